Background: an optimization exercise with open tools, aiming at small area, a short achievable clock period and few clock cycles per item. Do not read the settings as production practice. RTL that was checked went through simulation tests only; none was proved equivalent to the original. Runs are listed by start time; runs that overlapped did not see each other's results, and the first one shown may already differ from the original design. The series may have gaps, and a smaller design here may also do less where the tests do not look. The RTL of runs 3, 4, 7, 8, 10, 11 and 15 to 22 was laid out without a check of its function. In runs 17, 18, 20, 22, 23 and 25 to 30 the design's own scripts or RTL, not TritonCTS, make the clock network. No driver is modelled on the clock port, so clock power and skew are understated where the tree is cut down; a real chip needs a root buffer or a tree. Power is estimated from default activity; no workload was simulated.

==> design/flow/design.v <==
package if_fetch_pkg;
    localparam int unsigned INST_ADDR_W = 32;
    localparam int unsigned INST_W      = 32;
    typedef logic [INST_ADDR_W-1:0] inst_addr_bus_t;
    typedef logic [INST_W-1:0]      inst_bus_t;
    localparam inst_addr_bus_t RESET_PC_DEFAULT = 32'h0000_0000;
endpackage
module if_fetch
#(
    parameter if_fetch_pkg::inst_addr_bus_t RESET_PC = if_fetch_pkg::RESET_PC_DEFAULT
) (
    input  logic           clk,
    input  logic           rst,
    input  logic           stall_in,
    input  logic           branch_flag_in,
    input  if_fetch_pkg::inst_addr_bus_t branch_target_in,
    input  logic           mem_busy_in,
    input  logic           get_inst_in,
    input  if_fetch_pkg::inst_addr_bus_t inst_pc_in,
    input  if_fetch_pkg::inst_bus_t      inst_in,
    output logic           if_req_out,
    output if_fetch_pkg::inst_addr_bus_t addr_if_out,
    output if_fetch_pkg::inst_addr_bus_t pc_out,
    output if_fetch_pkg::inst_bus_t      inst_out,
    output logic           inst_valid_out,
    output logic           if_stall_req_out
);
    logic [31:2] fetch_q;      
    logic [31:2] pc_q;         
    logic [31:0] inst_q;       
    logic        valid_q;
    logic        discard_q;    
    logic        req_q;
    logic        ours_busy_c;  
    logic        hold_c;       
    logic        take_c;       
    assign ours_busy_c = mem_busy_in && !get_inst_in && (inst_pc_in[1:0] == 2'b00);
    assign hold_c      = valid_q && stall_in && !branch_flag_in;
    assign take_c      = get_inst_in && !discard_q && !branch_flag_in && !(valid_q && stall_in);
    always_ff @(posedge clk or posedge rst) begin
        if (rst) begin
            fetch_q   <= RESET_PC[31:2];
            valid_q   <= 1'b0;
            discard_q <= 1'b0;
            req_q     <= 1'b0;
        end else begin
            req_q <= 1'b1;
            if (branch_flag_in) begin
                fetch_q   <= branch_target_in[31:2];
                discard_q <= ours_busy_c;
                valid_q   <= 1'b0;
            end else begin
                if (take_c) fetch_q <= fetch_q + 30'd1;
                if (get_inst_in) discard_q <= 1'b0;
                valid_q <= hold_c || take_c;
            end
        end
    end
    always_ff @(posedge clk) begin
        if (!hold_c) begin
            pc_q   <= fetch_q;
            inst_q <= inst_in;
        end
    end
    assign if_req_out       = req_q;
    assign if_stall_req_out = req_q;
    assign addr_if_out      = {fetch_q, 2'b00};
    assign pc_out           = {pc_q, 2'b00};
    assign inst_out         = inst_q;
    assign inst_valid_out   = valid_q;
endmodule
==> design/flow/run.sh <==
#!/bin/bash
# synth_recipe.tcl (not shown) runs the flow's synth.tcl, then flattens the netlist and writes it again
# the make line also repeats each setting of config.mk as NAME=value (left out here)
make -C /OpenROAD-flow-scripts/flow DESIGN_CONFIG=/design/flow/config.mk WORK_HOME=/design/flow/orfs CLKGATE_MAP_FILE= SYNTH_SCRIPT=/design/flow/synth_recipe.tcl finish
==> design/flow/config.mk <==
export PLATFORM = sky130hd
export DESIGN_NAME = if_fetch
export DESIGN_NICKNAME = if_fetch
export VERILOG_FILES = /design/flow/design.v
export SDC_FILE = /design/flow/constraint.sdc
export NUM_CORES = 4
export LEC_CHECK = 0
export CAP_MARGIN = 20
export CORE_MARGIN = 2
export CORE_UTILIZATION = 40
export SLEW_MARGIN = 20
==> design/flow/constraint.sdc <==
create_clock -name core_clock -period 7.0 [get_ports {clk}]
set_input_delay 1.4000 -clock core_clock [delete_from_list [all_inputs] [get_ports {clk}]]
set_output_delay 1.4000 -clock core_clock [all_outputs]
set_load 0.01 [all_outputs]
==> results.cfg, run 1 <==
[sta]
max_freq_ghz = 0.2510
rsz0062_at_grt = false
clock_skew_ns = 0.01812
maxSlewHeadroom_pct = 39.20
maxSlewViolCount = 0
worstMarginPinSlew_ns = 0.9091
layout_min_cycle_time_ns = 3.984
hold_viol_final = 0
fin_setup_tns_ns = 0
setup_violations = 0
finalCritPeriodShare_pct = 56.92

[synth]
synth_area_per_cell_um2 = 13.20
synthFlopType = edfxtp_1
ys_types = 37
synthCells = 294
async_flop_share_pct = 34.74
synth_top_area_cell = edfxtp_1
ys_seq_elements = 95
netlist_area_mm2 = 0.003881
synth_top_area_share_pct = 47.97
synthTopCellsByArea = edfxtp_1 48%, dfrtp_1 21%, o31ai_1 3.3%
synth_warnings = 1
seq_area_frac_synth_pct = 69.25
synth_edf_count = 62

[finish]
final_cells = 588
nFillCells = 758
antenna_cells = 0
utilization_pct = 62.86
regArea_mm2 = 0.002688
multi_input_comb_area_mm2 = 0.001106
area_growth_pct = 51.06
layout_common_cells = 164 x clkdlybuf4s50_1, 62 x edfxtp_1, 33 x dfrtp_1
drive_above_1_share_pct = 5.011
finalInstanceArea_mm2 = 0.005863
final_common_cell = clkdlybuf4s50_1
final_nets = 557

[clock_tree]
clk_pin_slew_ns = 0.09
clock_path_buffers = 2
cts-root-buf = clkbuf_8
cts_hold_buf = 0
cts_setup_buffers = 0
cts_tree = built
numCtsBuffers = 9
clock_latency_ns = 0.36
ctsResizeCount = 0
cts_sinks = 95
htreeDepth = 3

[critical_path]
cp-startpoint = get_inst_in
cp.arrival_ns = 4.26
worstSetupPathType = in2reg
ff2ff_setup_slack_ns = 4.16
r2r-start = discard_q$_DFFE_PP0P_
start_kind = input pin
critPathCaptureType = flop
timing.rr.end = fetch_q[11]$_DFFE_PP0P_
reg2regPathDepth = 4
required_ns = 7.27
path_max_fanout = 21

[min_path]
hp-class = reg2reg
hold_end = pc_q[31]$_DFFE_PN_
hold_start = fetch_q[31]$_DFFE_PP0P_
whs_path_depth = 0

[grt]
grt_pass1_vias = 2843
grt_max_degree = 63
grt_usage_pct = 18.61
grt_first_pass_wirelength_um = 14880
gr-total-overflow = 0
grt_antenna_before_repair = 0

[place]
place_congestion = 0.7673
dp_cells = 572
placed_cell_area_mm2 = 0.005619
dp_hpwl_um = 6830
portBuffers = 164

[run]
drv_cap = 0

[route]
routed_via_density = 5.216
drc = 0
routed_wl_um = 9919
drtIter0Drc = 149
antenna_left = 0
vias = 3067
firstDrtPassIters = 5
wl_per_cell_um = 16.87

[power_and_ir_drop]
p_per_area_mw_per_mm2 = 231.8
power.leakage_nw = 2.133
vdd_drop_max_mv = 0.1083
p_total_mw = 1.359

[floorplanning]
coreArea_mm2 = 0.009328
num_rows = 35
die_width_um = 102.5
initial_core_util_pct = 41.61
die_area_mm2 = 0.01051
die_h_um = 102.5
num_io_pins = 201

[run_status]
status = complete, no violations
cell type report:
| class | count | share of cell area (%) |
|---|---|---|
| Clock buffer | 10 | 2.177 |
| Clock inverter | 6 | 1.985 |
| Inverter | 2 | 0.1280 |
| Multi-Input combinational cell | 180 | 18.86 |
| Sequential cell | 95 | 45.84 |
| Tap cell | 129 | 2.753 |
| Timing Repair Buffer | 166 | 28.25 |
state kept, by name, summed over array words and instances (netlist names):
name / cells
discard_q: 1
fetch_q: 30
inst_q: 32
pc_q: 30
req_q: 1
valid_q: 1
metal layers:
layer	track usage [%]	routed length [um]
met5	0	0
met4	5.231	62
met3	5.288	963
met2	29.86	4622
met1	24.97	4270
synthesized netlist by cell type (all sizes together) (6+ instances only):
cell / n
or4: 17
o31ai: 17
nand2: 18
nand3: 14
nand4: 19
dfrtp: 33
buf: 8
a31oi: 18
nor2: 23
and4: 6
o21ai: 9
edfxtp: 62
clkbuf: 12
worst max path at each step:
stage | endpoint | depth (start not counted)
after floorplan | inst_q[0]$_DFFE_PN_ | 4
after global placement | fetch_q[21]$_DFFE_PP0P_ | 5
after detailed placement | fetch_q[17]$_DFFE_PP0P_ | 5
after CTS | fetch_q[11]$_DFFE_PP0P_ | 5
after global routing | fetch_q[11]$_DFFE_PP0P_ | 5
final | fetch_q[11]$_DFFE_PP0P_ | 5
report_power, final:
group	switching [mW]	internal [mW]
Sequential	0.0397	0.653
Combinational	0.0950	0.138
Clock	0.194	0.240
Total	0.328	1.03
worst max-delay path, stage by stage:
cell	delay [ns]
clkdlybuf4s50_1	0.47
nor2b_1	0.68
nand3_1	0.79
or4_1	0.72
a31oi_1	0.19
per-stage QoR:
stage / hold slack, ns / worst slack (ns)
4_1_cts: 0.5192 / 3.037
2_1_floorplan: 0.5004 / 2.769
5_1_grt: 0.5459 / 2.762
3_3_place_gp: 0.4783 / 2.768
3_5_place_dp: 0.4953 / 2.672
6_report: 0.5188 / 3.016
cells by family after synthesis:
logic type	share of synthesized area, %
adder cells (fa/ha/maj)	0.3223
flip-flops	69.25
XOR/XNOR	1.354
multiplexers	0.5480
AND/OR/NAND/NOR	16.83
AO/OA/AOI/OAI	8.640
buffers and inverters	2.869
other	0.1935
Testbench counts, summed over its fixed seeds: cycles 202,670, insts 34,194.
==> inputs of run 2 (changes only) <==
==> design/flow/flow/run.sh (new file) <==
#!/bin/bash
set -euo pipefail
bash standard.sh \
  BUFFER_PORTS_ARGS="-buffer_cell sky130_fd_sc_hd__buf_1" \
  finish > standard_flow.log 2>&1
==> design/flow/standard.sh (new file) <==
#!/bin/bash
# synth_recipe.tcl (not shown) runs the flow's synth.tcl, then flattens the netlist and writes it again
# the make line also repeats each setting of config.mk as NAME=value (left out here)
make -C /OpenROAD-flow-scripts/flow DESIGN_CONFIG=/design/flow/config.mk WORK_HOME=/design/flow/orfs CLKGATE_MAP_FILE= SYNTH_SCRIPT=/design/flow/synth_recipe.tcl "${@:-finish}"
removed: design/flow/run.sh
==> results.cfg, run 2 <==
[synth]
async_flop_share_pct = 34.74
synth_area_per_cell_um2 = 13.20
synth_top_area_cell = edfxtp_1
synthTopCellsByCount = 62 x edfxtp_1, 33 x dfrtp_1, 23 x nor2_1
synth_warnings = 1
synthTopCellsByArea = edfxtp_1 48%, dfrtp_1 21%, o31ai_1 3.3%
ys_seq_elements = 95
ys_types = 37
yosysMostFrequentCell = edfxtp_1
synthCells = 294
synth_top_area_share_pct = 47.97
seq_area_frac_synth_pct = 69.25
synthFlopType = edfxtp_1
netlist_area_mm2 = 0.003881
synth_edf_count = 62

[place]
dp_cells = 573
dp_hpwl_um = 6278
place_congestion = 0.7842
portBuffers = 164

[clock_tree]
cts_setup_buffers = 0
numCtsBuffers = 9
cts-root-buf = clkbuf_8
clock_latency_ns = 0.35
cts_tree = built
clk_pin_slew_ns = 0.09
cts_hold_buf = 0
clock_path_buffers = 2
ctsResizeCount = 0
htreeDepth = 3
cts_sinks = 95

[sta]
worstMarginPinSlew_ns = 0.8983
maxSlewHeadroom_pct = 40.12
clock_skew_ns = 0.009426
max_freq_ghz = 0.2787
layout_min_cycle_time_ns = 3.589
fin_setup_tns_ns = 0
maxSlewViolCount = 0
rsz0062_at_grt = false
hold_viol_final = 0
setup_violations = 0
finalCritPeriodShare_pct = 51.27

[critical_path]
critPathSlowestCell = nand3_1
reg2regPathDepth = 4
worstSetupPathType = in2reg
timing.rr.end = fetch_q[29]$_DFFE_PP0P_
critPathCaptureType = flop
required_ns = 7.27
ff2ff_setup_slack_ns = 4.19
start_kind = input pin
r2r-start = discard_q$_DFFE_PP0P_
cp_num_buf_inv = 1
crit_cells = 5
path_delay_family = simple AND/OR/NAND/NOR gates
cp.arrival_ns = 3.86
max_stage_delay_ns = 0.78
endpoint = fetch_q[29]$_DFFE_PP0P_
path_max_fanout = 21
cp-startpoint = get_inst_in
cp_cell_sequence = buf_1 > nor2b_1 > nand3_1 > or4_1 > a31oi_1

[grt]
grt_antenna_before_repair = 0
grt_first_pass_wirelength_um = 13530
grt_usage_pct = 17.08
gr-total-overflow = 0
grt_pass1_vias = 2682
grt_max_degree = 63

[power_and_ir_drop]
vdd_drop_max_mv = 0.1016
seqPwrFrac_pct = 54.7
power.leakage_nw = 1.683
switching_power_mw = 0.3205
p_int_mw = 0.9436
power_frac_clock_pct = 33.7
p_per_area_mw_per_mm2 = 261.2
comb_power_share_pct = 11.6
p_sw_share_pct = 25.36

[floorplanning]
die_width_um = 102.5
die_area_mm2 = 0.01051
num_rows = 35
initial_core_util_pct = 41.61
num_io_pins = 201
die_h_um = 102.5
coreArea_mm2 = 0.009328

[finish]
largest_register = inst_q
area_growth_pct = 24.69
final_cells = 588
layout_common_cells = 164 x buf_1, 62 x edfxtp_1, 33 x dfrtp_1
top_regs = inst_q: 32 flops, fetch_q: 30 flops, pc_q: 30 flops
multi_input_comb_area_mm2 = 0.001106
regArea_mm2 = 0.002688
antenna_cells = 0
nFillCells = 846
final_common_cell = buf_1
largest_reg_flops = 32
drive_above_1_share_pct = 5.229
final_nets = 558

[run]
drv_cap = 0

[route]
routed_wl_um = 9244
routed_via_density = 5.170
antenna_left = 0
drtIter0Drc = 127
vias = 3040
wl_per_cell_um = 15.72
drc = 0
firstDrtPassIters = 4

[min_path]
whs_path_depth = 0
hp-class = reg2reg

[run_status]
status = complete, no violations
==> run 2: logic make-up after synthesis <==
| kind of cell | synth area share [%] |
|---|---|
| simple gates | 16.83 |
| flops | 69.25 |
| compound gates | 8.640 |
| buf+inv | 2.869 |
| xor+xnor | 1.354 |
| other cells | 0.1935 |
| mux | 0.5480 |
| fa+ha+maj | 0.3223 |
==> run 2: worst min-delay path by stage <==
stage | start | endpoint
finish | fetch_q[31]$_DFFE_PP0P_ | pc_q[31]$_DFFE_PN_
CTS | fetch_q[31]$_DFFE_PP0P_ | pc_q[31]$_DFFE_PN_
floorplan | discard_q$_DFFE_PP0P_ | discard_q$_DFFE_PP0P_
detailed placement | fetch_q[31]$_DFFE_PP0P_ | pc_q[31]$_DFFE_PN_
global route | fetch_q[31]$_DFFE_PP0P_ | pc_q[31]$_DFFE_PN_
global placement | fetch_q[31]$_DFFE_PP0P_ | pc_q[31]$_DFFE_PN_
==> run 2: worst reg2reg max path: stages, from the launching register on <==
cell,delay [ns]
dfrtp_1,0.38
nor2b_1,0.66
nand3_1,0.78
or4_1,0.72
a31oi_1,0.18
==> run 2: final cells by class <==
| cell class | instances | share of cell area (%) |
|---|---|---|
| inverter | 2 | 0.1551 |
| multi-input combinational | 180 | 22.85 |
| clock buffer | 9 | 2.559 |
| timing repair buffer | 167 | 13.19 |
| sequential | 95 | 55.53 |
| tap | 129 | 3.335 |
| clock inverter | 6 | 2.378 |
==> run 2: power groups by stage <==
| stage | clock network (mW) | logic, mW | registers [mW] |
|---|---|---|---|
| floorplan | 0 | 0.0594 | 0.723 |
| global placement | 0 | 0.146 | 0.702 |
| detailed placement | 0 | 0.149 | 0.704 |
| CTS | 0.442 | 0.149 | 0.692 |
| global route | 0.459 | 0.166 | 0.699 |
| finish | 0.426 | 0.146 | 0.692 |
==> run 2: per-layer routing <==
layer	part of all wire [%]	GRT usage, %
met3	10	5.085
met2	46	27.40
met1	43	22.35
met5	0	0
met4	1.3	5.641
==> run 2: metrics by stage <==
| step | power (mW) | worst slack [ns] | hold slack [ns] | cell area, um2 | util, % |
|---|---|---|---|---|---|
| finish | 1.264 | 3.411 | 0.5258 | 4840 | 51.88 |
| global route | 1.324 | 3.171 | 0.5585 | 4840 | 51.88 |
| CTS | 1.283 | 3.438 | 0.5209 | 4840 | 51.88 |
| detailed placement | 0.8528 | 3.061 | 0.4954 | 4601 | 49.32 |
| global placement | 0.8488 | 3.075 | 0.5007 | 4601 | 49.32 |
| floorplan | 0.7819 | 2.769 | 0.5004 | 3892 | - |
==> inputs of run 3 (changes only) <==
--- a/design/flow/design.v
+++ b/design/flow/design.v
@@ -27,4 +27,4 @@
 );
-    logic [31:2] fetch_q;      
     logic [31:2] pc_q;         
+    logic        next_q;       
     logic [31:0] inst_q;       
@@ -33,2 +33,3 @@
     logic        req_q;
+    logic [31:2] fetch_c;      
     logic        ours_busy_c;  
@@ -36,2 +37,3 @@
     logic        take_c;       
+    assign fetch_c     = pc_q + {29'd0, next_q};
     assign ours_busy_c = mem_busy_in && !get_inst_in && (inst_pc_in[1:0] == 2'b00);
@@ -41,3 +43,4 @@
         if (rst) begin
-            fetch_q   <= RESET_PC[31:2];
+            pc_q      <= RESET_PC[31:2];
+            next_q    <= 1'b0;
             valid_q   <= 1'b0;
@@ -48,3 +51,4 @@
             if (branch_flag_in) begin
-                fetch_q   <= branch_target_in[31:2];
+                pc_q      <= branch_target_in[31:2];
+                next_q    <= 1'b0;
                 discard_q <= ours_busy_c;
@@ -52,3 +56,6 @@
             end else begin
-                if (take_c) fetch_q <= fetch_q + 30'd1;
+                if (take_c) begin
+                    pc_q   <= fetch_c;
+                    next_q <= 1'b1;
+                end
                 if (get_inst_in) discard_q <= 1'b0;
@@ -59,6 +66,3 @@
     always_ff @(posedge clk) begin
-        if (!hold_c) begin
-            pc_q   <= fetch_q;
-            inst_q <= inst_in;
-        end
+        if (!hold_c) inst_q <= inst_in;
     end
@@ -66,3 +70,3 @@
     assign if_stall_req_out = req_q;
-    assign addr_if_out      = {fetch_q, 2'b00};
+    assign addr_if_out      = {fetch_c, 2'b00};
     assign pc_out           = {pc_q, 2'b00};
--- a/design/flow/config.mk
+++ b/design/flow/config.mk
@@ -10,2 +10,3 @@
 export CORE_UTILIZATION = 40
+export SETUP_SLACK_MARGIN = 4.5
 export SLEW_MARGIN = 20
==> results.cfg, run 3 <==
[run_status]
status = complete, no violations

[synth]
synthCells = 308
synth_top_area_cell = edfxtp_1
async_flop_share_pct = 51.52
synth_warnings = 1
synth.mux.area_fraction_pct = 0.8827
synth-xor-area-share_pct = 7.209
synthFlopType = dfrtp_1
synth_simple_gate_area_share_pct = 20.96
ys_types = 50
ys_seq_elements = 66
seq_area_frac_synth_pct = 53.25
synth_area_per_cell_um2 = 11.05
synthTopCellsByCount = 34 x dfrtp_1, 32 x edfxtp_1, 31 x nand2_1
synth_top_area_share_pct = 28.25
yosysMostFrequentCell = dfrtp_1
synthTopCellsByArea = edfxtp_1 28%, dfrtp_1 25%, xnor2_1 5.4%
synth-compound-area-share_pct = 12.10
netlist_area_mm2 = 0.003402
synthAdderAreaFrac_pct = 1.103
synth_comb_area_leader = simple AND/OR/NAND/NOR gates
synth_edf_count = 32

[critical_path]
critPathCaptureType = output port
max_stage_delay_ns = 0.49
path_max_fanout = 7
worstSetupPathType = reg2out
cp_cell_sequence = nand3_4 > nor4_4 > buf_12 > nand4_1 > xnor2_2 > buf_2
cp_num_buf_inv = 2
start_kind = flop
path_delay_family = simple AND/OR/NAND/NOR gates
required_ns = 5.60
cp.arrival_ns = 2.10
critPathSlowestCell = dfrtp_2

[sta]
rsz0062_at_grt = true
worstMarginPinSlew_ns = 0.5904
hold_viol_final = 0
max_freq_ghz = 0.2855
fin_setup_tns_ns = 0
layout_min_cycle_time_ns = 3.502
maxSlewViolCount = 0
clock_skew_ns = 0.01338
finalCritPeriodShare_pct = 50.03
setup_violations = 0
maxSlewHeadroom_pct = 60.55

[finish]
area_growth_pct = 69.66
top_regs = inst_q: 32 flops, pc_q: 30 flops
largest_reg_flops = 32
finalInstanceArea_mm2 = 0.005772
layout_common_cells = 135 x buf_1, 42 x buf_4, 32 x edfxtp_1
largest_register = inst_q
drive_above_1_share_pct = 43.25
final_nets = 641
utilization_pct = 70.25
final_common_cell = buf_1
antenna_cells = 0

[clock_tree]
clk_pin_slew_ns = 0.08
clock_path_buffers = 2
cts-root-buf = clkbuf_8
cts_tree = built
cts_sinks = 66
htreeDepth = 3
numCtsBuffers = 9
clock_latency_ns = 0.35

[min_path]
hp-class = reg2reg

[place]
dp_hpwl_um = 6559
placed_cell_area_mm2 = 0.004403
place_congestion = 0.7787
portBuffers = 164

[floorplanning]
num_rows = 33
die_width_um = 96.22
initial_core_util_pct = 41.40
die_area_mm2 = 0.009258
die_h_um = 96.22
num_io_pins = 201
coreArea_mm2 = 0.008217

[route]
drtIter0Drc = 142
wl_per_cell_um = 18.28
drc = 0
vias = 3419
antenna_left = 0
routed_wl_um = 11810
routed_via_density = 5.293
firstDrtPassIters = 5

[grt]
grt_max_degree = 35
grt_antenna_before_repair = 0
gr-total-overflow = 0
grt_pass1_vias = 3195
grt_first_pass_wirelength_um = 16830
grt_usage_pct = 24.48

[power_and_ir_drop]
power.leakage_nw = 2.429
vdd_drop_max_mv = 0.1373
p_per_area_mw_per_mm2 = 207.1
p_total_mw = 1.195

[run]
drv_cap = 0
-- run 3: cell types whose count changed after synthesis, sizes merged, moves of 13 or more --
| cell | previous run | this run |
|---|---|---|
| o31ai | 17 | 1 |
| xnor2 | 1 | 21 |
| or4 | 17 | 0 |
| nand2 | 18 | 31 |
| edfxtp | 62 | 32 |
| a31oi | 18 | 1 |
-- run 3: kinds of logic (layout without fill, tap and decap cells) --
| family | after synthesis | in the layout |
|---|---|---|
| buf+inv | 28 | 252 |
| mux | 3 | 3 |
| other cells | 2 | 5 |
| simple gates | 120 | 126 |
| xor+xnor | 28 | 28 |
| compound gates | 58 | 58 |
| fa+ha+maj | 3 | 3 |
| flops | 66 | 66 |
-- run 3: worst min-delay path, stage by stage (launching register included) --
cell and delay, ns:
dfrtp_1 0.39, nand2b_1 0.07, a21oi_1 0.05
-- run 3: power by group --
group / switching, mW / total (mW) / internal, mW
Sequential: 0.0513 / 0.496 / 0.445
Clock: 0.156 / 0.431 / 0.275
Combinational: 0.139 / 0.268 / 0.129
Total: 0.346 / 1.20 / 0.849
-- run 3: routing by layer --
metal	part of all wire, %	vias to the layer above	global-route usage [%]
met5	0	-	0
met2	49	156	41.15
li1	-	1596	-
met1	41	1653	30.66
met3	8.1	14	5.795
met4	1.6	0	8.690
-- run 3: repair_timing --
action	CTS	global route
endpoints found under the hold margin	0	0
gates resized for setup	97	36
setup buffers	45	17
cloned	9	1
hold buffers	0	0
endpoints found under the setup margin	64	65
pin swaps	28	15
-- run 3: path summary, 6_finish.rpt --
path,startpoint,endpoint,slack [ns],depth (start not counted)
max,pc_q[6]$_DFFE_PP0P_,addr_if_out[25],3.50,6
min,discard_q$_DFFE_PP0P_,discard_q$_DFFE_PP0P_,0.54,2
max reg2reg,pc_q[6]$_DFFE_PP0P_,pc_q[29]$_DFFE_PP0P_,4.81,9
min reg2reg,discard_q$_DFFE_PP0P_,discard_q$_DFFE_PP0P_,0.54,2
max in group asynchronous,rst,pc_q[11]$_DFFE_PP0P_,5.50,3
min in group asynchronous,rst,pc_q[23]$_DFFE_PP0P_,1.12,3
-- run 3: area by class of cell --
cell class / instances / area, um2
clock buffer: 10 / 127.6
clock inverter: 6 / 137.6
fill: 625 / 2445
inverter: 4 / 16.27
multi-input combinational: 223 / 2092
sequential: 66 / 1841
tap: 105 / 131.4
timing repair buffer: 232 / 1426
-- run 3: metrics by stage --
stage	hold WS [ns]	instances	setup slack, ns
final	0.5428	646	3.498
after global routing	0.5797	646	3.402
after CTS	0.5440	628	3.512
after detailed placement	0.5346	558	3.086
after global placement	0.5240	558	3.114
after floorplan	0.5057	311	3.946
==> inputs of run 4 (changes only) <==
--- a/design/flow/config.mk
+++ b/design/flow/config.mk
@@ -10,3 +10,3 @@
 export CORE_UTILIZATION = 40
-export SETUP_SLACK_MARGIN = 4.5
+export SETUP_SLACK_MARGIN = 5
 export SLEW_MARGIN = 20
==> results.cfg, run 4 <==
[place]
place_congestion = 0.7621
portBuffers = 164
place_ws_ns = 2.989
dp_hpwl_um = 6432
placed_cell_area_mm2 = 0.004417
dp_cells = 557

[grt]
grt_usage_pct = 25.82
gr-total-overflow = 0
grt_first_pass_wirelength_um = 17740
grt_antenna_before_repair = 0
grt_max_degree = 35
grt_pass1_vias = 3300

[clock_tree]
cts_sinks = 66
clk_pin_slew_ns = 0.08
htreeDepth = 3
cts-root-buf = clkbuf_8
cts_tree = built
clock_path_buffers = 2
clock_latency_ns = 0.36
numCtsBuffers = 9

[critical_path]
cp_common_cell = buf_6
cp.arrival_ns = 2.12
worstSetupPathType = reg2out
reg2regPathDepth = 9
cp-startpoint = next_q$_DFFE_PP0P_
max_stage_delay_ns = 0.43
critPathSlowestCell = dfrtp_2
timing.rr.end = pc_q[17]$_DFFE_PP0P_
start_kind = flop
endpoint = addr_if_out[13]
critPathCaptureType = output port
cp_cell_sequence = ha_4 > nand4_4 > buf_6 > buf_6 > nor3_4 > and3_4 > xnor2_2 > buf_2
required_ns = 5.60
r2r-start = next_q$_DFFE_PP0P_
path_max_fanout = 3
ff2ff_setup_slack_ns = 4.71

[route]
routed_wl_um = 13210
antenna_left = 0
firstDrtPassIters = 4
vias = 3615
drtIter0Drc = 159
routed_via_density = 5.224
drc = 0
wl_per_cell_um = 19.08

[synth]
netlist_area_mm2 = 0.003402
synth_top_area_share_pct = 28.25
ys_types = 50
ys_seq_elements = 66
synth_area_per_cell_um2 = 11.05
synthTopCellsByCount = 34 x dfrtp_1, 32 x edfxtp_1, 31 x nand2_1
yosysMostFrequentCell = dfrtp_1
synth_top_area_cell = edfxtp_1
synthTopCellsByArea = edfxtp_1 28%, dfrtp_1 25%, xnor2_1 5.4%
synthFlopType = dfrtp_1
async_flop_share_pct = 51.52
synth_warnings = 1
seq_area_frac_synth_pct = 53.25
synthCells = 308
synth_edf_count = 32

[finish]
final_common_cell = buf_1
drive_above_1_share_pct = 61.16
final_cells = 692
top_regs = inst_q: 32 flops, pc_q: 30 flops
largest_reg_flops = 32
utilization_pct = 77.68
final_nets = 687
layout_common_cells = 80 x buf_1, 66 x buf_4, 52 x buf_6
finalInstanceArea_mm2 = 0.006382
antenna_cells = 0
largest_register = inst_q
area_growth_pct = 87.61

[floorplanning]
num_io_pins = 201
die_width_um = 96.22
die_area_mm2 = 0.009258
coreArea_mm2 = 0.008217
initial_core_util_pct = 41.40
die_h_um = 96.22
num_rows = 33

[power_and_ir_drop]
p_per_area_mw_per_mm2 = 192.4
power.leakage_nw = 2.847
p_total_mw = 1.228
vdd_drop_max_mv = 0.1223

[run]
drv_cap = 0

[min_path]
hp-class = reg2reg

[run_status]
status = complete, no violations

[sta]
maxSlewHeadroom_pct = 45.26
fin_setup_tns_ns = 0
layout_min_cycle_time_ns = 3.524
worstMarginPinSlew_ns = 0.8193
finalCritPeriodShare_pct = 50.35
maxSlewViolCount = 0
rsz0062_at_grt = true
timing.final.ws_setup_ns = 3.476
max_freq_ghz = 0.2837
holdWs_ns = 0.5399
clock_skew_ns = 0.01474
setup_violations = 0
hold_viol_final = 0
## run 4: cell types whose count changed in the layout (fill, tap and decap cells not counted), moves of 8 or more
cell / previous run / this run
buf_2: 25 / 34
buf_1: 135 / 80
dfrtp_1: 11 / 3
buf_6: 17 / 52
buf_4: 42 / 66
clkbuf_2: 1 / 34
dfrtp_2: 23 / 31
## run 4: power by group
group,internal (mW),switching [mW],leakage [nW]
Combinational,0.173,0.168,2.02
Clock,0.238,0.161,0.117
Sequential,0.446,0.0421,0.713
Total,0.857,0.371,2.85
## run 4: timing repair
item                                    in CTS  in global routing
gates resized for setup                    152                103
hold buffers                                 0                  0
setup buffers                               62                 45
pin swaps                                   47                 36
cloned                                      12                  0
endpoints found under the setup margin     160                126
## run 4: metal layers
layer / part of all wire [%] / up-vias / global-route usage (%)
li1: - / 1689 / -
met1: 41 / 1741 / 33.53
met2: 50 / 167 / 42.30
met3: 7.8 / 18 / 5.247
met4: 1.7 / 0 / 9.881
met5: 0 / - / 0
## run 4: cell families after synthesis
group | share of synthesized area, %
simple gates | 20.96
flops | 53.25
compound gates | 12.10
xor+xnor | 7.209
buf+inv | 4.266
fa+ha+maj | 1.103
mux | 0.8827
other cells | 0.2208
## run 4: how the worst min path moves through the flow
| stage | cells past startpoint | end | start | slack, ns |
|---|---|---|---|---|
| after floorplan | 2 | discard_q$_DFFE_PP0P_ | discard_q$_DFFE_PP0P_ | 0.50 |
| after global placement | 2 | discard_q$_DFFE_PP0P_ | discard_q$_DFFE_PP0P_ | 0.52 |
| after detailed placement | 2 | discard_q$_DFFE_PP0P_ | discard_q$_DFFE_PP0P_ | 0.53 |
| after CTS | 2 | discard_q$_DFFE_PP0P_ | discard_q$_DFFE_PP0P_ | 0.54 |
| after global routing | 2 | discard_q$_DFFE_PP0P_ | discard_q$_DFFE_PP0P_ | 0.57 |
| final | 2 | discard_q$_DFFE_PP0P_ | discard_q$_DFFE_PP0P_ | 0.54 |
## run 4: cell type report
type	count	area, um2
multi-input cells	226	2243
fillers	535	1834
repair buffers	275	1894
flip-flops and latches	66	1851
well taps	105	131.4
clock buffers	10	127.6
inverters	4	20.02
clock inverters	6	115.1
## run 4: critical path, delay by kind of cell, from the launching register on
family / cells / cell delay (ns)
XOR/XNOR: 1 / 0.10
buffers and inverters: 3 / 0.44
flip-flops: 1 / 0.43
adder cells (fa/ha/maj): 1 / 0.17
AND/OR/NAND/NOR: 3 / 0.63
==> inputs of run 5 (changes only) <==
--- a/design/flow/design.v
+++ b/design/flow/design.v
@@ -27,4 +27,4 @@
 );
+    logic [31:2] fetch_q;      
     logic [31:2] pc_q;         
-    logic        next_q;       
     logic [31:0] inst_q;       
@@ -33,3 +33,2 @@
     logic        req_q;
-    logic [31:2] fetch_c;      
     logic        ours_busy_c;  
@@ -37,3 +36,2 @@
     logic        take_c;       
-    assign fetch_c     = pc_q + {29'd0, next_q};
     assign ours_busy_c = mem_busy_in && !get_inst_in && (inst_pc_in[1:0] == 2'b00);
@@ -43,4 +41,3 @@
         if (rst) begin
-            pc_q      <= RESET_PC[31:2];
-            next_q    <= 1'b0;
+            fetch_q   <= RESET_PC[31:2];
             valid_q   <= 1'b0;
@@ -51,4 +48,3 @@
             if (branch_flag_in) begin
-                pc_q      <= branch_target_in[31:2];
-                next_q    <= 1'b0;
+                fetch_q   <= branch_target_in[31:2];
                 discard_q <= ours_busy_c;
@@ -56,6 +52,3 @@
             end else begin
-                if (take_c) begin
-                    pc_q   <= fetch_c;
-                    next_q <= 1'b1;
-                end
+                if (take_c) fetch_q <= fetch_q + 30'd1;
                 if (get_inst_in) discard_q <= 1'b0;
@@ -66,3 +59,6 @@
     always_ff @(posedge clk) begin
-        if (!hold_c) inst_q <= inst_in;
+        if (!hold_c) begin
+            pc_q   <= fetch_q;
+            inst_q <= inst_in;
+        end
     end
@@ -70,3 +66,3 @@
     assign if_stall_req_out = req_q;
-    assign addr_if_out      = {fetch_c, 2'b00};
+    assign addr_if_out      = {fetch_q, 2'b00};
     assign pc_out           = {pc_q, 2'b00};
--- a/design/flow/config.mk
+++ b/design/flow/config.mk
@@ -7,2 +7,3 @@
 export LEC_CHECK = 0
+export ABC_AREA = 1
 export CAP_MARGIN = 20
==> results.cfg, run 5 <==
[sta]
maxSlewHeadroom_pct = 48.35
finalCritPeriodShare_pct = 33.60
maxSlewViolCount = 0
fin_setup_tns_ns = 0
holdWs_ns = 0.5870
hold_viol_final = 0
max_freq_ghz = 0.4251
rsz0062_at_grt = true
worstMarginPinSlew_ns = 0.7731
clock_skew_ns = 0.01331
layout_min_cycle_time_ns = 2.352
setup_violations = 0
timing.final.ws_setup_ns = 4.648

[synth]
yosysMostFrequentCell = nand2_1
synth_simple_gate_area_share_pct = 26.20
synth_area_per_cell_um2 = 9.438
synth_edf_count = 62
synth_comb_area_leader = simple AND/OR/NAND/NOR gates
synth.mux.area_fraction_pct = 0
synth-compound-area-share_pct = 5.771
async_flop_share_pct = 34.74
seq_area_frac_synth_pct = 61.37
synth-xor-area-share_pct = 0
synth_top_area_share_pct = 42.51
synth_warnings = 1
ys_types = 31
netlist_area_mm2 = 0.004379
synth_top_area_cell = edfxtp_1
synthFlopType = edfxtp_1
ys_seq_elements = 95
synthTopCellsByArea = edfxtp_1 43%, dfrtp_1 19%, nand2_1 12%
synthTopCellsByCount = 137 x nand2_1, 65 x nor2_1, 62 x edfxtp_1
synthAdderAreaFrac_pct = 0.2857
synthCells = 464

[place]
placed_cell_area_mm2 = 0.005199
dp_cells = 755
portBuffers = 164
place_congestion = 0.8655
dp_hpwl_um = 7576
place_ws_ns = 3.663

[grt]
grt_antenna_before_repair = 0
use_met2_pct = 35.18
gr-total-overflow = 0
grt_pass1_vias = 3846
grt_first_pass_wirelength_um = 18920
grt-busiest-layer = met2
grt_use_met1_pct = 27.13
use_met3_pct = 4.961
grt_usage_pct = 21.48
grt_max_degree = 51

[route]
vias = 4017
wl_per_cell_um = 15.11
drc = 0
firstDrtPassIters = 4
routed_wl_um = 12610
antenna_left = 0
routed_via_density = 4.811
drtIter0Drc = 195

[clock_tree]
cts_sinks = 95
htreeDepth = 3
clock_latency_ns = 0.37
cts_hold_buf = 0
numCtsBuffers = 9
clock_path_buffers = 2
cts_tree = built
cts-root-buf = clkbuf_8
clk_pin_slew_ns = 0.10

[finish]
largest_reg_flops = 32
final_cells = 835
utilization_pct = 58.56
drive_above_1_share_pct = 31.94
largest_register = inst_q
final_common_cell = nand2_1
finalInstanceArea_mm2 = 0.006292
top_regs = inst_q: 32 flops, fetch_q: 30 flops, pc_q: 30 flops
final_nets = 793
layout_common_cells = 136 x nand2_1, 81 x buf_1, 65 x clkbuf_2
area_growth_pct = 43.69
antenna_cells = 0

[critical_path]
worstSetupPathType = reg2out
critPathCaptureType = output port
max_stage_delay_ns = 0.45
crit_cells = 1
cp.arrival_ns = 0.95
reg2regPathDepth = 11
start_kind = flop
path_delay_family = flip-flops
required_ns = 5.60
critPathSlowestCell = dfrtp_2
cp_cell_sequence = buf_6
cp_num_buf_inv = 1
path_max_fanout = 2

[power_and_ir_drop]
vdd_drop_max_mv = 0.09228
p_per_area_mw_per_mm2 = 227.2
power.leakage_nw = 2.823
p_total_mw = 1.430

[floorplanning]
die_width_um = 108.6
initial_core_util_pct = 40.75
coreArea_mm2 = 0.01075
num_io_pins = 201
die_area_mm2 = 0.01180
num_rows = 38
die_h_um = 108.6

[min_path]
whs_path_depth = 3
hp-class = reg2reg

[run]
drv_cap = 0

[run_status]
status = complete, no violations
run 5: timing repair:
action	4_1_cts	5_1_grt
gates cloned	7	2
pin swaps	11	5
setup buffers	46	9
gates resized for setup	58	94
endpoints found under the setup margin	189	187
run 5: power by group:
part	internal [mW]	switching (mW)	leakage, nW
registers	0.670	0.0287	1.01
clock network	0.165	0.200	0.0913
logic	0.157	0.208	1.72
total	0.993	0.437	2.82
run 5: layout make-up:
type                       count  area, um2
timing repair buffer         220       1340
fill                         974       4453
timing repair inverter         1      6.256
clock buffer                   9      123.9
sequential                    95       2706
clock inverter                 7      70.07
tap                          140      175.2
inverter                      49      216.5
multi-input combinational    314       1654
run 5: routing by layer:
layer / share of wire (%) / wire length, um
met3: 9.6 / 1216
met1: 42 / 5266
met4: 2.6 / 329
met5: 0 / 0
met2: 46 / 5802
run 5: logic make-up after synthesis:
logic type,count (synthesis)
other,2
buffers and inverters,65
AND/OR/NAND/NOR,259
AO/OA/AOI/OAI,42
adder cells (fa/ha/maj),1
flip-flops,95
run 5: worst reg2reg max path, delay by kind of cell (launching register included):
family	cells	cell delay [ns]
DFF	1	0.39
and+or+nand+nor	9	1.03
buffers and inverters	2	0.24
run 5: final timing paths:
| kind | slack [ns] | startpoint | endpoint |
|---|---|---|---|
| worst max-delay path | 4.65 | fetch_q[18]$_DFFE_PP0P_ | addr_if_out[18] |
| worst min-delay path | 0.59 | discard_q$_DFFE_PP0P_ | valid_q$_DFF_PP0_ |
| worst max register to register | 5.25 | fetch_q[6]$_DFFE_PP0P_ | fetch_q[25]$_DFFE_PP0P_ |
| worst min register to register | 0.59 | discard_q$_DFFE_PP0P_ | valid_q$_DFF_PP0_ |
| max in group asynchronous | 5.38 | rst | fetch_q[6]$_DFFE_PP0P_ |
| min in group asynchronous | 1.14 | rst | fetch_q[10]$_DFFE_PP0P_ |
Testbench counts for the RTL of run 5, summed over its fixed seeds: cycles 202,670, insts 34,194.
==> inputs of run 6 (changes only) <==
--- a/design/flow/config.mk
+++ b/design/flow/config.mk
@@ -7,3 +7,2 @@
 export LEC_CHECK = 0
-export ABC_AREA = 1
 export CAP_MARGIN = 20
==> results.cfg, run 6 <==
[run_status]
status = complete, no violations

[finish]
largest_reg_flops = 32
area_growth_pct = 57.77
final_nets = 648
drive_above_1_share_pct = 45.64
final_common_cell = clkbuf_2
nFillCells = 742
layout_common_cells = 78 x clkbuf_2, 70 x buf_1, 65 x buf_4
top_regs = inst_q: 32 flops, fetch_q: 30 flops, pc_q: 30 flops
largest_register = inst_q
antenna_cells = 0

[critical_path]
required_ns = 7.28
path_max_fanout = 7
cp.arrival_ns = 2.70
critPathCaptureType = flop
worstSetupPathType = in2reg
start_kind = input pin

[sta]
max_freq_ghz = 0.4122
rsz0062_at_grt = true
hold_viol_final = 0
clock_skew_ns = 0.01321
finalCritPeriodShare_pct = 34.65
worstMarginPinSlew_ns = 0.7830
maxSlewViolCount = 0
layout_min_cycle_time_ns = 2.426
timing.final.ws_setup_ns = 4.574
setup_violations = 0
fin_setup_tns_ns = 0
maxSlewHeadroom_pct = 47.69

[clock_tree]
cts-root-buf = clkbuf_8
cts_tree = built
cts_hold_buf = 0
clock_latency_ns = 0.36
clock_path_buffers = 2
numCtsBuffers = 9
htreeDepth = 3
cts_sinks = 95
clk_pin_slew_ns = 0.10

[floorplanning]
die_h_um = 102.5
coreArea_mm2 = 0.009328
die_area_mm2 = 0.01051
initial_core_util_pct = 41.61
num_io_pins = 201
num_rows = 35
die_width_um = 102.5

[power_and_ir_drop]
comb_power_share_pct = 21.7
switching_power_mw = 0.3885
power.leakage_nw = 2.450
p_int_mw = 0.9223
power_frac_clock_pct = 26.6
p_sw_share_pct = 29.64
p_per_area_mw_per_mm2 = 214.1
seqPwrFrac_pct = 51.7
vdd_drop_max_mv = 0.1064
p_total_mw = 1.311

[grt]
grt_usage_pct = 22.36
grt_first_pass_wirelength_um = 17390
grt_pass1_vias = 3248
grt_max_degree = 34
grt_antenna_before_repair = 0
gr-total-overflow = 0

[place]
place_ws_ns = 3.829
portBuffers = 164
place_congestion = 0.7742
dp_hpwl_um = 6325

[route]
antenna_left = 0
routed_via_density = 5.311
drc = 0
vias = 3606
firstDrtPassIters = 4
drtIter0Drc = 153
routed_wl_um = 12640
wl_per_cell_um = 18.61

[synth]
async_flop_share_pct = 34.74
yosysMostFrequentCell = edfxtp_1
seq_area_frac_synth_pct = 69.25
ys_types = 37
synth_top_area_cell = edfxtp_1
ys_seq_elements = 95
synth_warnings = 1
netlist_area_mm2 = 0.003881
synthFlopType = edfxtp_1
synthTopCellsByArea = edfxtp_1 48%, dfrtp_1 21%, o31ai_1 3.3%
synth_top_area_share_pct = 47.97
synth_area_per_cell_um2 = 13.20
synth_edf_count = 62
synthTopCellsByCount = 62 x edfxtp_1, 33 x dfrtp_1, 23 x nor2_1
synthCells = 294

[min_path]
hp-class = reg2reg

[run]
drv_cap = 0
[run 6: changes by cell type in the layout (fill, tap and decap cells not counted), sizes merged, moves of 16 or more]
cell   before  now
nand2     147   18
or4         0   17
nor2       80   23
inv        50    4
a31oi       2   18
o31ai       1   17
nand4       0   19
[run 6: routing by layer]
| layer | share of wire, % | wire length, um | track usage, % |
|---|---|---|---|
| met1 | 41 | 5149 | 30.24 |
| met2 | 48 | 6032 | 36.55 |
| met3 | 9.8 | 1232 | 5.492 |
| met4 | 1.7 | 221 | 5.436 |
| met5 | 0 | 0 | 0 |
[run 6: power groups by stage]
stage	sequential [mW]	combinational, mW	clock [mW]
2_1_floorplan	0.722	0.0693	0
3_3_place_gp	0.702	0.150	0
3_5_place_dp	0.705	0.152	0
4_1_cts	0.677	0.248	0.357
5_1_grt	0.682	0.305	0.376
6_report	0.677	0.284	0.349
[run 6: area by class of cell]
| class | instances | area (um2) | share of cell area, % |
|---|---|---|---|
| multi-input cells | 190 | 1405 | 22.95 |
| flip-flops and latches | 95 | 2711 | 44.28 |
| well taps | 129 | 161.4 | 2.636 |
| clock buffers | 9 | 123.9 | 2.023 |
| clock inverters | 7 | 61.31 | 1.001 |
| repair inverters | 2 | 32.53 | 0.5313 |
| inverters | 2 | 37.54 | 0.6130 |
| repair buffers | 245 | 1590 | 25.97 |
[run 6: worst paths after layout]
kind                                           end               startpoint  cells past startpoint  slack, ns
max in group asynchronous  fetch_q[16]$_DFFE_PP0P_                      rst                      2       5.36
min                             pc_q[31]$_DFFE_PN_  fetch_q[31]$_DFFE_PP0P_                      0       0.52
max                        fetch_q[20]$_DFFE_PP0P_              get_inst_in                      7       4.57
min reg2reg                     pc_q[31]$_DFFE_PN_  fetch_q[31]$_DFFE_PP0P_                      0       0.52
max reg2reg                fetch_q[27]$_DFFE_PP0P_   fetch_q[4]$_DFFE_PP0P_                      6       4.87
min in group asynchronous  fetch_q[24]$_DFFE_PP0P_                      rst                      2       1.15
[run 6: cells by family after synthesis]
| kind of cell | after synthesis | share of synthesized area [%] |
|---|---|---|
| AND/OR/NAND/NOR | 115 | 16.83 |
| flip-flops | 95 | 69.25 |
| AO/OA/AOI/OAI | 51 | 8.640 |
| buffers and inverters | 22 | 2.869 |
| XOR/XNOR | 6 | 1.354 |
| other | 2 | 0.1935 |
| multiplexers | 2 | 0.5480 |
| adder cells (fa/ha/maj) | 1 | 0.3223 |
[run 6: through the flow]
step | util [%] | std cells | hold slack [ns] | instance area [um2]
after floorplan | - | 297 | 0.5198 | 4050
after global placement | 49.77 | 571 | 0.4719 | 4642
after detailed placement | 49.77 | 571 | 0.4864 | 4642
after CTS | 61.37 | 658 | 0.5121 | 5724
after global routing | 65.65 | 679 | 0.5472 | 6123
final | 65.65 | 679 | 0.5249 | 6123
[run 6: critical path: stages]
cell and delay, ns:
buf_6 0.07, nor2b_4 0.16, buf_6 0.15, nand3_4 0.17, buf_4 0.21, or4_4 0.40, a31oi_1 0.14
[run 6: timing repair]
item | 4_1_cts | 5_1_grt
endpoints found under the setup margin | 185 | 187
resized for setup | 67 | 108
setup buffers | 59 | 19
pin swaps | 20 | 24
cloned | 12 | 2
==> inputs of run 7 (changes only) <==
--- a/design/flow/design.v
+++ b/design/flow/design.v
@@ -32,3 +32,4 @@
     logic        discard_q;    
-    logic        req_q;
+    logic        req_q;        
+    logic [31:2] fetch_inc_c;
     logic        ours_busy_c;  
@@ -36,8 +37,8 @@
     logic        take_c;       
+    assign fetch_inc_c = fetch_q + 30'd1;
     assign ours_busy_c = mem_busy_in && !get_inst_in && (inst_pc_in[1:0] == 2'b00);
-    assign hold_c      = valid_q && stall_in && !branch_flag_in;
-    assign take_c      = get_inst_in && !discard_q && !branch_flag_in && !(valid_q && stall_in);
+    assign hold_c      = valid_q && stall_in;
+    assign take_c      = get_inst_in && !discard_q && !hold_c;
     always_ff @(posedge clk or posedge rst) begin
         if (rst) begin
-            fetch_q   <= RESET_PC[31:2];
             valid_q   <= 1'b0;
@@ -46,13 +47,14 @@
         end else begin
-            req_q <= 1'b1;
-            if (branch_flag_in) begin
-                fetch_q   <= branch_target_in[31:2];
-                discard_q <= ours_busy_c;
-                valid_q   <= 1'b0;
-            end else begin
-                if (take_c) fetch_q <= fetch_q + 30'd1;
-                if (get_inst_in) discard_q <= 1'b0;
-                valid_q <= hold_c || take_c;
-            end
+            req_q     <= 1'b1;
+            valid_q   <= !branch_flag_in && (hold_c || (get_inst_in && !discard_q));
+            discard_q <= branch_flag_in ? ours_busy_c : (discard_q && !get_inst_in);
         end
+    end
+    always_ff @(posedge clk) begin
+        if (branch_flag_in)
+            fetch_q <= branch_target_in[31:2];
+        else if (!req_q)
+            fetch_q <= RESET_PC[31:2];
+        else if (take_c)
+            fetch_q <= fetch_inc_c;
     end
--- a/design/flow/config.mk
+++ b/design/flow/config.mk
@@ -10,3 +10,3 @@
 export CORE_UTILIZATION = 40
-export SETUP_SLACK_MARGIN = 5
+export SETUP_SLACK_MARGIN = 4.8
 export SLEW_MARGIN = 20
==> results.cfg, run 7 <==
[sta]
rsz0062_at_grt = true
clock_skew_ns = 0.009248
fin_setup_tns_ns = 0
maxSlewViolCount = 0
layout_min_cycle_time_ns = 2.418
max_freq_ghz = 0.4136
finalCritPeriodShare_pct = 34.54
hold_viol_final = 0
setup_violations = 0

[synth]
ys_types = 42
synth_warnings = 1
synth_top_area_share_pct = 68.79
async_flop_share_pct = 3.158
synthFlopType = edfxtp_1
synth_top_area_cell = edfxtp_1
synth_edf_count = 92
seq_area_frac_synth_pct = 70.65
netlist_area_mm2 = 0.004016
synthTopCellsByCount = 92 x edfxtp_1, 41 x nand2_1, 18 x nor2_1
ys_seq_elements = 95
synthCells = 294
synthTopCellsByArea = edfxtp_1 69%, nand2_1 3.8%, xnor2_1 2.6%
synth_area_per_cell_um2 = 13.66
yosysMostFrequentCell = edfxtp_1

[run_status]
status = complete, no violations

[critical_path]
critPathSlowestCell = edfxtp_1
required_ns = 5.60
start_kind = flop
cp_num_buf_inv = 1
critPathCaptureType = output port
cp_cell_sequence = clkbuf_2
worstSetupPathType = reg2out
path_delay_family = flip-flops
max_stage_delay_ns = 0.48
path_max_fanout = 3
cp.arrival_ns = 1.02

[floorplanning]
die_width_um = 104.2
die_area_mm2 = 0.01086
num_io_pins = 201
num_rows = 36
die_h_um = 104.2
initial_core_util_pct = 41.09
coreArea_mm2 = 0.009774

[finish]
largest_reg_flops = 32
final_cells = 658
final_common_cell = edfxtp_1
area_growth_pct = 41.15
final_nets = 623
largest_register = inst_q
top_regs = inst_q: 32 flops, fetch_q: 30 flops, pc_q: 30 flops
utilization_pct = 58.00
layout_common_cells = 92 x edfxtp_1, 79 x buf_1, 77 x clkbuf_2
drive_above_1_share_pct = 33.52
antenna_cells = 0

[clock_tree]
clk_pin_slew_ns = 0.10
clock_latency_ns = 0.36
htreeDepth = 3
numCtsBuffers = 9
cts_tree = built
cts-root-buf = clkbuf_8
clock_path_buffers = 2
cts_sinks = 95

[grt]
grt_usage_pct = 19.87
grt_antenna_before_repair = 0
grt_max_degree = 61
grt_first_pass_wirelength_um = 16630
grt_pass1_vias = 3151
gr-total-overflow = 0

[route]
antenna_left = 0
drc = 0
routed_wl_um = 10800
wl_per_cell_um = 16.41
vias = 3293
firstDrtPassIters = 5
drtIter0Drc = 252
routed_via_density = 5.005

[place]
portBuffers = 164
dp_cells = 583
place_congestion = 0.7857
dp_hpwl_um = 6794

[run]
drv_cap = 0

[power_and_ir_drop]
p_per_area_mw_per_mm2 = 243.6
power.leakage_nw = 2.333
vdd_drop_max_mv = 0.09499

[min_path]
hp-class = reg2reg
-- run 7: changes by cell type in the layout (fill, tap and decap cells not counted), moves of 14 or more --
cell and delta:
a31oi_1 -14, buf_6 -14, dfrtp_2 -18, edfxtp_1 +30, nand2_1 +22
-- run 7: cell type report --
| class | instances | area [um2] |
|---|---|---|
| clock buffer | 9 | 123.9 |
| clock inverter | 7 | 118.9 |
| fill | 852 | 4105 |
| inverter | 5 | 22.52 |
| multi-input combinational | 183 | 1140 |
| sequential | 95 | 2839 |
| tap | 133 | 166.4 |
| timing repair buffer | 226 | 1259 |
-- run 7: stage by stage --
step | power [mW] | instance area (um2) | hold slack [ns] | setup slack, ns
6_report | 1.381 | 5669 | 0.5400 | 4.582
5_1_grt | 1.440 | 5669 | 0.5536 | 4.554
4_1_cts | 1.366 | 5391 | 0.5216 | 4.575
3_5_place_dp | 0.8959 | 4783 | 0.5217 | 3.414
3_3_place_gp | 0.8915 | 4783 | 0.5163 | 3.470
2_1_floorplan | 0.8218 | 4080 | 0.4980 | 4.178
-- run 7: report_power, final --
group	switching, mW	internal, mW	leakage [nW]
clock network	0.197	0.239	0.118
registers	0.0233	0.689	1.02
logic	0.129	0.104	1.20
total	0.349	1.03	2.33
-- run 7: layer usage --
layer / track usage (%) / vias up / share of wire (%)
li1: - / 1572 / -
met1: 24.97 / 1534 / 43
met4: 8.398 / 0 / 2.1
met5: 0 / - / 0
met3: 5.388 / 18 / 7.2
met2: 32.47 / 169 / 48
-- run 7: repair_timing --
action                                  in CTS  in global routing
hold buffers                                 0                  0
resized for setup                           16                 89
setup buffers                               40                 17
gates cloned                                 1                  1
endpoints found under the setup margin     213                157
pin swaps                                    1                  2
-- run 7: cell families after synthesis --
kind of cell             after synthesis  share of synthesized area (%)
XOR/XNOR                              14                          3.053
flip-flops                            95                          70.65
multiplexers                           2                         0.4985
AND/OR/NAND/NOR                      116                          15.20
adder cells (fa/ha/maj)                1                         0.3115
buffers and inverters                 19                          2.336
other                                  2                         0.1870
AO/OA/AOI/OAI                         45                          7.757
-- run 7: final timing paths --
check                                           start               endpoint  slack [ns]  cells after the start
worst max-delay path            fetch_q[21]$_DFFE_PP_        addr_if_out[21]        4.58                      1
worst min-delay path             fetch_q[2]$_DFFE_PP_      pc_q[2]$_DFFE_PN_        0.54                      0
min in group asynchronous                         rst    discard_q$_DFF_PP0_        0.85                      2
worst min register to register   fetch_q[2]$_DFFE_PP_      pc_q[2]$_DFFE_PN_        0.54                      0
worst max register to register   fetch_q[2]$_DFFE_PP_  fetch_q[26]$_DFFE_PP_        4.87                      9
max in group asynchronous                         rst        req_q$_DFF_PP0_        6.02                      2
==> inputs of run 8 (changes only) <==
--- a/design/flow/config.mk
+++ b/design/flow/config.mk
@@ -10,3 +10,3 @@
 export CORE_UTILIZATION = 40
-export SETUP_SLACK_MARGIN = 4.8
+export SETUP_SLACK_MARGIN = 4.5
 export SLEW_MARGIN = 20
==> results.cfg, run 8 <==
[finish]
final_common_cell = buf_1
top_regs = inst_q: 32 flops, fetch_q: 30 flops, pc_q: 30 flops
drive_above_1_share_pct = 11.90
finalInstanceArea_mm2 = 0.005211
area_growth_pct = 29.75
largest_reg_flops = 32
layout_common_cells = 163 x buf_1, 92 x edfxtp_1, 41 x nand2_1
largest_register = inst_q
antenna_cells = 0
final_nets = 594

[sta]
layout_min_cycle_time_ns = 2.442
maxSlewHeadroom_pct = 48.74
max_freq_ghz = 0.4095
worstMarginPinSlew_ns = 0.7690
hold_viol_final = 0
fin_setup_tns_ns = 0
timing.final.ws_setup_ns = 4.558
rsz0062_at_grt = true
clock_skew_ns = 0.008053
setup_violations = 0
finalCritPeriodShare_pct = 34.88
maxSlewViolCount = 0

[clock_tree]
cts-root-buf = clkbuf_8
htreeDepth = 3
cts_hold_buf = 0
clock_latency_ns = 0.36
cts_tree = built
numCtsBuffers = 9
cts_sinks = 95
clock_path_buffers = 2
clk_pin_slew_ns = 0.09

[run]
drv_cap = 0

[critical_path]
critPathSlowestCell = edfxtp_1
path_delay_family = flip-flops
reg2regPathDepth = 5
cp_num_buf_inv = 1
path_max_fanout = 8
required_ns = 5.60
cp.arrival_ns = 1.04
timing.rr.end = fetch_q[22]$_DFFE_PP_
start_kind = flop
max_stage_delay_ns = 0.51
ff2ff_setup_slack_ns = 4.67
cp_cell_sequence = buf_1
worstSetupPathType = reg2out
r2r-start = fetch_q[2]$_DFFE_PP_
crit_cells = 1
critPathCaptureType = output port

[synth]
synth_edf_count = 92
ys_seq_elements = 95
synth_warnings = 1
yosysMostFrequentCell = edfxtp_1
synthFlopType = edfxtp_1
synth_area_per_cell_um2 = 13.66
synthCells = 294
async_flop_share_pct = 3.158
seq_area_frac_synth_pct = 70.65
netlist_area_mm2 = 0.004016
ys_types = 42
synth_top_area_share_pct = 68.79
synthTopCellsByArea = edfxtp_1 69%, nand2_1 3.8%, xnor2_1 2.6%
synth_top_area_cell = edfxtp_1
synthTopCellsByCount = 92 x edfxtp_1, 41 x nand2_1, 18 x nor2_1

[place]
dp_hpwl_um = 6497
place_congestion = 0.7606
place_ws_ns = 3.198
placed_cell_area_mm2 = 0.004768
portBuffers = 164

[min_path]
hold_end = pc_q[16]$_DFFE_PN_
hold_start = fetch_q[16]$_DFFE_PP_
whs_path_depth = 0
hp-class = reg2reg

[route]
routed_wl_um = 10090
antenna_left = 0
vias = 3155
drtIter0Drc = 191
wl_per_cell_um = 16.04
firstDrtPassIters = 4
routed_via_density = 5.016
drc = 0

[grt]
grt_max_degree = 61
grt_pass1_vias = 2990
grt_first_pass_wirelength_um = 15550
gr-total-overflow = 0
grt_antenna_before_repair = 0
grt_usage_pct = 18.41

[power_and_ir_drop]
p_int_mw = 0.8943
p_per_area_mw_per_mm2 = 236.8
vdd_drop_max_mv = 0.07794
switching_power_mw = 0.3400
power.leakage_nw = 1.858
comb_power_share_pct = 15.1
p_sw_share_pct = 27.54
seqPwrFrac_pct = 58.4
power_frac_clock_pct = 26.4

[floorplanning]
die_area_mm2 = 0.01086
die_width_um = 104.2
die_h_um = 104.2
initial_core_util_pct = 41.09
num_io_pins = 201
num_rows = 36
coreArea_mm2 = 0.009774

[run_status]
status = complete, no violations
==> run 8: logic make-up after synthesis <==
group,Yosys count,synth area share [%]
other cells,2,0.1870
xor+xnor,14,3.053
fa+ha+maj,1,0.3115
simple gates,116,15.20
mux,2,0.4985
buf+inv,19,2.336
flops,95,70.65
compound gates,45,7.757
==> run 8: area by class of cell <==
class / count / area [um2]
Tap cell: 133 / 166.4
Timing Repair Buffer: 197 / 892.1
Clock buffer: 10 / 127.6
Inverter: 5 / 22.52
Sequential cell: 95 / 2839
Fill cell: 926 / 4563
Multi-Input combinational cell: 183 / 1119
Clock inverter: 6 / 45.04
==> run 8: how the worst max path moves through the flow <==
stage | from | end | slack, ns
2_1_floorplan | stall_in | inst_q[0]$_DFFE_PN_ | 4.18
3_3_place_gp | branch_flag_in | fetch_q[25]$_DFFE_PP_ | 3.17
3_5_place_dp | branch_flag_in | fetch_q[25]$_DFFE_PP_ | 3.20
4_1_cts | branch_flag_in | fetch_q[25]$_DFFE_PP_ | 4.44
5_1_grt | fetch_q[2]$_DFFE_PP_ | fetch_q[22]$_DFFE_PP_ | 4.49
6_report | fetch_q[22]$_DFFE_PP_ | addr_if_out[22] | 4.56
==> run 8: routing by layer <==
layer | part of all wire (%) | track usage, % | vias to the layer above
met3 | 7.1 | 4.511 | 18
met5 | 0 | 0 | -
met4 | 2.4 | 9.266 | 0
met2 | 47 | 29.84 | 153
li1 | - | - | 1505
met1 | 43 | 23.04 | 1479
==> run 8: power groups by stage <==
stage	Combinational (mW)	Clock, mW	Sequential (mW)
after floorplan	0.0505	0	0.769
after global placement	0.142	0	0.749
after detailed placement	0.144	0	0.751
after CTS	0.166	0.337	0.728
after global routing	0.205	0.363	0.728
final	0.187	0.326	0.721
==> run 8: timing repair <==
item	in CTS	in global routing
setup buffers	11	18
endpoints found under the setup margin	67	17
cloned	0	1
resized for setup	6	3
==> run 8: through the flow <==
step | power [mW] | utilization, % | hold slack [ns] | std cells
finish | 1.234 | 53.32 | 0.5277 | 629
global route | 1.296 | 53.32 | 0.5510 | 629
CTS | 1.231 | 51.69 | 0.5475 | 610
detailed placement | 0.8942 | 48.78 | 0.5250 | 583
global placement | 0.8909 | 48.78 | 0.5170 | 583
floorplan | 0.8193 | - | 0.4987 | 297
==> inputs of run 9 (changes only) <==
--- a/design/flow/design.v
+++ b/design/flow/design.v
@@ -32,4 +32,3 @@
     logic        discard_q;    
-    logic        req_q;        
-    logic [31:2] fetch_inc_c;
+    logic        req_q;
     logic        ours_busy_c;  
@@ -37,8 +36,8 @@
     logic        take_c;       
-    assign fetch_inc_c = fetch_q + 30'd1;
     assign ours_busy_c = mem_busy_in && !get_inst_in && (inst_pc_in[1:0] == 2'b00);
-    assign hold_c      = valid_q && stall_in;
-    assign take_c      = get_inst_in && !discard_q && !hold_c;
+    assign hold_c      = valid_q && stall_in && !branch_flag_in;
+    assign take_c      = get_inst_in && !discard_q && !branch_flag_in && !(valid_q && stall_in);
     always_ff @(posedge clk or posedge rst) begin
         if (rst) begin
+            fetch_q   <= RESET_PC[31:2];
             valid_q   <= 1'b0;
@@ -47,14 +46,13 @@
         end else begin
-            req_q     <= 1'b1;
-            valid_q   <= !branch_flag_in && (hold_c || (get_inst_in && !discard_q));
-            discard_q <= branch_flag_in ? ours_busy_c : (discard_q && !get_inst_in);
+            req_q <= 1'b1;
+            if (branch_flag_in) begin
+                fetch_q   <= branch_target_in[31:2];
+                discard_q <= ours_busy_c;
+                valid_q   <= 1'b0;
+            end else begin
+                if (take_c) fetch_q <= fetch_q + 30'd1;
+                if (get_inst_in) discard_q <= 1'b0;
+                valid_q <= hold_c || take_c;
+            end
         end
-    end
-    always_ff @(posedge clk) begin
-        if (branch_flag_in)
-            fetch_q <= branch_target_in[31:2];
-        else if (!req_q)
-            fetch_q <= RESET_PC[31:2];
-        else if (take_c)
-            fetch_q <= fetch_inc_c;
     end
==> results.cfg, run 9 <==
[run_status]
status = complete, no violations

[critical_path]
required_ns = 5.60
start_kind = flop
timing.rr.end = fetch_q[23]$_DFFE_PP0P_
path_delay_family = flip-flops
cp_cell_sequence = buf_1
cp-startpoint = valid_q$_DFF_PP0_
critPathCaptureType = output port
worstSetupPathType = reg2out
reg2regPathDepth = 4
ff2ff_setup_slack_ns = 5.06
crit_cells = 1
critPathSlowestCell = dfrtp_1
path_max_fanout = 5
cp.arrival_ns = 1.15
cp_num_buf_inv = 1
endpoint = inst_valid_out
r2r-start = fetch_q[5]$_DFFE_PP0P_
max_stage_delay_ns = 0.59

[synth]
synth_edf_count = 62
seq_area_frac_synth_pct = 69.25
async_flop_share_pct = 34.74
synth_warnings = 1
synthTopCellsByCount = 62 x edfxtp_1, 33 x dfrtp_1, 23 x nor2_1
synthFlopType = edfxtp_1
ys_seq_elements = 95
netlist_area_mm2 = 0.003881
synthCells = 294
synthTopCellsByArea = edfxtp_1 48%, dfrtp_1 21%, o31ai_1 3.3%
synth_top_area_share_pct = 47.97
yosysMostFrequentCell = edfxtp_1
synth_top_area_cell = edfxtp_1
ys_types = 37
synth_area_per_cell_um2 = 13.20

[place]
place_congestion = 0.7270
portBuffers = 164
dp_hpwl_um = 6163
dp_cells = 572
placed_cell_area_mm2 = 0.004618

[finish]
drive_above_1_share_pct = 11.67
final_nets = 578
largest_reg_flops = 32
largest_register = inst_q
multi_input_comb_area_mm2 = 0.001196
regArea_mm2 = 0.002695
finalInstanceArea_mm2 = 0.005034
top_regs = inst_q: 32 flops, fetch_q: 30 flops, pc_q: 30 flops
antenna_cells = 0
nFillCells = 868
final_cells = 609
area_growth_pct = 29.69
final_common_cell = buf_1
layout_common_cells = 164 x buf_1, 62 x edfxtp_1, 27 x dfrtp_1

[route]
drtIter0Drc = 128
routed_via_density = 5.148
routed_wl_um = 9926
antenna_left = 0
drc = 0
vias = 3135
firstDrtPassIters = 4
wl_per_cell_um = 16.30

[sta]
fin_setup_tns_ns = 0
maxSlewHeadroom_pct = 64.91
max_freq_ghz = 0.3923
worstMarginPinSlew_ns = 0.5264
maxSlewViolCount = 0
setup_violations = 0
holdWs_ns = 0.5204
layout_min_cycle_time_ns = 2.549
rsz0062_at_grt = true
hold_viol_final = 0
finalCritPeriodShare_pct = 36.41
clock_skew_ns = 0.01665

[power_and_ir_drop]
power_frac_clock_pct = 28.5
comb_power_share_pct = 13.8
power.leakage_nw = 1.754
vdd_drop_max_mv = 0.1240
switching_power_mw = 0.3463
p_per_area_mw_per_mm2 = 238.1
seqPwrFrac_pct = 57.7
p_total_mw = 1.198
p_sw_share_pct = 28.90
p_int_mw = 0.8522

[clock_tree]
clk_pin_slew_ns = 0.10
cts_tree = built
htreeDepth = 3
clock_path_buffers = 2
numCtsBuffers = 9
cts_hold_buf = 0
cts_sinks = 95
cts-root-buf = clkbuf_8
clock_latency_ns = 0.36

[floorplanning]
num_io_pins = 201
die_h_um = 102.5
initial_core_util_pct = 41.61
coreArea_mm2 = 0.009328
num_rows = 35
die_width_um = 102.5
die_area_mm2 = 0.01051

[min_path]
hp-class = reg2reg

[grt]
grt_antenna_before_repair = 0
grt_usage_pct = 17.39
gr-total-overflow = 0
grt_pass1_vias = 2711
grt_first_pass_wirelength_um = 13910
grt_max_degree = 63

[run]
drv_cap = 0
==> run 9: cell count changes after synthesis, moves of 8 or more <==
cell,before,now
o31ai_1,0,17
edfxtp_1,92,62
xnor2_1,12,1
o21ai_0,17,9
nand4_1,9,18
nand2_1,41,18
dfrtp_1,3,33
a31oi_1,4,18
or4_1,0,17
==> run 9: worst min path at each step <==
stage | start | to | depth (start not counted)
after global placement | fetch_q[31]$_DFFE_PP0P_ | pc_q[31]$_DFFE_PN_ | 0
after detailed placement | fetch_q[31]$_DFFE_PP0P_ | pc_q[31]$_DFFE_PN_ | 0
final | fetch_q[31]$_DFFE_PP0P_ | pc_q[31]$_DFFE_PN_ | 0
after CTS | fetch_q[31]$_DFFE_PP0P_ | pc_q[31]$_DFFE_PN_ | 0
after global routing | fetch_q[31]$_DFFE_PP0P_ | pc_q[31]$_DFFE_PN_ | 0
after floorplan | fetch_q[31]$_DFFE_PP0P_ | pc_q[31]$_DFFE_PN_ | 0
==> run 9: timing repair <==
item / CTS / global route
cloned: 0 / 3
setup endpoints to repair: 83 / 88
setup buffers: 0 / 18
resized for setup: 4 / 10
pin swaps: 1 / 4
hold endpoints to repair: 0 / 0
==> run 9: kinds of logic (layout without fill, tap and decap cells) <==
family          count (synthesis)  in the layout  synth area share [%]
xor+xnor                        6              6                 1.354
compound gates                 51             51                 8.640
buf+inv                        22            202                 2.869
flops                          95             95                 69.25
fa+ha+maj                       1              1                0.3223
mux                             2              2                0.5480
simple gates                  115            118                 16.83
other cells                     2              5                0.1935
==> run 9: stage by stage <==
stage | util, % | setup WS (ns)
detailed placement | 49.51 | 3.599
finish | 53.96 | 4.451
CTS | 51.70 | 4.216
floorplan | - | 4.343
global route | 53.96 | 4.400
global placement | 49.51 | 3.615
==> run 9: power by group through the flow <==
stage | sequential (mW) | clock, mW | combinational, mW
6_report | 0.692 | 0.341 | 0.165
5_1_grt | 0.701 | 0.372 | 0.184
4_1_cts | 0.691 | 0.354 | 0.152
3_5_place_dp | 0.703 | 0 | 0.150
3_3_place_gp | 0.702 | 0 | 0.148
2_1_floorplan | 0.722 | 0 | 0.0644
==> run 9: area by class of cell <==
type                    count  area share (%)
clock buffers              10           2.535
clock inverters             6           1.094
inverters                   2          0.3977
multi-input cells         183           23.76
flip-flops and latches     95           53.54
well taps                 129           3.207
repair buffers            184           15.46
==> run 9: layer usage <==
metal / vias up / GRT usage, % / routed length (um) / share of wire, %
met3: 11 / 4.339 / 888 / 8.9
met1: 1468 / 23.14 / 4246 / 43
met2: 145 / 27.90 / 4682 / 47
met4: 0 / 6.154 / 109 / 1.1
met5: - / 0 / 0 / 0
li1: 1511 / - / - / -
Testbench counts for the RTL of run 9, summed over its fixed seeds: cycles 202,670, insts 34,194.
==> inputs of run 10 (changes only) <==
--- a/design/flow/design.v
+++ b/design/flow/design.v
@@ -32,3 +32,4 @@
     logic        discard_q;    
-    logic        req_q;
+    logic        req_q;        
+    logic [31:2] fetch_inc_c;
     logic        ours_busy_c;  
@@ -36,8 +37,8 @@
     logic        take_c;       
+    assign fetch_inc_c = fetch_q + 30'd1;
     assign ours_busy_c = mem_busy_in && !get_inst_in && (inst_pc_in[1:0] == 2'b00);
-    assign hold_c      = valid_q && stall_in && !branch_flag_in;
-    assign take_c      = get_inst_in && !discard_q && !branch_flag_in && !(valid_q && stall_in);
+    assign hold_c      = valid_q && stall_in;
+    assign take_c      = get_inst_in && !discard_q && !hold_c;
     always_ff @(posedge clk or posedge rst) begin
         if (rst) begin
-            fetch_q   <= RESET_PC[31:2];
             valid_q   <= 1'b0;
@@ -46,13 +47,14 @@
         end else begin
-            req_q <= 1'b1;
-            if (branch_flag_in) begin
-                fetch_q   <= branch_target_in[31:2];
-                discard_q <= ours_busy_c;
-                valid_q   <= 1'b0;
-            end else begin
-                if (take_c) fetch_q <= fetch_q + 30'd1;
-                if (get_inst_in) discard_q <= 1'b0;
-                valid_q <= hold_c || take_c;
-            end
+            req_q     <= 1'b1;
+            valid_q   <= !branch_flag_in && (hold_c || (get_inst_in && !discard_q));
+            discard_q <= branch_flag_in ? ours_busy_c : (discard_q && !get_inst_in);
         end
+    end
+    always_ff @(posedge clk) begin
+        if (branch_flag_in)
+            fetch_q <= branch_target_in[31:2];
+        else if (!req_q)
+            fetch_q <= RESET_PC[31:2];
+        else if (take_c)
+            fetch_q <= fetch_inc_c;
     end
--- a/design/flow/config.mk
+++ b/design/flow/config.mk
@@ -10,2 +10,5 @@
 export CORE_UTILIZATION = 40
+export CTS_BUF_LIST = sky130_fd_sc_hd__clkbuf_16
+export CTS_CLUSTER_DIAMETER = 150
+export CTS_CLUSTER_SIZE = 50
 export SETUP_SLACK_MARGIN = 4.5
==> results.cfg, run 10 <==
[run_status]
status = complete, no violations

[power_and_ir_drop]
p_per_area_mw_per_mm2 = 257.6
p_total_mw = 1.349
switching_power_mw = 0.3516
seqPwrFrac_pct = 54.2
vdd_drop_max_mv = 0.09328
power.leakage_nw = 1.860
p_sw_share_pct = 26.06
p_int_mw = 0.9975
power_frac_clock_pct = 33.4
comb_power_share_pct = 12.5

[route]
wl_per_cell_um = 16.03
routed_via_density = 5.097
firstDrtPassIters = 4
antenna_left = 0
drc = 0
vias = 3155
routed_wl_um = 9922
drtIter0Drc = 153

[place]
place_ws_ns = 3.198
portBuffers = 164
dp_hpwl_um = 6497
place_congestion = 0.7606
placed_cell_area_mm2 = 0.004768

[critical_path]
r2r-start = fetch_q[2]$_DFFE_PP_
endpoint = addr_if_out[30]
cp.arrival_ns = 1.03
critPathSlowestCell = edfxtp_1
crit_cells = 1
ff2ff_setup_slack_ns = 4.65
max_stage_delay_ns = 0.48
path_delay_family = flip-flops
critPathCaptureType = output port
cp-startpoint = fetch_q[30]$_DFFE_PP_
required_ns = 5.60
worstSetupPathType = reg2out
cp_num_buf_inv = 1
reg2regPathDepth = 5
timing.rr.end = fetch_q[22]$_DFFE_PP_
path_max_fanout = 6
start_kind = flop
cp_cell_sequence = buf_1

[floorplanning]
die_area_mm2 = 0.01086
num_io_pins = 201
die_width_um = 104.2
initial_core_util_pct = 41.09
coreArea_mm2 = 0.009774
num_rows = 36
die_h_um = 104.2

[sta]
maxSlewViolCount = 0
clock_skew_ns = 0.007491
rsz0062_at_grt = false
fin_setup_tns_ns = 0
worstMarginPinSlew_ns = 0.7776
hold_viol_final = 0
maxSlewHeadroom_pct = 48.16
finalCritPeriodShare_pct = 34.78
setup_violations = 0
layout_min_cycle_time_ns = 2.435
timing.final.ws_setup_ns = 4.565
max_freq_ghz = 0.4107

[finish]
antenna_cells = 0
finalInstanceArea_mm2 = 0.005238
largest_reg_flops = 32
layout_common_cells = 163 x buf_1, 92 x edfxtp_1, 41 x nand2_1
nFillCells = 904
regArea_mm2 = 0.002839
area_growth_pct = 30.40
final_nets = 584
drive_above_1_share_pct = 10.08
final_common_cell = buf_1
multi_input_comb_area_mm2 = 0.001119
largest_register = inst_q
top_regs = inst_q: 32 flops, fetch_q: 30 flops, pc_q: 30 flops

[min_path]
hp-class = reg2reg
whs_path_depth = 0

[synth]
ys_seq_elements = 95
synthTopCellsByArea = edfxtp_1 69%, nand2_1 3.8%, xnor2_1 2.6%
synthCells = 294
synth_top_area_cell = edfxtp_1
ys_types = 42
yosysMostFrequentCell = edfxtp_1
synth_edf_count = 92
synth_area_per_cell_um2 = 13.66
netlist_area_mm2 = 0.004016
synth_top_area_share_pct = 68.79
seq_area_frac_synth_pct = 70.65
async_flop_share_pct = 3.158
synthFlopType = edfxtp_1
synthTopCellsByCount = 92 x edfxtp_1, 41 x nand2_1, 18 x nor2_1
synth_warnings = 1

[grt]
grt_antenna_before_repair = 0
grt_first_pass_wirelength_um = 15400
grt_max_degree = 61
grt_usage_pct = 18.05
grt_pass1_vias = 2951
gr-total-overflow = 0

[clock_tree]
cts_tree = built
clock_path_buffers = 2
htreeDepth = 3
numCtsBuffers = 9
clock_latency_ns = 0.34
clk_pin_slew_ns = 0.07
cts-root-buf = clkbuf_16
cts_hold_buf = 0
cts_sinks = 95

[run]
drv_cap = 0
[run 10: power by group through the flow]
| stage | Sequential [mW] | Clock [mW] | Combinational (mW) |
|---|---|---|---|
| global route | 0.737 | 0.488 | 0.185 |
| finish | 0.731 | 0.450 | 0.168 |
| global placement | 0.749 | 0 | 0.142 |
| CTS | 0.739 | 0.461 | 0.146 |
| detailed placement | 0.751 | 0 | 0.144 |
| floorplan | 0.769 | 0 | 0.0505 |
[run 10: final cells by class]
| type | count | share of cell area [%] |
|---|---|---|
| Clock buffer | 9 | 4.300 |
| Clock inverter | 7 | 0.9317 |
| Inverter | 5 | 0.4300 |
| Multi-Input combinational cell | 183 | 21.36 |
| Sequential cell | 95 | 54.20 |
| Tap cell | 133 | 3.177 |
| Timing Repair Buffer | 187 | 15.60 |
[run 10: how the worst min path moves through the flow]
stage / startpoint / endpoint
6_report: fetch_q[11]$_DFFE_PP_ / pc_q[11]$_DFFE_PN_
2_1_floorplan: discard_q$_DFF_PP0_ / discard_q$_DFF_PP0_
4_1_cts: fetch_q[31]$_DFFE_PP_ / pc_q[31]$_DFFE_PN_
5_1_grt: fetch_q[11]$_DFFE_PP_ / pc_q[11]$_DFFE_PN_
3_5_place_dp: fetch_q[31]$_DFFE_PP_ / pc_q[31]$_DFFE_PN_
3_3_place_gp: discard_q$_DFF_PP0_ / discard_q$_DFF_PP0_
[run 10: layer usage]
metal	up-vias	part of all wire (%)	track usage (%)
met5	-	0	0
met4	0	1.7	7.143
met3	15	6.7	4.010
met2	152	48	29.89
met1	1494	44	23.14
li1	1494	-	-
[run 10: kinds of logic (layout without fill, tap and decap cells)]
logic type                 after synthesis  in the layout  synth area share, %
AOI/OAI and AO/OA                       45             45                7.757
xor gates and xnor gates                14             14                3.053
adders and majority gates                1              1               0.3115
buffers and inverters                   19            208                2.336
DFF                                     95             95                70.65
muxes                                    2              2               0.4985
other                                    2              5               0.1870
and+or+nand+nor                        116            116                15.20
[run 10: repair_timing]
item                                    CTS  global route
setup buffers                             0            19
endpoints found under the setup margin   55            15
gates cloned                              0             1
gates resized for setup                   8             1
pin swaps                                 0             0
[run 10: stage by stage]
step / cells / util (%) / hold WS (ns)
after floorplan: 297 / - / 0.4987
after global placement: 583 / 48.78 / 0.5170
after detailed placement: 583 / 48.78 / 0.5250
after CTS: 599 / 51.95 / 0.5409
after global routing: 619 / 53.58 / 0.4925
final: 619 / 53.58 / 0.4905
==> inputs of run 11 (changes only) <==
--- a/design/flow/config.mk
+++ b/design/flow/config.mk
@@ -7,2 +7,3 @@
 export LEC_CHECK = 0
+export ABC_CLOCK_PERIOD_IN_PS = 1500
 export CAP_MARGIN = 20
@@ -10,5 +11,2 @@
 export CORE_UTILIZATION = 40
-export CTS_BUF_LIST = sky130_fd_sc_hd__clkbuf_16
-export CTS_CLUSTER_DIAMETER = 150
-export CTS_CLUSTER_SIZE = 50
 export SETUP_SLACK_MARGIN = 4.5
==> results.cfg, run 11 <==
[floorplanning]
die_h_um = 104.2
die_area_mm2 = 0.01086
initial_core_util_pct = 41.09
die_width_um = 104.2
coreArea_mm2 = 0.009774
num_rows = 36
num_io_pins = 201

[clock_tree]
cts-root-buf = clkbuf_8
cts_sinks = 95
cts_tree = built
clock_path_buffers = 2
htreeDepth = 3
clock_latency_ns = 0.36
numCtsBuffers = 9
clk_pin_slew_ns = 0.09

[sta]
maxSlewViolCount = 0
hold_viol_final = 0
layout_min_cycle_time_ns = 2.442
setup_violations = 0
max_freq_ghz = 0.4095
clock_skew_ns = 0.008053
worstMarginPinSlew_ns = 0.7690
maxSlewHeadroom_pct = 48.74
rsz0062_at_grt = true
fin_setup_tns_ns = 0
finalCritPeriodShare_pct = 34.88

[synth]
synth_warnings = 1
synthCells = 294
synth_edf_count = 92
synth_top_area_share_pct = 68.79
synthTopCellsByArea = edfxtp_1 69%, nand2_1 3.8%, xnor2_1 2.6%
synthFlopType = edfxtp_1
async_flop_share_pct = 3.158
synthTopCellsByCount = 92 x edfxtp_1, 41 x nand2_1, 18 x nor2_1
synth_top_area_cell = edfxtp_1
synth_area_per_cell_um2 = 13.66
yosysMostFrequentCell = edfxtp_1
ys_seq_elements = 95
ys_types = 42
seq_area_frac_synth_pct = 70.65
netlist_area_mm2 = 0.004016

[route]
vias = 3155
firstDrtPassIters = 4
drc = 0
routed_via_density = 5.016
dr_wl_met2_um = 4785
routed_wl_um = 10090
wl_met3_um = 719
m1WireLength_um = 4343
wl_per_cell_um = 16.04
antenna_left = 0
drtIter0Drc = 191
top_layer = met4

[finish]
top_regs = inst_q: 32 flops, fetch_q: 30 flops, pc_q: 30 flops
largest_register = inst_q
regArea_mm2 = 0.002839
multi_input_comb_area_mm2 = 0.001119
largest_reg_flops = 32
antenna_cells = 0
nFillCells = 926
final_nets = 594
final_common_cell = buf_1
layout_common_cells = 163 x buf_1, 92 x edfxtp_1, 41 x nand2_1
drive_above_1_share_pct = 11.90
area_growth_pct = 29.75

[power_and_ir_drop]
p_per_area_mw_per_mm2 = 236.8
p_total_mw = 1.234
power.leakage_nw = 1.858
vdd_drop_max_mv = 0.07794

[critical_path]
cp.arrival_ns = 1.04
critPathSlowestCell = edfxtp_1
reg2regPathDepth = 5
ff2ff_setup_slack_ns = 4.67
cp_cell_sequence = buf_1
start_kind = flop
path_max_fanout = 8
timing.rr.end = fetch_q[22]$_DFFE_PP_
cp_num_buf_inv = 1
path_delay_family = flip-flops
r2r-start = fetch_q[2]$_DFFE_PP_
crit_cells = 1
endpoint = addr_if_out[22]
cp-startpoint = fetch_q[22]$_DFFE_PP_
worstSetupPathType = reg2out
max_stage_delay_ns = 0.51
required_ns = 5.60
critPathCaptureType = output port

[place]
dp_hpwl_um = 6497
portBuffers = 164
place_congestion = 0.7606

[grt]
grt_antenna_before_repair = 0
grt_usage_pct = 18.41
grt_max_degree = 61
grt_pass1_vias = 2990
gr-total-overflow = 0
grt_first_pass_wirelength_um = 15550

[run]
drv_cap = 0

[run_status]
status = complete, no violations

[min_path]
hp-class = reg2reg
run 11: cell counts after synthesis:
No cell type changed its count.
run 11: worst reg2reg max path, delay by kind of cell (launching register included):
family          cells  cell delay, ns
compound gates      2            0.48
fa+ha+maj           1            0.26
flops               1            0.47
simple gates        2            0.88
run 11: worst min-delay path by stage:
stage                                      from             endpoint  cells after the start
final                     fetch_q[16]$_DFFE_PP_   pc_q[16]$_DFFE_PN_                      0
after global routing      fetch_q[16]$_DFFE_PP_   pc_q[16]$_DFFE_PN_                      0
after CTS                 fetch_q[31]$_DFFE_PP_   pc_q[31]$_DFFE_PN_                      0
after detailed placement  fetch_q[31]$_DFFE_PP_   pc_q[31]$_DFFE_PN_                      0
after global placement      discard_q$_DFF_PP0_  discard_q$_DFF_PP0_                      2
after floorplan             discard_q$_DFF_PP0_  discard_q$_DFF_PP0_                      2
run 11: kinds of logic after synthesis:
kind of cell             Yosys count  share of synthesized area (%)
AND/OR/NAND/NOR                  116                          15.20
flip-flops                        95                          70.65
AO/OA/AOI/OAI                     45                          7.757
buffers and inverters             19                          2.336
XOR/XNOR                          14                          3.053
other                              2                         0.1870
multiplexers                       2                         0.4985
adder cells (fa/ha/maj)            1                         0.3115
run 11: routing by layer:
layer | up-vias | track usage [%]
met5 | - | 0
met4 | 0 | 9.266
met3 | 18 | 4.511
met2 | 153 | 29.84
met1 | 1479 | 23.04
li1 | 1505 | -
run 11: where the power goes:
group | switching (mW) | total (mW) | leakage [nW] | internal (mW)
Sequential | 0.0320 | 0.721 | 1.02 | 0.689
Clock | 0.196 | 0.326 | 0.0805 | 0.131
Combinational | 0.112 | 0.187 | 0.757 | 0.0744
run 11: metrics by stage:
stage	utilization [%]	area (um2)	cells	worst slack, ns	hold WS (ns)
after floorplan	-	4041	297	4.178	0.4987
after CTS	51.69	5052	610	4.442	0.5475
after global routing	53.32	5211	629	4.493	0.5510
final	53.32	5211	629	4.558	0.5277
after global placement	48.78	4768	583	3.173	0.5170
after detailed placement	48.78	4768	583	3.198	0.5250
run 11: area by class of cell:
cell class | instances | share of cell area, %
multi-input cells | 183 | 21.46
repair buffers | 197 | 17.12
clock inverters | 6 | 0.8643
well taps | 133 | 3.193
clock buffers | 10 | 2.449
flip-flops and latches | 95 | 54.48
inverters | 5 | 0.4322
run 11: timing repair:
action                                  CTS  global route
resized for setup                         6             3
hold buffers                              0             0
cloned                                    0             1
endpoints found under the setup margin   67            17
setup buffers                            11            18
==> inputs of run 12 (changes only) <==
--- a/design/flow/design.v
+++ b/design/flow/design.v
@@ -32,4 +32,3 @@
     logic        discard_q;    
-    logic        req_q;        
-    logic [31:2] fetch_inc_c;
+    logic        req_q;
     logic        ours_busy_c;  
@@ -37,8 +36,8 @@
     logic        take_c;       
-    assign fetch_inc_c = fetch_q + 30'd1;
     assign ours_busy_c = mem_busy_in && !get_inst_in && (inst_pc_in[1:0] == 2'b00);
-    assign hold_c      = valid_q && stall_in;
-    assign take_c      = get_inst_in && !discard_q && !hold_c;
+    assign hold_c      = valid_q && stall_in && !branch_flag_in;
+    assign take_c      = get_inst_in && !discard_q && !branch_flag_in && !(valid_q && stall_in);
     always_ff @(posedge clk or posedge rst) begin
         if (rst) begin
+            fetch_q   <= RESET_PC[31:2];
             valid_q   <= 1'b0;
@@ -47,14 +46,13 @@
         end else begin
-            req_q     <= 1'b1;
-            valid_q   <= !branch_flag_in && (hold_c || (get_inst_in && !discard_q));
-            discard_q <= branch_flag_in ? ours_busy_c : (discard_q && !get_inst_in);
+            req_q <= 1'b1;
+            if (branch_flag_in) begin
+                fetch_q   <= branch_target_in[31:2];
+                discard_q <= ours_busy_c;
+                valid_q   <= 1'b0;
+            end else begin
+                if (take_c) fetch_q <= fetch_q + 30'd1;
+                if (get_inst_in) discard_q <= 1'b0;
+                valid_q <= hold_c || take_c;
+            end
         end
-    end
-    always_ff @(posedge clk) begin
-        if (branch_flag_in)
-            fetch_q <= branch_target_in[31:2];
-        else if (!req_q)
-            fetch_q <= RESET_PC[31:2];
-        else if (take_c)
-            fetch_q <= fetch_inc_c;
     end
==> results.cfg, run 12 <==
[run_status]
status = complete, no violations

[synth]
ys_seq_elements = 95
synth_edf_count = 62
yosysMostFrequentCell = edfxtp_1
synth_top_area_cell = edfxtp_1
synthFlopType = edfxtp_1
synthCells = 294
seq_area_frac_synth_pct = 69.25
synth_area_per_cell_um2 = 13.20
synthTopCellsByCount = 62 x edfxtp_1, 33 x dfrtp_1, 23 x nor2_1
netlist_area_mm2 = 0.003881
async_flop_share_pct = 34.74
synthTopCellsByArea = edfxtp_1 48%, dfrtp_1 21%, o31ai_1 3.3%
synth_top_area_share_pct = 47.97
ys_types = 37
synth_warnings = 1

[sta]
clock_skew_ns = 0.01665
setup_violations = 0
hold_viol_final = 0
max_freq_ghz = 0.3923
layout_min_cycle_time_ns = 2.549
rsz0062_at_grt = true
maxSlewHeadroom_pct = 64.91
maxSlewViolCount = 0
fin_setup_tns_ns = 0
worstMarginPinSlew_ns = 0.5264
finalCritPeriodShare_pct = 36.41

[power_and_ir_drop]
p_int_mw = 0.8522
switching_power_mw = 0.3463
comb_power_share_pct = 13.8
power.leakage_nw = 1.754
p_sw_share_pct = 28.90
p_per_area_mw_per_mm2 = 238.1
vdd_drop_max_mv = 0.1240
power_frac_clock_pct = 28.5
seqPwrFrac_pct = 57.7

[place]
dp_hpwl_um = 6163
placed_cell_area_mm2 = 0.004618
place_congestion = 0.7270
portBuffers = 164

[finish]
drive_above_1_share_pct = 11.67
final_nets = 578
utilization_pct = 53.96
largest_register = inst_q
layout_common_cells = 164 x buf_1, 62 x edfxtp_1, 27 x dfrtp_1
antenna_cells = 0
final_common_cell = buf_1
top_regs = inst_q: 32 flops, fetch_q: 30 flops, pc_q: 30 flops
finalInstanceArea_mm2 = 0.005034
largest_reg_flops = 32
area_growth_pct = 29.69

[critical_path]
path_max_fanout = 5
path_delay_family = flip-flops
worstSetupPathType = reg2out
ff2ff_setup_slack_ns = 5.06
reg2regPathDepth = 4
required_ns = 5.60
cp_cell_sequence = buf_1
cp_num_buf_inv = 1
r2r-start = fetch_q[5]$_DFFE_PP0P_
max_stage_delay_ns = 0.59
cp.arrival_ns = 1.15
critPathSlowestCell = dfrtp_1
timing.rr.end = fetch_q[23]$_DFFE_PP0P_
start_kind = flop
critPathCaptureType = output port

[grt]
grt_max_degree = 63
grt_usage_pct = 17.39
gr-total-overflow = 0
grt_first_pass_wirelength_um = 13910
grt_pass1_vias = 2711
grt_antenna_before_repair = 0

[route]
vias = 3135
routed_wl_um = 9926
routed_via_density = 5.148
drtIter0Drc = 128
antenna_left = 0
firstDrtPassIters = 4
wl_per_cell_um = 16.30
drc = 0

[min_path]
hold_end = pc_q[31]$_DFFE_PN_
hold_start = fetch_q[31]$_DFFE_PP0P_
whs_path_depth = 0
hp-class = reg2reg

[floorplanning]
num_io_pins = 201
die_area_mm2 = 0.01051
die_width_um = 102.5
coreArea_mm2 = 0.009328
die_h_um = 102.5
num_rows = 35
initial_core_util_pct = 41.61

[clock_tree]
cts_tree = built
clock_path_buffers = 2
cts_sinks = 95
clock_latency_ns = 0.36
clk_pin_slew_ns = 0.10
cts-root-buf = clkbuf_8
htreeDepth = 3
numCtsBuffers = 9

[run]
drv_cap = 0
==> run 12: worst max path at each step <==
stage	startpoint	to	slack, ns	depth (start not counted)
6_report	valid_q$_DFF_PP0_	inst_valid_out	4.45	1
5_1_grt	branch_flag_in	pc_q[7]$_DFFE_PN_	4.40	4
4_1_cts	branch_flag_in	inst_q[18]$_DFFE_PN_	4.22	4
3_5_place_dp	stall_in	fetch_q[16]$_DFFE_PP0P_	3.60	5
3_3_place_gp	stall_in	fetch_q[14]$_DFFE_PP0P_	3.62	5
2_1_floorplan	branch_flag_in	inst_q[0]$_DFFE_PN_	4.34	4
==> run 12: per-stage QoR <==
| stage | instances | hold slack [ns] | setup WS (ns) | power, mW |
|---|---|---|---|---|
| after detailed placement | 572 | 0.4976 | 3.599 | 0.8532 |
| after CTS | 588 | 0.5238 | 4.216 | 1.198 |
| after global placement | 572 | 0.4873 | 3.615 | 0.8494 |
| final | 609 | 0.5204 | 4.451 | 1.198 |
| after global routing | 609 | 0.5534 | 4.400 | 1.256 |
| after floorplan | 297 | 0.5198 | 4.343 | 0.7866 |
==> run 12: logic make-up after synthesis <==
| family | count (synthesis) | share of synthesized area (%) |
|---|---|---|
| compound gates | 51 | 8.640 |
| fa+ha+maj | 1 | 0.3223 |
| simple gates | 115 | 16.83 |
| xor+xnor | 6 | 1.354 |
| other cells | 2 | 0.1935 |
| flops | 95 | 69.25 |
| mux | 2 | 0.5480 |
| buf+inv | 22 | 2.869 |
==> run 12: per-layer routing <==
metal / track usage [%] / vias up / share of wire (%)
li1: - / 1511 / -
met1: 23.14 / 1468 / 43
met2: 27.90 / 145 / 47
met3: 4.339 / 11 / 8.9
met4: 6.154 / 0 / 1.1
met5: 0 / - / 0
==> run 12: power groups by stage <==
stage / logic [mW] / registers [mW] / clock network, mW
after global placement: 0.148 / 0.702 / 0
final: 0.165 / 0.692 / 0.341
after floorplan: 0.0644 / 0.722 / 0
after detailed placement: 0.150 / 0.703 / 0
after CTS: 0.152 / 0.691 / 0.354
after global routing: 0.184 / 0.701 / 0.372
==> run 12: cell type report <==
cell class,count,area [um2]
tap,129,161.4
inverter,2,20.02
clock buffer,10,127.6
sequential,95,2695
timing repair buffer,184,778.2
multi-input combinational,183,1196
clock inverter,6,55.05
fill,868,4294
==> run 12: timing repair <==
item                       in CTS  in global routing
pin swaps                       1                  4
resized for setup               4                 10
cloned                          0                  3
hold buffers                    0                  0
setup buffers                   0                 18
setup endpoints to repair      83                 88
Testbench counts for the RTL of run 12, summed over its fixed seeds: cycles 202,670, insts 34,194.
==> inputs of run 13 (changes only) <==
==> design/flow/design.v (replaced) <==
package if_fetch_pkg;
    localparam int unsigned INST_ADDR_W = 32;
    localparam int unsigned INST_W      = 32;
    typedef logic [INST_ADDR_W-1:0] inst_addr_bus_t;
    typedef logic [INST_W-1:0]      inst_bus_t;
    localparam inst_addr_bus_t RESET_PC_DEFAULT = 32'h0000_0000;
endpackage
module if_fetch
#(
    parameter if_fetch_pkg::inst_addr_bus_t RESET_PC = if_fetch_pkg::RESET_PC_DEFAULT
) (
    input  logic           clk,
    input  logic           rst,
    input  logic           stall_in,
    input  logic           branch_flag_in,
    input  if_fetch_pkg::inst_addr_bus_t branch_target_in,
    input  logic           mem_busy_in,
    input  logic           get_inst_in,
    input  if_fetch_pkg::inst_addr_bus_t inst_pc_in,
    input  if_fetch_pkg::inst_bus_t      inst_in,
    output logic           if_req_out,
    output if_fetch_pkg::inst_addr_bus_t addr_if_out,
    output if_fetch_pkg::inst_addr_bus_t pc_out,
    output if_fetch_pkg::inst_bus_t      inst_out,
    output logic           inst_valid_out,
    output logic           if_stall_req_out
);
    localparam int unsigned BLK_W = 5;            
    localparam int unsigned LO    = 2 + BLK_W;    
    logic [31:LO]   blk_q;        
    logic [LO-1:2]  fetch_lo_q;   
    logic [LO-1:2]  pc_lo_q;      
    logic [31:0]    inst_q;       
    logic           valid_q;
    logic           discard_q;    
    logic           cross_q;      
    logic           req_q;
    logic           ours_busy_c;  
    logic           hold_c;       
    logic           take_c;       
    logic           cross_d;
    assign ours_busy_c = mem_busy_in && !get_inst_in && (inst_pc_in[1:0] == 2'b00);
    assign hold_c      = valid_q && stall_in;
    assign take_c      = get_inst_in && !discard_q && !hold_c;
    assign cross_d     = !branch_flag_in &&
                         (cross_q ? stall_in : (take_c && (&fetch_lo_q)));
    always_ff @(posedge clk or posedge rst) begin
        if (rst) begin
            blk_q      <= RESET_PC[31:LO];
            fetch_lo_q <= RESET_PC[LO-1:2];
            valid_q    <= 1'b0;
            discard_q  <= 1'b0;
            cross_q    <= 1'b0;
            req_q      <= 1'b0;
        end else begin
            cross_q   <= cross_d;
            req_q     <= !cross_d;
            valid_q   <= !branch_flag_in && (hold_c || (get_inst_in && !discard_q));
            discard_q <= branch_flag_in ? ours_busy_c : (discard_q && !get_inst_in);
            if (branch_flag_in) begin
                blk_q      <= branch_target_in[31:LO];
                fetch_lo_q <= branch_target_in[LO-1:2];
            end else begin
                if (cross_q && !stall_in) blk_q <= blk_q + 1'b1;
                if (take_c) fetch_lo_q <= fetch_lo_q + 1'b1;
            end
        end
    end
    always_ff @(posedge clk) begin
        if (!hold_c) begin
            pc_lo_q <= fetch_lo_q;
            inst_q  <= inst_in;
        end
    end
    assign if_req_out       = req_q;
    assign if_stall_req_out = req_q;
    assign addr_if_out      = {blk_q, fetch_lo_q, 2'b00};
    assign pc_out           = {blk_q, pc_lo_q, 2'b00};
    assign inst_out         = inst_q;
    assign inst_valid_out   = valid_q;
endmodule
--- a/design/flow/config.mk
+++ b/design/flow/config.mk
@@ -7,3 +7,2 @@
 export LEC_CHECK = 0
-export ABC_CLOCK_PERIOD_IN_PS = 1500
 export CAP_MARGIN = 20
==> results.cfg, run 13 <==
[clock_tree]
htreeDepth = 3
cts-root-buf = clkbuf_8
cts_hold_buf = 0
clock_latency_ns = 0.34
clk_pin_slew_ns = 0.08
numCtsBuffers = 9
cts_tree = built
cts_sinks = 71
clock_path_buffers = 2

[grt]
grt_usage_pct = 18.47
grt_max_degree = 43
grt_pass1_vias = 2442
gr-total-overflow = 0
grt_first_pass_wirelength_um = 12410
grt_use_met1_pct = 23.55
grt_antenna_before_repair = 0
use_met2_pct = 30.60
grt-busiest-layer = met2
use_met3_pct = 4.254

[finish]
layout_common_cells = 163 x buf_1, 37 x edfxtp_1, 33 x dfrtp_1
drive_above_1_share_pct = 8.605
final_common_cell = buf_1
largest_register = inst_q
antenna_cells = 0
final_nets = 530
utilization_pct = 52.24
largest_reg_flops = 32
nFillCells = 762
area_growth_pct = 25.41
top_regs = inst_q: 32 flops, blk_q: 25 flops

[critical_path]
start_kind = flop
cp_cell_sequence = buf_1
reg2regPathDepth = 4
path_max_fanout = 8
crit_cells = 1
required_ns = 5.60
critPathCaptureType = output port
cp_num_buf_inv = 1
critPathSlowestCell = dfrtp_1
cp.arrival_ns = 1.05
path_delay_family = flip-flops
max_stage_delay_ns = 0.50
worstSetupPathType = reg2out

[sta]
clock_skew_ns = 0.009133
layout_min_cycle_time_ns = 2.452
hold_viol_final = 0
finalCritPeriodShare_pct = 35.02
maxSlewViolCount = 0
fin_setup_tns_ns = 0
max_freq_ghz = 0.4079
setup_violations = 0
timing.final.ws_setup_ns = 4.548
rsz0062_at_grt = false
maxSlewHeadroom_pct = 59.65
worstMarginPinSlew_ns = 0.5997

[synth]
ys_types = 36
synthCells = 277
synth_warnings = 1
synthTopCellsByArea = edfxtp_1 34%, dfrtp_1 26%, buf_4 7.2%
synth_top_area_share_pct = 34.34
synth_edf_count = 37
netlist_area_mm2 = 0.003236
synthTopCellsByCount = 37 x edfxtp_1, 34 x dfrtp_1, 33 x nand2_1
synth_area_per_cell_um2 = 11.68
synth_top_area_cell = edfxtp_1
synthFlopType = edfxtp_1
async_flop_share_pct = 47.89
yosysMostFrequentCell = edfxtp_1
ys_seq_elements = 71
seq_area_frac_synth_pct = 60.63

[place]
place_ws_ns = 3.931
dp_hpwl_um = 5606
portBuffers = 164
place_congestion = 0.7466

[route]
antenna_left = 0
drtIter0Drc = 57
drc = 0
routed_wl_um = 7881
firstDrtPassIters = 4
routed_via_density = 4.955
vias = 2636
wl_per_cell_um = 14.81

[min_path]
whs_path_depth = 2
hp-class = reg2reg

[floorplanning]
die_h_um = 93.94
die_width_um = 93.94
coreArea_mm2 = 0.007767
initial_core_util_pct = 41.66
die_area_mm2 = 0.008825
num_io_pins = 201
num_rows = 32

[run_status]
status = complete, no violations

[run]
drv_cap = 0

[power_and_ir_drop]
vdd_drop_max_mv = 0.09982
p_per_area_mw_per_mm2 = 247.9
power.leakage_nw = 1.481
[run 13: changes by cell type after synthesis, moves of 9 or more]
cell	previous run	this run
o21ai_0	9	18
or4_1	17	6
nand3_1	14	5
o31ai_1	17	5
nand2_1	18	33
edfxtp_1	62	37
buf_4	5	31
[run 13: path summary, 6_finish.rpt]
kind / slack [ns] / endpoint / start
worst max register to register: 4.74 / blk_q[31]$_DFFE_PP0P_ / blk_q[12]$_DFFE_PP0P_
min in group asynchronous: 1.12 / blk_q[31]$_DFFE_PP0P_ / rst
worst min-delay path: 0.53 / discard_q$_DFF_PP0_ / discard_q$_DFF_PP0_
worst min register to register: 0.53 / discard_q$_DFF_PP0_ / discard_q$_DFF_PP0_
worst max-delay path: 4.55 / pc_out[11] / blk_q[11]$_DFFE_PP0P_
max in group asynchronous: 5.52 / blk_q[10]$_DFFE_PP0P_ / rst
[run 13: through the flow]
stage	power, mW	std cells	cell area (um2)	hold slack (ns)
6_report	1.006	532	4058	0.5334
5_1_grt	1.057	532	4058	0.5601
4_1_cts	1.019	531	4025	0.5370
3_5_place_dp	0.6516	509	3751	0.5190
3_3_place_gp	0.6481	509	3751	0.5003
2_1_floorplan	0.6045	280	3257	0.5004
[run 13: kinds of logic (layout without fill, tap and decap cells)]
logic type               count (synthesis)  after routing  share of synthesized area (%)
AND/OR/NAND/NOR                         95             95                          15.62
flip-flops                              71             71                          60.63
multiplexers                             5              5                          1.624
other                                    1              4                         0.1159
XOR/XNOR                                15             15                          4.060
adder cells (fa/ha/maj)                  3              3                          1.160
buffers and inverters                   45            195                          8.855
AO/OA/AOI/OAI                           42             42                          7.928
[run 13: final cells by class]
cell class	count	area, um2	share of cell area (%)
repair inverters	1	7.507	0.1850
clock buffers	10	127.6	3.145
flip-flops and latches	71	1963	48.38
well taps	102	127.6	3.145
inverters	6	26.28	0.6475
repair buffers	172	683.2	16.84
multi-input cells	164	1028	25.35
clock inverters	6	93.84	2.313
[run 13: what timing repair did]
item | 4_1_cts | 5_1_grt
setup buffers | 5 | 1
gates resized for setup | 3 | 8
pin swaps | 0 | 1
gates cloned | 1 | 0
endpoints found under the setup margin | 13 | 13
[run 13: metal layers]
layer	wire length [um]	vias up
met5	0	-
met4	113	0
met3	696	12
met2	3782	123
met1	3289	1230
li1	-	1271
[run 13: power by group]
| part | internal (mW) | switching [mW] | total (mW) |
|---|---|---|---|
| Combinational | 0.0508 | 0.0818 | 0.133 |
| Clock | 0.203 | 0.158 | 0.362 |
| Sequential | 0.478 | 0.0342 | 0.512 |
| Total | 0.731 | 0.274 | 1.01 |
Testbench counts for the RTL of run 13, summed over its fixed seeds: cycles 203,539, insts 34,194.
==> inputs of run 14 (changes only) <==
--- a/design/flow/design.v
+++ b/design/flow/design.v
@@ -27,3 +27,3 @@
 );
-    localparam int unsigned BLK_W = 5;            
+    localparam int unsigned BLK_W = 4;            
     localparam int unsigned LO    = 2 + BLK_W;    
==> design/flow/flow/run.sh (replaced) <==
#!/bin/bash
set -euo pipefail
bash standard.sh \
  BUFFER_PORTS_ARGS="-buffer_cell sky130_fd_sc_hd__buf_1" \
  CTS_ARGS="-sink_clustering_enable -repair_clock_nets -sink_clustering_size 80 -sink_clustering_max_diameter 500 -buf_list sky130_fd_sc_hd__clkbuf_16 -root_buf sky130_fd_sc_hd__clkbuf_16" \
  finish > standard_flow.log 2>&1
==> results.cfg, run 14 <==
[sta]
fin_setup_tns_ns = 0
finalCritPeriodShare_pct = 34.92
hold_viol_final = 0
setup_violations = 0
max_freq_ghz = 0.4091
layout_min_cycle_time_ns = 2.445
holdWs_ns = 0.5311
maxSlewViolCount = 0
rsz0062_at_grt = false
clock_skew_ns = 0.007280

[grt]
grt_first_pass_wirelength_um = 10510
gr-total-overflow = 0
grt_usage_pct = 15.66
grt_pass1_vias = 2176
grt_antenna_before_repair = 0
grt_max_degree = 42

[synth]
synth_edf_count = 36
synthFlopType = edfxtp_1
synthTopCellsByCount = 36 x edfxtp_1, 34 x dfrtp_1, 33 x buf_4
seq_area_frac_synth_pct = 60.62
synth_top_area_cell = edfxtp_1
ys_seq_elements = 70
netlist_area_mm2 = 0.003187
synthTopCellsByArea = edfxtp_1 34%, dfrtp_1 27%, buf_4 7.8%
yosysMostFrequentCell = edfxtp_1
synth_warnings = 1
synth_top_area_share_pct = 33.92
async_flop_share_pct = 48.57
synth_area_per_cell_um2 = 11.67
synthCells = 273
ys_types = 41

[run]
drv_cap = 0

[critical_path]
r2r-start = blk_q[8]$_DFFE_PP0P_
worstSetupPathType = in2reg
max_stage_delay_ns = 0.44
critPathCaptureType = flop
timing.rr.end = blk_q[28]$_DFFE_PP0P_
reg2regPathDepth = 4
cp_cell_sequence = buf_2 > and4b_2 > nand4_4 > or4_1 > a31oi_1
required_ns = 7.24
critPathSlowestCell = or4_1
ff2ff_setup_slack_ns = 5.10
path_max_fanout = 7
start_kind = input pin
cp.arrival_ns = 2.69

[finish]
layout_common_cells = 163 x buf_1, 36 x edfxtp_1, 34 x dfrtp_1
final_common_cell = buf_1
top_regs = inst_q: 32 flops, blk_q: 26 flops
largest_reg_flops = 32
nFillCells = 730
area_growth_pct = 26.78
final_nets = 520
drive_above_1_share_pct = 7.838
largest_register = inst_q
antenna_cells = 0

[floorplanning]
initial_core_util_pct = 41.24
die_area_mm2 = 0.008697
coreArea_mm2 = 0.007727
die_width_um = 93.26
num_rows = 32
num_io_pins = 201
die_h_um = 93.26

[power_and_ir_drop]
comb_power_share_pct = 11.7
switching_power_mw = 0.2792
power_frac_clock_pct = 41.6
p_sw_share_pct = 25.99
p_per_area_mw_per_mm2 = 265.9
seqPwrFrac_pct = 46.6
p_total_mw = 1.074
power.leakage_nw = 1.513
p_int_mw = 0.7949
vdd_drop_max_mv = 0.1324

[place]
portBuffers = 164
place_congestion = 0.7898
dp_hpwl_um = 5007

[route]
drtIter0Drc = 66
vias = 2548
wl_per_cell_um = 13.66
antenna_left = 0
routed_wl_um = 7146
firstDrtPassIters = 4
drc = 0
routed_via_density = 4.872

[clock_tree]
clock_latency_ns = 0.32
cts_tree = built
cts-root-buf = clkbuf_16
clk_pin_slew_ns = 0.06
numCtsBuffers = 9
htreeDepth = 3
cts_sinks = 70
clock_path_buffers = 2
cts_hold_buf = 0

[run_status]
status = complete, no violations

[min_path]
hold_end = discard_q$_DFF_PP0_
hp-class = reg2reg
hold_start = discard_q$_DFF_PP0_
whs_path_depth = 2
-- run 14: power groups by stage --
stage | Combinational [mW] | Sequential, mW | Clock, mW
finish | 0.126 | 0.501 | 0.447
global route | 0.142 | 0.506 | 0.481
CTS | 0.128 | 0.501 | 0.456
detailed placement | 0.127 | 0.509 | 0
global placement | 0.126 | 0.507 | 0
floorplan | 0.0723 | 0.520 | 0
-- run 14: through the flow --
step           area, um2  utilization [%]  setup WS (ns)  cells
5_1_grt             4040            52.28          4.499    523
3_5_place_dp        3676            47.57          3.824    502
6_report            4040            52.28          4.555    523
4_1_cts             3993            51.67          4.464    520
3_3_place_gp        3676            47.57          3.860    502
2_1_floorplan       3224                -          4.458    276
-- run 14: final cells by class --
class / instances / area [um2] / share of cell area, %
Sequential cell: 70 / 1932 / 47.82
Timing Repair Buffer: 170 / 665.6 / 16.48
Inverter: 4 / 17.52 / 0.4336
Clock buffer: 9 / 225.2 / 5.574
Clock inverter: 7 / 73.82 / 1.827
Tap cell: 102 / 127.6 / 3.159
Multi-Input combinational cell: 161 / 998.5 / 24.71
-- run 14: cells by family after synthesis --
group	share of synthesized area (%)
simple gates	15.74
xor+xnor	3.847
fa+ha+maj	0.7851
mux	0.9815
compound gates	8.402
flops	60.62
other cells	0.1177
buf+inv	9.501
-- run 14: critical path: cells and delay by family --
kind                   cells  cell delay, ns
AOI/OAI and AO/OA          1            0.16
and+or+nand+nor            3            0.97
buffers and inverters      1            0.16
-- run 14: worst max-delay path by stage --
stage                                endpoint           start
finish                  blk_q[31]$_DFFE_PP0P_        stall_in
global route            blk_q[31]$_DFFE_PP0P_        stall_in
CTS                           req_q$_DFF_PP0_        stall_in
detailed placement  fetch_lo_q[5]$_DFFE_PP0P_  branch_flag_in
global placement    fetch_lo_q[5]$_DFFE_PP0P_  branch_flag_in
floorplan               blk_q[21]$_DFFE_PP0P_        stall_in
-- run 14: routing by layer --
| layer | up-vias | routed length (um) | GRT usage [%] |
|---|---|---|---|
| met5 | - | 0 | 0 |
| met4 | 0 | 85 | 5.515 |
| met3 | 9 | 650 | 5.157 |
| met2 | 125 | 3219 | 23.74 |
| met1 | 1172 | 3191 | 21.09 |
| li1 | 1242 | - | - |
-- run 14: timing repair --
| action | CTS | global route |
|---|---|---|
| resized for setup | 2 | 6 |
| setup buffers | 2 | 2 |
| pin swaps | 1 | 3 |
| hold endpoints to repair | 0 | 0 |
| cloned | 0 | 1 |
| setup endpoints to repair | 17 | 12 |
Testbench counts for the RTL of run 14, summed over its fixed seeds: cycles 204,444, insts 34,194.
==> inputs of run 15 (changes only) <==
--- a/design/flow/design.v
+++ b/design/flow/design.v
@@ -7,2 +7,25 @@
 endpackage
+module if_fetch_inc
+#(
+    parameter int unsigned W = 8
+) (
+    input  logic [W-1:0] a,
+    output logic [W-1:0] y
+);
+    assign y = a + 1'b1;
+endmodule
+module if_fetch_pick
+#(
+    parameter int unsigned W = 8
+) (
+    input  logic [W-1:0] a,
+    input  logic [W-1:0] b,
+    input  logic [W-1:0] c,
+    input  logic         sa,
+    input  logic         sb,
+    input  logic         sc,
+    output logic [W-1:0] y
+);
+    assign y = ({W{sa}} & a) | ({W{sb}} & b) | ({W{sc}} & c);
+endmodule
 module if_fetch
@@ -29,2 +52,3 @@
     localparam int unsigned LO    = 2 + BLK_W;    
+    localparam int unsigned HI_W  = 32 - LO;
     logic [31:LO]   blk_q;        
@@ -40,3 +64,6 @@
     logic           take_c;       
+    logic           adv_c;        
     logic           cross_d;
+    logic [31:LO]   blk_inc_c, blk_d;
+    logic [LO-1:2]  lo_inc_c, lo_d;
     assign ours_busy_c = mem_busy_in && !get_inst_in && (inst_pc_in[1:0] == 2'b00);
@@ -44,4 +71,19 @@
     assign take_c      = get_inst_in && !discard_q && !hold_c;
+    assign adv_c       = cross_q && !stall_in;
     assign cross_d     = !branch_flag_in &&
                          (cross_q ? stall_in : (take_c && (&fetch_lo_q)));
+    if_fetch_inc #(.W(HI_W)) u_blk_inc (.a(blk_q), .y(blk_inc_c));
+    if_fetch_inc #(.W(BLK_W)) u_lo_inc (.a(fetch_lo_q), .y(lo_inc_c));
+    if_fetch_pick #(.W(HI_W)) u_blk_pick (
+        .a  (branch_target_in[31:LO]), .sa (branch_flag_in),
+        .b  (blk_inc_c),               .sb (!branch_flag_in && adv_c),
+        .c  (blk_q),                   .sc (!branch_flag_in && !adv_c),
+        .y  (blk_d)
+    );
+    if_fetch_pick #(.W(BLK_W)) u_lo_pick (
+        .a  (branch_target_in[LO-1:2]), .sa (branch_flag_in),
+        .b  (lo_inc_c),                 .sb (!branch_flag_in && take_c),
+        .c  (fetch_lo_q),               .sc (!branch_flag_in && !take_c),
+        .y  (lo_d)
+    );
     always_ff @(posedge clk or posedge rst) begin
@@ -55,13 +97,8 @@
         end else begin
-            cross_q   <= cross_d;
-            req_q     <= !cross_d;
-            valid_q   <= !branch_flag_in && (hold_c || (get_inst_in && !discard_q));
-            discard_q <= branch_flag_in ? ours_busy_c : (discard_q && !get_inst_in);
-            if (branch_flag_in) begin
-                blk_q      <= branch_target_in[31:LO];
-                fetch_lo_q <= branch_target_in[LO-1:2];
-            end else begin
-                if (cross_q && !stall_in) blk_q <= blk_q + 1'b1;
-                if (take_c) fetch_lo_q <= fetch_lo_q + 1'b1;
-            end
+            blk_q      <= blk_d;
+            fetch_lo_q <= lo_d;
+            cross_q    <= cross_d;
+            req_q      <= !cross_d;
+            valid_q    <= !branch_flag_in && (hold_c || (get_inst_in && !discard_q));
+            discard_q  <= branch_flag_in ? ours_busy_c : (discard_q && !get_inst_in);
         end
==> design/flow/flow/run.sh (replaced) <==
#!/bin/bash
set -euo pipefail
bash standard.sh \
  BUFFER_PORTS_ARGS="-buffer_cell sky130_fd_sc_hd__buf_1" \
  finish > standard_flow.log 2>&1
==> results.cfg, run 15 <==
[run_status]
status = complete, no violations

[sta]
maxSlewHeadroom_pct = 56.91
layout_min_cycle_time_ns = 2.585
holdWs_ns = 0.5422
rsz0062_at_grt = true
setup_violations = 0
finalCritPeriodShare_pct = 36.92
maxSlewViolCount = 0
max_freq_ghz = 0.3869
hold_viol_final = 0
fin_setup_tns_ns = 0
clock_skew_ns = 0.01080
worstMarginPinSlew_ns = 0.6446

[grt]
grt_first_pass_wirelength_um = 11520
grt_antenna_before_repair = 0
grt_pass1_vias = 2350
gr-total-overflow = 0
grt_usage_pct = 17.02
grt_max_degree = 44

[route]
m1WireLength_um = 3203
top_layer = met4
drtIter0Drc = 74
routed_wl_um = 7557
wl_met3_um = 753
dr_wl_met2_um = 3482
drc = 0
antenna_left = 0
routed_via_density = 5.004
vias = 2657
firstDrtPassIters = 4
wl_per_cell_um = 14.23

[critical_path]
start_kind = input pin
path_delay_family = simple AND/OR/NAND/NOR gates
critPathCaptureType = flop
worstSetupPathType = in2reg
endpoint = blk_q[31]$_DFF_PP0_
cp_num_buf_inv = 2
required_ns = 7.26
cp_common_cell = or4_4
crit_cells = 6
reg2regPathDepth = 5
ff2ff_setup_slack_ns = 4.85
r2r-start = blk_q[6]$_DFF_PP0_
max_stage_delay_ns = 0.46
cp_cell_sequence = buf_8 > nand4b_4 > or4_4 > buf_6 > or4_4 > a31oi_1
cp.arrival_ns = 2.84
critPathSlowestCell = or4_4
timing.rr.end = blk_q[24]$_DFF_PP0_
cp-startpoint = stall_in
path_max_fanout = 4

[run]
drv_cap = 0

[finish]
area_growth_pct = 26.00
antenna_cells = 0
final_common_cell = buf_1
layout_common_cells = 163 x buf_1, 36 x edfxtp_1, 33 x dfrtp_1
drive_above_1_share_pct = 8.159
utilization_pct = 52.19
top_regs = inst_q: 32 flops, blk_q: 26 flops
largest_reg_flops = 32
largest_register = inst_q
final_nets = 528

[synth]
async_flop_share_pct = 48.57
synth_area_per_cell_um2 = 11.47
synthTopCellsByCount = 36 x edfxtp_1, 34 x dfrtp_1, 31 x buf_4
synth_top_area_share_pct = 33.78
ys_seq_elements = 70
seq_area_frac_synth_pct = 60.36
synthCells = 279
synthFlopType = edfxtp_1
synth_warnings = 1
ys_types = 34
synth_top_area_cell = edfxtp_1
netlist_area_mm2 = 0.003201
yosysMostFrequentCell = edfxtp_1
synthTopCellsByArea = edfxtp_1 34%, dfrtp_1 27%, buf_4 7.3%
synth_edf_count = 36

[clock_tree]
cts_sinks = 70
clock_path_buffers = 2
cts-root-buf = clkbuf_8
cts_tree = built
numCtsBuffers = 9
clock_latency_ns = 0.33
htreeDepth = 3
clk_pin_slew_ns = 0.08

[place]
dp_hpwl_um = 5198
portBuffers = 164
place_congestion = 0.7419

[floorplanning]
num_rows = 32
die_h_um = 93.45
num_io_pins = 201
initial_core_util_pct = 41.42
coreArea_mm2 = 0.007727
die_area_mm2 = 0.008733
die_width_um = 93.45

[power_and_ir_drop]
p_int_mw = 0.7229
seqPwrFrac_pct = 50.7
vdd_drop_max_mv = 0.08236
p_per_area_mw_per_mm2 = 245.8
p_total_mw = 0.9912
power.leakage_nw = 1.456
switching_power_mw = 0.2684
power_frac_clock_pct = 36.3
p_sw_share_pct = 27.07
comb_power_share_pct = 13.0

[min_path]
hp-class = reg2reg
## run 15: what timing repair did
action                                  in CTS  in global routing
setup buffers                                7                  0
gates cloned                                 1                  0
endpoints found under the setup margin      16                 17
gates resized for setup                     11                  8
hold buffers                                 0                  0
pin swaps                                    4                  6
## run 15: cell families after synthesis
family                     count (synthesis)  synth area share [%]
AOI/OAI and AO/OA                         43                 8.327
xor gates and xnor gates                  14                 3.831
adders and majority gates                  2                0.7817
buffers and inverters                     50                 9.616
DFF                                       70                 60.36
muxes                                      3                0.9773
other                                      1                0.1172
and+or+nand+nor                           96                 15.99
## run 15: power by group through the flow
stage / Clock, mW / Sequential (mW) / Combinational (mW)
after floorplan: 0 / 0.523 / 0.0725
after global placement: 0 / 0.510 / 0.128
after detailed placement: 0 / 0.511 / 0.128
after CTS: 0.373 / 0.503 / 0.130
after global routing: 0.387 / 0.508 / 0.145
final: 0.360 / 0.503 / 0.128
## run 15: area by class of cell
class,count,area (um2)
Fill cell,765,3695
Sequential cell,70,1933
Multi-Input combinational cell,163,1016
Timing Repair Buffer,173,705.7
Clock buffer,10,127.6
Tap cell,102,127.6
Clock inverter,6,93.84
Inverter,7,28.78
## run 15: tightest hold or removal path, delay by kind of cell (launching register included)
family / cells / cell delay (ns)
AOI/OAI and AO/OA: 1 / 0.05
DFF: 1 / 0.39
and+or+nand+nor: 1 / 0.07
## run 15: how the worst min path moves through the flow
stage                                        from                    to  slack, ns  depth (start not counted)
after detailed placement      discard_q$_DFF_PP0_   discard_q$_DFF_PP0_       0.53                          2
after global placement    fetch_lo_q[5]$_DFF_PP0_  pc_lo_q[5]$_DFFE_PN_       0.52                          0
after floorplan               discard_q$_DFF_PP0_   discard_q$_DFF_PP0_       0.50                          2
final                         discard_q$_DFF_PP0_   discard_q$_DFF_PP0_       0.54                          2
after global routing          discard_q$_DFF_PP0_   discard_q$_DFF_PP0_       0.57                          2
after CTS                     discard_q$_DFF_PP0_   discard_q$_DFF_PP0_       0.54                          2
## run 15: stage by stage
| step | setup slack (ns) | cells | instance area [um2] |
|---|---|---|---|
| finish | 4.415 | 531 | 4033 |
| floorplan | 4.223 | 282 | 3232 |
| CTS | 4.304 | 531 | 4004 |
| global placement | 3.713 | 507 | 3696 |
| global route | 4.375 | 531 | 4033 |
| detailed placement | 3.686 | 507 | 3696 |
## run 15: routing by layer
| layer | GRT usage [%] | vias up |
|---|---|---|
| li1 | - | 1284 |
| met1 | 23.38 | 1223 |
| met2 | 25.96 | 137 |
| met3 | 3.787 | 13 |
| met4 | 7.353 | 0 |
| met5 | 0 | - |
==> inputs of run 16 (changes only) <==
--- a/design/flow/config.mk
+++ b/design/flow/config.mk
@@ -12 +12,2 @@
 export SLEW_MARGIN = 20
+export SYNTH_HIERARCHICAL = 1
==> results.cfg, run 16 <==
[grt]
grt_pass1_vias = 2350
gr-total-overflow = 0
grt_first_pass_wirelength_um = 11860
grt_antenna_before_repair = 0
grt_usage_pct = 17.46
grt_max_degree = 39

[finish]
regArea_mm2 = 0.001936
top_regs = inst_q: 32 flops, blk_q: 26 flops
layout_common_cells = 164 x buf_1, 36 x edfxtp_1, 35 x inv_1
final_nets = 517
nFillCells = 810
largest_register = inst_q
final_common_cell = buf_1
antenna_cells = 0
largest_reg_flops = 32
area_growth_pct = 21.25
drive_above_1_share_pct = 7.656
multi_input_comb_area_um2 = 994.7

[floorplanning]
die_h_um = 95.44
initial_core_util_pct = 40.91
die_width_um = 95.44
num_io_pins = 201
coreArea_mm2 = 0.008175
num_rows = 33
die_area_mm2 = 0.009109

[run]
drv_cap = 0

[critical_path]
start_kind = flop
cp_cell_sequence = buf_1
required_ns = 5.60
cp_num_buf_inv = 1
cp.arrival_ns = 1.02
path_max_fanout = 7
critPathSlowestCell = dfrtp_1
critPathCaptureType = output port
ff2ff_setup_slack_ns = 4.95
worstSetupPathType = reg2out
max_stage_delay_ns = 0.48
path_delay_family = flip-flops

[synth]
synthFlopType = edfxtp_1
synth_area_per_cell_um2 = 12.34
ys_seq_elements = 70
seq_area_frac_synth_pct = 57.76
synth_top_area_cell = edfxtp_1
synthTopCellsByCount = 36 x edfxtp_1, 35 x inv_1, 34 x dfrtp_1
synth_warnings = 7
synth_top_area_share_pct = 32.32
netlist_area_mm2 = 0.003344
ys_types = 34
yosysMostFrequentCell = edfxtp_1
synthCells = 271
synth_edf_count = 36
async_flop_share_pct = 48.57
synthTopCellsByArea = edfxtp_1 32%, dfrtp_1 25%, a222oi_1 9.0%

[route]
drtIter0Drc = 208
wl_per_cell_um = 14.83
antenna_left = 0
vias = 2627
drc = 0
routed_wl_um = 7758
firstDrtPassIters = 6
routed_via_density = 5.023

[power_and_ir_drop]
comb_power_share_pct = 13.9
p_int_mw = 0.7286
vdd_drop_max_mv = 0.08604
p_total_mw = 1.006
seqPwrFrac_pct = 50.6
p_sw_share_pct = 27.57
power.leakage_nw = 1.622
p_per_area_mw_per_mm2 = 248.1
switching_power_mw = 0.2774
power_frac_clock_pct = 35.6

[sta]
layout_min_cycle_time_ns = 2.418
clock_skew_ns = 0.01068
maxSlewViolCount = 0
fin_setup_tns_ns = 0
hold_viol_final = 0
finalCritPeriodShare_pct = 34.54
rsz0062_at_grt = true
max_freq_ghz = 0.4136
setup_violations = 0

[clock_tree]
cts_hold_buf = 0
numCtsBuffers = 9
clock_latency_ns = 0.35
clock_path_buffers = 2
cts_sinks = 70
clk_pin_slew_ns = 0.07
cts_tree = built
htreeDepth = 3
cts-root-buf = clkbuf_8

[min_path]
hp-class = reg2reg

[place]
place_congestion = 0.7307
portBuffers = 164
dp_hpwl_um = 5500

[run_status]
status = complete, no violations
run 16: changes by cell type after synthesis, sizes merged, moves of 14 or more:
| cell | before | now |
|---|---|---|
| nand2 | 29 | 14 |
| inv | 6 | 35 |
| a222oi | 0 | 30 |
| or4 | 14 | 0 |
| o21ai | 15 | 1 |
run 16: metal layers:
metal	track usage, %	vias to the layer above	part of all wire, %
li1	-	1237	-
met1	22.49	1281	42
met2	28.58	99	51
met3	4.585	10	5.8
met4	5.952	0	1.2
met5	0	-	0
run 16: kinds of logic (layout without fill, tap and decap cells):
group	after synthesis	count (layout)	share of synthesized area, %
xor gates and xnor gates	26	26	6.809
buffers and inverters	75	219	13.36
AOI/OAI and AO/OA	36	36	10.06
DFF	70	70	57.76
adders and majority gates	2	2	0.7481
and+or+nand+nor	61	61	11.15
other	1	4	0.1121
run 16: power by group through the flow:
stage               combinational (mW)  clock (mW)  sequential (mW)
global route                     0.157       0.389            0.515
floorplan                       0.0844           0            0.528
detailed placement               0.141           0            0.517
global placement                 0.139           0            0.515
finish                           0.139       0.358            0.509
CTS                              0.141       0.368            0.509
run 16: repair_timing:
action                     4_1_cts  5_1_grt
setup buffers                    0        0
resized for setup                0        5
setup endpoints to repair        0       24
run 16: per-stage QoR:
step | hold slack (ns) | setup WS [ns] | instance area [um2] | util (%) | instances
2_1_floorplan | 0.4853 | 4.659 | 3356 | - | 274
3_3_place_gp | 0.5026 | 4.162 | 3822 | 46.76 | 507
3_5_place_dp | 0.5071 | 4.157 | 3822 | 46.76 | 507
4_1_cts | 0.5241 | 4.507 | 4039 | 49.40 | 523
5_1_grt | 0.5877 | 4.494 | 4055 | 49.60 | 523
6_report | 0.5542 | 4.582 | 4055 | 49.60 | 523
run 16: layout make-up:
class / count / share of cell area (%)
repair buffers: 168 / 15.92
well taps: 105 / 3.240
clock buffers: 11 / 3.240
flip-flops and latches: 70 / 47.73
clock inverters: 5 / 2.098
multi-input cells: 129 / 24.53
inverters: 35 / 3.240
run 16: path summary, 6_finish.rpt:
| check | to | startpoint | cells after the start |
|---|---|---|---|
| max | addr_if_out[2] | fetch_lo_q[2]$_DFF_PP0_ | 1 |
| min | discard_q$_DFF_PP0_ | discard_q$_DFF_PP0_ | 2 |
| max reg2reg | blk_q[22]$_DFF_PP0_ | blk_q[7]$_DFF_PP0_ | 7 |
| min reg2reg | discard_q$_DFF_PP0_ | discard_q$_DFF_PP0_ | 2 |
| max in group asynchronous | blk_q[15]$_DFF_PP0_ | rst | 3 |
| min in group asynchronous | fetch_lo_q[3]$_DFF_PP0_ | rst | 3 |
==> inputs of run 17 (changes only) <==
--- a/design/flow/design.v
+++ b/design/flow/design.v
@@ -61,2 +61,3 @@
     logic           req_q;
+    logic           init_c;       
     logic           ours_busy_c;  
@@ -64,6 +65,6 @@
     logic           take_c;       
-    logic           adv_c;        
     logic           cross_d;
-    logic [31:LO]   blk_inc_c, blk_d;
-    logic [LO-1:2]  lo_inc_c, lo_d;
+    logic [31:LO]   blk_inc_c, blk_step_c, blk_pick_c, blk_d;
+    logic [LO-1:2]  lo_inc_c, lo_pick_c, lo_d;
+    assign init_c      = !req_q && !cross_q;
     assign ours_busy_c = mem_busy_in && !get_inst_in && (inst_pc_in[1:0] == 2'b00);
@@ -71,3 +72,2 @@
     assign take_c      = get_inst_in && !discard_q && !hold_c;
-    assign adv_c       = cross_q && !stall_in;
     assign cross_d     = !branch_flag_in &&
@@ -76,7 +76,8 @@
     if_fetch_inc #(.W(BLK_W)) u_lo_inc (.a(fetch_lo_q), .y(lo_inc_c));
+    assign blk_step_c = cross_q ? blk_inc_c : blk_q;
     if_fetch_pick #(.W(HI_W)) u_blk_pick (
         .a  (branch_target_in[31:LO]), .sa (branch_flag_in),
-        .b  (blk_inc_c),               .sb (!branch_flag_in && adv_c),
-        .c  (blk_q),                   .sc (!branch_flag_in && !adv_c),
-        .y  (blk_d)
+        .b  (blk_step_c),              .sb (!branch_flag_in && !init_c && !stall_in),
+        .c  (blk_q),                   .sc (!branch_flag_in && !init_c && stall_in),
+        .y  (blk_pick_c)
     );
@@ -84,10 +85,10 @@
         .a  (branch_target_in[LO-1:2]), .sa (branch_flag_in),
-        .b  (lo_inc_c),                 .sb (!branch_flag_in && take_c),
-        .c  (fetch_lo_q),               .sc (!branch_flag_in && !take_c),
-        .y  (lo_d)
+        .b  (lo_inc_c),                 .sb (!branch_flag_in && !init_c && take_c),
+        .c  (fetch_lo_q),               .sc (!branch_flag_in && !init_c && !take_c),
+        .y  (lo_pick_c)
     );
+    assign blk_d = blk_pick_c | ({HI_W{init_c}} & RESET_PC[31:LO]);
+    assign lo_d  = lo_pick_c | ({BLK_W{init_c}} & RESET_PC[LO-1:2]);
     always_ff @(posedge clk or posedge rst) begin
         if (rst) begin
-            blk_q      <= RESET_PC[31:LO];
-            fetch_lo_q <= RESET_PC[LO-1:2];
             valid_q    <= 1'b0;
@@ -97,4 +98,2 @@
         end else begin
-            blk_q      <= blk_d;
-            fetch_lo_q <= lo_d;
             cross_q    <= cross_d;
@@ -104,2 +103,6 @@
         end
+    end
+    always_ff @(posedge clk) begin
+        blk_q      <= blk_d;
+        fetch_lo_q <= lo_d;
     end
==> design/flow/flow/run.sh (replaced) <==
#!/bin/bash
set -euo pipefail
bash standard.sh \
  BUFFER_PORTS_ARGS="-buffer_cell sky130_fd_sc_hd__buf_1" \
  MCTS_GROUPS=4 MCTS_CELL=sky130_fd_sc_hd__clkbuf_16 \
  PRE_CTS_TCL="$PWD/flow/manual_cts.tcl" \
  finish > standard_flow.log 2>&1
==> design/flow/flow/manual_cts.tcl (new file) <==
# Clock distribution made by hand: the clock port drives a few clock buffers,
# each placed at the centre of the flip-flops it feeds (the flip-flops split
# into equal groups by position), so every register sees the same one-buffer
# clock path. Replaces clock_tree_synthesis for this small design.
set mcts_groups [expr {[info exists ::env(MCTS_GROUPS)] ? $::env(MCTS_GROUPS) : 4}]
set mcts_cell [expr {[info exists ::env(MCTS_CELL)] ? $::env(MCTS_CELL) : "sky130_fd_sc_hd__clkbuf_8"}]

set mcts_block [ord::get_db_block]
set mcts_clk [$mcts_block findNet clk]
set mcts_sinks {}
foreach it [$mcts_clk getITerms] {
  set inst [$it getInst]
  set loc [$inst getLocation]
  lappend mcts_sinks [list $it [lindex $loc 0] [lindex $loc 1]]
}
puts "manual cts: [llength $mcts_sinks] sinks, $mcts_groups groups of $mcts_cell"

# Split into groups: halve along x, then along y, as many times as needed.
proc mcts_split {items n axis} {
  if {$n <= 1} { return [list $items] }
  set idx [expr {$axis == 0 ? 1 : 2}]
  set sorted [lsort -integer -index $idx $items]
  set half [expr {[llength $sorted] / 2}]
  set a [lrange $sorted 0 [expr {$half - 1}]]
  set b [lrange $sorted $half end]
  set next [expr {1 - $axis}]
  return [concat [mcts_split $a [expr {$n / 2}] $next] [mcts_split $b [expr {$n / 2}] $next]]
}
set mcts_parts [mcts_split $mcts_sinks $mcts_groups 0]

set mcts_master [[ord::get_db] findMaster $mcts_cell]
set k 0
foreach part $mcts_parts {
  set sx 0; set sy 0
  foreach s $part { incr sx [lindex $s 1]; incr sy [lindex $s 2] }
  set n [llength $part]
  set cx [expr {$sx / $n}]
  set cy [expr {$sy / $n}]
  set buf [odb::dbInst_create $mcts_block $mcts_master "mcts_clkbuf_$k"]
  set net [odb::dbNet_create $mcts_block "mcts_clknet_$k"]
  $net setSigType CLOCK
  [$buf findITerm A] connect $mcts_clk
  [$buf findITerm X] connect $net
  foreach s $part {
    set it [lindex $s 0]
    $it disconnect
    $it connect $net
  }
  $buf setLocation $cx $cy
  $buf setPlacementStatus PLACED
  puts "manual cts: mcts_clkbuf_$k at ($cx, $cy) drives $n sinks"
  incr k
}
$mcts_clk setSigType CLOCK

# The tree is built: clock_tree_synthesis only marks the clock propagated.
rename clock_tree_synthesis mcts_orig_clock_tree_synthesis
proc clock_tree_synthesis {args} {
  set_propagated_clock [all_clocks]
}
==> results.cfg, run 17 <==
[run_status]
status = complete, no violations

[floorplanning]
die_area_mm2 = 0.009566
num_io_pins = 201
num_rows = 34
die_h_um = 97.81
initial_core_util_pct = 40.76
coreArea_mm2 = 0.008636
die_width_um = 97.81

[place]
place_congestion = 0.7441
portBuffers = 164
dp_cells = 537
place_ws_ns = 4.079
dp_hpwl_um = 5716

[synth]
synth_edf_count = 36
yosysMostFrequentCell = edfxtp_1
synth_warnings = 7
seq_area_frac_synth_pct = 50.62
netlist_area_mm2 = 0.003520
synthFlopType = edfxtp_1
async_flop_share_pct = 5.714
synthCells = 302
synthTopCellsByArea = edfxtp_1 31%, dfxtp_1 17%, a222oi_1 8.5%
synth_top_area_cell = edfxtp_1
ys_types = 35
synthTopCellsByCount = 36 x edfxtp_1, 35 x inv_1, 33 x buf_4
synth_top_area_share_pct = 30.71
ys_seq_elements = 70
synth_area_per_cell_um2 = 11.65

[sta]
hold_viol_final = 0
rsz0062_at_grt = false
setup_violations = 0
timing.final.ws_setup_ns = 4.541
max_freq_ghz = 0.4067
fin_setup_tns_ns = 0
clock_skew_ns = 0.009073
finalCritPeriodShare_pct = 35.13
layout_min_cycle_time_ns = 2.459
holdWs_ns = 0.5300
maxSlewViolCount = 0

[finish]
top_regs = inst_q: 32 flops, blk_q: 26 flops
area_growth_pct = 18.84
drive_above_1_share_pct = 11.90
final_common_cell = buf_1
final_cells = 545
antenna_cells = 0
final_nets = 543
layout_common_cells = 162 x buf_1, 36 x edfxtp_1, 35 x inv_1
largest_register = inst_q
largest_reg_flops = 32

[power_and_ir_drop]
power.leakage_nw = 1.602
p_per_area_mw_per_mm2 = 213.0
p_total_mw = 0.8909
vdd_drop_max_mv = 0.1003

[clock_tree]
cts_hold_buf = 0
clk_pin_slew_ns = 0.08
clock_latency_ns = 0.14

[route]
routed_wl_um = 8660
firstDrtPassIters = 5
drtIter0Drc = 164
routed_via_density = 5.134
vias = 2798
drc = 0
wl_per_cell_um = 15.89
antenna_left = 0

[grt]
gr-total-overflow = 0
grt_antenna_before_repair = 0
grt_first_pass_wirelength_um = 13210
grt_usage_pct = 16.72
grt_max_degree = 31
grt_pass1_vias = 2512

[critical_path]
path_max_fanout = 13
cp.arrival_ns = 2.55
timing.rr.end = blk_q[31]$_DFF_P_
worstSetupPathType = in2reg
cp-startpoint = branch_flag_in
start_kind = input pin
endpoint = blk_q[24]$_DFF_P_
critPathCaptureType = flop
reg2regPathDepth = 7
required_ns = 7.09
r2r-start = blk_q[14]$_DFF_P_
ff2ff_setup_slack_ns = 4.70

[run]
drv_cap = 0

[min_path]
whs_path_depth = 2
hp-class = reg2reg
## run 17: critical path: stages
cell,delay (ns)
buf_2,0.14
buf_12,0.13
o21bai_4,0.21
nor2_4,0.41
a222oi_1,0.17
inv_1,0.08
## run 17: cell families after synthesis
logic type | after synthesis | synth area share [%]
AO/OA/AOI/OAI | 35 | 9.598
XOR/XNOR | 26 | 6.470
adder cells (fa/ha/maj) | 2 | 0.7109
buffers and inverters | 78 | 13.44
flip-flops | 70 | 50.62
multiplexers | 26 | 8.318
other | 1 | 0.1065
AND/OR/NAND/NOR | 64 | 10.74
## run 17: what timing repair did
action	CTS	global route
gates resized for setup	9	3
setup endpoints to repair	30	7
gates cloned	3	0
setup buffers	1	0
pin swaps	2	1
## run 17: stage by stage
step | cell area, um2 | utilization, %
after floorplan | 3538 | -
after detailed placement | 3980 | 46.09
final | 4183 | 48.44
after global routing | 4183 | 48.44
after CTS | 4178 | 48.38
after global placement | 3975 | 46.03
## run 17: power breakdown
group          internal, mW  total (mW)  leakage (nW)  switching (mW)
clock                 0.103       0.205        0.0493           0.102
sequential            0.471       0.515         0.677          0.0445
combinational        0.0771       0.170         0.876          0.0934
total                 0.651       0.891          1.60           0.240
## run 17: worst min-delay path by stage
stage / startpoint / end / slack, ns
floorplan: discard_q$_DFF_PP0_ / discard_q$_DFF_PP0_ / 0.50
CTS: discard_q$_DFF_PP0_ / discard_q$_DFF_PP0_ / 0.54
finish: discard_q$_DFF_PP0_ / discard_q$_DFF_PP0_ / 0.53
global placement: discard_q$_DFF_PP0_ / discard_q$_DFF_PP0_ / 0.52
detailed placement: discard_q$_DFF_PP0_ / discard_q$_DFF_PP0_ / 0.53
global route: discard_q$_DFF_PP0_ / discard_q$_DFF_PP0_ / 0.56
## run 17: cell type report
class,count,area (um2)
Buffer,4,100.1
Fill cell,833,4453
Inverter,35,131.4
Multi-Input combinational cell,159,1333
Sequential cell,70,1784
Tap cell,108,135.1
Timing Repair Buffer,169,699.4
## run 17: per-layer routing
| metal | vias up | global-route usage [%] | routed length, um |
|---|---|---|---|
| li1 | 1344 | - | - |
| met1 | 1308 | 22.07 | 3683 |
| met2 | 136 | 30.40 | 4182 |
| met3 | 10 | 1.790 | 651 |
| met4 | 0 | 2.457 | 142 |
| met5 | - | 0 | 0 |
==> inputs of run 18 (changes only) <==
--- a/design/flow/config.mk
+++ b/design/flow/config.mk
@@ -10,3 +10,3 @@
 export CORE_UTILIZATION = 40
-export SETUP_SLACK_MARGIN = 4.5
+export SETUP_SLACK_MARGIN = 4.7
 export SLEW_MARGIN = 20
==> results.cfg, run 18 <==
[finish]
antenna_cells = 0
finalInstanceArea_mm2 = 0.004506
nFillCells = 809
largest_register = inst_q
top_regs = inst_q: 32 flops, blk_q: 26 flops
largest_reg_flops = 32
final_nets = 561
multi_input_comb_area_mm2 = 0.001359
layout_common_cells = 162 x buf_1, 36 x edfxtp_1, 35 x inv_1
final_common_cell = buf_1
area_growth_pct = 28.01
drive_above_1_share_pct = 17.14
utilization_pct = 52.17
regArea_mm2 = 0.001793

[floorplanning]
coreArea_mm2 = 0.008636
initial_core_util_pct = 40.76
die_area_mm2 = 0.009566
num_io_pins = 201
num_rows = 34
die_width_um = 97.81
die_h_um = 97.81

[critical_path]
start_kind = input pin
critPathCaptureType = flop
required_ns = 7.03
cp.arrival_ns = 2.38
path_max_fanout = 17
worstSetupPathType = in2reg

[sta]
layout_min_cycle_time_ns = 2.349
maxSlewViolCount = 0
fin_setup_tns_ns = 0
clock_skew_ns = 0.007945
setup_violations = 0
rsz0062_at_grt = true
finalCritPeriodShare_pct = 33.56
max_freq_ghz = 0.4257
hold_viol_final = 0

[synth]
synth_edf_count = 36
async_flop_share_pct = 5.714
synth_top_area_cell = edfxtp_1
ys_types = 35
yosysMostFrequentCell = edfxtp_1
ys_seq_elements = 70
synthCells = 302
netlist_area_mm2 = 0.003520
synth_warnings = 7
synthTopCellsByArea = edfxtp_1 31%, dfxtp_1 17%, a222oi_1 8.5%
synthFlopType = edfxtp_1
synth_top_area_share_pct = 30.71
synthTopCellsByCount = 36 x edfxtp_1, 35 x inv_1, 33 x buf_4
synth_area_per_cell_um2 = 11.65
seq_area_frac_synth_pct = 50.62

[grt]
grt_antenna_before_repair = 0
grt_first_pass_wirelength_um = 13920
grt_usage_pct = 17.63
grt_max_degree = 31
grt_pass1_vias = 2664
gr-total-overflow = 0

[clock_tree]
clock_latency_ns = 0.14
clk_pin_slew_ns = 0.08

[route]
vias = 2889
wl_per_cell_um = 16.27
firstDrtPassIters = 7
drc = 0
routed_wl_um = 9161
antenna_left = 0
routed_via_density = 5.131
drtIter0Drc = 198

[place]
place_congestion = 0.7789
dp_hpwl_um = 5742
portBuffers = 164
placed_cell_area_mm2 = 0.003989

[power_and_ir_drop]
vdd_drop_max_mv = 0.09551
p_per_area_mw_per_mm2 = 202.5
power.leakage_nw = 1.747

[run_status]
status = complete, no violations

[min_path]
hp-class = reg2reg

[run]
drv_cap = 0
-- run 18: cell counts after synthesis --
No cell type changed its count.
-- run 18: critical path, cell delays in order --
cell and delay [ns]:
buf_8 0.10, buf_12 0.11, buf_4 0.20, or2_1 0.27, o31a_1 0.29
-- run 18: path summary, 6_finish.rpt --
check / start / to / slack [ns] / cells after the start
worst max-delay path: branch_flag_in / req_q$_DFF_PP0_ / 4.65 / 5
worst min-delay path: discard_q$_DFF_PP0_ / discard_q$_DFF_PP0_ / 0.53 / 2
worst max register to register: blk_q[6]$_DFF_P_ / blk_q[22]$_DFF_P_ / 4.74 / 8
worst min register to register: discard_q$_DFF_PP0_ / discard_q$_DFF_PP0_ / 0.53 / 2
max in group asynchronous: rst / cross_q$_DFF_PP0_ / 5.75 / 2
min in group asynchronous: rst / discard_q$_DFF_PP0_ / 1.11 / 2
-- run 18: area by class of cell --
cell class,instances,area share [%]
Sequential cell,70,39.79
Multi-Input combinational cell,159,30.16
Inverter,35,2.916
Timing Repair Buffer,187,21.91
Buffer,4,2.222
Tap cell,108,2.999
-- run 18: metrics by stage --
step           cells  setup WS, ns  total power [mW]  hold slack, ns
2_1_floorplan    305         4.715            0.6428          0.4977
3_3_place_gp     537         3.684            0.6833          0.5200
3_5_place_dp     537         4.024            0.6888          0.5252
4_1_cts          559         4.654            0.9203          0.5367
5_1_grt          563         4.572            0.9596          0.5588
6_report         563         4.651            0.9125          0.5310
-- run 18: cell families (layout without fill, tap and decap cells) --
logic type | Yosys count | after routing | share of synthesized area (%)
buf+inv | 78 | 226 | 13.44
flops | 70 | 70 | 50.62
simple gates | 64 | 66 | 10.74
compound gates | 35 | 35 | 9.598
xor+xnor | 26 | 26 | 6.470
mux | 26 | 26 | 8.318
fa+ha+maj | 2 | 2 | 0.7109
other cells | 1 | 4 | 0.1065
-- run 18: timing repair --
action / CTS / global route
setup endpoints to repair: 31 / 37
endpoints found under the hold margin: 0 / 0
pin swaps: 32 / 30
gates resized for setup: 28 / 8
hold buffers: 0 / 0
setup buffers: 12 / 3
cloned: 6 / 1
-- run 18: routing by layer --
layer	global-route usage (%)	wire, um	vias up
met5	0	0	-
met4	2.671	115	0
met3	2.434	711	8
met2	31.88	4409	135
met1	23.01	3924	1358
li1	-	-	1388
-- run 18: report_power, final --
group	internal, mW	switching (mW)	leakage, nW
Combinational	0.0925	0.0981	1.02
Sequential	0.471	0.0456	0.678
Clock	0.103	0.102	0.0493
==> inputs of run 19 (changes only) <==
--- a/design/flow/design.v
+++ b/design/flow/design.v
@@ -7,25 +7,2 @@
 endpackage
-module if_fetch_inc
-#(
-    parameter int unsigned W = 8
-) (
-    input  logic [W-1:0] a,
-    output logic [W-1:0] y
-);
-    assign y = a + 1'b1;
-endmodule
-module if_fetch_pick
-#(
-    parameter int unsigned W = 8
-) (
-    input  logic [W-1:0] a,
-    input  logic [W-1:0] b,
-    input  logic [W-1:0] c,
-    input  logic         sa,
-    input  logic         sb,
-    input  logic         sc,
-    output logic [W-1:0] y
-);
-    assign y = ({W{sa}} & a) | ({W{sb}} & b) | ({W{sc}} & c);
-endmodule
 module if_fetch
@@ -52,3 +29,2 @@
     localparam int unsigned LO    = 2 + BLK_W;    
-    localparam int unsigned HI_W  = 32 - LO;
     logic [31:LO]   blk_q;        
@@ -66,4 +42,2 @@
     logic           cross_d;
-    logic [31:LO]   blk_inc_c, blk_step_c, blk_pick_c, blk_d;
-    logic [LO-1:2]  lo_inc_c, lo_pick_c, lo_d;
     assign init_c      = !req_q && !cross_q;
@@ -74,19 +48,2 @@
                          (cross_q ? stall_in : (take_c && (&fetch_lo_q)));
-    if_fetch_inc #(.W(HI_W)) u_blk_inc (.a(blk_q), .y(blk_inc_c));
-    if_fetch_inc #(.W(BLK_W)) u_lo_inc (.a(fetch_lo_q), .y(lo_inc_c));
-    assign blk_step_c = cross_q ? blk_inc_c : blk_q;
-    if_fetch_pick #(.W(HI_W)) u_blk_pick (
-        .a  (branch_target_in[31:LO]), .sa (branch_flag_in),
-        .b  (blk_step_c),              .sb (!branch_flag_in && !init_c && !stall_in),
-        .c  (blk_q),                   .sc (!branch_flag_in && !init_c && stall_in),
-        .y  (blk_pick_c)
-    );
-    if_fetch_pick #(.W(BLK_W)) u_lo_pick (
-        .a  (branch_target_in[LO-1:2]), .sa (branch_flag_in),
-        .b  (lo_inc_c),                 .sb (!branch_flag_in && !init_c && take_c),
-        .c  (fetch_lo_q),               .sc (!branch_flag_in && !init_c && !take_c),
-        .y  (lo_pick_c)
-    );
-    assign blk_d = blk_pick_c | ({HI_W{init_c}} & RESET_PC[31:LO]);
-    assign lo_d  = lo_pick_c | ({BLK_W{init_c}} & RESET_PC[LO-1:2]);
     always_ff @(posedge clk or posedge rst) begin
@@ -105,4 +62,12 @@
     always_ff @(posedge clk) begin
-        blk_q      <= blk_d;
-        fetch_lo_q <= lo_d;
+        if (branch_flag_in) begin
+            blk_q      <= branch_target_in[31:LO];
+            fetch_lo_q <= branch_target_in[LO-1:2];
+        end else if (init_c) begin
+            blk_q      <= RESET_PC[31:LO];
+            fetch_lo_q <= RESET_PC[LO-1:2];
+        end else begin
+            if (cross_q && !stall_in) blk_q <= blk_q + 1'b1;
+            if (take_c) fetch_lo_q <= fetch_lo_q + 1'b1;
+        end
     end
==> design/flow/flow/run.sh (replaced) <==
#!/bin/bash
set -euo pipefail
bash standard.sh \
  BUFFER_PORTS_ARGS="-buffer_cell sky130_fd_sc_hd__buf_1" \
  finish > standard_flow.log 2>&1
--- a/design/flow/config.mk
+++ b/design/flow/config.mk
@@ -10,4 +10,3 @@
 export CORE_UTILIZATION = 40
-export SETUP_SLACK_MARGIN = 4.7
+export SETUP_SLACK_MARGIN = 4.5
 export SLEW_MARGIN = 20
-export SYNTH_HIERARCHICAL = 1
removed: design/flow/flow/manual_cts.tcl
==> results.cfg, run 19 <==
[route]
vias = 2682
drc = 0
wl_per_cell_um = 15.27
drtIter0Drc = 96
antenna_left = 0
routed_via_density = 4.967
routed_wl_um = 8246
firstDrtPassIters = 4

[sta]
clock_skew_ns = 0.01756
max_freq_ghz = 0.4022
maxSlewViolCount = 0
holdWs_ns = 0.5365
hold_viol_final = 0
maxSlewHeadroom_pct = 44.68
fin_setup_tns_ns = 0
rsz0062_at_grt = true
finalCritPeriodShare_pct = 35.52
layout_min_cycle_time_ns = 2.486
worstMarginPinSlew_ns = 0.8297
setup_violations = 0

[finish]
top_regs = inst_q: 32 flops, blk_q: 26 flops
final_common_cell = buf_1
drive_above_1_share_pct = 9.425
largest_register = inst_q
layout_common_cells = 163 x buf_1, 66 x edfxtp_1, 42 x nand2_1
antenna_cells = 0
finalInstanceArea_mm2 = 0.004195
final_nets = 535
area_growth_pct = 22.78
largest_reg_flops = 32
nFillCells = 784

[synth]
synthTopCellsByArea = edfxtp_1 58%, buf_4 6.8%, nand2_1 4.7%
ys_types = 47
async_flop_share_pct = 5.714
synthCells = 281
synth_edf_count = 66
seq_area_frac_synth_pct = 60.93
synthFlopType = edfxtp_1
synth_area_per_cell_um2 = 12.16
ys_seq_elements = 70
yosysMostFrequentCell = edfxtp_1
netlist_area_mm2 = 0.003417
synth_top_area_cell = edfxtp_1
synthTopCellsByCount = 66 x edfxtp_1, 43 x nand2_1, 31 x buf_4
synth_warnings = 1
synth_top_area_share_pct = 58.00

[place]
place_congestion = 0.7509
portBuffers = 164
placed_cell_area_mm2 = 0.003909
dp_hpwl_um = 5648

[critical_path]
critPathSlowestCell = o21ba_4
path_max_fanout = 38
critPathCaptureType = flop
path_delay_family = compound AO/OA/AOI/OAI gates
max_stage_delay_ns = 0.47
required_ns = 7.01
cp_num_buf_inv = 1
worstSetupPathType = in2reg
start_kind = input pin
cp.arrival_ns = 2.49
cp_cell_sequence = clkbuf_4 > o21ba_4 > o21ai_2

[clock_tree]
numCtsBuffers = 9
htreeDepth = 3
clk_pin_slew_ns = 0.09
cts_sinks = 70
cts_hold_buf = 0
clock_latency_ns = 0.34
cts_tree = built
clock_path_buffers = 2
cts-root-buf = clkbuf_8

[power_and_ir_drop]
power.leakage_nw = 1.434
switching_power_mw = 0.2789
power_frac_clock_pct = 30.3
p_per_area_mw_per_mm2 = 230.1
comb_power_share_pct = 14.4
vdd_drop_max_mv = 0.1062
p_sw_share_pct = 28.90
seqPwrFrac_pct = 55.3
p_int_mw = 0.6863

[floorplanning]
die_area_mm2 = 0.009298
die_h_um = 96.43
num_rows = 33
num_io_pins = 201
die_width_um = 96.43
coreArea_mm2 = 0.008258
initial_core_util_pct = 41.38

[run]
drv_cap = 0

[grt]
gr-total-overflow = 0
grt_pass1_vias = 2400
grt_first_pass_wirelength_um = 11850
grt_max_degree = 39
grt_antenna_before_repair = 0
grt_usage_pct = 16.91

[min_path]
hp-class = reg2reg

[run_status]
status = complete, no violations
==> run 19: timing repair <==
action	CTS	global route
gates resized for setup	3	2
setup endpoints to repair	60	26
setup buffers	0	9
cloned	2	0
==> run 19: worst reg2reg max path, delay by kind of cell (launching register included) <==
family,cells,cell delay [ns]
and+or+nand+nor,2,0.89
AOI/OAI and AO/OA,2,0.45
DFF,1,0.48
==> run 19: power groups by stage <==
stage	registers (mW)	clock network (mW)	logic [mW]
2_1_floorplan	0.554	0	0.0766
3_3_place_gp	0.542	0	0.130
3_5_place_dp	0.544	0	0.131
4_1_cts	0.535	0.298	0.134
5_1_grt	0.540	0.314	0.156
6_report	0.534	0.292	0.139
==> run 19: routing by layer <==
| layer | global-route usage, % | vias to the layer above | share of wire (%) | routed length, um |
|---|---|---|---|---|
| met4 | 4.577 | 0 | 0.75 | 62 |
| met1 | 22.03 | 1238 | 44 | 3635 |
| met5 | 0 | - | 0 | 0 |
| li1 | - | 1298 | - | - |
| met3 | 4.189 | 7 | 9.4 | 778 |
| met2 | 28.24 | 139 | 46 | 3768 |
==> run 19: cell families (layout without fill, tap and decap cells) <==
family,Yosys count,after routing,share of synthesized area (%)
AO/OA/AOI/OAI,43,45,8.129
flip-flops,70,70,60.93
other,1,4,0.1097
adder cells (fa/ha/maj),3,3,1.099
buffers and inverters,43,192,8.715
AND/OR/NAND/NOR,104,104,16.66
XOR/XNOR,17,17,4.357
==> run 19: final cells by class <==
cell class                      count  area, um2  share of cell area [%]
Clock buffer                       10      127.6                   3.042
Tap cell                          105      131.4                   3.132
Sequential cell                    70       2083                   49.66
Inverter                            3      11.26                  0.2684
Multi-Input combinational cell    173       1110                   26.45
Timing Repair Buffer              173      686.9                   16.37
Clock inverter                      6      45.04                   1.074
==> run 19: final timing paths <==
check                                    start             endpoint  slack (ns)  cells past startpoint
max                             branch_flag_in  blk_q[28]$_DFFE_PP_        4.51                      3
max reg2reg                blk_q[17]$_DFFE_PP_  blk_q[24]$_DFFE_PP_        4.94                      4
max in group asynchronous                  rst      req_q$_DFF_PP0_        5.93                      2
min reg2reg                discard_q$_DFF_PP0_  discard_q$_DFF_PP0_        0.54                      2
min                        discard_q$_DFF_PP0_  discard_q$_DFF_PP0_        0.54                      2
min in group asynchronous                  rst    cross_q$_DFF_PP0_        0.89                      2
==> run 19: through the flow <==
step | util, % | total power [mW] | setup WS, ns | std cells
finish | 50.80 | 0.9652 | 4.514 | 540
global route | 50.80 | 1.009 | 4.449 | 540
CTS | 49.86 | 0.9669 | 4.488 | 531
detailed placement | 47.33 | 0.6750 | 3.682 | 513
global placement | 47.33 | 0.6725 | 3.703 | 513
floorplan | - | 0.6310 | 4.519 | 284
==> inputs of run 20 (changes only) <==
==> design/flow/flow/run.sh (replaced) <==
#!/bin/bash
set -euo pipefail
bash standard.sh \
  BUFFER_PORTS_ARGS="-buffer_cell sky130_fd_sc_hd__buf_1" \
  MCTS_GROUPS=4 MCTS_CELL=sky130_fd_sc_hd__clkbuf_16 \
  PRE_CTS_TCL="$PWD/flow/manual_cts.tcl" \
  finish > standard_flow.log 2>&1
==> design/flow/flow/manual_cts.tcl (new file) <==
# Clock distribution made by hand: the clock port drives a few clock buffers,
# each placed at the centre of the flip-flops it feeds (the flip-flops split
# into equal groups by position), so every register sees the same one-buffer
# clock path. Replaces clock_tree_synthesis for this small design.
set mcts_groups [expr {[info exists ::env(MCTS_GROUPS)] ? $::env(MCTS_GROUPS) : 4}]
set mcts_cell [expr {[info exists ::env(MCTS_CELL)] ? $::env(MCTS_CELL) : "sky130_fd_sc_hd__clkbuf_8"}]

set mcts_block [ord::get_db_block]
set mcts_clk [$mcts_block findNet clk]
set mcts_sinks {}
foreach it [$mcts_clk getITerms] {
  set inst [$it getInst]
  set loc [$inst getLocation]
  lappend mcts_sinks [list $it [lindex $loc 0] [lindex $loc 1]]
}
puts "manual cts: [llength $mcts_sinks] sinks, $mcts_groups groups of $mcts_cell"

# Split into groups: halve along x, then along y, as many times as needed.
proc mcts_split {items n axis} {
  if {$n <= 1} { return [list $items] }
  set idx [expr {$axis == 0 ? 1 : 2}]
  set sorted [lsort -integer -index $idx $items]
  set half [expr {[llength $sorted] / 2}]
  set a [lrange $sorted 0 [expr {$half - 1}]]
  set b [lrange $sorted $half end]
  set next [expr {1 - $axis}]
  return [concat [mcts_split $a [expr {$n / 2}] $next] [mcts_split $b [expr {$n / 2}] $next]]
}
set mcts_parts [mcts_split $mcts_sinks $mcts_groups 0]

set mcts_master [[ord::get_db] findMaster $mcts_cell]
set k 0
foreach part $mcts_parts {
  set sx 0; set sy 0
  foreach s $part { incr sx [lindex $s 1]; incr sy [lindex $s 2] }
  set n [llength $part]
  set cx [expr {$sx / $n}]
  set cy [expr {$sy / $n}]
  set buf [odb::dbInst_create $mcts_block $mcts_master "mcts_clkbuf_$k"]
  set net [odb::dbNet_create $mcts_block "mcts_clknet_$k"]
  $net setSigType CLOCK
  [$buf findITerm A] connect $mcts_clk
  [$buf findITerm X] connect $net
  foreach s $part {
    set it [lindex $s 0]
    $it disconnect
    $it connect $net
  }
  $buf setLocation $cx $cy
  $buf setPlacementStatus PLACED
  puts "manual cts: mcts_clkbuf_$k at ($cx, $cy) drives $n sinks"
  incr k
}
$mcts_clk setSigType CLOCK

# The tree is built: clock_tree_synthesis only marks the clock propagated.
rename clock_tree_synthesis mcts_orig_clock_tree_synthesis
proc clock_tree_synthesis {args} {
  set_propagated_clock [all_clocks]
}
--- a/design/flow/config.mk
+++ b/design/flow/config.mk
@@ -10,3 +10,3 @@
 export CORE_UTILIZATION = 40
-export SETUP_SLACK_MARGIN = 4.5
+export SETUP_SLACK_MARGIN = 4.6
 export SLEW_MARGIN = 20
==> results.cfg, run 20 <==
[synth]
synth_top_area_share_pct = 58.00
synthFlopType = edfxtp_1
synthTopCellsByCount = 66 x edfxtp_1, 43 x nand2_1, 31 x buf_4
synthCells = 281
synth_edf_count = 66
async_flop_share_pct = 5.714
seq_area_frac_synth_pct = 60.93
synthTopCellsByArea = edfxtp_1 58%, buf_4 6.8%, nand2_1 4.7%
ys_types = 47
netlist_area_mm2 = 0.003417
synth_top_area_cell = edfxtp_1
synth_area_per_cell_um2 = 12.16
ys_seq_elements = 70
yosysMostFrequentCell = edfxtp_1
synth_warnings = 1

[power_and_ir_drop]
p_sw_share_pct = 25.23
power.leakage_nw = 1.426
p_total_mw = 0.8832
vdd_drop_max_mv = 0.1064
comb_power_share_pct = 16.0
power_frac_clock_pct = 23.5
p_int_mw = 0.6604
p_per_area_mw_per_mm2 = 211.0
seqPwrFrac_pct = 60.5
switching_power_mw = 0.2228

[run_status]
status = complete, no violations

[finish]
final_common_cell = buf_1
antenna_cells = 0
largest_reg_flops = 32
layout_common_cells = 162 x buf_1, 66 x edfxtp_1, 42 x nand2_1
drive_above_1_share_pct = 7.783
largest_register = inst_q
area_growth_pct = 22.48
top_regs = inst_q: 32 flops, blk_q: 26 flops
nFillCells = 807
utilization_pct = 50.68
final_nets = 531

[place]
dp_hpwl_um = 5599
portBuffers = 164
place_congestion = 0.7569

[critical_path]
worstSetupPathType = in2reg
path_max_fanout = 20
cp.arrival_ns = 2.33
critPathCaptureType = flop
start_kind = input pin
required_ns = 7.00

[floorplanning]
die_width_um = 96.43
die_area_mm2 = 0.009298
coreArea_mm2 = 0.008258
num_io_pins = 201
initial_core_util_pct = 41.38
num_rows = 33
die_h_um = 96.43

[sta]
clock_skew_ns = 0.02040
layout_min_cycle_time_ns = 2.330
finalCritPeriodShare_pct = 33.28
maxSlewHeadroom_pct = 52.87
setup_violations = 0
hold_viol_final = 0
rsz0062_at_grt = false
max_freq_ghz = 0.4292
maxSlewViolCount = 0
worstMarginPinSlew_ns = 0.7044
fin_setup_tns_ns = 0

[route]
antenna_left = 0
routed_via_density = 5.087
drtIter0Drc = 98
routed_wl_um = 8591
vias = 2691
drc = 0
firstDrtPassIters = 4
wl_per_cell_um = 16.24

[grt]
grt_pass1_vias = 2438
grt_antenna_before_repair = 0
grt_first_pass_wirelength_um = 12570
grt_usage_pct = 17.45
grt_max_degree = 21
gr-total-overflow = 0

[clock_tree]
clock_latency_ns = 0.15
clk_pin_slew_ns = 0.09
cts_hold_buf = 0

[run]
drv_cap = 0

[min_path]
hp-class = reg2reg
[run 20: cell count changes in the layout (fill, tap and decap cells not counted), sizes merged]
| cell | change |
|---|---|
| clkinv | -1 |
| buf | -2 |
| clkinvlp | -3 |
| inv | -2 |
| o21ba | +1 |
| clkbuf | -5 |
| nand2 | +1 |
[run 20: logic make-up (layout without fill, tap and decap cells)]
| kind of cell | Yosys count | after routing | share of synthesized area [%] |
|---|---|---|---|
| and+or+nand+nor | 104 | 105 | 16.66 |
| xor gates and xnor gates | 17 | 17 | 4.357 |
| buffers and inverters | 43 | 179 | 8.715 |
| adders and majority gates | 3 | 3 | 1.099 |
| DFF | 70 | 70 | 60.93 |
| AOI/OAI and AO/OA | 43 | 46 | 8.129 |
| other | 1 | 4 | 0.1097 |
[run 20: worst paths after layout]
path	startpoint	endpoint	slack (ns)	cells past startpoint
max	branch_flag_in	blk_q[31]$_DFFE_PP_	4.67	6
min	discard_q$_DFF_PP0_	discard_q$_DFF_PP0_	0.54	2
max reg2reg	blk_q[17]$_DFFE_PP_	blk_q[24]$_DFFE_PP_	4.94	4
min reg2reg	discard_q$_DFF_PP0_	discard_q$_DFF_PP0_	0.54	2
max in group asynchronous	rst	req_q$_DFF_PP0_	5.75	2
min in group asynchronous	rst	discard_q$_DFF_PP0_	1.08	2
[run 20: layout make-up]
cell class	instances	area (um2)	area share, %
Multi-Input combinational cell	175	1152	27.53
Tap cell	105	131.4	3.139
Timing Repair Buffer	172	708.2	16.92
Buffer	4	100.1	2.392
Inverter	3	11.26	0.2691
Sequential cell	70	2082	49.75
[run 20: worst max-delay path, cell delays in order]
cell and delay [ns]:
clkbuf_16 0.16, o21bai_4 0.25, buf_4 0.18, nor2_1 0.10, nand4_1 0.12, o211ai_1 0.11
[run 20: metrics by stage]
| step | hold slack [ns] | area, um2 | instances | setup slack (ns) |
|---|---|---|---|---|
| floorplan | 0.4977 | 3481 | 284 | 4.582 |
| global placement | 0.5157 | 3924 | 513 | 3.705 |
| detailed placement | 0.5143 | 3924 | 513 | 3.659 |
| CTS | 0.5335 | 4168 | 529 | 4.648 |
| global route | 0.5494 | 4185 | 529 | 4.602 |
| finish | 0.5411 | 4185 | 529 | 4.670 |
[run 20: repair_timing]
| item | in CTS | in global routing |
|---|---|---|
| pin swaps | 1 | 1 |
| setup buffers | 7 | 0 |
| cloned | 5 | 0 |
| gates resized for setup | 6 | 3 |
| endpoints found under the setup margin | 62 | 2 |
[run 20: metal layers]
layer  up-vias  global-route usage (%)  share of wire [%]
met1      1257                   22.52                 42
li1       1296                       -                  -
met4         0                   2.113               0.84
met3         6                   2.172                9.5
met5         -                       0                  0
met2       132                   32.29                 48
[run 20: power by group through the flow]
stage	logic [mW]	registers [mW]	clock network, mW
3_5_place_dp	0.133	0.544	0
6_report	0.141	0.535	0.208
3_3_place_gp	0.132	0.542	0
2_1_floorplan	0.0782	0.555	0
5_1_grt	0.158	0.540	0.228
4_1_cts	0.143	0.535	0.211
==> inputs of run 21 (changes only) <==
--- a/design/flow/design.v
+++ b/design/flow/design.v
@@ -69,4 +69,4 @@
         end else begin
-            if (cross_q && !stall_in) blk_q <= blk_q + 1'b1;
-            if (take_c) fetch_lo_q <= fetch_lo_q + 1'b1;
+            blk_q      <= blk_q + {{(31-LO){1'b0}}, cross_q && !stall_in};
+            fetch_lo_q <= fetch_lo_q + {{(BLK_W-1){1'b0}}, take_c};
         end
==> design/flow/flow/run.sh (replaced) <==
#!/bin/bash
set -euo pipefail
bash standard.sh \
  BUFFER_PORTS_ARGS="-buffer_cell sky130_fd_sc_hd__buf_1" \
  finish > standard_flow.log 2>&1
--- a/design/flow/config.mk
+++ b/design/flow/config.mk
@@ -10,3 +10,3 @@
 export CORE_UTILIZATION = 40
-export SETUP_SLACK_MARGIN = 4.6
+export SETUP_SLACK_MARGIN = 4.5
 export SLEW_MARGIN = 20
removed: design/flow/flow/manual_cts.tcl
==> results.cfg, run 21 <==
[synth]
synth-compound-area-share_pct = 9.508
synth_top_area_cell = edfxtp_1
synth-xor-area-share_pct = 4.551
yosysMostFrequentCell = edfxtp_1
synthCells = 274
synth_warnings = 1
synth_comb_area_leader = simple AND/OR/NAND/NOR gates
synthTopCellsByArea = edfxtp_1 35%, dfxtp_1 20%, buf_4 7.6%
ys_seq_elements = 70
netlist_area_mm2 = 0.003079
synthTopCellsByCount = 36 x edfxtp_1, 35 x nand2_1, 31 x buf_4
synth.mux.area_fraction_pct = 0
async_flop_share_pct = 5.714
synth_simple_gate_area_share_pct = 17.55
seq_area_frac_synth_pct = 57.86
ys_types = 40
synth_top_area_share_pct = 35.11
synthFlopType = edfxtp_1
synth_edf_count = 36
synth_area_per_cell_um2 = 11.24
synthAdderAreaFrac_pct = 1.625

[floorplanning]
die_area_mm2 = 0.008416
die_h_um = 91.74
coreArea_mm2 = 0.007370
initial_core_util_pct = 41.78
num_io_pins = 201
num_rows = 31
die_width_um = 91.74

[power_and_ir_drop]
p_per_area_mw_per_mm2 = 243.3
vdd_drop_max_mv = 0.1068
p_int_mw = 0.7213
seqPwrFrac_pct = 51.0
power_frac_clock_pct = 35.9
power.leakage_nw = 1.496
comb_power_share_pct = 13.1
p_sw_share_pct = 26.95
switching_power_mw = 0.2662

[sta]
fin_setup_tns_ns = 0
hold_viol_final = 0
worstMarginPinSlew_ns = 0.7870
clock_skew_ns = 0.008496
maxSlewViolCount = 0
maxSlewHeadroom_pct = 47.35
max_freq_ghz = 0.3742
layout_min_cycle_time_ns = 2.672
timing.final.ws_setup_ns = 4.328
setup_violations = 0
finalCritPeriodShare_pct = 38.17
rsz0062_at_grt = true

[finish]
largest_reg_flops = 32
drive_above_1_share_pct = 12.21
utilization_pct = 55.08
final_common_cell = buf_1
area_growth_pct = 31.82
final_cells = 533
top_regs = inst_q: 32 flops, blk_q: 26 flops
layout_common_cells = 162 x buf_1, 36 x edfxtp_1, 34 x nand2_1
finalInstanceArea_mm2 = 0.004059
largest_register = inst_q
final_nets = 535
antenna_cells = 0

[critical_path]
path_max_fanout = 4
start_kind = input pin
required_ns = 7.28
ff2ff_setup_slack_ns = 4.99
cp_cell_sequence = buf_8 > nor2b_4 > ha_4 > nand4_4 > or3_4 > or4b_1 > nand3_1
max_stage_delay_ns = 0.47
critPathSlowestCell = or4b_1
worstSetupPathType = in2reg
cp.arrival_ns = 2.95
critPathCaptureType = flop

[grt]
grt_first_pass_wirelength_um = 11590
grt_usage_pct = 17.48
grt_antenna_before_repair = 0
grt_max_degree = 38
grt_pass1_vias = 2409
gr-total-overflow = 0

[place]
placed_cell_area_mm2 = 0.003617
dp_cells = 503
place_ws_ns = 3.789
dp_hpwl_um = 5284
portBuffers = 164
place_congestion = 0.8021

[clock_tree]
numCtsBuffers = 9
clk_pin_slew_ns = 0.08
clock_latency_ns = 0.33
clock_path_buffers = 2
cts_hold_buf = 0
cts-root-buf = clkbuf_8
cts_tree = built
cts_sinks = 70
htreeDepth = 3

[route]
routed_wl_um = 7467
firstDrtPassIters = 4
drtIter0Drc = 73
drc = 0
vias = 2586
wl_per_cell_um = 14.01
antenna_left = 0
routed_via_density = 4.852

[min_path]
hp-class = reg2reg

[run_status]
status = complete, no violations

[run]
drv_cap = 0
==> run 21: cell types whose count changed after synthesis, moves of 4 or more <==
| cell | delta |
|---|---|
| a211o_1 | +5 |
| a21oi_1 | +6 |
| and4_1 | +4 |
| dfxtp_1 | +30 |
| edfxtp_1 | -30 |
| nand2_1 | -8 |
| o211ai_1 | -4 |
| o21ai_0 | -5 |
==> run 21: final timing paths <==
path	from	endpoint	depth (start not counted)
min in group asynchronous	rst	valid_q$_DFF_PP0_	2
worst max register to register	cross_q$_DFF_PP0_	blk_q[26]$_DFF_P_	6
worst min-delay path	fetch_lo_q[2]$_DFF_P_	pc_lo_q[2]$_DFFE_PN_	0
max in group asynchronous	rst	discard_q$_DFF_PP0_	2
worst max-delay path	stall_in	blk_q[26]$_DFF_P_	7
worst min register to register	fetch_lo_q[2]$_DFF_P_	pc_lo_q[2]$_DFFE_PN_	0
==> run 21: power groups by stage <==
stage          Combinational (mW)  Clock [mW]  Sequential (mW)
2_1_floorplan              0.0715           0            0.524
3_3_place_gp                0.126           0            0.511
3_5_place_dp                0.126           0            0.512
4_1_cts                     0.130       0.365            0.503
5_1_grt                     0.144       0.381            0.509
6_report                    0.129       0.355            0.504
==> run 21: repair_timing <==
item | CTS | global route
resized for setup | 19 | 6
setup buffers | 10 | 4
setup endpoints to repair | 20 | 16
pin swaps | 9 | 13
==> run 21: metal layers <==
metal,wire (um),GRT usage [%]
met1,3311,22.25
met2,3548,28.92
met3,584,4.191
met4,23,6.592
met5,0,0
==> run 21: layout make-up <==
type / count / area (um2)
tap: 99 / 123.9
inverter: 3 / 11.26
clock inverter: 7 / 96.34
clock buffer: 9 / 123.9
sequential: 70 / 1783
fill: 700 / 3311
multi-input combinational: 166 / 1165
timing repair buffer: 179 / 755.7
==> run 21: cells by family (layout without fill, tap and decap cells) <==
kind of cell             after synthesis  in the layout
AND/OR/NAND/NOR                       97             97
flip-flops                            70             70
AO/OA/AOI/OAI                         45             45
buffers and inverters                 41            198
XOR/XNOR                              16             16
adder cells (fa/ha/maj)                4              4
other                                  1              4
==> run 21: through the flow <==
stage | hold WS [ns] | total power, mW
3_3_place_gp | 0.4765 | 0.6363
4_1_cts | 0.5061 | 0.9981
6_report | 0.4978 | 0.9874
3_5_place_dp | 0.4878 | 0.6382
5_1_grt | 0.5242 | 1.034
2_1_floorplan | 0.4987 | 0.5959
==> run 21: worst max-delay path, delay by kind of cell <==
family	cells	cell delay, ns
adders and majority gates	1	0.17
buffers and inverters	1	0.10
and+or+nand+nor	5	1.27
==> inputs of run 22 (changes only) <==
==> design/flow/flow/run.sh (replaced) <==
#!/bin/bash
set -euo pipefail
bash standard.sh \
  BUFFER_PORTS_ARGS="-buffer_cell sky130_fd_sc_hd__buf_1" \
  MCTS_GROUPS=4 MCTS_CELL=sky130_fd_sc_hd__clkbuf_16 \
  PRE_CTS_TCL="$PWD/flow/manual_cts.tcl" \
  finish > standard_flow.log 2>&1
==> design/flow/flow/manual_cts.tcl (new file) <==
# Clock distribution made by hand: the clock port drives a few clock buffers,
# each placed at the centre of the flip-flops it feeds (the flip-flops split
# into equal groups by position), so every register sees the same one-buffer
# clock path. Replaces clock_tree_synthesis for this small design.
set mcts_groups [expr {[info exists ::env(MCTS_GROUPS)] ? $::env(MCTS_GROUPS) : 4}]
set mcts_cell [expr {[info exists ::env(MCTS_CELL)] ? $::env(MCTS_CELL) : "sky130_fd_sc_hd__clkbuf_8"}]

set mcts_block [ord::get_db_block]
set mcts_clk [$mcts_block findNet clk]
set mcts_sinks {}
foreach it [$mcts_clk getITerms] {
  set inst [$it getInst]
  set loc [$inst getLocation]
  lappend mcts_sinks [list $it [lindex $loc 0] [lindex $loc 1]]
}
puts "manual cts: [llength $mcts_sinks] sinks, $mcts_groups groups of $mcts_cell"

# Split into groups: halve along x, then along y, as many times as needed.
proc mcts_split {items n axis} {
  if {$n <= 1} { return [list $items] }
  set idx [expr {$axis == 0 ? 1 : 2}]
  set sorted [lsort -integer -index $idx $items]
  set half [expr {[llength $sorted] / 2}]
  set a [lrange $sorted 0 [expr {$half - 1}]]
  set b [lrange $sorted $half end]
  set next [expr {1 - $axis}]
  return [concat [mcts_split $a [expr {$n / 2}] $next] [mcts_split $b [expr {$n / 2}] $next]]
}
set mcts_parts [mcts_split $mcts_sinks $mcts_groups 0]

set mcts_master [[ord::get_db] findMaster $mcts_cell]
set k 0
foreach part $mcts_parts {
  set sx 0; set sy 0
  foreach s $part { incr sx [lindex $s 1]; incr sy [lindex $s 2] }
  set n [llength $part]
  set cx [expr {$sx / $n}]
  set cy [expr {$sy / $n}]
  set buf [odb::dbInst_create $mcts_block $mcts_master "mcts_clkbuf_$k"]
  set net [odb::dbNet_create $mcts_block "mcts_clknet_$k"]
  $net setSigType CLOCK
  [$buf findITerm A] connect $mcts_clk
  [$buf findITerm X] connect $net
  foreach s $part {
    set it [lindex $s 0]
    $it disconnect
    $it connect $net
  }
  $buf setLocation $cx $cy
  $buf setPlacementStatus PLACED
  puts "manual cts: mcts_clkbuf_$k at ($cx, $cy) drives $n sinks"
  incr k
}
$mcts_clk setSigType CLOCK

# The tree is built: clock_tree_synthesis only marks the clock propagated.
rename clock_tree_synthesis mcts_orig_clock_tree_synthesis
proc clock_tree_synthesis {args} {
  set_propagated_clock [all_clocks]
}
--- a/design/flow/config.mk
+++ b/design/flow/config.mk
@@ -10,3 +10,3 @@
 export CORE_UTILIZATION = 40
-export SETUP_SLACK_MARGIN = 4.5
+export SETUP_SLACK_MARGIN = 4.6
 export SLEW_MARGIN = 20
==> results.cfg, run 22 <==
[floorplanning]
die_h_um = 91.74
initial_core_util_pct = 41.78
coreArea_mm2 = 0.007370
num_rows = 31
die_width_um = 91.74
num_io_pins = 201
die_area_mm2 = 0.008416

[grt]
grt_usage_pct = 16.54
grt_pass1_vias = 2276
gr-total-overflow = 0
grt_antenna_before_repair = 0
grt_max_degree = 39
grt_first_pass_wirelength_um = 11590

[sta]
finalCritPeriodShare_pct = 41.24
fin_setup_tns_ns = 0
worstMarginPinSlew_ns = 0.5910
timing.final.ws_setup_ns = 4.113
setup_violations = 0
holdWs_ns = 0.5174
max_freq_ghz = 0.3464
layout_min_cycle_time_ns = 2.887
clock_skew_ns = 0.01315
hold_viol_final = 0
maxSlewHeadroom_pct = 60.24
maxSlewViolCount = 0
rsz0062_at_grt = true

[critical_path]
timing.rr.end = blk_q[26]$_DFF_P_
reg2regPathDepth = 6
required_ns = 7.09
path_delay_family = simple AND/OR/NAND/NOR gates
cp_num_buf_inv = 1
cp.arrival_ns = 2.98
start_kind = input pin
critPathSlowestCell = or4b_1
max_stage_delay_ns = 0.48
ff2ff_setup_slack_ns = 4.84
cp_cell_sequence = buf_8 > nor2b_4 > ha_4 > nand4_4 > or3_4 > or4b_1 > nand3_1
r2r-start = cross_q$_DFF_PP0_
path_max_fanout = 5
worstSetupPathType = in2reg
critPathCaptureType = flop

[route]
routed_wl_um = 7867
antenna_left = 0
drtIter0Drc = 102
routed_via_density = 5.029
firstDrtPassIters = 4
drc = 0
vias = 2620
wl_per_cell_um = 15.10

[finish]
top_regs = inst_q: 32 flops, blk_q: 26 flops
finalInstanceArea_mm2 = 0.003975
final_nets = 530
largest_register = inst_q
largest_reg_flops = 32
drive_above_1_share_pct = 10.66
final_common_cell = buf_1
area_growth_pct = 29.09
antenna_cells = 0
layout_common_cells = 162 x buf_1, 36 x edfxtp_1, 34 x nand2_1

[synth]
synthTopCellsByCount = 36 x edfxtp_1, 35 x nand2_1, 31 x buf_4
ys_types = 40
netlist_area_mm2 = 0.003079
seq_area_frac_synth_pct = 57.86
yosysMostFrequentCell = edfxtp_1
synthCells = 274
synth_top_area_cell = edfxtp_1
synth_top_area_share_pct = 35.11
synth_area_per_cell_um2 = 11.24
synthTopCellsByArea = edfxtp_1 35%, dfxtp_1 20%, buf_4 7.6%
async_flop_share_pct = 5.714
ys_seq_elements = 70
synth_edf_count = 36
synthFlopType = edfxtp_1
synth_warnings = 1

[min_path]
hold_end = pc_lo_q[5]$_DFFE_PN_
hold_start = fetch_lo_q[5]$_DFF_P_
hp-class = reg2reg
whs_path_depth = 0

[place]
portBuffers = 164
place_congestion = 0.8215
dp_hpwl_um = 5421
place_ws_ns = 3.699
placed_cell_area_mm2 = 0.003611

[power_and_ir_drop]
p_sw_share_pct = 25.84
power_frac_clock_pct = 24.1
p_total_mw = 0.8443
comb_power_share_pct = 16.0
power.leakage_nw = 1.443
p_per_area_mw_per_mm2 = 212.4
switching_power_mw = 0.2182
p_int_mw = 0.6261
seqPwrFrac_pct = 59.9
vdd_drop_max_mv = 0.1051

[run]
drv_cap = 0

[run_status]
status = complete, no violations

[clock_tree]
clock_latency_ns = 0.15
clk_pin_slew_ns = 0.08
## run 22: what timing repair did
| action | 4_1_cts | 5_1_grt |
|---|---|---|
| pin swaps | 7 | 12 |
| setup buffers | 8 | 6 |
| resized for setup | 16 | 18 |
| hold buffers | 0 | 0 |
| endpoints found under the setup margin | 66 | 30 |
| cloned | 1 | 0 |
## run 22: worst reg2reg max path, delay by kind of cell, from the launching register on
family	cells	cell delay [ns]
adder cells (fa/ha/maj)	1	0.18
AND/OR/NAND/NOR	5	1.42
flip-flops	1	0.52
## run 22: kinds of logic after synthesis
| group | synth area share (%) |
|---|---|
| compound gates | 9.509 |
| xor+xnor | 4.551 |
| fa+ha+maj | 1.625 |
| buf+inv | 8.777 |
| flops | 57.86 |
| other cells | 0.1218 |
| simple gates | 17.55 |
## run 22: routing by layer
metal / GRT usage [%] / up-vias / share of wire (%)
li1: - / 1262 / -
met1: 22.24 / 1221 / 41
met2: 29.96 / 131 / 50
met3: 1.643 / 6 / 7.8
met4: 1.617 / 0 / 0.88
met5: 0 / - / 0
## run 22: power by group through the flow
| stage | logic [mW] | registers (mW) | clock network [mW] |
|---|---|---|---|
| final | 0.135 | 0.506 | 0.204 |
| after global routing | 0.149 | 0.511 | 0.222 |
| after detailed placement | 0.127 | 0.512 | 0 |
| after global placement | 0.125 | 0.511 | 0 |
| after floorplan | 0.0716 | 0.524 | 0 |
| after CTS | 0.131 | 0.504 | 0.208 |
## run 22: how the worst max path moves through the flow
stage | start | to | slack [ns] | cells after the start
after CTS | stall_in | blk_q[21]$_DFF_P_ | 4.08 | 7
after global routing | stall_in | blk_q[28]$_DFF_P_ | 4.07 | 10
after global placement | branch_flag_in | blk_q[26]$_DFF_P_ | 3.71 | 5
final | stall_in | blk_q[26]$_DFF_P_ | 4.11 | 7
after detailed placement | branch_flag_in | blk_q[26]$_DFF_P_ | 3.70 | 5
after floorplan | stall_in | blk_q[26]$_DFF_P_ | 4.11 | 6
## run 22: final cells by class
class	instances	area, um2
inverters	3	11.26
fillers	706	3395
well taps	99	123.9
plain buffers	4	100.1
repair buffers	178	747.0
multi-input cells	167	1211
flip-flops and latches	70	1782
## run 22: metrics by stage
step	utilization [%]	instances
after floorplan	-	277
after global placement	49.00	502
after detailed placement	49.00	502
after CTS	52.04	515
after global routing	53.94	521
final	53.94	521
==> inputs of run 23 (changes only) <==
--- a/design/flow/design.v
+++ b/design/flow/design.v
@@ -37,3 +37,2 @@
     logic           req_q;
-    logic           init_c;       
     logic           ours_busy_c;  
@@ -42,3 +41,2 @@
     logic           cross_d;
-    assign init_c      = !req_q && !cross_q;
     assign ours_busy_c = mem_busy_in && !get_inst_in && (inst_pc_in[1:0] == 2'b00);
@@ -50,2 +48,4 @@
         if (rst) begin
+            blk_q      <= RESET_PC[31:LO];
+            fetch_lo_q <= RESET_PC[LO-1:2];
             valid_q    <= 1'b0;
@@ -55,18 +55,13 @@
         end else begin
-            cross_q    <= cross_d;
-            req_q      <= !cross_d;
-            valid_q    <= !branch_flag_in && (hold_c || (get_inst_in && !discard_q));
-            discard_q  <= branch_flag_in ? ours_busy_c : (discard_q && !get_inst_in);
-        end
-    end
-    always_ff @(posedge clk) begin
-        if (branch_flag_in) begin
-            blk_q      <= branch_target_in[31:LO];
-            fetch_lo_q <= branch_target_in[LO-1:2];
-        end else if (init_c) begin
-            blk_q      <= RESET_PC[31:LO];
-            fetch_lo_q <= RESET_PC[LO-1:2];
-        end else begin
-            blk_q      <= blk_q + {{(31-LO){1'b0}}, cross_q && !stall_in};
-            fetch_lo_q <= fetch_lo_q + {{(BLK_W-1){1'b0}}, take_c};
+            cross_q   <= cross_d;
+            req_q     <= !cross_d;
+            valid_q   <= !branch_flag_in && (hold_c || (get_inst_in && !discard_q));
+            discard_q <= branch_flag_in ? ours_busy_c : (discard_q && !get_inst_in);
+            if (branch_flag_in) begin
+                blk_q      <= branch_target_in[31:LO];
+                fetch_lo_q <= branch_target_in[LO-1:2];
+            end else begin
+                if (cross_q && !stall_in) blk_q <= blk_q + 1'b1;
+                if (take_c) fetch_lo_q <= fetch_lo_q + 1'b1;
+            end
         end
==> results.cfg, run 23 <==
[run_status]
status = complete, no violations

[finish]
nFillCells = 724
top_regs = inst_q: 32 flops, blk_q: 26 flops
largest_register = inst_q
largest_reg_flops = 32
antenna_cells = 0
final_nets = 530
area_growth_pct = 27.01
final_common_cell = buf_1
drive_above_1_share_pct = 9.906
layout_common_cells = 163 x buf_1, 36 x edfxtp_1, 33 x dfrtp_1

[critical_path]
cp-startpoint = stall_in
start_kind = input pin
cp.arrival_ns = 2.62
path_max_fanout = 6
critPathCaptureType = flop
reg2regPathDepth = 4
timing.rr.end = blk_q[28]$_DFFE_PP0P_
required_ns = 7.04
r2r-start = blk_q[8]$_DFFE_PP0P_
ff2ff_setup_slack_ns = 5.05
worstSetupPathType = in2reg
endpoint = blk_q[29]$_DFFE_PP0P_

[power_and_ir_drop]
seqPwrFrac_pct = 59.8
power.leakage_nw = 1.548
p_sw_share_pct = 25.32
power_frac_clock_pct = 24.2
p_int_mw = 0.6255
comb_power_share_pct = 16.0
p_per_area_mw_per_mm2 = 206.9
vdd_drop_max_mv = 0.09747
switching_power_mw = 0.2121

[synth]
ys_types = 41
synth_edf_count = 36
synthTopCellsByArea = edfxtp_1 34%, dfrtp_1 27%, buf_4 7.8%
synth_top_area_share_pct = 33.92
seq_area_frac_synth_pct = 60.62
synthCells = 273
async_flop_share_pct = 48.57
synthFlopType = edfxtp_1
yosysMostFrequentCell = edfxtp_1
synth_warnings = 1
synth_top_area_cell = edfxtp_1
ys_seq_elements = 70
synthTopCellsByCount = 36 x edfxtp_1, 34 x dfrtp_1, 33 x buf_4
synth_area_per_cell_um2 = 11.67
netlist_area_mm2 = 0.003187

[grt]
grt_usage_pct = 16.12
grt_first_pass_wirelength_um = 11420
grt_max_degree = 42
gr-total-overflow = 0
grt_antenna_before_repair = 0
grt_pass1_vias = 2293

[place]
dp_hpwl_um = 5076
place_ws_ns = 3.891
portBuffers = 164
place_congestion = 0.7607

[route]
drtIter0Drc = 81
vias = 2546
wl_per_cell_um = 14.34
routed_via_density = 4.840
antenna_left = 0
firstDrtPassIters = 4
routed_wl_um = 7545
drc = 0

[floorplanning]
coreArea_mm2 = 0.007727
num_rows = 32
die_width_um = 93.26
die_area_mm2 = 0.008697
initial_core_util_pct = 41.24
die_h_um = 93.26
num_io_pins = 201

[sta]
layout_min_cycle_time_ns = 2.580
hold_viol_final = 0
setup_violations = 0
fin_setup_tns_ns = 0
finalCritPeriodShare_pct = 36.86
max_freq_ghz = 0.3876
timing.final.ws_setup_ns = 4.420
clock_skew_ns = 0.01504
holdWs_ns = 0.5365
maxSlewHeadroom_pct = 59.64
maxSlewViolCount = 0
worstMarginPinSlew_ns = 0.6054
rsz0062_at_grt = true

[min_path]
whs_path_depth = 0
hp-class = reg2reg

[clock_tree]
clk_pin_slew_ns = 0.08
clock_latency_ns = 0.15

[run]
drv_cap = 0
-- run 23: changes by cell type in the layout (fill, tap and decap cells not counted), moves of 5 or more --
cell,before,now
a21oi_1,8,3
a211o_1,6,0
nand2_1,34,28
or3_1,1,9
a31oi_1,2,11
dfrtp_1,4,33
dfxtp_1,30,0
xnor2_1,8,3
-- run 23: cell families after synthesis --
logic type,Yosys count,synth area share (%)
xor+xnor,14,3.847
flops,70,60.62
compound gates,46,8.402
mux,3,0.9815
fa+ha+maj,2,0.7851
other cells,1,0.1177
buf+inv,46,9.501
simple gates,91,15.74
-- run 23: through the flow --
stage | instance area (um2) | total power, mW | std cells | utilization (%)
finish | 4048 | 0.8376 | 526 | 52.38
CTS | 3973 | 0.8446 | 521 | 51.41
floorplan | 3233 | 0.5930 | 276 | -
global route | 4048 | 0.8809 | 526 | 52.38
detailed placement | 3685 | 0.6358 | 502 | 47.68
global placement | 3685 | 0.6339 | 502 | 47.68
-- run 23: repair_timing --
action / 4_1_cts / 5_1_grt
gates resized for setup: 17 / 13
hold buffers: 0 / 0
setup endpoints to repair: 29 / 23
pin swaps: 5 / 8
setup buffers: 11 / 5
gates cloned: 4 / 0
-- run 23: critical path, cell delays in order --
cell	delay (ns)
buf_12	0.10
and4b_2	0.33
buf_4	0.14
nand4_2	0.17
o21a_1	0.24
o31a_1	0.23
-- run 23: routing by layer --
layer  global-route usage (%)  share of wire (%)  vias to the layer above
li1                         -                  -                     1253
met1                    21.44                 43                     1155
met2                    27.58                 46                      126
met3                    2.981                9.6                       12
met4                    3.431                2.1                        0
met5                        0                  0                        -
-- run 23: cell type report --
cell class | count | area, um2 | share of cell area (%)
repair buffers | 182 | 798.3 | 19.72
multi-input cells | 164 | 1069 | 26.40
inverters | 4 | 20.02 | 0.4946
plain buffers | 4 | 100.1 | 2.473
well taps | 102 | 127.6 | 3.153
flip-flops and latches | 70 | 1933 | 47.76
-- run 23: worst min path at each step --
| stage | from | endpoint | slack [ns] |
|---|---|---|---|
| 6_report | fetch_lo_q[3]$_DFFE_PP0P_ | pc_lo_q[3]$_DFFE_PN_ | 0.54 |
| 5_1_grt | fetch_lo_q[2]$_DFFE_PP0P_ | pc_lo_q[2]$_DFFE_PN_ | 0.56 |
| 4_1_cts | fetch_lo_q[3]$_DFFE_PP0P_ | pc_lo_q[3]$_DFFE_PN_ | 0.54 |
| 3_5_place_dp | fetch_lo_q[3]$_DFFE_PP0P_ | pc_lo_q[3]$_DFFE_PN_ | 0.52 |
| 3_3_place_gp | fetch_lo_q[3]$_DFFE_PP0P_ | pc_lo_q[3]$_DFFE_PN_ | 0.51 |
| 2_1_floorplan | discard_q$_DFF_PP0_ | discard_q$_DFF_PP0_ | 0.50 |
-- run 23: power by group through the flow --
| stage | clock [mW] | sequential (mW) | combinational [mW] |
|---|---|---|---|
| 2_1_floorplan | 0 | 0.520 | 0.0725 |
| 3_3_place_gp | 0 | 0.507 | 0.127 |
| 3_5_place_dp | 0 | 0.509 | 0.127 |
| 4_1_cts | 0.209 | 0.501 | 0.134 |
| 5_1_grt | 0.224 | 0.506 | 0.151 |
| 6_report | 0.203 | 0.501 | 0.134 |
Testbench counts for the RTL of run 23, summed over its fixed seeds: cycles 204,444, insts 34,194.
==> inputs of run 24 (changes only) <==
==> design/flow/flow/run.sh (replaced) <==
#!/bin/bash
set -euo pipefail
bash standard.sh \
  BUFFER_PORTS_ARGS="-buffer_cell sky130_fd_sc_hd__buf_1" \
  finish > standard_flow.log 2>&1
--- a/design/flow/config.mk
+++ b/design/flow/config.mk
@@ -10,3 +10,3 @@
 export CORE_UTILIZATION = 40
-export SETUP_SLACK_MARGIN = 4.6
+export SETUP_SLACK_MARGIN = 4.5
 export SLEW_MARGIN = 20
removed: design/flow/flow/manual_cts.tcl
==> results.cfg, run 24 <==
[power_and_ir_drop]
p_per_area_mw_per_mm2 = 241.3
power.leakage_nw = 1.469
power_frac_clock_pct = 34.2
p_sw_share_pct = 28.11
comb_power_share_pct = 13.2
vdd_drop_max_mv = 0.1193
switching_power_mw = 0.2677
p_total_mw = 0.9522
seqPwrFrac_pct = 52.5
p_int_mw = 0.6845

[critical_path]
worstSetupPathType = in2reg
ff2ff_setup_slack_ns = 5.08
path_max_fanout = 6
reg2regPathDepth = 4
timing.rr.end = blk_q[28]$_DFFE_PP0P_
critPathCaptureType = flop
required_ns = 7.26
r2r-start = blk_q[8]$_DFFE_PP0P_
start_kind = input pin
cp.arrival_ns = 2.68

[sta]
fin_setup_tns_ns = 0
maxSlewHeadroom_pct = 66.51
worstMarginPinSlew_ns = 0.5023
maxSlewViolCount = 0
clock_skew_ns = 0.01176
rsz0062_at_grt = false
hold_viol_final = 0
layout_min_cycle_time_ns = 2.423
setup_violations = 0
finalCritPeriodShare_pct = 34.62
max_freq_ghz = 0.4126
holdWs_ns = 0.5337

[route]
wl_per_cell_um = 13.83
routed_wl_um = 7248
routed_via_density = 4.893
firstDrtPassIters = 4
antenna_left = 0
drtIter0Drc = 58
drc = 0
vias = 2564

[clock_tree]
clock_path_buffers = 2
cts_hold_buf = 0
cts_sinks = 70
clk_pin_slew_ns = 0.08
clock_latency_ns = 0.34
numCtsBuffers = 9
cts_tree = built
htreeDepth = 3
cts-root-buf = clkbuf_8

[place]
portBuffers = 164
placed_cell_area_mm2 = 0.003676
dp_hpwl_um = 5007
place_congestion = 0.7898

[synth]
async_flop_share_pct = 48.57
netlist_area_mm2 = 0.003187
synth_warnings = 1
synthTopCellsByCount = 36 x edfxtp_1, 34 x dfrtp_1, 33 x buf_4
synthFlopType = edfxtp_1
synthCells = 273
synth_edf_count = 36
synth_top_area_cell = edfxtp_1
yosysMostFrequentCell = edfxtp_1
synth_top_area_share_pct = 33.92
synth_area_per_cell_um2 = 11.67
seq_area_frac_synth_pct = 60.62
ys_types = 41
ys_seq_elements = 70
synthTopCellsByArea = edfxtp_1 34%, dfrtp_1 27%, buf_4 7.8%

[finish]
utilization_pct = 51.07
largest_reg_flops = 32
drive_above_1_share_pct = 8.057
finalInstanceArea_mm2 = 0.003946
top_regs = inst_q: 32 flops, blk_q: 26 flops
layout_common_cells = 163 x buf_1, 36 x edfxtp_1, 34 x dfrtp_1
final_common_cell = buf_1
area_growth_pct = 23.83
antenna_cells = 0
final_nets = 521
largest_register = inst_q

[floorplanning]
num_rows = 32
coreArea_mm2 = 0.007727
die_h_um = 93.26
die_area_mm2 = 0.008697
num_io_pins = 201
die_width_um = 93.26
initial_core_util_pct = 41.24

[run_status]
status = complete, no violations

[min_path]
hold_start = discard_q$_DFF_PP0_
hp-class = reg2reg
whs_path_depth = 2
hold_end = discard_q$_DFF_PP0_

[grt]
gr-total-overflow = 0
grt_first_pass_wirelength_um = 10470
grt_usage_pct = 15.71
grt_pass1_vias = 2167
grt_max_degree = 42
grt_antenna_before_repair = 0

[run]
drv_cap = 0
==> run 24: through the flow <==
step           std cells  setup slack (ns)
2_1_floorplan        276             4.458
3_3_place_gp         502             3.860
3_5_place_dp         502             3.824
4_1_cts              519             4.498
5_1_grt              524             4.505
6_report             524             4.577
==> run 24: worst max-delay path by stage <==
stage                              start                         to  cells after the start
final                           stall_in      blk_q[17]$_DFFE_PP0P_                      6
after global routing            stall_in      blk_q[17]$_DFFE_PP0P_                      6
after CTS                       stall_in            req_q$_DFF_PP0_                      5
after detailed placement  branch_flag_in  fetch_lo_q[5]$_DFFE_PP0P_                      4
after global placement    branch_flag_in  fetch_lo_q[5]$_DFFE_PP0P_                      4
after floorplan                 stall_in      blk_q[21]$_DFFE_PP0P_                      5
==> run 24: kinds of logic (layout without fill, tap and decap cells) <==
kind of cell	after synthesis	count (layout)	share of synthesized area, %
AO/OA/AOI/OAI	46	46	8.402
XOR/XNOR	14	14	3.847
adder cells (fa/ha/maj)	2	2	0.7851
buffers and inverters	46	191	9.501
flip-flops	70	70	60.62
multiplexers	3	3	0.9815
other	1	4	0.1177
AND/OR/NAND/NOR	91	92	15.74
==> run 24: power by group through the flow <==
stage | logic, mW | registers [mW] | clock network (mW)
after floorplan | 0.0723 | 0.520 | 0
after detailed placement | 0.127 | 0.509 | 0
final | 0.126 | 0.500 | 0.326
after global placement | 0.126 | 0.507 | 0
after CTS | 0.128 | 0.500 | 0.336
after global routing | 0.142 | 0.505 | 0.355
==> run 24: final cells by class <==
cell class	instances	area (um2)
inverter	4	17.52
fill	742	3781
multi-input combinational	161	998.5
sequential	70	1932
tap	102	127.6
clock buffer	10	127.6
clock inverter	6	70.07
timing repair buffer	171	673.1
==> run 24: critical path: stages <==
cell     delay [ns]
buf_2          0.16
and4b_2        0.37
buf_6          0.13
nand2_1        0.08
or3_1          0.38
a31oi_1        0.16
==> run 24: metal layers <==
metal	GRT usage [%]	part of all wire (%)	up-vias
li1	-	-	1247
met1	21.14	46	1181
met2	23.50	44	128
met3	5.157	9.1	8
met4	6.250	1.2	0
met5	0	0	-
==> run 24: repair_timing <==
item,CTS,global route
gates resized for setup,2,6
endpoints found under the hold margin,0,0
gates cloned,0,1
pin swaps,0,1
endpoints found under the setup margin,16,12
setup buffers,1,4
==> inputs of run 25 (changes only) <==
--- a/design/flow/design.v
+++ b/design/flow/design.v
@@ -27,3 +27,3 @@
 );
-    localparam int unsigned BLK_W = 4;            
+    localparam int unsigned BLK_W = 5;            
     localparam int unsigned LO    = 2 + BLK_W;    
@@ -36,2 +36,3 @@
     logic           cross_q;      
+    logic           bump_q;       
     logic           req_q;
@@ -40,3 +41,3 @@
     logic           take_c;       
-    logic           cross_d;
+    logic           cross_d, bump_d;
     assign ours_busy_c = mem_busy_in && !get_inst_in && (inst_pc_in[1:0] == 2'b00);
@@ -46,2 +47,3 @@
                          (cross_q ? stall_in : (take_c && (&fetch_lo_q)));
+    assign bump_d      = !branch_flag_in && cross_q && !stall_in;
     always_ff @(posedge clk or posedge rst) begin
@@ -53,2 +55,3 @@
             cross_q    <= 1'b0;
+            bump_q     <= 1'b0;
             req_q      <= 1'b0;
@@ -56,3 +59,4 @@
             cross_q   <= cross_d;
-            req_q     <= !cross_d;
+            bump_q    <= bump_d;
+            req_q     <= !(cross_d || bump_d);
             valid_q   <= !branch_flag_in && (hold_c || (get_inst_in && !discard_q));
@@ -63,3 +67,3 @@
             end else begin
-                if (cross_q && !stall_in) blk_q <= blk_q + 1'b1;
+                if (bump_q) blk_q <= blk_q + 1'b1;
                 if (take_c) fetch_lo_q <= fetch_lo_q + 1'b1;
==> design/flow/flow/run.sh (replaced) <==
#!/bin/bash
set -euo pipefail
bash standard.sh \
  BUFFER_PORTS_ARGS="-buffer_cell sky130_fd_sc_hd__buf_1" \
  MCTS_GROUPS=4 MCTS_CELL=sky130_fd_sc_hd__clkbuf_16 \
  PRE_CTS_TCL="$PWD/flow/manual_cts.tcl" \
  finish > standard_flow.log 2>&1
==> design/flow/flow/manual_cts.tcl (new file) <==
# Clock distribution made by hand: the clock port drives a few clock buffers,
# each placed at the centre of the flip-flops it feeds (the flip-flops split
# into equal groups by position), so every register sees the same one-buffer
# clock path. Replaces clock_tree_synthesis for this small design.
set mcts_groups [expr {[info exists ::env(MCTS_GROUPS)] ? $::env(MCTS_GROUPS) : 4}]
set mcts_cell [expr {[info exists ::env(MCTS_CELL)] ? $::env(MCTS_CELL) : "sky130_fd_sc_hd__clkbuf_8"}]

set mcts_block [ord::get_db_block]
set mcts_clk [$mcts_block findNet clk]
set mcts_sinks {}
foreach it [$mcts_clk getITerms] {
  set inst [$it getInst]
  set loc [$inst getLocation]
  lappend mcts_sinks [list $it [lindex $loc 0] [lindex $loc 1]]
}
puts "manual cts: [llength $mcts_sinks] sinks, $mcts_groups groups of $mcts_cell"

# Split into groups: halve along x, then along y, as many times as needed.
proc mcts_split {items n axis} {
  if {$n <= 1} { return [list $items] }
  set idx [expr {$axis == 0 ? 1 : 2}]
  set sorted [lsort -integer -index $idx $items]
  set half [expr {[llength $sorted] / 2}]
  set a [lrange $sorted 0 [expr {$half - 1}]]
  set b [lrange $sorted $half end]
  set next [expr {1 - $axis}]
  return [concat [mcts_split $a [expr {$n / 2}] $next] [mcts_split $b [expr {$n / 2}] $next]]
}
set mcts_parts [mcts_split $mcts_sinks $mcts_groups 0]

set mcts_master [[ord::get_db] findMaster $mcts_cell]
set k 0
foreach part $mcts_parts {
  set sx 0; set sy 0
  foreach s $part { incr sx [lindex $s 1]; incr sy [lindex $s 2] }
  set n [llength $part]
  set cx [expr {$sx / $n}]
  set cy [expr {$sy / $n}]
  set buf [odb::dbInst_create $mcts_block $mcts_master "mcts_clkbuf_$k"]
  set net [odb::dbNet_create $mcts_block "mcts_clknet_$k"]
  $net setSigType CLOCK
  [$buf findITerm A] connect $mcts_clk
  [$buf findITerm X] connect $net
  foreach s $part {
    set it [lindex $s 0]
    $it disconnect
    $it connect $net
  }
  $buf setLocation $cx $cy
  $buf setPlacementStatus PLACED
  puts "manual cts: mcts_clkbuf_$k at ($cx, $cy) drives $n sinks"
  incr k
}
$mcts_clk setSigType CLOCK

# The tree is built: clock_tree_synthesis only marks the clock propagated.
rename clock_tree_synthesis mcts_orig_clock_tree_synthesis
proc clock_tree_synthesis {args} {
  set_propagated_clock [all_clocks]
}
--- a/design/flow/config.mk
+++ b/design/flow/config.mk
@@ -10,3 +10,3 @@
 export CORE_UTILIZATION = 40
-export SETUP_SLACK_MARGIN = 4.5
+export SETUP_SLACK_MARGIN = 4.6
 export SLEW_MARGIN = 20
==> results.cfg, run 25 <==
[floorplanning]
die_h_um = 94.43
num_io_pins = 201
coreArea_mm2 = 0.007807
num_rows = 32
die_area_mm2 = 0.008916
initial_core_util_pct = 41.89
die_width_um = 94.43

[grt]
grt_usage_pct = 15.74
use_met3_pct = 1.357
grt-busiest-layer = met2
grt_pass1_vias = 2228
grt_max_degree = 49
use_met2_pct = 26.25
grt_first_pass_wirelength_um = 11320
gr-total-overflow = 0
grt_antenna_before_repair = 0
grt_use_met1_pct = 23.37

[route]
drc = 0
firstDrtPassIters = 4
drtIter0Drc = 65
antenna_left = 0
routed_via_density = 4.954
vias = 2566
wl_per_cell_um = 14.58
routed_wl_um = 7555

[critical_path]
path_delay_family = flip-flops
required_ns = 5.60
cp_cell_sequence = buf_1
cp_num_buf_inv = 1
start_kind = flop
critPathSlowestCell = dfrtp_1
path_max_fanout = 4
critPathCaptureType = output port
worstSetupPathType = reg2out
cp.arrival_ns = 0.92
max_stage_delay_ns = 0.57

[synth]
synth_top_area_share_pct = 33.97
ys_types = 35
netlist_area_mm2 = 0.003271
synthCells = 278
synthTopCellsByArea = edfxtp_1 34%, dfrtp_1 27%, buf_4 7.1%
synthTopCellsByCount = 37 x edfxtp_1, 35 x dfrtp_1, 31 x buf_4
synth_edf_count = 37
async_flop_share_pct = 48.61
synth_area_per_cell_um2 = 11.76
ys_seq_elements = 72
synth_warnings = 1
yosysMostFrequentCell = edfxtp_1
seq_area_frac_synth_pct = 60.75
synth_top_area_cell = edfxtp_1
synthFlopType = edfxtp_1

[power_and_ir_drop]
p_total_mw = 0.8575
vdd_drop_max_mv = 0.1114
p_per_area_mw_per_mm2 = 218.5
power.leakage_nw = 1.439

[finish]
final_nets = 523
final_cells = 518
area_growth_pct = 20.01
drive_above_1_share_pct = 5.288
largest_register = inst_q
final_common_cell = buf_1
layout_common_cells = 162 x buf_1, 37 x edfxtp_1, 35 x dfrtp_1
nFillCells = 755
largest_reg_flops = 32
antenna_cells = 0
finalInstanceArea_mm2 = 0.003925
utilization_pct = 50.27
top_regs = inst_q: 32 flops, blk_q: 25 flops

[place]
portBuffers = 164
placed_cell_area_mm2 = 0.003751
place_congestion = 0.7601
dp_hpwl_um = 5364
dp_cells = 508

[sta]
fin_setup_tns_ns = 0
rsz0062_at_grt = false
hold_viol_final = 0
clock_skew_ns = 0.008834
finalCritPeriodShare_pct = 33.09
maxSlewViolCount = 0
setup_violations = 0
max_freq_ghz = 0.4318
layout_min_cycle_time_ns = 2.316

[run_status]
status = complete, no violations

[clock_tree]
clock_latency_ns = 0.15
clk_pin_slew_ns = 0.08

[min_path]
hp-class = reg2reg

[run]
drv_cap = 0
run 25: cell count changes in the layout (fill, tap and decap cells not counted), sizes merged, moves of 3 or more:
cell    previous run  this run
xnor2              4         7
o31a               3         0
nand4              6        11
or3               10         5
or4                3         6
clkbuf            10         5
xor2              10         7
buf              171       168
run 25: metal layers:
layer / share of wire (%) / vias to the layer above
met4: 0.98 / 0
met1: 44 / 1215
met5: 0 / -
met2: 48 / 87
met3: 6.1 / 6
li1: - / 1258
run 25: area by class of cell:
cell class	count	area (um2)	share of cell area, %
repair inverters	1	7.507	0.1913
inverters	5	22.52	0.5738
repair buffers	169	664.4	16.93
plain buffers	4	100.1	2.550
well taps	102	127.6	3.252
multi-input cells	165	1016	25.88
flip-flops and latches	72	1987	50.62
run 25: power by group:
group | total (mW) | internal [mW] | switching [mW]
logic | 0.130 | 0.0496 | 0.0809
registers | 0.516 | 0.483 | 0.0328
clock network | 0.211 | 0.104 | 0.108
total | 0.858 | 0.636 | 0.222
run 25: what timing repair did:
| item | 4_1_cts | 5_1_grt |
|---|---|---|
| gates cloned | 2 | 0 |
| setup endpoints to repair | 19 | 2 |
| resized for setup | 6 | 1 |
| hold buffers | 0 | 0 |
| setup buffers | 4 | 0 |
| pin swaps | 1 | 0 |
run 25: worst paths after layout:
path / start / endpoint / slack (ns) / cells after the start
setup / recovery: valid_q$_DFF_PP0_ / inst_valid_out / 4.68 / 1
hold / removal: fetch_lo_q[5]$_DFFE_PP0P_ / pc_lo_q[5]$_DFFE_PN_ / 0.53 / 0
setup reg to reg: blk_q[7]$_DFFE_PP0P_ / blk_q[25]$_DFFE_PP0P_ / 5.08 / 5
hold reg to reg: fetch_lo_q[5]$_DFFE_PP0P_ / pc_lo_q[5]$_DFFE_PN_ / 0.53 / 0
max in group asynchronous: rst / blk_q[26]$_DFFE_PP0P_ / 5.33 / 3
min in group asynchronous: rst / blk_q[7]$_DFFE_PP0P_ / 1.33 / 3
run 25: kinds of logic after synthesis:
logic type	share of synthesized area, %
AND/OR/NAND/NOR	15.95
XOR/XNOR	3.749
buffers and inverters	9.449
flip-flops	60.75
other	0.1147
AO/OA/AOI/OAI	7.575
multiplexers	1.262
adder cells (fa/ha/maj)	1.148
run 25: worst register-to-register path: stages (launching register included):
cell and delay [ns]:
dfrtp_1 0.43, ha_1 0.21, and4_2 0.31, nand4_1 0.28, or3_1 0.43, a31oi_1 0.17
run 25: through the flow:
| stage | worst slack (ns) | hold slack, ns |
|---|---|---|
| final | 4.684 | 0.5333 |
| after global routing | 4.622 | 0.5508 |
| after CTS | 4.680 | 0.5338 |
| after detailed placement | 3.783 | 0.5168 |
| after global placement | 3.772 | 0.5149 |
| after floorplan | 4.655 | 0.4628 |
Testbench counts for the RTL of run 25, summed over its fixed seeds: cycles 204,393, insts 34,194.
==> inputs of run 26 (changes only) <==
--- a/design/flow/config.mk
+++ b/design/flow/config.mk
@@ -10,3 +10,3 @@
 export CORE_UTILIZATION = 40
-export SETUP_SLACK_MARGIN = 4.6
+export SETUP_SLACK_MARGIN = 5.0
 export SLEW_MARGIN = 20
==> results.cfg, run 26 <==
[synth]
synth_top_area_cell = edfxtp_1
yosysMostFrequentCell = edfxtp_1
synthTopCellsByCount = 37 x edfxtp_1, 35 x dfrtp_1, 31 x buf_4
synthCells = 278
ys_types = 35
synth_warnings = 1
netlist_area_mm2 = 0.003271
synth_edf_count = 37
async_flop_share_pct = 48.61
synth_top_area_share_pct = 33.97
ys_seq_elements = 72
seq_area_frac_synth_pct = 60.75
synthTopCellsByArea = edfxtp_1 34%, dfrtp_1 27%, buf_4 7.1%
synthFlopType = edfxtp_1
synth_area_per_cell_um2 = 11.76

[sta]
setup_violations = 0
layout_min_cycle_time_ns = 2.161
fin_setup_tns_ns = 0
maxSlewHeadroom_pct = 38.74
clock_skew_ns = 0.01187
hold_viol_final = 0
max_freq_ghz = 0.4628
maxSlewViolCount = 0
worstMarginPinSlew_ns = 0.9138
rsz0062_at_grt = true
finalCritPeriodShare_pct = 30.87

[place]
portBuffers = 164
dp_hpwl_um = 5172
place_congestion = 0.7592

[finish]
layout_common_cells = 72 x buf_1, 61 x clkbuf_2, 42 x buf_4
top_regs = inst_q: 32 flops, blk_q: 25 flops
antenna_cells = 0
drive_above_1_share_pct = 40.39
largest_register = inst_q
final_common_cell = buf_1
area_growth_pct = 45.91
final_nets = 570
largest_reg_flops = 32

[run]
drv_cap = 0

[critical_path]
max_stage_delay_ns = 0.47
start_kind = flop
cp_cell_sequence = clkbuf_2
required_ns = 5.60
critPathCaptureType = output port
ff2ff_setup_slack_ns = 5.09
worstSetupPathType = reg2out
reg2regPathDepth = 6
path_delay_family = flip-flops
cp.arrival_ns = 0.76
r2r-start = blk_q[7]$_DFFE_PP0P_
timing.rr.end = blk_q[25]$_DFFE_PP0P_
critPathSlowestCell = dfrtp_2
cp_num_buf_inv = 1
path_max_fanout = 7

[clock_tree]
clk_pin_slew_ns = 0.08
clock_latency_ns = 0.15
cts_hold_buf = 0

[grt]
grt_first_pass_wirelength_um = 12250
use_met3_pct = 1.117
grt-busiest-layer = met2
grt_use_met1_pct = 23.37
grt_max_degree = 36
gr-total-overflow = 0
grt_usage_pct = 17.27
grt_pass1_vias = 2481
grt_antenna_before_repair = 0
use_met2_pct = 31.37

[min_path]
whs_path_depth = 1
hold_start = cross_q$_DFF_PP0_
hp-class = reg2reg
hold_end = req_q$_DFF_PP0_

[floorplanning]
die_h_um = 94.43
initial_core_util_pct = 41.89
num_rows = 32
die_width_um = 94.43
num_io_pins = 201
coreArea_mm2 = 0.007807
die_area_mm2 = 0.008916

[power_and_ir_drop]
p_total_mw = 0.9345
power.leakage_nw = 2.051
p_per_area_mw_per_mm2 = 195.8
vdd_drop_max_mv = 0.1175

[route]
antenna_left = 0
drc = 0
routed_via_density = 4.881
firstDrtPassIters = 4
drtIter0Drc = 101
vias = 2758
routed_wl_um = 8845
wl_per_cell_um = 15.65

[run_status]
status = complete, no violations
-- run 26: cell counts after synthesis --
Identical to the previous run, type by type.
-- run 26: layout make-up --
| type | count | area, um2 |
|---|---|---|
| fillers | 669 | 3035 |
| flip-flops and latches | 72 | 2001 |
| repair buffers | 214 | 1360 |
| multi-input cells | 167 | 1144 |
| well taps | 102 | 127.6 |
| plain buffers | 4 | 100.1 |
| inverters | 5 | 35.03 |
| repair inverters | 1 | 5.005 |
-- run 26: worst register-to-register path, stage by stage (launching register included) --
cell     delay [ns]
dfrtp_1        0.38
buf_4          0.14
ha_2           0.19
and4_4         0.27
nand4_1        0.26
or3_1          0.43
a31oi_1        0.16
-- run 26: how the worst max path moves through the flow --
stage	startpoint	end	slack [ns]	cells after the start
after floorplan	stall_in	fetch_lo_q[5]$_DFFE_PP0P_	4.83	4
after global placement	branch_flag_in	fetch_lo_q[5]$_DFFE_PP0P_	4.38	4
after detailed placement	stall_in	fetch_lo_q[3]$_DFFE_PP0P_	4.38	5
after CTS	blk_q[19]$_DFFE_PP0P_	addr_if_out[19]	4.84	1
after global routing	blk_q[19]$_DFFE_PP0P_	addr_if_out[19]	4.82	1
final	blk_q[19]$_DFFE_PP0P_	pc_out[19]	4.84	1
-- run 26: power breakdown --
part           leakage (nW)  internal [mW]  switching, mW
clock network        0.0493          0.103          0.102
logic                  1.21          0.112          0.113
registers             0.790          0.484         0.0204
-- run 26: metrics by stage --
stage                     utilization [%]  setup WS [ns]  instance area, um2  instances  hold slack (ns)
after floorplan                         -          4.828                3344        281           0.4628
after global placement              48.53          4.379                3789        508           0.4993
after detailed placement            48.53          4.378                3789        508           0.5039
after CTS                           56.68          4.842                4425        555           0.4950
after global routing                61.12          4.820                4772        565           0.5477
final                               61.12          4.839                4772        565           0.4877
-- run 26: logic make-up after synthesis --
kind of cell    Yosys count  share of synthesized area (%)
fa+ha+maj                 3                          1.148
mux                       4                          1.262
xor+xnor                 14                          3.749
other cells               1                         0.1147
compound gates           42                          7.575
simple gates             97                          15.95
buf+inv                  45                          9.449
flops                    72                          60.75
-- run 26: timing repair --
item,4_1_cts,5_1_grt
cloned,4,2
setup endpoints to repair,158,133
setup buffers,39,8
pin swaps,9,13
gates resized for setup,46,130
-- run 26: per-layer routing --
metal  up-vias  wire length [um]
met4         0               119
met1      1305              3874
met2        91              4449
met5         -                 0
met3        11               401
li1       1351                 -
==> inputs of run 27 (changes only) <==
--- a/design/flow/config.mk
+++ b/design/flow/config.mk
@@ -10,3 +10,3 @@
 export CORE_UTILIZATION = 40
-export SETUP_SLACK_MARGIN = 5.0
+export SETUP_SLACK_MARGIN = 4.8
 export SLEW_MARGIN = 20
==> results.cfg, run 27 <==
[grt]
grt_pass1_vias = 2255
use_met2_pct = 28.15
grt-busiest-layer = met2
grt_max_degree = 49
grt_use_met1_pct = 23.14
grt_antenna_before_repair = 0
gr-total-overflow = 0
use_met3_pct = 0.9577
grt_first_pass_wirelength_um = 11700
grt_usage_pct = 16.29

[finish]
largest_register = inst_q
drive_above_1_share_pct = 11.79
layout_common_cells = 162 x buf_1, 37 x edfxtp_1, 29 x nand2_1
final_nets = 531
nFillCells = 782
antenna_cells = 0
final_cells = 526
final_common_cell = buf_1
top_regs = inst_q: 32 flops, blk_q: 25 flops
largest_reg_flops = 32
area_growth_pct = 23.41

[place]
portBuffers = 164
place_congestion = 0.7833
dp_cells = 508
place_ws_ns = 3.782
dp_hpwl_um = 5354

[floorplanning]
die_h_um = 94.43
initial_core_util_pct = 41.89
die_area_mm2 = 0.008916
die_width_um = 94.43
num_io_pins = 201
num_rows = 32
coreArea_mm2 = 0.007807

[sta]
max_freq_ghz = 0.4592
hold_viol_final = 0
holdWs_ns = 0.5222
fin_setup_tns_ns = 0
maxSlewViolCount = 0
finalCritPeriodShare_pct = 31.11
layout_min_cycle_time_ns = 2.178
rsz0062_at_grt = true
clock_skew_ns = 0.01052
timing.final.ws_setup_ns = 4.822
setup_violations = 0

[route]
routed_via_density = 4.909
firstDrtPassIters = 4
wl_per_cell_um = 14.80
antenna_left = 0
drc = 0
vias = 2582
drtIter0Drc = 58
routed_wl_um = 7783

[clock_tree]
cts_hold_buf = 0
clk_pin_slew_ns = 0.08
clock_latency_ns = 0.15

[critical_path]
path_delay_family = flip-flops
worstSetupPathType = reg2out
max_stage_delay_ns = 0.43
critPathSlowestCell = dfrtp_1
critPathCaptureType = output port
required_ns = 5.60
reg2regPathDepth = 5
start_kind = flop
crit_cells = 1
cp_num_buf_inv = 1
cp_cell_sequence = buf_1
path_max_fanout = 5
cp.arrival_ns = 0.78

[synth]
synthCells = 278
netlist_area_mm2 = 0.003271
synth_top_area_share_pct = 33.97
yosysMostFrequentCell = edfxtp_1
synthTopCellsByCount = 37 x edfxtp_1, 35 x dfrtp_1, 31 x buf_4
synth_top_area_cell = edfxtp_1
synthTopCellsByArea = edfxtp_1 34%, dfrtp_1 27%, buf_4 7.1%
ys_seq_elements = 72
synth_area_per_cell_um2 = 11.76
ys_types = 35
seq_area_frac_synth_pct = 60.75
synth_edf_count = 37
synthFlopType = edfxtp_1
synth_warnings = 1
async_flop_share_pct = 48.61

[power_and_ir_drop]
p_per_area_mw_per_mm2 = 215.3
p_total_mw = 0.8692
power.leakage_nw = 1.472
vdd_drop_max_mv = 0.1078

[min_path]
hp-class = reg2reg
whs_path_depth = 0

[run]
drv_cap = 0

[run_status]
status = complete, no violations
run 27: power by group:
group | total [mW] | internal (mW) | switching [mW] | leakage [nW]
combinational | 0.143 | 0.0557 | 0.0872 | 0.641
sequential | 0.514 | 0.485 | 0.0291 | 0.782
clock | 0.212 | 0.104 | 0.109 | 0.0493
run 27: worst paths after layout:
path | endpoint | slack, ns | from
min | pc_lo_q[6]$_DFFE_PN_ | 0.52 | fetch_lo_q[6]$_DFFE_PP0P_
max reg2reg | blk_q[25]$_DFFE_PP0P_ | 5.12 | blk_q[8]$_DFFE_PP0P_
min reg2reg | pc_lo_q[6]$_DFFE_PN_ | 0.52 | fetch_lo_q[6]$_DFFE_PP0P_
max | addr_if_out[30] | 4.82 | blk_q[30]$_DFFE_PP0P_
max in group asynchronous | blk_q[17]$_DFFE_PP0P_ | 5.32 | rst
min in group asynchronous | bump_q$_DFF_PP0_ | 1.32 | rst
run 27: cell type report:
class,instances,area (um2),share of cell area (%)
Timing Repair inverter,1,7.507,0.1860
Multi-Input combinational cell,166,1037,25.70
Tap cell,102,127.6,3.162
Timing Repair Buffer,176,730.7,18.10
Inverter,5,22.52,0.5580
Sequential cell,72,2011,49.81
Buffer,4,100.1,2.480
run 27: timing repair:
item | CTS | global route
resized for setup | 14 | 14
cloned | 3 | 0
setup buffers | 6 | 5
setup endpoints to repair | 43 | 26
pin swaps | 1 | 0
run 27: per-stage QoR:
stage	util [%]	cell area, um2
after floorplan	-	3302
after global placement	48.19	3762
after detailed placement	48.19	3762
after CTS	50.95	3978
after global routing	51.70	4036
final	51.70	4036
run 27: logic make-up (layout without fill, tap and decap cells):
| kind of cell | count (synthesis) | after routing | synth area share (%) |
|---|---|---|---|
| AND/OR/NAND/NOR | 97 | 99 | 15.95 |
| flip-flops | 72 | 72 | 60.75 |
| buffers and inverters | 45 | 186 | 9.449 |
| AO/OA/AOI/OAI | 42 | 42 | 7.575 |
| XOR/XNOR | 14 | 14 | 3.749 |
| multiplexers | 4 | 4 | 1.262 |
| adder cells (fa/ha/maj) | 3 | 3 | 1.148 |
| other | 1 | 4 | 0.1147 |
run 27: per-layer routing:
layer / share of wire (%) / wire (um) / vias to the layer above
li1: - / - / 1268
met5: 0 / 0 / -
met3: 5.7 / 441 / 10
met1: 45 / 3468 / 1210
met4: 1.5 / 117 / 0
met2: 48 / 3755 / 94
==> inputs of run 28 (changes only) <==
--- a/design/flow/config.mk
+++ b/design/flow/config.mk
@@ -9,3 +9,4 @@
 export CORE_MARGIN = 2
-export CORE_UTILIZATION = 40
+export CORE_UTILIZATION = 65
+export PLACE_DENSITY = 0.75
 export SETUP_SLACK_MARGIN = 4.8
==> results.cfg, run 28 <==
[finish]
nFillCells = 298
area_growth_pct = 24.41
top_regs = inst_q: 32 flops, blk_q: 25 flops
finalInstanceArea_mm2 = 0.004069
final_nets = 536
largest_register = inst_q
largest_reg_flops = 32
layout_common_cells = 160 x buf_1, 37 x edfxtp_1, 28 x nand2_1
drive_above_1_share_pct = 12.59
final_cells = 496
final_common_cell = buf_1
antenna_cells = 0

[power_and_ir_drop]
power_frac_clock_pct = 23.3
p_sw_share_pct = 25.21
vdd_drop_max_mv = 0.2214
seqPwrFrac_pct = 59.6
comb_power_share_pct = 17.1
power.leakage_nw = 1.526
switching_power_mw = 0.2184
p_per_area_mw_per_mm2 = 213.0
p_int_mw = 0.6481
p_total_mw = 0.8666

[sta]
layout_min_cycle_time_ns = 2.225
rsz0062_at_grt = true
clock_skew_ns = 0.002789
hold_viol_final = 0
maxSlewViolCount = 0
max_freq_ghz = 0.4495
finalCritPeriodShare_pct = 31.78
setup_violations = 0
fin_setup_tns_ns = 0

[grt]
grt_max_degree = 36
grt_usage_pct = 26.59
gr-total-overflow = 0
grt_pass1_vias = 2402
grt_first_pass_wirelength_um = 11520
grt_antenna_before_repair = 0

[synth]
synth_edf_count = 37
synth_top_area_share_pct = 33.97
ys_seq_elements = 72
synthTopCellsByCount = 37 x edfxtp_1, 35 x dfrtp_1, 31 x buf_4
async_flop_share_pct = 48.61
synth_area_per_cell_um2 = 11.76
synthTopCellsByArea = edfxtp_1 34%, dfrtp_1 27%, buf_4 7.1%
seq_area_frac_synth_pct = 60.75
synthFlopType = edfxtp_1
synth_top_area_cell = edfxtp_1
ys_types = 35
synth_warnings = 1
netlist_area_mm2 = 0.003271
yosysMostFrequentCell = edfxtp_1
synthCells = 278

[floorplanning]
die_h_um = 74.94
die_area_mm2 = 0.005615
initial_core_util_pct = 68.34
die_width_um = 74.94
num_rows = 25
num_io_pins = 201
coreArea_mm2 = 0.004786

[place]
place_congestion = 0.7665
dp_hpwl_um = 5136
dp_cells = 474
portBuffers = 164
placed_cell_area_mm2 = 0.003726

[clock_tree]
clock_latency_ns = 0.14
cts_hold_buf = 0
clk_pin_slew_ns = 0.07

[critical_path]
cp.arrival_ns = 2.25
path_max_fanout = 12
max_stage_delay_ns = 0.34
required_ns = 7.03
start_kind = input pin
worstSetupPathType = in2reg
critPathSlowestCell = mux2_2
cp_cell_sequence = buf_2 > buf_12 > clkinvlp_4 > buf_4 > mux2_2
path_delay_family = buffers and inverters
cp_num_buf_inv = 4
critPathCaptureType = flop

[route]
vias = 2729
antenna_left = 0
routed_wl_um = 7798
wl_per_cell_um = 15.72
firstDrtPassIters = 4
drc = 0
drtIter0Drc = 274
routed_via_density = 5.502

[min_path]
hp-class = reg2reg

[run_status]
status = complete, no violations

[run]
drv_cap = 0
==> run 28: worst paths after layout <==
path | startpoint | end | slack, ns | depth (start not counted)
min in group asynchronous | rst | blk_q[27]$_DFFE_PP0P_ | 1.33 | 3
min reg2reg | cross_q$_DFF_PP0_ | req_q$_DFF_PP0_ | 0.50 | 1
min | cross_q$_DFF_PP0_ | req_q$_DFF_PP0_ | 0.50 | 1
max in group asynchronous | rst | blk_q[29]$_DFFE_PP0P_ | 5.32 | 3
max reg2reg | blk_q[7]$_DFFE_PP0P_ | blk_q[31]$_DFFE_PP0P_ | 5.08 | 5
max | branch_flag_in | fetch_lo_q[5]$_DFFE_PP0P_ | 4.78 | 5
==> run 28: cell families after synthesis <==
kind of cell | after synthesis | share of synthesized area [%]
simple gates | 97 | 15.95
flops | 72 | 60.75
buf+inv | 45 | 9.449
compound gates | 42 | 7.575
xor+xnor | 14 | 3.749
mux | 4 | 1.262
fa+ha+maj | 3 | 1.148
other cells | 1 | 0.1147
==> run 28: per-stage QoR <==
step | hold WS [ns] | setup WS [ns] | utilization (%)
CTS | 0.5034 | 4.775 | 83.01
global placement | 0.4848 | 4.182 | 77.86
detailed placement | 0.5103 | 4.180 | 77.86
global route | 0.5445 | 4.762 | 85.02
finish | 0.5049 | 4.775 | 85.02
floorplan | 0.4628 | 4.798 | -
==> run 28: cell type report <==
class,count,area (um2),area share [%]
Sequential cell,72,2007,49.32
Inverter,5,22.52,0.5535
Timing Repair inverter,2,15.01,0.3690
Tap cell,67,83.83,2.060
Buffer,4,100.1,2.460
Timing Repair Buffer,180,805.8,19.80
Multi-Input combinational cell,166,1035,25.43
==> run 28: power by group through the flow <==
stage,clock network [mW],logic [mW],registers (mW)
after floorplan,0,0.0716,0.537
after CTS,0.203,0.139,0.516
after global routing,0.216,0.165,0.523
after detailed placement,0,0.128,0.524
after global placement,0,0.125,0.522
final,0.202,0.148,0.517
==> run 28: layer usage <==
metal / GRT usage, % / wire length (um) / vias to the layer above
met3: 3.481 / 640 / 22
met1: 37.16 / 3087 / 1272
li1: - / - / 1282
met5: 0 / 0 / -
met2: 44.93 / 3877 / 153
met4: 6.349 / 193 / 0
==> run 28: worst register-to-register path, cell delays in order (launching register included) <==
cell and delay [ns]:
dfrtp_1 0.42, ha_1 0.21, nand4_1 0.14, or4_1 0.53, or3_1 0.34, a31oi_1 0.19
==> run 28: repair_timing <==
item	4_1_cts	5_1_grt
gates cloned	4	2
endpoints found under the setup margin	26	43
setup buffers	5	7
pin swaps	1	1
resized for setup	11	19
==> inputs of run 29 (changes only) <==
--- a/design/flow/config.mk
+++ b/design/flow/config.mk
@@ -7,7 +7,6 @@
 export LEC_CHECK = 0
-export CAP_MARGIN = 20
+export CAP_MARGIN = 0
 export CORE_MARGIN = 2
-export CORE_UTILIZATION = 65
-export PLACE_DENSITY = 0.75
+export CORE_UTILIZATION = 40
 export SETUP_SLACK_MARGIN = 4.8
-export SLEW_MARGIN = 20
+export SLEW_MARGIN = 0
==> results.cfg, run 29 <==
[power_and_ir_drop]
power.leakage_nw = 1.472
seqPwrFrac_pct = 59.1
comb_power_share_pct = 16.4
vdd_drop_max_mv = 0.1078
switching_power_mw = 0.2251
power_frac_clock_pct = 24.4
p_sw_share_pct = 25.90
p_per_area_mw_per_mm2 = 215.3
p_int_mw = 0.6441

[critical_path]
path_delay_family = flip-flops
cp.arrival_ns = 0.78
cp_num_buf_inv = 1
ff2ff_setup_slack_ns = 5.12
start_kind = flop
critPathCaptureType = output port
max_stage_delay_ns = 0.43
path_max_fanout = 5
worstSetupPathType = reg2out
cp_cell_sequence = buf_1
r2r-start = blk_q[8]$_DFFE_PP0P_
reg2regPathDepth = 5
required_ns = 5.60
timing.rr.end = blk_q[25]$_DFFE_PP0P_
critPathSlowestCell = dfrtp_1

[synth]
synthTopCellsByCount = 37 x edfxtp_1, 35 x dfrtp_1, 31 x buf_4
synthCells = 278
async_flop_share_pct = 48.61
synth_top_area_share_pct = 33.97
synth_edf_count = 37
synthFlopType = edfxtp_1
synth_warnings = 1
yosysMostFrequentCell = edfxtp_1
netlist_area_mm2 = 0.003271
ys_types = 35
seq_area_frac_synth_pct = 60.75
synthTopCellsByArea = edfxtp_1 34%, dfrtp_1 27%, buf_4 7.1%
synth_area_per_cell_um2 = 11.76
ys_seq_elements = 72
synth_top_area_cell = edfxtp_1

[route]
drtIter0Drc = 58
routed_wl_um = 7783
drc = 0
firstDrtPassIters = 4
wl_per_cell_um = 14.80
vias = 2582
routed_via_density = 4.909
antenna_left = 0
top_layer = met4
wl_met3_um = 441
m1WireLength_um = 3468
dr_wl_met2_um = 3755

[grt]
gr-total-overflow = 0
grt_first_pass_wirelength_um = 11700
grt_usage_pct = 16.29
grt_antenna_before_repair = 0
grt_max_degree = 49
grt_pass1_vias = 2255

[sta]
setup_violations = 0
clock_skew_ns = 0.01052
fin_setup_tns_ns = 0
finalCritPeriodShare_pct = 31.11
hold_viol_final = 0
max_freq_ghz = 0.4592
rsz0062_at_grt = true
layout_min_cycle_time_ns = 2.178
maxSlewViolCount = 0

[place]
dp_cells = 508
dp_hpwl_um = 5354
placed_cell_area_mm2 = 0.003762
place_congestion = 0.7833
portBuffers = 164

[finish]
top_regs = inst_q: 32 flops, blk_q: 25 flops
antenna_cells = 0
final_common_cell = buf_1
largest_register = inst_q
nFillCells = 782
largest_reg_flops = 32
finalInstanceArea_mm2 = 0.004036
final_nets = 531
final_cells = 526
regArea_mm2 = 0.002011
utilization_pct = 51.70
layout_common_cells = 162 x buf_1, 37 x edfxtp_1, 29 x nand2_1
drive_above_1_share_pct = 11.79
area_growth_pct = 23.41
multi_input_comb_area_mm2 = 0.001037

[floorplanning]
die_area_mm2 = 0.008916
die_width_um = 94.43
initial_core_util_pct = 41.89
num_io_pins = 201
die_h_um = 94.43
num_rows = 32
coreArea_mm2 = 0.007807

[clock_tree]
clock_latency_ns = 0.15
clk_pin_slew_ns = 0.08

[min_path]
hold_end = pc_lo_q[6]$_DFFE_PN_
whs_path_depth = 0
hold_start = fetch_lo_q[6]$_DFFE_PP0P_
hp-class = reg2reg

[run_status]
status = complete, no violations

[run]
drv_cap = 0
==> run 29: cell types whose count changed in the layout (fill, tap and decap cells not counted), moves of 2 or more <==
cell,change
dfrtp_2,+3
clkbuf_2,-2
buf_1,+2
dfrtp_1,-3
bufbuf_16,-2
==> run 29: how the worst max path moves through the flow <==
stage | start | to | slack, ns | depth (start not counted)
global route | blk_q[30]$_DFFE_PP0P_ | addr_if_out[30] | 4.80 | 1
floorplan | stall_in | fetch_lo_q[5]$_DFFE_PP0P_ | 4.80 | 4
CTS | blk_q[16]$_DFFE_PP0P_ | pc_out[16] | 4.80 | 1
global placement | branch_flag_in | fetch_lo_q[5]$_DFFE_PP0P_ | 3.79 | 3
detailed placement | branch_flag_in | blk_q[20]$_DFFE_PP0P_ | 3.78 | 4
finish | blk_q[30]$_DFFE_PP0P_ | addr_if_out[30] | 4.82 | 1
==> run 29: timing repair <==
action	in CTS	in global routing
cloned	3	0
setup buffers	6	5
gates resized for setup	14	14
pin swaps	1	0
endpoints found under the setup margin	43	26
hold buffers	0	0
==> run 29: metal layers <==
metal	track usage, %	up-vias
met5	0	-
met4	2.657	0
met3	0.9577	10
met2	28.15	94
met1	23.14	1210
li1	-	1268
==> run 29: area by class of cell <==
| cell class | count | area share (%) |
|---|---|---|
| Buffer | 4 | 2.480 |
| Inverter | 5 | 0.5580 |
| Multi-Input combinational cell | 166 | 25.70 |
| Sequential cell | 72 | 49.81 |
| Tap cell | 102 | 3.162 |
| Timing Repair Buffer | 176 | 18.10 |
| Timing Repair inverter | 1 | 0.1860 |
==> run 29: metrics by stage <==
stage	hold slack [ns]	setup slack (ns)	power, mW
detailed placement	0.5055	3.782	0.6537
CTS	0.5252	4.804	0.8700
global route	0.5469	4.799	0.9112
global placement	0.5030	3.787	0.6501
finish	0.5222	4.822	0.8692
floorplan	0.4628	4.798	0.6085
==> run 29: power by group through the flow <==
stage	clock [mW]	sequential (mW)	combinational, mW
finish	0.212	0.514	0.143
global route	0.232	0.519	0.160
global placement	0	0.523	0.127
detailed placement	0	0.525	0.129
floorplan	0	0.537	0.0716
CTS	0.216	0.514	0.140
==> run 29: cell families after synthesis <==
group	synth area share, %
DFF	60.75
adders and majority gates	1.148
other	0.1147
muxes	1.262
AOI/OAI and AO/OA	7.575
and+or+nand+nor	15.95
xor gates and xnor gates	3.749
buffers and inverters	9.449
==> run 29: worst reg2reg max path, cell delays in order, from the launching register on <==
cell and delay, ns:
dfrtp_1 0.41, ha_1 0.20, and4_2 0.31, nand4_1 0.29, or3_1 0.42, a31oi_1 0.17
==> inputs of run 30 (changes only) <==
--- a/design/flow/config.mk
+++ b/design/flow/config.mk
@@ -7,6 +7,6 @@
 export LEC_CHECK = 0
-export CAP_MARGIN = 0
+export CAP_MARGIN = 20
 export CORE_MARGIN = 2
 export CORE_UTILIZATION = 40
-export SETUP_SLACK_MARGIN = 4.8
-export SLEW_MARGIN = 0
+export SETUP_SLACK_MARGIN = 4.9
+export SLEW_MARGIN = 20
==> results.cfg, run 30 <==
[power_and_ir_drop]
p_total_mw = 0.9254
power.leakage_nw = 1.905
vdd_drop_max_mv = 0.1260
p_per_area_mw_per_mm2 = 199.0

[floorplanning]
die_area_mm2 = 0.008916
initial_core_util_pct = 41.89
die_width_um = 94.43
num_io_pins = 201
coreArea_mm2 = 0.007807
num_rows = 32
die_h_um = 94.43

[grt]
grt_antenna_before_repair = 0
grt_first_pass_wirelength_um = 12900
gr-total-overflow = 0
grt_max_degree = 36
grt_usage_pct = 18.09
grt_pass1_vias = 2590

[route]
drc = 0
routed_wl_um = 8668
vias = 2761
routed_via_density = 4.904
firstDrtPassIters = 4
antenna_left = 0
wl_per_cell_um = 15.40
drtIter0Drc = 54

[sta]
hold_viol_final = 0
worstMarginPinSlew_ns = 0.8048
maxSlewViolCount = 0
setup_violations = 0
maxSlewHeadroom_pct = 46.23
finalCritPeriodShare_pct = 30.89
rsz0062_at_grt = true
timing.final.ws_setup_ns = 4.838
max_freq_ghz = 0.4625
layout_min_cycle_time_ns = 2.162
fin_setup_tns_ns = 0
holdWs_ns = 0.5090
clock_skew_ns = 0.007614

[place]
place_congestion = 0.7326
dp_hpwl_um = 5259
portBuffers = 164
place_ws_ns = 4.119
dp_cells = 508
placed_cell_area_mm2 = 0.003776

[synth]
synth_top_area_cell = edfxtp_1
ys_seq_elements = 72
synthTopCellsByCount = 37 x edfxtp_1, 35 x dfrtp_1, 31 x buf_4
seq_area_frac_synth_pct = 60.75
synth_warnings = 1
synthTopCellsByArea = edfxtp_1 34%, dfrtp_1 27%, buf_4 7.1%
netlist_area_mm2 = 0.003271
ys_types = 35
async_flop_share_pct = 48.61
synthCells = 278
yosysMostFrequentCell = edfxtp_1
synthFlopType = edfxtp_1
synth_area_per_cell_um2 = 11.76
synth_top_area_share_pct = 33.97
synth_edf_count = 37

[min_path]
whs_path_depth = 1
hp-class = reg2reg

[finish]
top_regs = inst_q: 32 flops, blk_q: 25 flops
utilization_pct = 59.57
regArea_mm2 = 0.002001
final_common_cell = buf_1
finalInstanceArea_mm2 = 0.004651
area_growth_pct = 42.20
nFillCells = 682
final_nets = 568
layout_common_cells = 105 x buf_1, 42 x buf_4, 37 x edfxtp_1
final_cells = 563
multi_input_comb_area_mm2 = 0.001089
largest_register = inst_q
antenna_cells = 0
drive_above_1_share_pct = 31.45
largest_reg_flops = 32

[clock_tree]
clk_pin_slew_ns = 0.08
clock_latency_ns = 0.14

[run]
drv_cap = 0

[run_status]
status = complete, no violations

[critical_path]
required_ns = 7.02
reg2regPathDepth = 6
cp.arrival_ns = 2.19
worstSetupPathType = in2reg
start_kind = input pin
ff2ff_setup_slack_ns = 5.00
critPathCaptureType = flop
path_max_fanout = 7
==> run 30: path summary, 6_finish.rpt <==
| check | from | to |
|---|---|---|
| max | branch_flag_in | blk_q[23]$_DFFE_PP0P_ |
| min | cross_q$_DFF_PP0_ | req_q$_DFF_PP0_ |
| max reg2reg | blk_q[7]$_DFFE_PP0P_ | blk_q[25]$_DFFE_PP0P_ |
| min reg2reg | cross_q$_DFF_PP0_ | req_q$_DFF_PP0_ |
| min in group asynchronous | rst | blk_q[7]$_DFFE_PP0P_ |
| max in group asynchronous | rst | blk_q[23]$_DFFE_PP0P_ |
==> run 30: repair_timing <==
action / 4_1_cts / 5_1_grt
hold buffers: 0 / 0
cloned: 6 / 1
endpoints found under the setup margin: 112 / 73
pin swaps: 7 / 10
gates resized for setup: 46 / 92
setup buffers: 39 / 5
endpoints found under the hold margin: 0 / 0
==> run 30: critical path, cell delays in order <==
cell and delay (ns):
clkbuf_16 0.10, buf_12 0.11, clkinvlp_4 0.11, buf_12 0.15, buf_16 0.14, o211ai_1 0.08
nand3_1 0.09
==> run 30: power breakdown <==
part | switching [mW] | internal [mW]
combinational | 0.110 | 0.104
sequential | 0.0196 | 0.484
clock | 0.104 | 0.103
total | 0.234 | 0.692
==> run 30: kinds of logic (layout without fill, tap and decap cells) <==
kind of cell / Yosys count / in the layout / share of synthesized area, %
flip-flops: 72 / 72 / 60.75
other: 1 / 4 / 0.1147
AND/OR/NAND/NOR: 97 / 99 / 15.95
XOR/XNOR: 14 / 14 / 3.749
buffers and inverters: 45 / 223 / 9.449
adder cells (fa/ha/maj): 3 / 3 / 1.148
multiplexers: 4 / 4 / 1.262
AO/OA/AOI/OAI: 42 / 42 / 7.575
==> run 30: metal layers <==
metal	part of all wire, %	GRT usage (%)	vias up
met2	51	32.98	86
met3	5.1	1.038	5
met4	1.0	1.812	0
met5	0	0	-
li1	-	-	1349
met1	43	24.73	1321
==> run 30: layout make-up <==
type                    count  area share (%)
plain buffers               4           2.152
inverters                   5          0.5650
multi-input cells         166           23.41
flip-flops and latches     72           43.02
well taps                 102           2.744
repair buffers            212           27.79
repair inverters            2          0.3228

what the ideal ports hide:
In the flow no input, the clock included, has a driving cell. The finished layouts below were timed again as built, in two steps. Step 1 (the two cells are an assumption about what drives the block):
set clk [get_ports {clk}]
set_driving_cell -lib_cell sky130_fd_sc_hd__clkbuf_16 $clk
set_driving_cell -lib_cell sky130_fd_sc_hd__buf_2 [delete_from_list [all_inputs] $clk]
Step 2 times the ports against the registers' clock, not the clock port: input delays grow and output delays shrink by t, the midpoint of the rising clock arrivals with the driver on. Three values: ideal, step 1, step 2; two values: the first two.
run | shift t [ns] | slack for setup (ns) | pins driven straight from the clock port
run 1 | 0.383 | 3.016 / 3.008 / 2.625 | 1
run 2 | 0.381 | 3.411 / 3.418 / 3.037 | 1
run 3 | 0.378 | 3.498 / 3.465 / 3.843 | 1
run 4 | 0.385 | 3.476 / 3.441 / 3.825 | 1
run 5 | 0.396 | 4.648 / 4.614 / 4.396 | 1
run 6 | 0.385 | 4.574 / 4.569 / 4.184 | 1
run 7 | 0.389 | 4.582 / 4.537 / 4.148 | 1
run 8 | 0.392 | 4.558 / 4.476 / 4.084 | 1
run 9 | 0.392 | 4.451 / 4.417 / 4.119 | 1
run 10 | 0.366 | 4.565 / 4.487 / 4.121 | 1
run 11 | 0.392 | 4.558 / 4.476 / 4.084 | 1
run 12 | 0.392 | 4.451 / 4.417 / 4.119 | 1
run 13 | 0.369 | 4.548 / 4.519 / 4.235 | 1
run 14 | 0.352 | 4.555 / 4.563 / 4.211 | 1
run 15 | 0.360 | 4.415 / 4.404 / 4.044 | 1
run 16 | 0.372 | 4.582 / 4.553 / 4.253 | 1
run 17 | 0.215 | 4.541 / 4.595 / 4.380 | 4
run 18 | 0.216 | 4.651 / 4.661 / 4.468 | 4
run 19 | 0.361 | 4.514 / 4.522 / 4.161 | 1
run 20 | 0.223 | 4.670 / 4.615 / 4.407 | 4
run 21 | 0.357 | 4.328 / 4.315 / 3.958 | 1
run 22 | 0.215 | 4.113 / 4.139 / 3.924 | 4
run 23 | 0.219 | 4.420 / 4.453 / 4.234 | 4
run 24 | 0.367 | 4.577 / 4.565 / 4.212 | 1
run 25 | 0.213 | 4.684 / 4.613 / 4.579 | 4
run 26 | 0.218 | 4.839 / 4.762 / 4.697 | 4
run 27 | 0.215 | 4.822 / 4.750 / 4.669 | 4
run 28 | 0.216 | 4.775 / 4.755 / 4.619 | 4
run 29 | 0.215 | 4.822 / 4.750 / 4.669 | 4
run 30 | 0.216 | 4.838 / 4.812 / 4.644 | 4
After both steps setup and hold are still met in every run listed.
